What follows belongs to an exercise in optimizing a design on an open flow for small area; a production flow would make more cautious choices.
Where RTL was checked, it was by simulation tests only, not by an equivalence proof against the original.
Runs are listed by start time; runs that overlapped did not see each other's results, and the first one shown may already differ from the original design.
The series may have gaps, and a smaller design here may also do less where the tests do not look.
The RTL of runs 8 and 9 was laid out without a check of its function.
Power and IR drop assume default switching activity.

==> flow/design.v <==
`default_nettype none
package motor_io_pkg;
	typedef enum logic [8-1:0] {
		count_0     = 8'h00,  
		count_1     = 8'h04,
		count_2     = 8'h08,
		count_3     = 8'h0C,
		duty_0      = 8'h10,  
		duty_1      = 8'h14,
		duty_2      = 8'h18,
		duty_3      = 8'h1C,
		count_clear = 8'h20   
	} reg_addr_e;
	typedef enum logic [1:0] {step_none, step_up, step_down, step_invalid} quad_step_e;
endpackage
`default_nettype wire
`default_nettype none
module apb_reg_file (
	input  logic                      clk_50,
	input  logic                      reset,
	input  logic                      psel,
	input  logic                      penable,
	input  logic                      pwrite,
	input  logic [8-1:0]  paddr,
	input  logic [32-1:0]  pwdata,
	output logic [32-1:0]  prdata,
	output logic                      pready,
	output logic                      pslverr,
	input  logic [4*32-1:0] enc_counts,
	output logic [4*11-1:0]   pwm_duties,
	output logic [4-1:0] count_clear
);
	logic                     access;    
	logic                     addr_err;  
	logic                     wr_en;     
	logic [1:0]               reg_idx;   
	logic [32-1:0] rd_data;
	assign access  = psel & penable;
	assign reg_idx = paddr[3:2];
	assign wr_en   = access & pwrite & ~addr_err;
	always_comb begin
		rd_data  = '0;
		addr_err = 1'b0;
		case (paddr)
			motor_io_pkg::count_0, motor_io_pkg::count_1, motor_io_pkg::count_2, motor_io_pkg::count_3: begin
				rd_data  = enc_counts[reg_idx*32 +: 32];  
				addr_err = pwrite;       
			end
			motor_io_pkg::duty_0, motor_io_pkg::duty_1, motor_io_pkg::duty_2, motor_io_pkg::duty_3: begin
				rd_data = {{(32 - 11){1'b0}}, pwm_duties[reg_idx*11 +: 11]};
			end
			motor_io_pkg::count_clear: begin
				rd_data = '0;  
			end
			default: begin
				addr_err = 1'b1;
			end
		endcase
	end
	always_comb begin
		pready  = access;
		pslverr = access & addr_err;
		if (access && !pwrite && !addr_err)
			prdata = rd_data;
		else
			prdata = '0;
	end
	always_ff @(posedge clk_50) begin
		if (reset) begin
			pwm_duties  <= '0;
			count_clear <= '0;
		end else begin
			count_clear <= '0;  
			if (wr_en) begin
				case (paddr)
					motor_io_pkg::duty_0, motor_io_pkg::duty_1, motor_io_pkg::duty_2, motor_io_pkg::duty_3: begin
						pwm_duties[reg_idx*11 +: 11] <= pwdata[11-1:0];
					end
					motor_io_pkg::count_clear: begin
						count_clear <= pwdata[4-1:0];  
					end
					default: begin
					end
				endcase
			end
		end
	end
endmodule
`default_nettype wire
`default_nettype none
module quad_decoder (
	input  logic                      clk_50,
	input  logic                      reset,
	input  logic [1:0]                pins,   
	input  logic                      clear,
	output logic [32-1:0] count
);
	logic [1:0]               sync_0;  
	logic [1:0]               sync_1;  
	logic [1:0]               prev;    
	logic [1:0]               delta;   
	motor_io_pkg::quad_step_e step;
	always_ff @(posedge clk_50) begin
		if (reset) begin
			sync_0 <= '0;
			sync_1 <= '0;
			prev   <= '0;
		end else begin
			sync_0 <= pins;
			sync_1 <= sync_0;
			prev   <= sync_1;
		end
	end
	assign delta = sync_1 ^ prev;
	always_comb begin
		case (delta)
			2'b00:   step = motor_io_pkg::step_none;
			2'b11:   step = motor_io_pkg::step_invalid;  
			default: step = (prev[1] ^ sync_1[0]) ? motor_io_pkg::step_down : motor_io_pkg::step_up;
		endcase
	end
	always_ff @(posedge clk_50) begin
		if (reset) begin
			count <= '0;
		end else if (clear) begin
			count <= '0;  
		end else begin
			case (step)
				motor_io_pkg::step_up:   count <= count + 1'b1;  
				motor_io_pkg::step_down: count <= count - 1'b1;
				default:   count <= count;         
			endcase
		end
	end
endmodule
`default_nettype wire
`default_nettype none
module pwm_bank (
	input  logic                      clk_50,
	input  logic                      reset,
	input  logic [4*11-1:0] pwm_duties,
	output logic [4-1:0] pwm_out
);
	logic [11-1:0] period_cnt;  
	logic                    wrap;        
	logic [4*11-1:0] active;      
	assign wrap = (period_cnt == '1);
	always_ff @(posedge clk_50) begin
		if (reset) begin
			period_cnt <= '0;
			active     <= '0;
		end else begin
			period_cnt <= period_cnt + 1'b1;  
			if (wrap)
				active <= pwm_duties;  
		end
	end
	always_ff @(posedge clk_50) begin
		if (reset) begin
			pwm_out <= '0;
		end else begin
			for (int i = 0; i < 4; i++) begin
				pwm_out[i] <= (period_cnt < active[i*11 +: 11]);  
			end
		end
	end
endmodule
`default_nettype wire
`default_nettype none
module motor_io_top (
	input  logic                                                clk_50,
	input  logic                                                reset,
	input  logic                                                psel,
	input  logic                                                penable,
	input  logic                                                pwrite,
	input  logic [8-1:0]                            paddr,
	input  logic [32-1:0]                            pwdata,
	output logic [32-1:0]                            prdata,
	output logic                                                pready,
	output logic                                                pslverr,
	input  logic [4-1:0]                           enc_a,
	input  logic [4-1:0]                           enc_b,
	output logic [4-1:0]                           pwm_out
);
	logic [4*32-1:0] enc_counts;   
	logic [4*11-1:0]   pwm_duties;   
	logic [4-1:0] count_clear;  
	apb_reg_file apb_reg_file_inst (
		.clk_50      (clk_50),
		.reset       (reset),
		.psel        (psel),
		.penable     (penable),
		.pwrite      (pwrite),
		.paddr       (paddr),
		.pwdata      (pwdata),
		.prdata      (prdata),
		.pready      (pready),
		.pslverr     (pslverr),
		.enc_counts  (enc_counts),
		.pwm_duties  (pwm_duties),
		.count_clear (count_clear)
	);
	for (genvar i = 0; i < 4; i++) begin : gen_enc
		quad_decoder quad_decoder_inst (
			.clk_50 (clk_50),
			.reset  (reset),
			.pins   ({enc_a[i], enc_b[i]}),
			.clear  (count_clear[i]),
			.count  (enc_counts[i*32 +: 32])
		);
	end
	pwm_bank pwm_bank_inst (
		.clk_50     (clk_50),
		.reset      (reset),
		.pwm_duties (pwm_duties),
		.pwm_out    (pwm_out)
	);
endmodule
`default_nettype wire
==> flow/run.sh <==
#!/bin/bash
# synth_recipe.tcl (not shown) runs the flow's synth.tcl, then flattens the netlist and writes it again
# the make line also repeats each setting of config.mk as NAME=value (left out here)
make -C /OpenROAD-flow-scripts/flow DESIGN_CONFIG=/design/flow/config.mk WORK_HOME=/design/flow/orfs CLKGATE_MAP_FILE= SYNTH_SCRIPT=/design/flow/synth_recipe.tcl finish
==> flow/config.mk <==
export PLATFORM = sky130hd
export DESIGN_NAME = motor_io_top
export DESIGN_NICKNAME = motor_io_top
export VERILOG_FILES = /design/flow/design.v
export SDC_FILE = /design/flow/constraint.sdc
export NUM_CORES = 4
export LEC_CHECK = 0
export CAP_MARGIN = 20
export CORE_MARGIN = 2
export CORE_UTILIZATION = 40
export SLEW_MARGIN = 20
==> flow/constraint.sdc <==
create_clock -name core_clock -period 10.0 [get_ports {clk_50}]
set_input_delay 2.0000 -clock core_clock [delete_from_list [all_inputs] [get_ports {clk_50}]]
set_output_delay 2.0000 -clock core_clock [all_outputs]
set_load 0.01 [all_outputs]
==> flow_metrics.py, run 1 <==
metrics = {
    "sta": {
        "max_clock_freq_ghz": 0.133,
        "hold_ws_ps": 432,
        "skew_ps": 24.5,
        "tns_ps": 0,
        "setup_violations": 0,
        "finalCritPeriodShare": 0.750,
        "finalHoldViolCount": 0,
        "finalCriticalPeriod_ps": 7500,
        "rsz0062_at_grt": "false",
        "slew_headroom": 0.256,
        "slew_violations": 0,
        "worstMarginPinSlew_ps": 1110,
    },
    "worst_setup_path": {
        "reg2reg_depth": 15,
        "cp_cell_sequence": "buf_2 -> buf_4 -> inv_1 -> ha_1 -> nor4_1 -> nor3_1 -> nand2b_1 -> or2_2 -> nor2b_1 -> clkdlybuf4s50_1",
        "r2r_slack_ps": 5320,
        "worstSetupStartpointType": "primary input",
        "crit_fanout": 47,
        "slowest_stage": "buf_4",
        "timing.rr.end": "gen_enc[0].quad_decoder_inst.count[22]$_SDFFE_PP0P_",
        "setup.worst_path.end_class": "output port",
        "slowest_delay_ps": 740,
        "worstSetupPathType": "primary input to output port",
        "cp.arrival_ps": 5500,
        "cp.required_ps": 8000,
        "rr_startpoint": "gen_enc[0].quad_decoder_inst.sync_1[0]$_SDFF_PP0_",
        "endpoint": "prdata[25]",
        "crit_start": "paddr[2]",
    },
    "clock_tree": {
        "cts_tree": "done",
        "cts_root_buf": "clkbuf_16",
        "post-cts-setup-buffers": 0,
        "cts_resized": 0,
        "clock-sinks": 259,
        "clk_latency_ps": 570,
        "clk_pin_slew_ps": 50,
        "cts_hold_buf": 0,
        "numCtsBuffers": 35,
        "cts-htree-levels": 2,
        "cts_max_path_buffers": 3,
    },
    "power_and_ir_drop": {
        "combPwrFrac": 0.286,
        "power_frac_seq": 0.370,
        "ir_worst_vdd_v": 0.000106,
        "p_leak_nw": 7.38,
        "sw_frac_of_total": 0.377,
        "p_int_mw": 2.38,
        "pwr-share-clk": 0.344,
        "power_density_nw_per_um2": 174,
        "switchingPower_mw": 1.44,
    },
    "synth": {
        "synth_ff_type": "dfxtp_1",
        "synth-seq-area-share": 0.259,
        "synth_edf_count": 0,
        "netlist-cell-type-count": 104,
        "synthesis.nets": 2753,
        "ys_ff_latch": 259,
        "synth_warnings": 3,
        "async_reset_ff_frac": 0,
        "syn_inst": 2638,
        "avgSynthCellArea_um2": 7.60,
        "syn_area_um2": 20000,
    },
    "min_path": {
        "hold_class": "flip-flop to flip-flop",
    },
    "run_status": {
        "status": "finished clean",
    },
    "floorplanning": {
        "io_pins": 91,
        "rows": 82,
        "initial_core_util": 0.403,
        "core_area_um2": 49800,
        "fp.dieW_um": 228,
        "die-area_um2": 51900,
        "die_h_um": 228,
    },
    "layout": {
        "layout-drive-gt1-share": 0.0744,
        "multiInputGateArea_um2": 13500,
        "ff_latch_area_um2": 5180,
        "fin_nets": 2628,
        "layout_commonest_cell": "dfxtp_1",
        "area_growth_pct": 9.29,
        "fin_area_um2": 21900,
        "mostFrequentLayoutCells": "dfxtp_1, nand2_1, a21oi_1",
        "fill_cells": 4973,
    },
    "drt": {
        "drc": 0,
        "drtIter0Drc": 1893,
        "viasPerCell": 6.12,
        "wire_per_inst_um": 20.0,
        "postRouteAntennaNets": 0,
        "wl_um": 64400,
        "drt-pass1-iter-count": 6,
        "num_vias": 19700,
    },
    "grt": {
        "antenna_found_initial": 2,
        "track_usage": 0.240,
        "grt_max_degree": 90,
        "grt_overflow": 0,
        "grt_pass1_vias": 18000,
        "grt_pass1_wl_um": 102000,
    },
    "place": {
        "io_buffers": 69,
        "gp_congestion": 0.901,
        "postPlaceCellArea_um2": 20700,
        "hpwl_um": 44500,
    },
    "run": {
        "drv_cap": 0,
    },
}
==> layer usage <==
| metal | vias to the layer above | GRT usage | share of wire |
|---|---|---|---|
| met5 | - | 0 | 0 |
| met4 | 0 | 0.0718 | 0.023 |
| met3 | 103 | 0.0406 | 0.076 |
| met2 | 644 | 0.388 | 0.46 |
| met1 | 9567 | 0.326 | 0.44 |
| li1 | 9350 | - | - |
==> final cells by class <==
type,instances,share of cell area
sequential,259,0.237
multi-input combinational,2048,0.618
clock inverter,15,0.00880
antenna,1,0.000114
clock buffer,49,0.0456
tap,672,0.0384
timing repair buffer,92,0.0389
inverter,77,0.0132
==> power by group through the flow <==
stage,clock (mW),sequential (mW),combinational [mW]
floorplan,0,1.19,1.01
global placement,0,1.42,1.05
detailed placement,0,1.42,1.07
CTS,1.34,1.40,1.08
global route,1.38,1.43,1.21
finish,1.31,1.41,1.09
==> Yosys cell counts, types with 55 or more instances <==
library cell | instances | area share
a21oi_1 | 229 | 0.057
clkbuf_1 | 186 | 0.035
dfxtp_1 | 259 | 0.26
ha_1 | 62 | 0.039
inv_1 | 76 | 0.014
nand2_1 | 232 | 0.043
nand3_1 | 77 | 0.019
nor2_1 | 227 | 0.043
nor2b_1 | 55 | 0.017
nor3_1 | 68 | 0.017
o21ai_0 | 172 | 0.043
or3_1 | 111 | 0.035
xnor2_1 | 88 | 0.038
==> kinds of logic (layout without fill, tap and decap cells) <==
group / after synthesis / after routing / synth area share
and+or+nand+nor: 992 / 992 / 0.253
AOI/OAI and AO/OA: 780 / 780 / 0.257
buffers and inverters: 331 / 233 / 0.0661
DFF: 259 / 259 / 0.259
xor gates and xnor gates: 118 / 118 / 0.0516
muxes: 96 / 96 / 0.0750
adders and majority gates: 62 / 62 / 0.0387
other: 0 / 1 / 0
==> stage by stage <==
stage | setup WS [ps] | utilization | total power, mW | instances
floorplan | 4110 | - | 2.21 | 2638
global placement | 2620 | 0.416 | 2.47 | 3148
detailed placement | 2490 | 0.416 | 2.50 | 3148
CTS | 2490 | 0.440 | 3.82 | 3212
global route | 2300 | 0.440 | 4.02 | 3212
finish | 2500 | 0.440 | 3.82 | 3213
==> worst min path at each step <==
stage / start / to / slack, ps / cells after the start
finish: gen_enc[0].quad_decoder_inst.sync_0[1]$_SDFF_PP0_ / gen_enc[0].quad_decoder_inst.sync_1[1]$_SDFF_PP0_ / 430 / 1
global route: gen_enc[0].quad_decoder_inst.sync_0[1]$_SDFF_PP0_ / gen_enc[0].quad_decoder_inst.sync_1[1]$_SDFF_PP0_ / 450 / 1
CTS: gen_enc[0].quad_decoder_inst.sync_0[1]$_SDFF_PP0_ / gen_enc[0].quad_decoder_inst.sync_1[1]$_SDFF_PP0_ / 440 / 1
detailed placement: gen_enc[0].quad_decoder_inst.sync_0[1]$_SDFF_PP0_ / gen_enc[0].quad_decoder_inst.sync_1[1]$_SDFF_PP0_ / 430 / 1
global placement: gen_enc[2].quad_decoder_inst.sync_0[0]$_SDFF_PP0_ / gen_enc[2].quad_decoder_inst.sync_1[0]$_SDFF_PP0_ / 430 / 1
floorplan: gen_enc[0].quad_decoder_inst.sync_0[0]$_SDFF_PP0_ / gen_enc[0].quad_decoder_inst.sync_1[0]$_SDFF_PP0_ / 410 / 1
==> state kept, by name (all words and copies together) (netlist names) <==
name and count:
gen_enc.quad_decoder_inst.sync_0 8, pwm_bank_inst.pwm_out 4, gen_enc.quad_decoder_inst.sync_1 8, apb_reg_file_inst.pwm_duties 44, gen_enc.quad_decoder_inst.prev 8, pwm_bank_inst.active 44
apb_reg_file_inst.count_clear 4, gen_enc.quad_decoder_inst.count 128, pwm_bank_inst.period_cnt 11
==> worst max-delay path: cells and delay by family <==
kind | cells | cell delay (ps)
AND/OR/NAND/NOR | 5 | 1590
adder cells (fa/ha/maj) | 1 | 350
buffers and inverters | 4 | 1550
==> run 2, diff against run 1 <==
--- a/flow/design.v
+++ b/flow/design.v
@@ -32,56 +32,46 @@
 );
-	logic                     access;    
-	logic                     addr_err;  
-	logic                     wr_en;     
-	logic [1:0]               reg_idx;   
-	logic [32-1:0] rd_data;
+	logic       access;   
+	logic       aligned;  
+	logic       in_cnt;   
+	logic       in_duty;  
+	logic       in_clr;   
+	logic [3:0] word;     
 	assign access  = psel & penable;
-	assign reg_idx = paddr[3:2];
-	assign wr_en   = access & pwrite & ~addr_err;
+	assign aligned = (paddr[1:0] == 2'b00);
+	assign in_cnt  = aligned & (paddr[7:4] == 4'h0);
+	assign in_duty = aligned & (paddr[7:4] == 4'h1);
+	assign in_clr  = (paddr == 8'h20);
+	for (genvar i = 0; i < 4; i++) begin : gen_word
+		assign word[i] = (paddr[3:2] == 2'(i));
+	end
+	logic rd, wr;
+	assign rd = access & ~pwrite;
+	assign wr = access & pwrite;
+	assign pready  = access;
+	assign pslverr = access & ~((in_cnt & ~pwrite) | in_duty | in_clr);
+	logic [3:0] sel_cnt, sel_duty;
+	for (genvar i = 0; i < 4; i++) begin : gen_sel
+		assign sel_cnt[i]  = rd & in_cnt & word[i];
+		assign sel_duty[i] = rd & in_duty & word[i];
+	end
 	always_comb begin
-		rd_data  = '0;
-		addr_err = 1'b0;
-		case (paddr)
-			motor_io_pkg::count_0, motor_io_pkg::count_1, motor_io_pkg::count_2, motor_io_pkg::count_3: begin
-				rd_data  = enc_counts[reg_idx*32 +: 32];  
-				addr_err = pwrite;       
-			end
-			motor_io_pkg::duty_0, motor_io_pkg::duty_1, motor_io_pkg::duty_2, motor_io_pkg::duty_3: begin
-				rd_data = {{(32 - 11){1'b0}}, pwm_duties[reg_idx*11 +: 11]};
-			end
-			motor_io_pkg::count_clear: begin
-				rd_data = '0;  
-			end
-			default: begin
-				addr_err = 1'b1;
-			end
-		endcase
-	end
-	always_comb begin
-		pready  = access;
-		pslverr = access & addr_err;
-		if (access && !pwrite && !addr_err)
-			prdata = rd_data;
-		else
-			prdata = '0;
-	end
-	always_ff @(posedge clk_50) begin
-		if (reset) begin
-			pwm_duties  <= '0;
-			count_clear <= '0;
-		end else begin
-			count_clear <= '0;  
-			if (wr_en) begin
-				case (paddr)
-					motor_io_pkg::duty_0, motor_io_pkg::duty_1, motor_io_pkg::duty_2, motor_io_pkg::duty_3: begin
-						pwm_duties[reg_idx*11 +: 11] <= pwdata[11-1:0];
-					end
-					motor_io_pkg::count_clear: begin
-						count_clear <= pwdata[4-1:0];  
-					end
-					default: begin
-					end
-				endcase
-			end
-		end
+		prdata = '0;
+		for (int i = 0; i < 4; i++) begin
+			prdata = prdata | ({32{sel_cnt[i]}} & enc_counts[i*32 +: 32]);
+			prdata[11-1:0] = prdata[11-1:0]
+				| ({11{sel_duty[i]}} & pwm_duties[i*11 +: 11]);
+		end
+	end
+	logic [11-1:0] wdata;
+	assign wdata = pwdata[11-1:0] & {11{~reset}};
+	for (genvar i = 0; i < 4; i++) begin : gen_duty
+		logic load;
+		assign load = reset | (wr & in_duty & word[i]);
+		always_ff @(posedge clk_50) begin
+			if (load)
+				pwm_duties[i*11 +: 11] <= wdata;  
+		end
+	end
+	always_ff @(posedge clk_50) begin
+		count_clear <= pwdata[4-1:0] & {4{~reset & wr & in_clr}};  
 	end
@@ -97,7 +87,5 @@
 );
-	logic [1:0]               sync_0;  
-	logic [1:0]               sync_1;  
-	logic [1:0]               prev;    
-	logic [1:0]               delta;   
-	motor_io_pkg::quad_step_e step;
+	logic [1:0] sync_0;  
+	logic [1:0] sync_1;  
+	logic [1:0] prev;    
 	always_ff @(posedge clk_50) begin
@@ -113,22 +101,15 @@
 	end
-	assign delta = sync_1 ^ prev;
-	always_comb begin
-		case (delta)
-			2'b00:   step = motor_io_pkg::step_none;
-			2'b11:   step = motor_io_pkg::step_invalid;  
-			default: step = (prev[1] ^ sync_1[0]) ? motor_io_pkg::step_down : motor_io_pkg::step_up;
-		endcase
-	end
-	always_ff @(posedge clk_50) begin
-		if (reset) begin
-			count <= '0;
-		end else if (clear) begin
-			count <= '0;  
-		end else begin
-			case (step)
-				motor_io_pkg::step_up:   count <= count + 1'b1;  
-				motor_io_pkg::step_down: count <= count - 1'b1;
-				default:   count <= count;         
-			endcase
-		end
+	logic step, down, kill;
+	assign step = sync_1[0] ^ prev[0] ^ sync_1[1] ^ prev[1];
+	assign down = prev[1] ^ sync_1[0];
+	assign kill = reset | clear;  
+	logic [32:0]   tog;   
+	logic [32-1:0] next;
+	assign tog[0] = step;
+	for (genvar i = 0; i < 32; i++) begin : gen_bit
+		assign tog[i+1] = tog[i] & (count[i] ^ down);
+		assign next[i]  = ~kill & (count[i] ^ tog[i]);
+	end
+	always_ff @(posedge clk_50) begin
+		count <= next;
 	end
@@ -145,22 +126,32 @@
 	logic                    wrap;        
-	logic [4*11-1:0] active;      
-	assign wrap = (period_cnt == '1);
-	always_ff @(posedge clk_50) begin
-		if (reset) begin
-			period_cnt <= '0;
-			active     <= '0;
-		end else begin
-			period_cnt <= period_cnt + 1'b1;  
-			if (wrap)
-				active <= pwm_duties;  
-		end
-	end
-	always_ff @(posedge clk_50) begin
-		if (reset) begin
-			pwm_out <= '0;
-		end else begin
-			for (int i = 0; i < 4; i++) begin
-				pwm_out[i] <= (period_cnt < active[i*11 +: 11]);  
-			end
-		end
+	logic                    valid;       
+	logic [4*11-1:0] active;  
+	assign wrap = &period_cnt;
+	logic [11:0]   carry;
+	logic [11-1:0] cnt_next;
+	assign carry[0] = 1'b1;
+	for (genvar b = 0; b < 11; b++) begin : gen_cnt
+		assign cnt_next[b]  = ~reset & (period_cnt[b] ^ carry[b]);
+		assign carry[b+1]   = period_cnt[b] & carry[b];
+	end
+	always_ff @(posedge clk_50) begin
+		period_cnt <= cnt_next;
+		valid      <= ~reset & (valid | wrap);
+		if (wrap)
+			active <= pwm_duties;  
+	end
+	logic [4-1:0] pwm_next;
+	for (genvar i = 0; i < 4; i++) begin : gen_ch
+		logic [11:0] lt;
+		assign lt[0] = 1'b0;
+		for (genvar b = 0; b < 11; b++) begin : gen_lt
+			logic nc, a;
+			assign nc = ~period_cnt[b];
+			assign a  = active[i*11 + b];
+			assign lt[b+1] = (nc & a) | (nc & lt[b]) | (a & lt[b]);
+		end
+		assign pwm_next[i] = ~reset & valid & lt[11];
+	end
+	always_ff @(posedge clk_50) begin
+		pwm_out <= pwm_next;  
 	end
==> flow_metrics.py, run 2 <==
metrics = {
    "run_status": {
        "status": "finished clean",
    },
    "clock_tree": {
        "cts_root_buf": "clkbuf_16",
        "cts_hold_buf": 0,
        "clock-sinks": 260,
        "cts_tree": "done",
        "cts_resized": 0,
        "clk_pin_slew_ps": 60,
        "cts-htree-levels": 1,
        "clk_latency_ps": 570,
        "cts_max_path_buffers": 3,
        "post-cts-setup-buffers": 0,
        "numCtsBuffers": 30,
    },
    "worst_setup_path": {
        "cp.required_ps": 8000,
        "crit_fanout": 21,
        "reg2reg_depth": 6,
        "rr_startpoint": "gen_enc[3].quad_decoder_inst.sync_1[0]$_SDFF_PP0_",
        "cp.arrival_ps": 4660,
        "slowest_delay_ps": 560,
        "cp_cell_sequence": "clkdlybuf4s50_1 -> nor4_1 -> nand2_1 -> or3_1 -> or2_2 -> nor2b_1 -> clkdlybuf4s50_1",
        "setup.worst_path.end_class": "output port",
        "crit_start": "paddr[1]",
        "crit_path_frequent_cell": "clkdlybuf4s50_1",
        "worstSetupPathType": "primary input to output port",
        "slowest_stage": "clkdlybuf4s50_1",
        "worstSetupStartpointType": "primary input",
    },
    "grt": {
        "grt_pass1_vias": 9536,
        "grt_max_degree": 53,
        "track_usage": 0.186,
        "grt_overflow": 0,
        "antenna_found_initial": 0,
        "grt_pass1_wl_um": 53400,
    },
    "synth": {
        "synthesis.nets": 1424,
        "avgSynthCellArea_um2": 10.1,
        "yosys.area.top_type": "dfxtp_1",
        "synth-seq-area-share": 0.443,
        "synthTopCellsByArea": "dfxtp_1, edfxtp_1, mux4_2",
        "ys_ff_latch": 260,
        "synth_common_cells": "dfxtp_1, nor2_1, xnor2_1, edfxtp_1, a21oi_1",
        "yosysMostFrequentCell": "dfxtp_1",
        "async_reset_ff_frac": 0,
        "synth_edf_count": 88,
        "netlist-cell-type-count": 66,
        "syn_area_um2": 13700,
        "synth_ff_type": "dfxtp_1",
        "synthDominantCellAreaShare": 0.250,
        "synth_warnings": 3,
        "syn_inst": 1362,
    },
    "sta": {
        "worstMarginPinSlew_ps": 874,
        "finalHoldViolCount": 0,
        "finalCritPeriodShare": 0.666,
        "slew_violations": 0,
        "slew_headroom": 0.409,
        "rsz0062_at_grt": "false",
        "max_clock_freq_ghz": 0.150,
        "finalCriticalPeriod_ps": 6660,
        "skew_ps": 20.7,
        "tns_ps": 0,
        "setup_violations": 0,
    },
    "place": {
        "io_buffers": 69,
        "gp_congestion": 0.846,
        "hpwl_um": 23900,
        "dp_cells": 1812,
    },
    "drt": {
        "num_vias": 10700,
        "wl_um": 34000,
        "drt-pass1-iter-count": 8,
        "wire_per_inst_um": 18.2,
        "drtIter0Drc": 800,
        "postRouteAntennaNets": 0,
        "viasPerCell": 5.70,
        "drc": 0,
    },
    "layout": {
        "stdcell_count": 1868,
        "mostFrequentLayoutCells": "dfxtp_1, nor2_1, xnor2_1, edfxtp_1, a21oi_1",
        "layout_commonest_cell": "dfxtp_1",
        "fin_nets": 1458,
        "top_regs": "gen_enc.quad_decoder_inst.count (128), apb_reg_file_inst.pwm_duties (44), pwm_bank_inst.active (44)",
        "ff_latch_area_um2": 6090,
        "final_core_util": 0.470,
        "layout-drive-gt1-share": 0.101,
        "area_growth_pct": 15.1,
        "fill_cells": 3142,
        "regMostFlops": "gen_enc.quad_decoder_inst.count",
        "multiInputGateArea_um2": 7320,
        "largest_reg_flops": 128,
        "diodes": 0,
    },
    "floorplanning": {
        "initial_core_util": 0.408,
        "io_pins": 91,
        "die_h_um": 189,
        "die-area_um2": 35900,
        "core_area_um2": 33700,
        "fp.dieW_um": 189,
        "rows": 67,
    },
    "min_path": {
        "hp-start": "gen_enc[2].quad_decoder_inst.sync_0[0]$_SDFF_PP0_",
        "hold_class": "flip-flop to flip-flop",
        "holdPathStages": 1,
    },
    "power_and_ir_drop": {
        "p_leak_nw": 5.17,
        "power_mw": 2.42,
        "power_density_nw_per_um2": 153,
        "ir_worst_vdd_v": 0.000138,
    },
    "run": {
        "drv_cap": 0,
    },
}
==> run 2: critical path, delay by kind of cell <==
family / cells / cell delay [ps]
buf+inv: 2 / 960
simple gates: 5 / 1690
==> run 2: per-stage QoR <==
| stage | hold slack (ps) | instance area (um^2) | setup WS, ps |
|---|---|---|---|
| CTS | 439 | 15800 | 3340 |
| global route | 448 | 15800 | 3170 |
| detailed placement | 425 | 14900 | 3350 |
| finish | 435 | 15800 | 3340 |
| floorplan | 414 | 13700 | 4200 |
| global placement | 422 | 14900 | 3340 |
==> run 2: area by class of cell <==
cell class,instances,share of cell area
Tap cell,448,0.0354
Sequential cell,260,0.385
Clock inverter,7,0.00380
Inverter,26,0.00617
Clock buffer,49,0.0572
Multi-Input combinational cell,993,0.462
Timing Repair Buffer,85,0.0504
==> run 2: metal layers <==
| layer | share of wire | routed length (um) | track usage | vias to the layer above |
|---|---|---|---|---|
| met5 | 0 | 0 | 0 | - |
| met4 | 0.012 | 409 | 0.0328 | 0 |
| met3 | 0.054 | 1840 | 0.0232 | 29 |
| met2 | 0.45 | 15200 | 0.287 | 249 |
| met1 | 0.49 | 16500 | 0.281 | 5171 |
| li1 | - | - | - | 5205 |
==> run 2: worst paths after layout <==
path	endpoint	slack (ps)
setup / recovery	prdata[26]	3340
hold / removal	gen_enc[2].quad_decoder_inst.sync_1[0]$_SDFF_PP0_	440
setup reg to reg	gen_enc[3].quad_decoder_inst.count[19]$_DFF_P_	6980
hold reg to reg	gen_enc[2].quad_decoder_inst.sync_1[0]$_SDFF_PP0_	440
==> run 2: cells by family after synthesis <==
kind of cell | synth area share
AND/OR/NAND/NOR | 0.207
AO/OA/AOI/OAI | 0.125
flip-flops | 0.443
XOR/XNOR | 0.0707
buffers and inverters | 0.0316
multiplexers | 0.103
adder cells (fa/ha/maj) | 0.0198
==> run 2: report_power, final <==
part           total [mW]  switching (mW)  internal [mW]
Clock                1.06           0.443          0.618
Sequential           1.16          0.0313           1.12
Combinational       0.198           0.110         0.0880
Total                2.42           0.585           1.83
==> run 3, diff against run 2 <==
--- a/flow/config.mk
+++ b/flow/config.mk
@@ -7,2 +7,3 @@
 export LEC_CHECK = 0
+export ABC_AREA = 1
 export CAP_MARGIN = 20
@@ -10,2 +11,3 @@
 export CORE_UTILIZATION = 40
+export CTS_BUF_LIST = sky130_fd_sc_hd__clkbuf_2
 export SLEW_MARGIN = 20
==> flow_metrics.py, run 3 <==
metrics = {
    "clock_tree": {
        "cts_tree": "done",
        "cts_hold_buf": 0,
        "cts-htree-levels": 3,
        "clock-sinks": 260,
        "cts_resized": 0,
        "clk_latency_ps": 890,
        "post-cts-setup-buffers": 0,
        "cts_root_buf": "clkbuf_2",
        "cts_max_path_buffers": 3,
        "numCtsBuffers": 72,
        "clk_pin_slew_ps": 90,
    },
    "synth": {
        "synth_ff_type": "dfxtp_1",
        "syn_area_um2": 13100,
        "synthesis.nets": 1771,
        "ys_ff_latch": 260,
        "avgSynthCellArea_um2": 7.68,
        "synth_warnings": 3,
        "synthDominantCellAreaShare": 0.262,
        "synth-seq-area-share": 0.464,
        "netlist-cell-type-count": 42,
        "syn_inst": 1709,
        "synth_common_cells": "nand2_1, inv_1, o21ai_0, nor2_1, dfxtp_1",
        "synth_edf_count": 88,
        "yosysMostFrequentCell": "nand2_1",
        "yosys.area.top_type": "dfxtp_1",
        "synthTopCellsByArea": "dfxtp_1, edfxtp_1, nand2_1",
        "async_reset_ff_frac": 0,
    },
    "worst_setup_path": {
        "worstSetupStartpointType": "primary input",
        "slowest_stage": "clkinv_1",
        "setup.worst_path.end_class": "output port",
        "slowest_delay_ps": 810,
        "cp.arrival_ps": 5750,
        "cp.required_ps": 8000,
        "cp_cell_sequence": "clkdlybuf4s50_1 -> nor2_1 -> inv_1 -> nor4_1 -> nand3_1 -> nor2_1 -> clkinv_1 -> o21ai_0 -> a21oi_1 -> o2111ai_1 -> clkdlybuf4s50_1",
        "crit_fanout": 28,
        "worstSetupPathType": "primary input to output port",
    },
    "floorplanning": {
        "initial_core_util": 0.404,
        "rows": 66,
        "io_pins": 91,
        "fp.dieW_um": 185,
        "die_h_um": 185,
        "core_area_um2": 32500,
        "die-area_um2": 34300,
    },
    "power_and_ir_drop": {
        "p_leak_nw": 5.82,
        "ir_worst_vdd_v": 0.0000668,
        "power_mw": 2.09,
        "power_density_nw_per_um2": 140,
    },
    "drt": {
        "drtIter0Drc": 936,
        "wl_um": 34300,
        "postRouteAntennaNets": 0,
        "wire_per_inst_um": 14.8,
        "viasPerCell": 5.10,
        "num_vias": 11800,
        "drc": 0,
        "drt-pass1-iter-count": 5,
    },
    "grt": {
        "antenna_found_initial": 1,
        "track_usage": 0.206,
        "grt_pass1_wl_um": 55700,
        "grt_max_degree": 46,
        "grt_pass1_vias": 11000,
        "grt_overflow": 0,
    },
    "layout": {
        "regMostFlops": "gen_enc.quad_decoder_inst.count",
        "stdcell_count": 2323,
        "mostFrequentLayoutCells": "nand2_1, inv_1, o21ai_0",
        "top_regs": "gen_enc.quad_decoder_inst.count (128), apb_reg_file_inst.pwm_duties (44), pwm_bank_inst.active (44)",
        "layout-drive-gt1-share": 0.126,
        "largest_reg_flops": 128,
        "fin_nets": 1884,
        "layout_commonest_cell": "nand2_1",
        "fill_cells": 3285,
        "area_growth_pct": 14.3,
        "final_core_util": 0.462,
    },
    "sta": {
        "rsz0062_at_grt": "false",
        "finalHoldViolCount": 0,
        "finalCriticalPeriod_ps": 7750,
        "worstMarginPinSlew_ps": 1030,
        "finalCritPeriodShare": 0.775,
        "skew_ps": 103,
        "tns_ps": 0,
        "slew_headroom": 0.311,
        "slew_violations": 0,
        "max_clock_freq_ghz": 0.129,
        "hold_ws_ps": 403,
        "setup_violations": 0,
    },
    "place": {
        "hpwl_um": 24600,
        "dp_cells": 2190,
        "io_buffers": 69,
        "gp_congestion": 0.848,
    },
    "run_status": {
        "status": "finished clean",
    },
    "min_path": {
        "hold_class": "flip-flop to flip-flop",
    },
    "run": {
        "drv_cap": 0,
    },
}
run 3: cell count changes in the layout (fill, tap and decap cells not counted), sizes merged, moves of 59 or more:
| cell | delta |
|---|---|
| o21ai | +170 |
| nand2 | +270 |
| a21oi | +59 |
| nor2b | -71 |
| nor2 | +101 |
| clkbuf | +60 |
| xnor2 | -88 |
| inv | +251 |
run 3: cells by family (layout without fill, tap and decap cells):
group / after synthesis / in the layout / share of synthesized area
DFF: 260 / 260 / 0.464
xor gates and xnor gates: 5 / 5 / 0.00334
and+or+nand+nor: 661 / 661 / 0.240
adders and majority gates: 9 / 9 / 0.00858
buffers and inverters: 319 / 490 / 0.0924
other: 0 / 1 / 0
AOI/OAI and AO/OA: 455 / 455 / 0.191
run 3: power by group:
| group | total, mW | switching, mW | internal (mW) | leakage (nW) |
|---|---|---|---|---|
| Sequential | 1.14 | 0.0217 | 1.12 | 2.21 |
| Clock | 0.812 | 0.467 | 0.345 | 0.526 |
| Combinational | 0.143 | 0.0981 | 0.0451 | 3.09 |
| Total | 2.09 | 0.587 | 1.51 | 5.82 |
run 3: layer usage:
metal	global-route usage	up-vias	part of all wire
met5	0	-	0
met4	0.0686	0	0.019
met2	0.320	346	0.44
met3	0.0411	44	0.066
met1	0.287	5468	0.47
li1	-	5990	-
run 3: path summary, 6_finish.rpt:
kind / from / to / slack (ps) / depth (start not counted)
max: paddr[1] / prdata[10] / 2250 / 11
max reg2reg: gen_enc[2].quad_decoder_inst.prev[1]$_SDFF_PP0_ / gen_enc[2].quad_decoder_inst.count[31]$_DFF_P_ / 6780 / 15
min reg2reg: gen_enc[1].quad_decoder_inst.sync_0[0]$_SDFF_PP0_ / gen_enc[1].quad_decoder_inst.sync_1[0]$_SDFF_PP0_ / 400 / 2
min: gen_enc[1].quad_decoder_inst.sync_0[0]$_SDFF_PP0_ / gen_enc[1].quad_decoder_inst.sync_1[0]$_SDFF_PP0_ / 400 / 2
run 3: final cells by class:
class / count / area [um^2] / share of cell area
clock buffer: 109 / 546 / 0.0364
clock inverter: 23 / 154 / 0.0103
timing repair buffer: 81 / 776 / 0.0517
inverter: 277 / 1040 / 0.0694
sequential: 260 / 6090 / 0.406
antenna: 1 / 2.50 / 0.000167
tap: 442 / 553 / 0.0369
multi-input combinational: 1130 / 5840 / 0.389
run 3: stage by stage:
step	worst slack, ps	instance area [um^2]
2_1_floorplan	4310	13100
3_3_place_gp	2260	14300
3_5_place_dp	2320	14300
4_1_cts	2290	15000
5_1_grt	1930	15000
6_report	2250	15000
run 3: worst max-delay path: cells and delay by family:
kind,cells,cell delay (ps)
and+or+nand+nor,4,1040
buffers and inverters,4,1910
AOI/OAI and AO/OA,3,790
==> run 4, diff against run 3 <==
--- a/flow/config.mk
+++ b/flow/config.mk
@@ -11,3 +11,3 @@
 export CORE_UTILIZATION = 40
-export CTS_BUF_LIST = sky130_fd_sc_hd__clkbuf_2
+export CTS_BUF_LIST = sky130_fd_sc_hd__clkbuf_4
 export SLEW_MARGIN = 20
==> flow_metrics.py, run 4 <==
metrics = {
    "floorplanning": {
        "core_area_um2": 32500,
        "die-area_um2": 34300,
        "die_h_um": 185,
        "initial_core_util": 0.404,
        "rows": 66,
        "io_pins": 91,
        "fp.dieW_um": 185,
    },
    "min_path": {
        "hold_path_end": "gen_enc[3].quad_decoder_inst.sync_1[0]$_SDFF_PP0_",
        "hp-start": "gen_enc[3].quad_decoder_inst.sync_0[0]$_SDFF_PP0_",
        "hold_class": "flip-flop to flip-flop",
        "holdPathStages": 2,
    },
    "sta": {
        "worstMarginPinSlew_ps": 1010,
        "setup_violations": 0,
        "hold_ws_ps": 394,
        "slew_violations": 0,
        "skew_ps": 61.8,
        "finalCritPeriodShare": 0.770,
        "max_clock_freq_ghz": 0.130,
        "tns_ps": 0,
        "timing.final.ws_setup_ps": 2300,
        "finalHoldViolCount": 0,
        "finalCriticalPeriod_ps": 7700,
        "slew_headroom": 0.322,
        "rsz0062_at_grt": "false",
    },
    "worst_setup_path": {
        "slowest_delay_ps": 800,
        "reg2reg_depth": 15,
        "crit_family": "buffers and inverters",
        "r2r_slack_ps": 6760,
        "cp.arrival_ps": 5700,
        "timing.rr.end": "gen_enc[2].quad_decoder_inst.count[31]$_DFF_P_",
        "rr_startpoint": "gen_enc[2].quad_decoder_inst.prev[1]$_SDFF_PP0_",
        "setup.worst_path.end_class": "output port",
        "worstSetupStartpointType": "primary input",
        "cp_cell_sequence": "clkdlybuf4s50_1 -> nor2_1 -> inv_1 -> nor4_1 -> nand3_1 -> nor2_1 -> clkinv_1 -> o21ai_0 -> a21oi_1 -> o2111ai_1 -> clkdlybuf4s50_1",
        "cp.required_ps": 8000,
        "cp.buffers_inverters": 4,
        "slowest_stage": "clkinv_1",
        "worstSetupPathType": "primary input to output port",
        "crit_fanout": 28,
    },
    "clock_tree": {
        "cts_max_path_buffers": 3,
        "post-cts-setup-buffers": 0,
        "numCtsBuffers": 75,
        "clk_pin_slew_ps": 60,
        "cts_tree": "done",
        "clock-sinks": 260,
        "cts_resized": 0,
        "cts-htree-levels": 3,
        "clk_latency_ps": 760,
        "cts_hold_buf": 0,
        "cts_root_buf": "clkbuf_4",
    },
    "run_status": {
        "status": "finished clean",
    },
    "drt": {
        "postRouteAntennaNets": 0,
        "drtIter0Drc": 1012,
        "num_vias": 11800,
        "viasPerCell": 5.10,
        "wl_um": 34400,
        "drc": 0,
        "wire_per_inst_um": 14.8,
        "drt-pass1-iter-count": 6,
    },
    "synth": {
        "synthTopCellsByArea": "dfxtp_1, edfxtp_1, nand2_1",
        "synth_fa_ha_area_frac": 0.00858,
        "ys_ff_latch": 260,
        "synth_comb_area_leader": "simple AND/OR/NAND/NOR gates",
        "syn_inst": 1709,
        "synth_edf_count": 88,
        "synth_common_cells": "nand2_1, inv_1, o21ai_0, nor2_1, dfxtp_1",
        "synth-seq-area-share": 0.464,
        "synthDominantCellAreaShare": 0.262,
        "synth_mux_area_frac": 0,
        "synth_xor_area_frac": 0.00334,
        "synth-compound-area-share": 0.191,
        "synthesis.nets": 1771,
        "avgSynthCellArea_um2": 7.68,
        "yosysMostFrequentCell": "nand2_1",
        "netlist-cell-type-count": 42,
        "synth_warnings": 3,
        "async_reset_ff_frac": 0,
        "synthSimpleGateAreaFrac": 0.240,
        "syn_area_um2": 13100,
        "yosys.area.top_type": "dfxtp_1",
        "synth_ff_type": "dfxtp_1",
    },
    "layout": {
        "area_growth_pct": 16.1,
        "fin_nets": 1887,
        "layout-drive-gt1-share": 0.123,
        "layout_commonest_cell": "nand2_1",
        "regMostFlops": "gen_enc.quad_decoder_inst.count",
        "largest_reg_flops": 128,
        "mostFrequentLayoutCells": "nand2_1, inv_1, o21ai_0",
        "top_regs": "gen_enc.quad_decoder_inst.count (128), apb_reg_file_inst.pwm_duties (44), pwm_bank_inst.active (44)",
    },
    "grt": {
        "grt_max_degree": 46,
        "grt_pass1_wl_um": 55800,
        "grt_pass1_vias": 11000,
        "grt_overflow": 0,
        "antenna_found_initial": 2,
        "track_usage": 0.207,
    },
    "power_and_ir_drop": {
        "power_density_nw_per_um2": 150,
        "ir_worst_vdd_v": 0.0000801,
        "power_mw": 2.28,
        "p_leak_nw": 5.84,
    },
    "place": {
        "hpwl_um": 24600,
        "io_buffers": 69,
        "dpl_worst_slack_ps": 2320,
        "gp_congestion": 0.848,
    },
    "run": {
        "drv_cap": 0,
    },
}
[run 4: logic make-up after synthesis]
kind of cell / after synthesis
AOI/OAI and AO/OA: 455
xor gates and xnor gates: 5
adders and majority gates: 9
buffers and inverters: 319
DFF: 260
and+or+nand+nor: 661
[run 4: per-stage QoR]
| stage | utilization | instance area [um^2] | std cells |
|---|---|---|---|
| floorplan | - | 13100 | 1709 |
| global placement | 0.440 | 14300 | 2190 |
| detailed placement | 0.440 | 14300 | 2190 |
| CTS | 0.469 | 15200 | 2316 |
| global route | 0.469 | 15200 | 2318 |
| finish | 0.469 | 15200 | 2318 |
[run 4: layout make-up]
type                            instances  area (um^2)
Inverter                              277         1040
Timing Repair Buffer                   81          776
Multi-Input combinational cell       1130         5840
Clock inverter                         23          164
Sequential cell                       260         6090
Clock buffer                          103          773
Fill cell                            3258        17200
Tap cell                              442          553
Antenna cell                            2         5.00
[run 4: worst max-delay path by stage]
stage / start / to / slack (ps) / depth (start not counted)
floorplan: paddr[1] / prdata[31] / 4310 / 10
global placement: paddr[1] / prdata[31] / 2260 / 11
detailed placement: paddr[1] / prdata[31] / 2320 / 11
CTS: paddr[1] / prdata[31] / 2290 / 11
global route: paddr[1] / prdata[10] / 1930 / 11
finish: paddr[1] / prdata[10] / 2300 / 11
[run 4: worst min-delay path, cell delays in order, from the launching register on]
cell	delay (ps)
dfxtp_1	290
inv_1	40
nor2_1	30
[run 4: power by group]
part           internal [mW]  switching (mW)  leakage, nW  total, mW
clock network          0.529           0.470        0.545      0.998
logic                 0.0451          0.0980         3.09      0.143
registers               1.12          0.0215         2.21       1.14
total                   1.69           0.589         5.84       2.28
[run 4: per-layer routing]
layer / share of wire / GRT usage / up-vias
met5: 0 / 0 / -
met2: 0.44 / 0.319 / 331
met1: 0.48 / 0.289 / 5444
met4: 0.019 / 0.0651 / 0
li1: - / - / 5999
met3: 0.064 / 0.0448 / 50
==> run 5, diff against run 4 <==
==> flow/flow/run.sh (new file) <==
#!/bin/bash
# Own layout flow: the standard ORFS flow, with three changes that only
# affect how the cells are chosen, not what is built or measured:
#  - synthesis maps the logic with an area-oriented ABC script (flow/abc.script)
#    instead of ORFS's speed script; everything else in synthesis is ORFS's
#    own synth.tcl and the standard flow's wrapper (flatten, rename) unchanged;
#  - port buffers are the smallest buffer, sky130_fd_sc_hd__buf_1;
#  - clock tree synthesis runs without dummy loads.
# Every tool's output goes to a log file in this folder (and ORFS's own logs
# under orfs/logs).
set -euo pipefail
W=$(pwd)
F=$W/flow

# synthesis script: ORFS's synth.tcl with the abc call pointed at our script
sed 's#log_cmd abc {\*}$abc_args#log_cmd abc -script '"$F"'/abc.script {*}[lrange $abc_args 2 end]#' \
	"$FLOW_HOME/scripts/synth.tcl" > "$W/own_synth.tcl"
grep -q "$F/abc.script" "$W/own_synth.tcl"
sed "s#source \$::env(SCRIPTS_DIR)/synth.tcl#source $W/own_synth.tcl#" "$W/synth_recipe.tcl" > "$W/own_synth_recipe.tcl"
grep -q "own_synth.tcl" "$W/own_synth_recipe.tcl"

# standard.sh, with the synthesis script swapped
sed "s#SYNTH_SCRIPT=[^ ]*synth_recipe.tcl#SYNTH_SCRIPT=$W/own_synth_recipe.tcl#" "$W/standard.sh" > "$W/own_standard.sh"
grep -q "own_synth_recipe.tcl" "$W/own_standard.sh"

bash "$W/own_standard.sh" \
	"BUFFER_PORTS_ARGS=-buffer_cell sky130_fd_sc_hd__buf_1" \
	"CTS_ARGS=-sink_clustering_enable -repair_clock_nets -dont_use_dummy_load -buf_list sky130_fd_sc_hd__clkbuf_2" \
	finish > "$W/flow_make.log" 2>&1
==> flow/flow/abc.script (new file) <==
strash
balance
rewrite
refactor
balance
rewrite
rewrite -z
balance
refactor -z
rewrite -z
balance
dch -f
&get -n
&nf -a -R 1000
&put
topo
==> flow/standard.sh (new file) <==
#!/bin/bash
# synth_recipe.tcl (not shown) runs the flow's synth.tcl, then flattens the netlist and writes it again
# the make line also repeats each setting of config.mk as NAME=value (left out here)
make -C /OpenROAD-flow-scripts/flow DESIGN_CONFIG=/design/flow/config.mk WORK_HOME=/design/flow/orfs CLKGATE_MAP_FILE= SYNTH_SCRIPT=/design/flow/synth_recipe.tcl "${@:-finish}"
--- a/flow/config.mk
+++ b/flow/config.mk
@@ -7,3 +7,2 @@
 export LEC_CHECK = 0
-export ABC_AREA = 1
 export CAP_MARGIN = 20
@@ -11,3 +10,3 @@
 export CORE_UTILIZATION = 40
-export CTS_BUF_LIST = sky130_fd_sc_hd__clkbuf_4
+export CTS_BUF_LIST = sky130_fd_sc_hd__clkbuf_2
 export SLEW_MARGIN = 20
removed: flow/run.sh
==> flow_metrics.py, run 5 <==
metrics = {
    "layout": {
        "multiInputGateArea_um2": 5240,
        "area_growth_pct": 11.3,
        "layout_commonest_cell": "nor2_1",
        "final_core_util": 0.452,
        "layout-drive-gt1-share": 0.0802,
        "fill_cells": 2648,
        "fin_nets": 1299,
        "regMostFlops": "gen_enc.quad_decoder_inst.count",
        "mostFrequentLayoutCells": "nor2_1, dfxtp_1, xnor2_1",
        "top_regs": "gen_enc.quad_decoder_inst.count (128), apb_reg_file_inst.pwm_duties (44), pwm_bank_inst.active (44)",
        "largest_reg_flops": 128,
        "ff_latch_area_um2": 6090,
    },
    "power_and_ir_drop": {
        "p_int_mw": 1.35,
        "pwr-share-clk": 0.308,
        "switchingPower_mw": 0.452,
        "power_frac_seq": 0.633,
        "power_density_nw_per_um2": 143,
        "sw_frac_of_total": 0.251,
        "ir_worst_vdd_v": 0.0000662,
        "p_leak_nw": 4.40,
        "combPwrFrac": 0.059,
    },
    "drt": {
        "drtIter0Drc": 447,
        "drc": 0,
        "wire_per_inst_um": 15.5,
        "viasPerCell": 4.85,
        "num_vias": 7838,
        "drt-pass1-iter-count": 5,
        "postRouteAntennaNets": 0,
        "wl_um": 25000,
    },
    "grt": {
        "grt_pass1_vias": 7883,
        "track_usage": 0.175,
        "antenna_found_initial": 1,
        "grt_pass1_wl_um": 40500,
        "grt_max_degree": 61,
        "grt_overflow": 0,
    },
    "floorplanning": {
        "die-area_um2": 29700,
        "io_pins": 91,
        "rows": 61,
        "die_h_um": 172,
        "core_area_um2": 27900,
        "initial_core_util": 0.406,
        "fp.dieW_um": 172,
    },
    "worst_setup_path": {
        "crit_fanout": 11,
        "cp_cell_sequence": "buf_1 -> nor4b_1 -> nand2_1 -> or3_1 -> nor2_1 -> a22o_1 -> a221oi_1 -> nand3_1 -> buf_1",
        "crit_path_frequent_cell": "buf_1",
        "crit_family": "simple AND/OR/NAND/NOR gates",
        "cp.required_ps": 8000,
        "slowest_stage": "nor2_1",
        "cp.buffers_inverters": 2,
        "setup.worst_path.end_class": "output port",
        "cp.depth": 9,
        "worstSetupStartpointType": "primary input",
        "slowest_delay_ps": 790,
        "reg2reg_depth": 36,
        "cp.arrival_ps": 4410,
        "worstSetupPathType": "primary input to output port",
    },
    "clock_tree": {
        "clock-sinks": 260,
        "cts_root_buf": "clkbuf_2",
        "cts_resized": 0,
        "cts_hold_buf": 0,
        "numCtsBuffers": 70,
        "clk_pin_slew_ps": 80,
        "clk_latency_ps": 790,
        "cts_max_path_buffers": 3,
        "post-cts-setup-buffers": 0,
        "cts-htree-levels": 3,
        "cts_tree": "done",
    },
    "sta": {
        "rsz0062_at_grt": "false",
        "max_clock_freq_ghz": 0.156,
        "skew_ps": 88.1,
        "slew_headroom": 0.282,
        "tns_ps": 0,
        "worstMarginPinSlew_ps": 1070,
        "hold_ws_ps": 389,
        "finalCritPeriodShare": 0.641,
        "finalCriticalPeriod_ps": 6410,
        "finalHoldViolCount": 0,
        "setup_violations": 0,
        "slew_violations": 0,
    },
    "synth": {
        "synth_common_cells": "nor2_1, dfxtp_1, xnor2_1, xor2_1, nand2_1",
        "synth_warnings": 3,
        "async_reset_ff_frac": 0,
        "synth-compound-area-share": 0.0862,
        "synth_fa_ha_area_frac": 0.0197,
        "synthSimpleGateAreaFrac": 0.148,
        "synth_mux_area_frac": 0,
        "synthTopCellsByArea": "dfxtp_1, edfxtp_1, xnor2_1",
        "netlist-cell-type-count": 34,
        "synth_edf_count": 88,
        "synth_ff_type": "dfxtp_1",
        "synthesis.nets": 1139,
        "syn_inst": 1077,
        "yosysMostFrequentCell": "nor2_1",
        "yosys.area.top_type": "dfxtp_1",
        "syn_area_um2": 11300,
        "synthDominantCellAreaShare": 0.304,
        "avgSynthCellArea_um2": 10.5,
        "synth_xor_area_frac": 0.205,
        "ys_ff_latch": 260,
        "synth_comb_area_leader": "XOR/XNOR gates",
        "synth-seq-area-share": 0.538,
    },
    "run": {
        "drv_cap": 0,
    },
    "place": {
        "hpwl_um": 15800,
        "gp_congestion": 0.770,
        "io_buffers": 69,
    },
    "min_path": {
        "holdPathStages": 0,
        "hold_class": "flip-flop to flip-flop",
    },
    "run_status": {
        "status": "finished clean",
    },
}
[run 5: cell types whose count changed after synthesis, moves of 123 or more]
cell / before / now
inv_1: 261 / 0
a21oi_1: 142 / 8
o21ai_0: 201 / 4
xor2_1: 1 / 124
nand2_1: 296 / 95
xnor2_1: 4 / 141
[run 5: power by group through the flow]
stage                     Clock, mW  Combinational, mW  Sequential (mW)
after floorplan                   0             0.0777             1.15
after global placement            0              0.105             1.16
after detailed placement          0              0.108             1.16
after CTS                     0.585              0.108             1.14
after global routing          0.636              0.120             1.14
final                         0.553              0.107             1.14
[run 5: logic make-up after synthesis]
group	after synthesis
simple gates	389
fa+ha+maj	20
buf+inv	12
flops	260
xor+xnor	265
compound gates	131
[run 5: area by class of cell]
class,instances,area share
flip-flops and latches,260,0.483
multi-input cells,805,0.416
well taps,378,0.0375
repair buffers,88,0.0320
clock buffers,70,0.0278
inverters,12,0.00357
diodes,2,0.000397
[run 5: path summary, 6_finish.rpt]
path,from,end,slack (ps)
max reg2reg,gen_enc[0].quad_decoder_inst.sync_1[0]$_SDFF_PP0_,gen_enc[0].quad_decoder_inst.count[31]$_DFF_P_,3630
min,apb_reg_file_inst.pwm_duties[39]$_DFFE_PP_,pwm_bank_inst.active[39]$_DFFE_PP_,390
max,paddr[5],prdata[4],3590
min reg2reg,apb_reg_file_inst.pwm_duties[39]$_DFFE_PP_,pwm_bank_inst.active[39]$_DFFE_PP_,390
[run 5: per-layer routing]
layer / part of all wire / vias to the layer above / global-route usage / routed length (um)
met2: 0.45 / 196 / 0.282 / 11300
met5: 0 / - / 0 / 0
met3: 0.054 / 40 / 0.0373 / 1350
met1: 0.48 / 3608 / 0.231 / 11900
li1: - / 3994 / - / -
met4: 0.016 / 0 / 0.0672 / 410
[run 5: stage by stage]
step | cells | power [mW] | worst slack [ps] | cell area (um^2)
global placement | 1543 | 1.27 | 3560 | 12200
detailed placement | 1543 | 1.27 | 3560 | 12200
floorplan | 1077 | 1.23 | 2830 | 11300
CTS | 1613 | 1.83 | 3560 | 12600
global route | 1615 | 1.90 | 2650 | 12600
finish | 1615 | 1.80 | 3590 | 12600
[run 5: worst register-to-register path, delay by kind of cell (launching register included)]
family | cells | cell delay [ps]
buf+inv | 1 | 500
compound gates | 2 | 200
flops | 1 | 410
xor+xnor | 2 | 310
simple gates | 31 | 4890
==> run 6, diff against run 5 <==
--- a/flow/config.mk
+++ b/flow/config.mk
@@ -9,3 +9,3 @@
 export CORE_MARGIN = 2
-export CORE_UTILIZATION = 40
+export CORE_UTILIZATION = 60
 export CTS_BUF_LIST = sky130_fd_sc_hd__clkbuf_2
==> flow_metrics.py, run 6 <==
metrics = {
    "min_path": {
        "hold_class": "flip-flop to flip-flop",
    },
    "synth": {
        "synth_xor_area_frac": 0.205,
        "yosysMostFrequentCell": "nor2_1",
        "yosys.area.top_type": "dfxtp_1",
        "syn_inst": 1077,
        "synth_fa_ha_area_frac": 0.0197,
        "synthDominantCellAreaShare": 0.304,
        "syn_area_um2": 11300,
        "synth_comb_area_leader": "XOR/XNOR gates",
        "synth_edf_count": 88,
        "synthTopCellsByArea": "dfxtp_1, edfxtp_1, xnor2_1",
        "synth-seq-area-share": 0.538,
        "synthSimpleGateAreaFrac": 0.148,
        "netlist-cell-type-count": 34,
        "synth_common_cells": "nor2_1, dfxtp_1, xnor2_1, xor2_1, nand2_1",
        "async_reset_ff_frac": 0,
        "synth-compound-area-share": 0.0862,
        "ys_ff_latch": 260,
        "synth_ff_type": "dfxtp_1",
        "synth_warnings": 3,
        "avgSynthCellArea_um2": 10.5,
        "synth_mux_area_frac": 0,
        "synthesis.nets": 1139,
    },
    "layout": {
        "layout_commonest_cell": "nor2_1",
        "largest_reg_flops": 128,
        "area_growth_pct": 9.79,
        "layout-drive-gt1-share": 0.0802,
        "fill_cells": 1518,
        "top_regs": "gen_enc.quad_decoder_inst.count (128), apb_reg_file_inst.pwm_duties (44), pwm_bank_inst.active (44)",
        "fin_nets": 1299,
        "regMostFlops": "gen_enc.quad_decoder_inst.count",
        "stdcell_count": 1470,
        "mostFrequentLayoutCells": "nor2_1, dfxtp_1, xnor2_1",
    },
    "place": {
        "io_buffers": 69,
        "dp_cells": 1399,
        "hpwl_um": 15100,
        "gp_congestion": 0.786,
    },
    "drt": {
        "postRouteAntennaNets": 0,
        "wire_per_inst_um": 16.3,
        "num_vias": 7882,
        "drt-pass1-iter-count": 5,
        "drc": 0,
        "wl_um": 24000,
        "viasPerCell": 5.36,
        "drtIter0Drc": 538,
    },
    "sta": {
        "slew_headroom": 0.324,
        "rsz0062_at_grt": "false",
        "worstMarginPinSlew_ps": 1010,
        "setup_violations": 0,
        "slew_violations": 0,
        "max_clock_freq_ghz": 0.154,
        "finalCritPeriodShare": 0.651,
        "finalCriticalPeriod_ps": 6510,
        "skew_ps": 107,
        "finalHoldViolCount": 0,
        "tns_ps": 0,
    },
    "worst_setup_path": {
        "cp.arrival_ps": 7180,
        "crit_fanout": 31,
        "slowest_delay_ps": 490,
        "r2r_slack_ps": 3490,
        "worstSetupPathType": "flip-flop to flip-flop",
        "setup.worst_path.end_class": "flip-flop",
        "slowest_stage": "buf_4",
        "cp.required_ps": 10670,
        "worstSetupStartpointType": "flip-flop",
    },
    "power_and_ir_drop": {
        "switchingPower_mw": 0.452,
        "ir_worst_vdd_v": 0.0000973,
        "power_frac_seq": 0.632,
        "power_density_nw_per_um2": 145,
        "power_mw": 1.80,
        "p_int_mw": 1.35,
        "sw_frac_of_total": 0.251,
        "combPwrFrac": 0.060,
        "p_leak_nw": 4.40,
        "pwr-share-clk": 0.308,
    },
    "floorplanning": {
        "io_pins": 91,
        "fp.dieW_um": 141,
        "die_h_um": 141,
        "core_area_um2": 18600,
        "rows": 50,
        "initial_core_util": 0.609,
        "die-area_um2": 20000,
    },
    "run_status": {
        "status": "finished clean",
    },
    "clock_tree": {
        "cts-htree-levels": 3,
        "cts_root_buf": "clkbuf_2",
        "cts_tree": "done",
        "post-cts-setup-buffers": 0,
        "clk_pin_slew_ps": 80,
        "cts_hold_buf": 0,
        "numCtsBuffers": 70,
        "cts_max_path_buffers": 3,
        "cts_resized": 0,
        "clk_latency_ps": 820,
        "clock-sinks": 260,
    },
    "grt": {
        "antenna_found_initial": 1,
        "track_usage": 0.248,
        "grt_util_met1": 0.355,
        "grt_util_met3": 0.0516,
        "busiest_layer": "met2",
        "grt_pass1_vias": 7603,
        "use_met2": 0.375,
        "grt_pass1_wl_um": 39000,
        "grt_overflow": 0,
        "grt_max_degree": 55,
    },
    "run": {
        "drv_cap": 0,
    },
}
[run 6: cells by family (layout without fill, tap and decap cells)]
group                      after synthesis  after routing
AOI/OAI and AO/OA                      131            131
xor gates and xnor gates               265            265
adders and majority gates               20             20
buffers and inverters                   12            170
DFF                                    260            260
other                                    0              1
and+or+nand+nor                        389            389
[run 6: final cells by class]
type / instances / area (um^2) / share of cell area
antenna: 1 / 2.50 / 0.000201
clock buffer: 70 / 350 / 0.0282
inverter: 12 / 45.0 / 0.00362
multi-input combinational: 805 / 5250 / 0.422
sequential: 260 / 6090 / 0.490
tap: 234 / 293 / 0.0236
timing repair buffer: 88 / 403 / 0.0324
[run 6: metal layers]
metal  up-vias  wire length [um]
met2       230             10500
li1       3984                 -
met5         -                 0
met4         0               361
met3        32              1460
met1      3636             11700
[run 6: worst paths after layout]
path	start	end	depth (start not counted)
worst max-delay path	gen_enc[1].quad_decoder_inst.sync_1[0]$_SDFF_PP0_	gen_enc[1].quad_decoder_inst.count[31]$_DFF_P_	36
worst min-delay path	apb_reg_file_inst.pwm_duties[3]$_DFFE_PP_	pwm_bank_inst.active[3]$_DFFE_PP_	0
worst max register to register	gen_enc[1].quad_decoder_inst.sync_1[0]$_SDFF_PP0_	gen_enc[1].quad_decoder_inst.count[31]$_DFF_P_	36
worst min register to register	apb_reg_file_inst.pwm_duties[3]$_DFFE_PP_	pwm_bank_inst.active[3]$_DFFE_PP_	0
[run 6: power groups by stage]
stage          combinational, mW  clock, mW  sequential, mW
6_report                   0.108      0.553            1.14
5_1_grt                    0.121      0.629            1.14
4_1_cts                    0.109      0.575            1.14
3_5_place_dp               0.108          0            1.16
3_3_place_gp               0.106          0            1.16
2_1_floorplan             0.0777          0            1.15
[run 6: worst max-delay path, delay by kind of cell, from the launching register on]
kind,cells,cell delay [ps]
XOR/XNOR,2,310
AO/OA/AOI/OAI,2,200
buffers and inverters,1,490
flip-flops,1,400
AND/OR/NAND/NOR,31,4920
[run 6: per-stage QoR]
| step | setup slack (ps) | utilization | area (um^2) | hold WS (ps) |
|---|---|---|---|---|
| global route | 2670 | 0.669 | 12400 | 367 |
| CTS | 3400 | 0.668 | 12400 | 348 |
| floorplan | 2830 | - | 11300 | 414 |
| detailed placement | 3390 | 0.649 | 12100 | 426 |
| global placement | 3520 | 0.649 | 12100 | 417 |
| finish | 3490 | 0.669 | 12400 | 368 |
==> run 7, diff against run 6 <==
--- a/flow/flow/run.sh
+++ b/flow/flow/run.sh
@@ -27,3 +27,3 @@
 	"BUFFER_PORTS_ARGS=-buffer_cell sky130_fd_sc_hd__buf_1" \
-	"CTS_ARGS=-sink_clustering_enable -repair_clock_nets -dont_use_dummy_load -buf_list sky130_fd_sc_hd__clkbuf_2" \
+	"CTS_ARGS=-sink_clustering_enable -repair_clock_nets -dont_use_dummy_load -buf_list sky130_fd_sc_hd__clkbuf_4 -sink_clustering_size 10 -sink_clustering_max_diameter 50" \
 	finish > "$W/flow_make.log" 2>&1
--- a/flow/config.mk
+++ b/flow/config.mk
@@ -10,3 +10,3 @@
 export CORE_UTILIZATION = 60
-export CTS_BUF_LIST = sky130_fd_sc_hd__clkbuf_2
+export CTS_BUF_LIST = sky130_fd_sc_hd__clkbuf_4
 export SLEW_MARGIN = 20
==> flow_metrics.py, run 7 <==
metrics = {
    "run_status": {
        "status": "finished clean",
    },
    "worst_setup_path": {
        "slowest_delay_ps": 490,
        "rr_startpoint": "gen_enc[1].quad_decoder_inst.sync_1[0]$_SDFF_PP0_",
        "worstSetupPathType": "flip-flop to flip-flop",
        "cp.required_ps": 10490,
        "reg2reg_depth": 36,
        "r2r_slack_ps": 3520,
        "timing.rr.end": "gen_enc[1].quad_decoder_inst.count[31]$_DFF_P_",
        "cp.arrival_ps": 6970,
        "slowest_stage": "buf_4",
        "worstSetupStartpointType": "flip-flop",
        "crit_fanout": 31,
        "setup.worst_path.end_class": "flip-flop",
    },
    "synth": {
        "synth_warnings": 3,
        "synthSimpleGateAreaFrac": 0.148,
        "syn_inst": 1077,
        "synthDominantCellAreaShare": 0.304,
        "synth_fa_ha_area_frac": 0.0197,
        "synthTopCellsByArea": "dfxtp_1, edfxtp_1, xnor2_1",
        "synth-compound-area-share": 0.0862,
        "synth_edf_count": 88,
        "async_reset_ff_frac": 0,
        "synth_xor_area_frac": 0.205,
        "syn_area_um2": 11300,
        "yosysMostFrequentCell": "nor2_1",
        "synth-seq-area-share": 0.538,
        "synth_mux_area_frac": 0,
        "synth_comb_area_leader": "XOR/XNOR gates",
        "avgSynthCellArea_um2": 10.5,
        "synth_ff_type": "dfxtp_1",
        "synth_common_cells": "nor2_1, dfxtp_1, xnor2_1, xor2_1, nand2_1",
        "netlist-cell-type-count": 34,
        "synthesis.nets": 1139,
        "yosys.area.top_type": "dfxtp_1",
        "ys_ff_latch": 260,
    },
    "floorplanning": {
        "rows": 50,
        "die-area_um2": 20000,
        "core_area_um2": 18600,
        "fp.dieW_um": 141,
        "die_h_um": 141,
        "io_pins": 91,
        "initial_core_util": 0.609,
    },
    "sta": {
        "slew_headroom": 0.283,
        "finalCriticalPeriod_ps": 6480,
        "timing.final.ws_setup_ps": 3520,
        "finalHoldViolCount": 0,
        "finalCritPeriodShare": 0.648,
        "hold_ws_ps": 442,
        "tns_ps": 0,
        "skew_ps": 45.0,
        "slew_violations": 0,
        "worstMarginPinSlew_ps": 1070,
        "max_clock_freq_ghz": 0.154,
        "setup_violations": 0,
        "rsz0062_at_grt": "false",
    },
    "drt": {
        "wl_um": 23600,
        "drt-pass1-iter-count": 5,
        "drtIter0Drc": 437,
        "drc": 0,
        "postRouteAntennaNets": 0,
        "viasPerCell": 5.37,
        "wire_per_inst_um": 16.5,
        "num_vias": 7701,
    },
    "run": {
        "drv_cap": 0,
    },
    "clock_tree": {
        "clock-sinks": 260,
        "post-cts-setup-buffers": 0,
        "cts-htree-levels": 2,
        "cts_tree": "done",
        "clk_pin_slew_ps": 80,
        "cts_root_buf": "clkbuf_4",
        "cts_max_path_buffers": 3,
        "numCtsBuffers": 34,
        "clk_latency_ps": 620,
        "cts_hold_buf": 0,
        "cts_resized": 0,
    },
    "min_path": {
        "hp-start": "gen_enc[1].quad_decoder_inst.sync_0[0]$_SDFF_PP0_",
        "hold_class": "flip-flop to flip-flop",
        "holdPathStages": 1,
        "hold_path_end": "gen_enc[1].quad_decoder_inst.sync_1[0]$_SDFF_PP0_",
    },
    "layout": {
        "fin_area_um2": 12300,
        "stdcell_count": 1434,
        "layout-drive-gt1-share": 0.0525,
        "layout_commonest_cell": "nor2_1",
        "largest_reg_flops": 128,
        "fin_nets": 1263,
        "mostFrequentLayoutCells": "nor2_1, dfxtp_1, xnor2_1",
        "area_growth_pct": 8.95,
        "top_regs": "gen_enc.quad_decoder_inst.count (128), apb_reg_file_inst.pwm_duties (44), pwm_bank_inst.active (44)",
        "regMostFlops": "gen_enc.quad_decoder_inst.count",
        "final_core_util": 0.664,
    },
    "grt": {
        "grt_pass1_wl_um": 38400,
        "grt_max_degree": 55,
        "grt_overflow": 0,
        "antenna_found_initial": 1,
        "grt_pass1_vias": 7257,
        "track_usage": 0.242,
    },
    "place": {
        "gp_congestion": 0.786,
        "dpl_worst_slack_ps": 3390,
        "postPlaceCellArea_um2": 12100,
        "io_buffers": 69,
        "dp_cells": 1399,
        "hpwl_um": 15100,
    },
    "power_and_ir_drop": {
        "power_density_nw_per_um2": 140,
        "power_mw": 1.73,
        "ir_worst_vdd_v": 0.0000871,
        "p_leak_nw": 4.27,
    },
}
-- run 7: cell counts after synthesis --
No cell type changed its count.
-- run 7: logic make-up after synthesis --
family	after synthesis
DFF	260
buffers and inverters	12
AOI/OAI and AO/OA	131
xor gates and xnor gates	265
adders and majority gates	20
and+or+nand+nor	389
-- run 7: how the worst max path moves through the flow --
stage,from,to,cells past startpoint
finish,gen_enc[1].quad_decoder_inst.sync_1[0]$_SDFF_PP0_,gen_enc[1].quad_decoder_inst.count[31]$_DFF_P_,36
global route,gen_enc[3].quad_decoder_inst.sync_1[0]$_SDFF_PP0_,gen_enc[3].quad_decoder_inst.count[31]$_DFF_P_,36
CTS,gen_enc[2].quad_decoder_inst.sync_1[0]$_SDFF_PP0_,gen_enc[2].quad_decoder_inst.count[31]$_DFF_P_,35
detailed placement,gen_enc[2].quad_decoder_inst.sync_1[0]$_SDFF_PP0_,gen_enc[2].quad_decoder_inst.count[31]$_DFF_P_,35
global placement,gen_enc[2].quad_decoder_inst.sync_1[0]$_SDFF_PP0_,gen_enc[2].quad_decoder_inst.count[31]$_DFF_P_,35
floorplan,gen_enc[0].quad_decoder_inst.sync_1[0]$_SDFF_PP0_,gen_enc[0].quad_decoder_inst.count[31]$_DFF_P_,35
-- run 7: metal layers --
layer / vias to the layer above / wire [um] / track usage
met1: 3557 / 11600 / 0.360
li1: 3909 / - / -
met4: 0 / 424 / 0.0674
met3: 38 / 1260 / 0.0368
met2: 197 / 10400 / 0.371
met5: - / 0 / 0
-- run 7: layout make-up --
class	count	area, um^2
Fill cell	1500	6250
Sequential cell	260	6090
Multi-Input combinational cell	805	5250
Timing Repair Buffer	88	403
Tap cell	234	293
Clock buffer	34	255
Inverter	12	45.0
Antenna cell	1	2.50
-- run 7: power breakdown --
part           switching (mW)  internal [mW]
sequential             0.0179           1.12
combinational          0.0630         0.0451
clock                   0.326          0.158
-- run 7: critical path: cells and delay by family, from the launching register on --
family / cells / cell delay (ps)
AND/OR/NAND/NOR: 31 / 4960
buffers and inverters: 1 / 490
flip-flops: 1 / 410
XOR/XNOR: 2 / 310
AO/OA/AOI/OAI: 2 / 200
==> run 8, diff against run 7 <==
--- a/flow/design.v
+++ b/flow/design.v
@@ -85,2 +85,3 @@
 	input  logic                      clear,
+	input  logic                      settle,  
 	output logic [32-1:0] count
@@ -91,11 +92,8 @@
 	always_ff @(posedge clk_50) begin
-		if (reset) begin
-			sync_0 <= '0;
-			sync_1 <= '0;
-			prev   <= '0;
-		end else begin
-			sync_0 <= pins;
-			sync_1 <= sync_0;
-			prev   <= sync_1;
-		end
+		sync_0 <= pins;
+		sync_1 <= sync_0;
+		if (reset || settle)
+			prev <= '0;
+		else
+			prev <= sync_1;
 	end
@@ -104,3 +102,3 @@
 	assign down = prev[1] ^ sync_1[0];
-	assign kill = reset | clear;  
+	assign kill = reset | settle | clear;  
 	logic [32:0]   tog;   
@@ -193,2 +191,8 @@
 	);
+	logic reset_d1, reset_d2, settle;
+	always_ff @(posedge clk_50) begin
+		reset_d1 <= reset;
+		reset_d2 <= reset_d1;
+	end
+	assign settle = reset_d1 | reset_d2;
 	for (genvar i = 0; i < 4; i++) begin : gen_enc
@@ -199,2 +203,3 @@
 			.clear  (count_clear[i]),
+			.settle (settle),
 			.count  (enc_counts[i*32 +: 32])
--- a/flow/flow/run.sh
+++ b/flow/flow/run.sh
@@ -7,3 +7,4 @@
 #  - port buffers are the smallest buffer, sky130_fd_sc_hd__buf_1;
-#  - clock tree synthesis runs without dummy loads.
+#  - clock tree synthesis runs without dummy loads, with clkbuf_4 buffers
+#    and clusters of at most 10 flip-flops.
 # Every tool's output goes to a log file in this folder (and ORFS's own logs
--- a/flow/config.mk
+++ b/flow/config.mk
@@ -9,3 +9,3 @@
 export CORE_MARGIN = 2
-export CORE_UTILIZATION = 60
+export CORE_UTILIZATION = 40
 export CTS_BUF_LIST = sky130_fd_sc_hd__clkbuf_4
==> flow_metrics.py, run 8 <==
metrics = {
    "run_status": {
        "status": "finished clean",
    },
    "layout": {
        "multiInputGateArea_um2": 5140,
        "layout_commonest_cell": "nor2_1",
        "ff_latch_area_um2": 6130,
        "mostFrequentLayoutCells": "nor2_1, dfxtp_1, xnor2_1",
        "layout-drive-gt1-share": 0.0572,
        "fill_cells": 2666,
        "regMostFlops": "gen_enc.quad_decoder_inst.count",
        "area_growth_pct": 10.8,
        "fin_nets": 1253,
        "fin_area_um2": 12500,
        "top_regs": "gen_enc.quad_decoder_inst.count (128), apb_reg_file_inst.pwm_duties (44), pwm_bank_inst.active (44)",
        "largest_reg_flops": 128,
        "stdcell_count": 1568,
    },
    "floorplanning": {
        "rows": 61,
        "fp.dieW_um": 172,
        "core_area_um2": 27800,
        "die_h_um": 172,
        "initial_core_util": 0.405,
        "die-area_um2": 29500,
        "io_pins": 91,
    },
    "grt": {
        "track_usage": 0.172,
        "grt_overflow": 0,
        "grt_pass1_vias": 7553,
        "grt_max_degree": 46,
        "grt_pass1_wl_um": 39700,
        "antenna_found_initial": 1,
    },
    "drt": {
        "drt-pass1-iter-count": 5,
        "postRouteAntennaNets": 0,
        "viasPerCell": 4.83,
        "drc": 0,
        "wl_um": 24600,
        "wire_per_inst_um": 15.7,
        "drtIter0Drc": 487,
        "num_vias": 7580,
    },
    "sta": {
        "skew_ps": 85.2,
        "rsz0062_at_grt": "false",
        "max_clock_freq_ghz": 0.156,
        "hold_ws_ps": 334,
        "finalHoldViolCount": 0,
        "worstMarginPinSlew_ps": 969,
        "timing.final.ws_setup_ps": 3610,
        "slew_violations": 0,
        "setup_violations": 0,
        "finalCritPeriodShare": 0.639,
        "slew_headroom": 0.352,
        "finalCriticalPeriod_ps": 6390,
        "tns_ps": 0,
    },
    "power_and_ir_drop": {
        "pwr-share-clk": 0.286,
        "power_frac_seq": 0.651,
        "p_leak_nw": 4.23,
        "power_density_nw_per_um2": 140,
        "ir_worst_vdd_v": 0.0000967,
        "switchingPower_mw": 0.412,
        "combPwrFrac": 0.063,
        "p_int_mw": 1.33,
        "sw_frac_of_total": 0.236,
    },
    "synth": {
        "yosys.area.top_type": "dfxtp_1",
        "ys_ff_latch": 262,
        "synth_edf_count": 88,
        "netlist-cell-type-count": 33,
        "async_reset_ff_frac": 0,
        "avgSynthCellArea_um2": 10.6,
        "syn_inst": 1065,
        "synthDominantCellAreaShare": 0.309,
        "synthTopCellsByArea": "dfxtp_1, edfxtp_1, xnor2_1",
        "syn_area_um2": 11300,
        "yosysMostFrequentCell": "nor2_1",
        "synth_warnings": 4,
        "synth_ff_type": "dfxtp_1",
        "synth_common_cells": "nor2_1, dfxtp_1, xnor2_1, xor2_1, nand2_1",
        "synth-seq-area-share": 0.544,
        "synthesis.nets": 1127,
    },
    "clock_tree": {
        "clock-sinks": 262,
        "numCtsBuffers": 36,
        "cts_hold_buf": 0,
        "clk_pin_slew_ps": 110,
        "cts_root_buf": "clkbuf_4",
        "cts_tree": "done",
        "clk_latency_ps": 650,
        "cts_max_path_buffers": 3,
        "cts_resized": 0,
        "cts-htree-levels": 2,
        "post-cts-setup-buffers": 0,
    },
    "worst_setup_path": {
        "worstSetupPathType": "flip-flop to flip-flop",
        "cp.required_ps": 10520,
        "slowest_stage": "buf_4",
        "crit_fanout": 31,
        "cp.arrival_ps": 6910,
        "slowest_delay_ps": 490,
        "worstSetupStartpointType": "flip-flop",
        "setup.worst_path.end_class": "flip-flop",
    },
    "place": {
        "dpl_worst_slack_ps": 3560,
        "io_buffers": 69,
        "dp_cells": 1531,
        "gp_congestion": 0.744,
        "hpwl_um": 15700,
        "postPlaceCellArea_um2": 12200,
    },
    "run": {
        "drv_cap": 0,
    },
    "min_path": {
        "hold_class": "flip-flop to flip-flop",
    },
}
run 8: cell types whose count changed after synthesis, sizes merged, moves of 3 or more:
cell and change:
clkinv +3, or2 -4, and2 +8, a22oi -5, nand2b +3, nor2b -24
o21bai -3, a22o +3, o21ai +3
run 8: power by group through the flow:
stage	clock network, mW	registers (mW)	logic (mW)
after global placement	0	1.16	0.108
after floorplan	0	1.16	0.0817
final	0.499	1.14	0.111
after detailed placement	0	1.16	0.111
after global routing	0.563	1.14	0.124
after CTS	0.524	1.14	0.111
run 8: critical path, delay by kind of cell (launching register included):
family,cells,cell delay [ps]
XOR/XNOR,2,300
buffers and inverters,1,490
AO/OA/AOI/OAI,2,200
flip-flops,1,420
AND/OR/NAND/NOR,31,4850
run 8: cell families after synthesis:
group / count (synthesis) / share of synthesized area
simple gates: 371 / 0.139
xor+xnor: 265 / 0.206
fa+ha+maj: 20 / 0.0198
flops: 262 / 0.544
buf+inv: 15 / 0.00500
compound gates: 132 / 0.0862
run 8: layout make-up:
class	count	share of cell area
antenna	1	0.000201
clock buffer	36	0.0217
inverter	15	0.00451
multi-input combinational	788	0.412
sequential	262	0.491
tap	378	0.0379
timing repair buffer	88	0.0322
run 8: layer usage:
layer  global-route usage  share of wire  vias to the layer above
met1                0.241           0.50                     3504
met2                0.273           0.44                      157
met3               0.0283          0.041                       41
met4               0.0508          0.023                        0
li1                     -              -                     3878
met5                    0              0                        -
run 8: final timing paths:
kind / start / end / slack, ps / cells after the start
setup reg to reg: gen_enc[2].quad_decoder_inst.sync_1[0]$_DFF_P_ / gen_enc[2].quad_decoder_inst.count[31]$_DFF_P_ / 3610 / 36
setup / recovery: gen_enc[2].quad_decoder_inst.sync_1[0]$_DFF_P_ / gen_enc[2].quad_decoder_inst.count[31]$_DFF_P_ / 3610 / 36
hold reg to reg: gen_enc[2].quad_decoder_inst.sync_0[0]$_DFF_P_ / gen_enc[2].quad_decoder_inst.sync_1[0]$_DFF_P_ / 330 / 0
hold / removal: gen_enc[2].quad_decoder_inst.sync_0[0]$_DFF_P_ / gen_enc[2].quad_decoder_inst.sync_1[0]$_DFF_P_ / 330 / 0
run 8: stage by stage:
stage / total power [mW] / util
after floorplan: 1.24 / -
after global placement: 1.27 / 0.439
after detailed placement: 1.27 / 0.439
after CTS: 1.77 / 0.449
after global routing: 1.83 / 0.449
final: 1.75 / 0.449
==> run 9, diff against run 8 <==
--- a/flow/flow/run.sh
+++ b/flow/flow/run.sh
@@ -29,2 +29,3 @@
 	"CTS_ARGS=-sink_clustering_enable -repair_clock_nets -dont_use_dummy_load -buf_list sky130_fd_sc_hd__clkbuf_4 -sink_clustering_size 10 -sink_clustering_max_diameter 50" \
+	"RECOVER_POWER=100" \
 	finish > "$W/flow_make.log" 2>&1
--- a/flow/config.mk
+++ b/flow/config.mk
@@ -7,3 +7,3 @@
 export LEC_CHECK = 0
-export CAP_MARGIN = 20
+export CAP_MARGIN = 0
 export CORE_MARGIN = 2
@@ -11,2 +11,2 @@
 export CTS_BUF_LIST = sky130_fd_sc_hd__clkbuf_4
-export SLEW_MARGIN = 20
+export SLEW_MARGIN = 0
==> flow_metrics.py, run 9 <==
metrics = {
    "drt": {
        "dr_wl_met2_um": 10800,
        "route.met3.wl_um": 968,
        "drtIter0Drc": 475,
        "wire_per_inst_um": 15.7,
        "num_vias": 7569,
        "drc": 0,
        "drt-pass1-iter-count": 5,
        "m1WireLength_um": 12200,
        "wl_um": 24600,
        "viasPerCell": 4.83,
        "highest_layer": "met4",
        "postRouteAntennaNets": 0,
    },
    "sta": {
        "max_clock_freq_ghz": 0.128,
        "finalCritPeriodShare": 0.784,
        "worstMarginPinSlew_ps": 2510,
        "finalHoldViolCount": 0,
        "setup_violations": 0,
        "hold_ws_ps": 334,
        "finalCriticalPeriod_ps": 7840,
        "skew_ps": 85.3,
        "tns_ps": 0,
        "slew_headroom": -0.673,
        "rsz0062_at_grt": "false",
        "slew_violations": 243,
    },
    "layout": {
        "mostFrequentLayoutCells": "nor2_1, dfxtp_1, xnor2_1",
        "largest_reg_flops": 128,
        "regMostFlops": "gen_enc.quad_decoder_inst.count",
        "layout_commonest_cell": "nor2_1",
        "layout-drive-gt1-share": 0.0429,
        "stdcell_count": 1568,
        "fin_nets": 1253,
        "top_regs": "gen_enc.quad_decoder_inst.count (128), apb_reg_file_inst.pwm_duties (44), pwm_bank_inst.active (44)",
        "multiInputGateArea_um2": 5120,
        "fin_area_um2": 12400,
        "area_growth_pct": 10.2,
        "ff_latch_area_um2": 6130,
        "fill_cells": 2681,
    },
    "synth": {
        "synth_common_cells": "nor2_1, dfxtp_1, xnor2_1, xor2_1, nand2_1",
        "ys_ff_latch": 262,
        "synth_ff_type": "dfxtp_1",
        "syn_inst": 1065,
        "synthSimpleGateAreaFrac": 0.139,
        "synth_warnings": 4,
        "syn_area_um2": 11300,
        "synthesis.nets": 1127,
        "synth_comb_area_leader": "XOR/XNOR gates",
        "netlist-cell-type-count": 33,
        "async_reset_ff_frac": 0,
        "yosysMostFrequentCell": "nor2_1",
        "synth_xor_area_frac": 0.206,
        "yosys.area.top_type": "dfxtp_1",
        "synth_fa_ha_area_frac": 0.0198,
        "synth-compound-area-share": 0.0862,
        "synthTopCellsByArea": "dfxtp_1, edfxtp_1, xnor2_1",
        "synth_mux_area_frac": 0,
        "synth-seq-area-share": 0.544,
        "avgSynthCellArea_um2": 10.6,
        "synth_edf_count": 88,
        "synthDominantCellAreaShare": 0.309,
    },
    "run_status": {
        "status": "failed layout checks",
        "so_faults": "capacitance limit, slew limit",
    },
    "clock_tree": {
        "post-cts-setup-buffers": 0,
        "cts_hold_buf": 0,
        "numCtsBuffers": 36,
        "cts_resized": 0,
        "cts-htree-levels": 2,
        "clk_pin_slew_ps": 100,
        "cts_tree": "done",
        "cts_root_buf": "clkbuf_4",
        "clk_latency_ps": 650,
        "clock-sinks": 262,
        "cts_max_path_buffers": 3,
    },
    "worst_setup_path": {
        "rr_startpoint": "gen_enc[3].quad_decoder_inst.sync_1[0]$_DFF_P_",
        "timing.rr.end": "gen_enc[3].quad_decoder_inst.count[31]$_DFF_P_",
        "cp.required_ps": 10520,
        "r2r_slack_ps": 2160,
        "reg2reg_depth": 36,
        "crit_fanout": 31,
        "setup.worst_path.end_class": "flip-flop",
        "cp.arrival_ps": 8360,
        "slowest_stage": "clkbuf_1",
        "worstSetupStartpointType": "flip-flop",
        "slowest_delay_ps": 1720,
        "worstSetupPathType": "flip-flop to flip-flop",
    },
    "floorplanning": {
        "fp.dieW_um": 172,
        "core_area_um2": 27800,
        "io_pins": 91,
        "die_h_um": 172,
        "initial_core_util": 0.405,
        "die-area_um2": 29500,
        "rows": 61,
    },
    "power_and_ir_drop": {
        "ir_worst_vdd_v": 0.0000969,
        "p_leak_nw": 4.19,
        "power_density_nw_per_um2": 141,
    },
    "min_path": {
        "holdPathStages": 0,
        "hold_path_end": "gen_enc[2].quad_decoder_inst.sync_1[0]$_DFF_P_",
        "hold_class": "flip-flop to flip-flop",
        "hp-start": "gen_enc[2].quad_decoder_inst.sync_0[0]$_DFF_P_",
    },
    "place": {
        "gp_congestion": 0.744,
        "io_buffers": 69,
        "postPlaceCellArea_um2": 12200,
        "dp_cells": 1531,
        "hpwl_um": 15700,
    },
    "run": {
        "drv_cap": 7,
    },
    "grt": {
        "track_usage": 0.172,
        "grt_max_degree": 46,
        "grt_overflow": 0,
        "grt_pass1_wl_um": 39700,
        "grt_pass1_vias": 7553,
        "antenna_found_initial": 1,
    },
}
## run 9: worst max-delay path, delay by kind of cell, from the launching register on
kind,cells,cell delay [ps]
flip-flops,1,410
AND/OR/NAND/NOR,31,4970
buffers and inverters,1,1720
AO/OA/AOI/OAI,2,280
XOR/XNOR,2,340
## run 9: layout make-up
cell class | instances | area share
Timing Repair Buffer | 88 | 0.0287
Antenna cell | 1 | 0.000202
Multi-Input combinational cell | 788 | 0.413
Inverter | 15 | 0.00454
Clock buffer | 36 | 0.0218
Tap cell | 378 | 0.0381
Sequential cell | 262 | 0.494
## run 9: metrics by stage
step                       util  setup WS, ps  power (mW)
after floorplan               -          2840        1.24
after global placement    0.439          3610        1.27
after detailed placement  0.439          3560        1.27
after CTS                 0.449          3590        1.77
after global routing      0.447          1370        1.83
final                     0.447          2160        1.74
## run 9: worst max-delay path by stage
stage / depth (start not counted) / end / slack, ps / startpoint
after floorplan: 35 / gen_enc[0].quad_decoder_inst.count[31]$_DFF_P_ / 2840 / gen_enc[0].quad_decoder_inst.sync_1[0]$_DFF_P_
after global placement: 9 / prdata[5] / 3610 / paddr[1]
after detailed placement: 8 / prdata[3] / 3560 / paddr[7]
after CTS: 36 / gen_enc[2].quad_decoder_inst.count[31]$_DFF_P_ / 3590 / gen_enc[2].quad_decoder_inst.sync_1[0]$_DFF_P_
after global routing: 36 / gen_enc[3].quad_decoder_inst.count[31]$_DFF_P_ / 1370 / gen_enc[3].quad_decoder_inst.sync_1[0]$_DFF_P_
final: 36 / gen_enc[3].quad_decoder_inst.count[31]$_DFF_P_ / 2160 / gen_enc[3].quad_decoder_inst.sync_1[0]$_DFF_P_
## run 9: where the power goes
group	internal (mW)	switching (mW)
registers	1.12	0.0129
clock network	0.166	0.332
logic	0.0437	0.0656
## run 9: cell families (layout without fill, tap and decap cells)
kind of cell | after synthesis | count (layout)
AOI/OAI and AO/OA | 132 | 132
xor gates and xnor gates | 265 | 265
adders and majority gates | 20 | 20
buffers and inverters | 15 | 139
DFF | 262 | 262
other | 0 | 1
and+or+nand+nor | 371 | 371
## run 9: layer usage
metal / GRT usage / vias to the layer above
met1: 0.241 / 3505
li1: - / 3876
met2: 0.273 / 147
met5: 0 / -
met3: 0.0283 / 41
met4: 0.0508 / 0
==> run 10, diff against run 9 <==
--- a/flow/design.v
+++ b/flow/design.v
@@ -103,8 +103,10 @@
 	assign kill = reset | settle | clear;  
-	logic [32:0]   tog;   
+	logic [32:0]   up_c, dn_c;
 	logic [32-1:0] next;
-	assign tog[0] = step;
+	assign up_c[0] = step & ~down;
+	assign dn_c[0] = step & down;
 	for (genvar i = 0; i < 32; i++) begin : gen_bit
-		assign tog[i+1] = tog[i] & (count[i] ^ down);
-		assign next[i]  = ~kill & (count[i] ^ tog[i]);
+		assign up_c[i+1] = up_c[i] & count[i];
+		assign dn_c[i+1] = dn_c[i] & ~count[i];
+		assign next[i]   = ~kill & (count[i] ^ (up_c[i] | dn_c[i]));
 	end
--- a/flow/flow/run.sh
+++ b/flow/flow/run.sh
@@ -29,3 +29,2 @@
 	"CTS_ARGS=-sink_clustering_enable -repair_clock_nets -dont_use_dummy_load -buf_list sky130_fd_sc_hd__clkbuf_4 -sink_clustering_size 10 -sink_clustering_max_diameter 50" \
-	"RECOVER_POWER=100" \
 	finish > "$W/flow_make.log" 2>&1
--- a/flow/config.mk
+++ b/flow/config.mk
@@ -7,3 +7,3 @@
 export LEC_CHECK = 0
-export CAP_MARGIN = 0
+export CAP_MARGIN = 20
 export CORE_MARGIN = 2
@@ -11,2 +11,2 @@
 export CTS_BUF_LIST = sky130_fd_sc_hd__clkbuf_4
-export SLEW_MARGIN = 0
+export SLEW_MARGIN = 20
==> flow_metrics.py, run 10 <==
metrics = {
    "place": {
        "hpwl_um": 18400,
        "gp_congestion": 0.805,
        "io_buffers": 69,
        "dp_cells": 1628,
    },
    "grt": {
        "grt_overflow": 0,
        "grt_pass1_vias": 8190,
        "antenna_found_initial": 1,
        "grt_pass1_wl_um": 42000,
        "grt_max_degree": 46,
        "track_usage": 0.180,
    },
    "drt": {
        "drt-pass1-iter-count": 6,
        "postRouteAntennaNets": 0,
        "drtIter0Drc": 601,
        "wire_per_inst_um": 15.7,
        "drc": 0,
        "num_vias": 9005,
        "viasPerCell": 5.41,
        "wl_um": 26200,
    },
    "clock_tree": {
        "cts_tree": "done",
        "clk_pin_slew_ps": 100,
        "post-cts-setup-buffers": 0,
        "cts-htree-levels": 2,
        "clock-sinks": 262,
        "cts_resized": 0,
        "numCtsBuffers": 37,
        "cts_hold_buf": 0,
        "cts_max_path_buffers": 3,
        "clk_latency_ps": 640,
        "cts_root_buf": "clkbuf_4",
    },
    "floorplanning": {
        "fp.dieW_um": 171,
        "die_h_um": 171,
        "die-area_um2": 29400,
        "initial_core_util": 0.404,
        "core_area_um2": 27700,
        "io_pins": 91,
        "rows": 61,
    },
    "synth": {
        "yosysMostFrequentCell": "dfxtp_1",
        "yosys.area.top_type": "dfxtp_1",
        "synth_xor_area_frac": 0.0164,
        "synth_comb_area_leader": "compound AO/OA/AOI/OAI gates",
        "synth-seq-area-share": 0.547,
        "synth_warnings": 4,
        "synth_mux_area_frac": 0.00268,
        "synthTopCellsByArea": "dfxtp_1, edfxtp_1, o21ai_0",
        "avgSynthCellArea_um2": 9.62,
        "synth_ff_type": "dfxtp_1",
        "syn_inst": 1165,
        "ys_ff_latch": 262,
        "syn_area_um2": 11200,
        "netlist-cell-type-count": 40,
        "synthSimpleGateAreaFrac": 0.194,
        "synthesis.nets": 1227,
        "synthDominantCellAreaShare": 0.311,
        "synth_fa_ha_area_frac": 0.0199,
        "synth_edf_count": 88,
        "async_reset_ff_frac": 0,
        "synth_common_cells": "dfxtp_1, nand2_1, o21ai_0, edfxtp_1, a21oi_1",
        "synth-compound-area-share": 0.206,
    },
    "run": {
        "drv_cap": 0,
    },
    "layout": {
        "layout-drive-gt1-share": 0.0458,
        "area_growth_pct": 10.3,
        "top_regs": "gen_enc.quad_decoder_inst.count (128), apb_reg_file_inst.pwm_duties (44), pwm_bank_inst.active (44)",
        "ff_latch_area_um2": 6130,
        "multiInputGateArea_um2": 4940,
        "mostFrequentLayoutCells": "dfxtp_1, nand2_1, o21ai_0",
        "stdcell_count": 1666,
        "layout_commonest_cell": "dfxtp_1",
        "fin_nets": 1351,
        "fill_cells": 2709,
        "largest_reg_flops": 128,
        "regMostFlops": "gen_enc.quad_decoder_inst.count",
    },
    "run_status": {
        "status": "finished clean",
    },
    "sta": {
        "skew_ps": 45.7,
        "rsz0062_at_grt": "false",
        "finalCritPeriodShare": 0.721,
        "setup_violations": 0,
        "finalCriticalPeriod_ps": 7210,
        "finalHoldViolCount": 0,
        "tns_ps": 0,
        "hold_ws_ps": 283,
        "worstMarginPinSlew_ps": 993,
        "slew_violations": 0,
        "slew_headroom": 0.336,
        "max_clock_freq_ghz": 0.139,
    },
    "power_and_ir_drop": {
        "ir_worst_vdd_v": 0.0000595,
        "power_density_nw_per_um2": 147,
        "p_leak_nw": 4.29,
    },
    "worst_setup_path": {
        "worstSetupPathType": "flip-flop to flip-flop",
        "cp.arrival_ps": 7700,
        "crit_fanout": 4,
        "cp.required_ps": 10490,
        "worstSetupStartpointType": "flip-flop",
        "setup.worst_path.end_class": "flip-flop",
        "r2r_slack_ps": 2790,
    },
    "min_path": {
        "hold_class": "flip-flop to flip-flop",
    },
}
==> run 10: cell types whose count changed in the layout (fill, tap and decap cells not counted), sizes merged, moves of 11 or more <==
cell | previous run | this run
a21oi | 10 | 80
a311oi | 0 | 19
a31oi | 2 | 21
and3 | 0 | 21
clkbuf | 48 | 37
clkinv | 15 | 43
nand2 | 93 | 156
nand3 | 9 | 44
nor2 | 204 | 62
o21ai | 7 | 139
or3 | 1 | 58
xnor2 | 141 | 14
xor2 | 124 | 7
==> run 10: final timing paths <==
kind                                                  start                                             end  depth (start not counted)
max          gen_enc[1].quad_decoder_inst.sync_1[1]$_DFF_P_  gen_enc[1].quad_decoder_inst.count[31]$_DFF_P_                         21
max reg2reg  gen_enc[1].quad_decoder_inst.sync_1[1]$_DFF_P_  gen_enc[1].quad_decoder_inst.count[31]$_DFF_P_                         21
min          gen_enc[1].quad_decoder_inst.sync_0[0]$_DFF_P_  gen_enc[1].quad_decoder_inst.sync_1[0]$_DFF_P_                          0
min reg2reg  gen_enc[1].quad_decoder_inst.sync_0[0]$_DFF_P_  gen_enc[1].quad_decoder_inst.sync_1[0]$_DFF_P_                          0
==> run 10: cell type report <==
class                   count  area share
multi-input cells         860       0.400
inverters                  43      0.0131
repair buffers             85      0.0307
well taps                 378      0.0383
flip-flops and latches    262       0.496
clock buffers              37      0.0225
diodes                      1    0.000202
==> run 10: logic make-up after synthesis <==
logic type,count (synthesis)
and+or+nand+nor,439
muxes,3
AOI/OAI and AO/OA,377
xor gates and xnor gates,21
DFF,262
adders and majority gates,20
buffers and inverters,43
==> run 10: power breakdown <==
part	internal, mW	switching (mW)	total (mW)
combinational	0.0542	0.0887	0.143
clock	0.171	0.339	0.510
sequential	1.14	0.0286	1.17
total	1.36	0.457	1.82
==> run 10: worst max-delay path, stage by stage (launching register included) <==
cell and delay (ps):
dfxtp_1 330, xor2_1 170, xnor2_1 260, or3b_1 430
or3_1 340, nand2b_1 200, or3_1 370, or3_1 390
or3_1 370, or3_1 390, or3_1 390, or3_1 380
or3_1 380, or3_1 380, or3_1 370, or3_1 380
or3_1 370, or3_1 380, or3_1 370, mux2i_1 180
a21oi_1 90, o21a_1 130
==> run 10: stage by stage <==
stage / power, mW / cell area, um^2 / util / setup WS (ps)
2_1_floorplan: 1.29 / 11200 / - / 3360
3_3_place_gp: 1.33 / 12100 / 0.436 / 2970
3_5_place_dp: 1.33 / 12100 / 0.436 / 2900
4_1_cts: 1.84 / 12400 / 0.446 / 2830
5_1_grt: 1.91 / 12400 / 0.446 / 2450
6_report: 1.82 / 12400 / 0.446 / 2790
==> run 10: layer usage <==
metal | part of all wire | routed length, um | track usage | vias to the layer above
met3 | 0.050 | 1320 | 0.0308 | 49
met1 | 0.49 | 12900 | 0.257 | 4142
met5 | 0 | 0 | 0 | -
met2 | 0.44 | 11500 | 0.281 | 188
li1 | - | - | - | 4626
met4 | 0.019 | 511 | 0.0512 | 0
==> run 11, diff against run 10 <==
--- a/flow/flow/run.sh
+++ b/flow/flow/run.sh
@@ -28,3 +28,3 @@
 	"BUFFER_PORTS_ARGS=-buffer_cell sky130_fd_sc_hd__buf_1" \
-	"CTS_ARGS=-sink_clustering_enable -repair_clock_nets -dont_use_dummy_load -buf_list sky130_fd_sc_hd__clkbuf_4 -sink_clustering_size 10 -sink_clustering_max_diameter 50" \
+	"CTS_ARGS=-sink_clustering_enable -repair_clock_nets -dont_use_dummy_load -buf_list sky130_fd_sc_hd__clkbuf_4 -sink_clustering_size 11 -sink_clustering_max_diameter 45" \
 	finish > "$W/flow_make.log" 2>&1
==> flow_metrics.py, run 11 <==
metrics = {
    "layout": {
        "area_growth_pct": 10.2,
        "mostFrequentLayoutCells": "dfxtp_1, nand2_1, o21ai_0",
        "layout_commonest_cell": "dfxtp_1",
        "fin_nets": 1350,
        "layout-drive-gt1-share": 0.0451,
        "largest_reg_flops": 128,
        "fin_area_um2": 12400,
        "final_core_util": 0.446,
        "regMostFlops": "gen_enc.quad_decoder_inst.count",
        "top_regs": "gen_enc.quad_decoder_inst.count (128), apb_reg_file_inst.pwm_duties (44), pwm_bank_inst.active (44)",
    },
    "worst_setup_path": {
        "worstSetupPathType": "flip-flop to flip-flop",
        "reg2reg_depth": 21,
        "cp.required_ps": 10510,
        "crit_fanout": 4,
        "rr_startpoint": "gen_enc[1].quad_decoder_inst.sync_1[1]$_DFF_P_",
        "endpoint": "gen_enc[1].quad_decoder_inst.count[31]$_DFF_P_",
        "cp.arrival_ps": 7670,
        "crit_start": "gen_enc[1].quad_decoder_inst.sync_1[1]$_DFF_P_",
        "setup.worst_path.end_class": "flip-flop",
        "r2r_slack_ps": 2830,
        "worstSetupStartpointType": "flip-flop",
        "timing.rr.end": "gen_enc[1].quad_decoder_inst.count[31]$_DFF_P_",
    },
    "drt": {
        "drtIter0Drc": 575,
        "wl_um": 26300,
        "viasPerCell": 5.38,
        "wire_per_inst_um": 15.8,
        "num_vias": 8956,
        "drc": 0,
        "drt-pass1-iter-count": 5,
        "postRouteAntennaNets": 0,
    },
    "floorplanning": {
        "io_pins": 91,
        "core_area_um2": 27700,
        "die-area_um2": 29400,
        "fp.dieW_um": 171,
        "rows": 61,
        "die_h_um": 171,
        "initial_core_util": 0.404,
    },
    "sta": {
        "setup_violations": 0,
        "max_clock_freq_ghz": 0.140,
        "finalCriticalPeriod_ps": 7170,
        "slew_violations": 0,
        "slew_headroom": 0.346,
        "rsz0062_at_grt": "false",
        "worstMarginPinSlew_ps": 977,
        "finalCritPeriodShare": 0.717,
        "finalHoldViolCount": 0,
        "skew_ps": 79.4,
        "tns_ps": 0,
    },
    "grt": {
        "track_usage": 0.181,
        "antenna_found_initial": 1,
        "grt_max_degree": 46,
        "grt_pass1_vias": 8191,
        "grt_pass1_wl_um": 42100,
        "grt_overflow": 0,
    },
    "run": {
        "drv_cap": 0,
    },
    "synth": {
        "ys_ff_latch": 262,
        "yosysMostFrequentCell": "dfxtp_1",
        "syn_inst": 1165,
        "synth_common_cells": "dfxtp_1, nand2_1, o21ai_0, edfxtp_1, a21oi_1",
        "synth_ff_type": "dfxtp_1",
        "yosys.area.top_type": "dfxtp_1",
        "netlist-cell-type-count": 40,
        "async_reset_ff_frac": 0,
        "synthDominantCellAreaShare": 0.311,
        "synth_warnings": 4,
        "synthesis.nets": 1227,
        "avgSynthCellArea_um2": 9.62,
        "synthTopCellsByArea": "dfxtp_1, edfxtp_1, o21ai_0",
        "syn_area_um2": 11200,
        "synth_edf_count": 88,
        "synth-seq-area-share": 0.547,
    },
    "clock_tree": {
        "clk_latency_ps": 660,
        "clk_pin_slew_ps": 110,
        "cts_hold_buf": 0,
        "cts-htree-levels": 2,
        "cts_resized": 0,
        "numCtsBuffers": 36,
        "post-cts-setup-buffers": 0,
        "clock-sinks": 262,
        "cts_tree": "done",
        "cts_root_buf": "clkbuf_4",
        "cts_max_path_buffers": 3,
    },
    "power_and_ir_drop": {
        "pwr-share-clk": 0.277,
        "combPwrFrac": 0.079,
        "power_mw": 1.81,
        "power_density_nw_per_um2": 147,
        "power_frac_seq": 0.644,
        "p_leak_nw": 4.28,
        "ir_worst_vdd_v": 0.0000649,
        "sw_frac_of_total": 0.250,
        "p_int_mw": 1.36,
        "switchingPower_mw": 0.453,
    },
    "place": {
        "hpwl_um": 18400,
        "gp_congestion": 0.805,
        "io_buffers": 69,
        "postPlaceCellArea_um2": 12100,
    },
    "min_path": {
        "hold_class": "flip-flop to flip-flop",
    },
    "run_status": {
        "status": "finished clean",
    },
}
run 11: cell counts after synthesis:
Identical to the previous run, type by type.
run 11: final cells by class:
class | count | area (um^2)
Fill cell | 2697 | 15400
Sequential cell | 262 | 6130
Multi-Input combinational cell | 860 | 4940
Tap cell | 378 | 473
Timing Repair Buffer | 85 | 379
Clock buffer | 36 | 270
Inverter | 43 | 161
Antenna cell | 1 | 2.50
run 11: cell families after synthesis:
kind of cell,count (synthesis),share of synthesized area
and+or+nand+nor,439,0.194
AOI/OAI and AO/OA,377,0.206
DFF,262,0.547
xor gates and xnor gates,21,0.0164
buffers and inverters,43,0.0144
muxes,3,0.00268
adders and majority gates,20,0.0199
run 11: per-stage QoR:
stage	cells	hold slack, ps	worst slack, ps
floorplan	1165	310	3360
global placement	1628	310	2970
detailed placement	1628	312	2900
CTS	1664	286	2840
global route	1665	307	2470
finish	1665	293	2830
run 11: worst max-delay path, stage by stage (launching register included):
cell and delay, ps:
dfxtp_1 340, xor2_1 170, xnor2_1 260, or3b_1 430
or3_1 340, nand2b_1 190, or3_1 370, or3_1 390
or3_1 370, or3_1 390, or3_1 390, or3_1 380
or3_1 390, or3_1 380, or3_1 370, or3_1 380
or3_1 380, or3_1 380, or3_1 370, mux2i_1 180
a21oi_1 90, o21a_1 130
run 11: worst min-delay path by stage:
stage	start	depth (start not counted)	endpoint	slack [ps]
4_1_cts	gen_enc[0].quad_decoder_inst.sync_0[1]$_DFF_P_	0	gen_enc[0].quad_decoder_inst.sync_1[1]$_DFF_P_	290
3_5_place_dp	gen_enc[3].quad_decoder_inst.sync_0[0]$_DFF_P_	0	gen_enc[3].quad_decoder_inst.sync_1[0]$_DFF_P_	310
2_1_floorplan	gen_enc[0].quad_decoder_inst.sync_0[0]$_DFF_P_	0	gen_enc[0].quad_decoder_inst.sync_1[0]$_DFF_P_	310
6_report	gen_enc[0].quad_decoder_inst.sync_0[1]$_DFF_P_	0	gen_enc[0].quad_decoder_inst.sync_1[1]$_DFF_P_	290
3_3_place_gp	gen_enc[0].quad_decoder_inst.sync_0[1]$_DFF_P_	0	gen_enc[0].quad_decoder_inst.sync_1[1]$_DFF_P_	310
5_1_grt	gen_enc[0].quad_decoder_inst.sync_0[1]$_DFF_P_	0	gen_enc[0].quad_decoder_inst.sync_1[1]$_DFF_P_	310
run 11: routing by layer:
metal,part of all wire,GRT usage,up-vias
met5,0,0,-
met4,0.023,0.0615,0
met3,0.040,0.0278,47
met2,0.44,0.282,170
met1,0.50,0.258,4118
li1,-,-,4621
run 11: power by group through the flow:
stage	logic (mW)	clock network (mW)	registers [mW]
2_1_floorplan	0.105	0	1.18
4_1_cts	0.144	0.527	1.17
6_report	0.143	0.502	1.17
5_1_grt	0.164	0.572	1.17
3_5_place_dp	0.142	0	1.19
3_3_place_gp	0.139	0	1.19
==> run 12, diff against run 11 <==
--- a/flow/flow/run.sh
+++ b/flow/flow/run.sh
@@ -26,5 +26,6 @@
 
+export DONT_USE_CELLS="sky130_fd_sc_hd__buf_4 sky130_fd_sc_hd__buf_6 sky130_fd_sc_hd__buf_8 sky130_fd_sc_hd__buf_12 sky130_fd_sc_hd__buf_16"
 bash "$W/own_standard.sh" \
 	"BUFFER_PORTS_ARGS=-buffer_cell sky130_fd_sc_hd__buf_1" \
-	"CTS_ARGS=-sink_clustering_enable -repair_clock_nets -dont_use_dummy_load -buf_list sky130_fd_sc_hd__clkbuf_4 -sink_clustering_size 11 -sink_clustering_max_diameter 45" \
+	"CTS_ARGS=-sink_clustering_enable -repair_clock_nets -dont_use_dummy_load -buf_list sky130_fd_sc_hd__clkbuf_4 -sink_clustering_size 10 -sink_clustering_max_diameter 50" \
 	finish > "$W/flow_make.log" 2>&1
==> flow_metrics.py, run 12 <==
metrics = {
    "run_status": {
        "status": "finished clean",
    },
    "synth": {
        "avgSynthCellArea_um2": 9.62,
        "async_reset_ff_frac": 0,
        "synthDominantCellAreaShare": 0.311,
        "synth_ff_type": "dfxtp_1",
        "synthTopCellsByArea": "dfxtp_1, edfxtp_1, o21ai_0",
        "synthesis.nets": 1227,
        "synth_edf_count": 88,
        "syn_area_um2": 11200,
        "yosys.area.top_type": "dfxtp_1",
        "synth-seq-area-share": 0.547,
        "netlist-cell-type-count": 40,
        "synth_common_cells": "dfxtp_1, nand2_1, o21ai_0, edfxtp_1, a21oi_1",
        "yosysMostFrequentCell": "dfxtp_1",
        "synth_warnings": 4,
        "syn_inst": 1165,
        "ys_ff_latch": 262,
    },
    "clock_tree": {
        "numCtsBuffers": 37,
        "cts-htree-levels": 2,
        "cts_tree": "done",
        "cts_max_path_buffers": 3,
        "clock-sinks": 262,
        "cts_root_buf": "clkbuf_4",
        "post-cts-setup-buffers": 0,
        "cts_hold_buf": 0,
        "cts_resized": 0,
        "clk_pin_slew_ps": 100,
        "clk_latency_ps": 640,
    },
    "grt": {
        "grt_pass1_vias": 8190,
        "grt_max_degree": 46,
        "use_met2": 0.281,
        "grt_util_met1": 0.257,
        "grt_overflow": 0,
        "antenna_found_initial": 1,
        "track_usage": 0.180,
        "busiest_layer": "met2",
        "grt_pass1_wl_um": 42000,
        "grt_util_met3": 0.0308,
    },
    "floorplanning": {
        "die-area_um2": 29400,
        "core_area_um2": 27700,
        "io_pins": 91,
        "die_h_um": 171,
        "initial_core_util": 0.404,
        "fp.dieW_um": 171,
        "rows": 61,
    },
    "sta": {
        "worstMarginPinSlew_ps": 993,
        "setup_violations": 0,
        "slew_violations": 0,
        "max_clock_freq_ghz": 0.139,
        "skew_ps": 45.7,
        "hold_ws_ps": 283,
        "tns_ps": 0,
        "rsz0062_at_grt": "false",
        "slew_headroom": 0.336,
        "finalCritPeriodShare": 0.721,
        "finalCriticalPeriod_ps": 7210,
        "finalHoldViolCount": 0,
    },
    "layout": {
        "largest_reg_flops": 128,
        "mostFrequentLayoutCells": "dfxtp_1, nand2_1, o21ai_0",
        "layout_commonest_cell": "dfxtp_1",
        "fill_cells": 2709,
        "top_regs": "gen_enc.quad_decoder_inst.count (128), apb_reg_file_inst.pwm_duties (44), pwm_bank_inst.active (44)",
        "regMostFlops": "gen_enc.quad_decoder_inst.count",
        "layout-drive-gt1-share": 0.0458,
        "area_growth_pct": 10.3,
        "fin_nets": 1351,
    },
    "min_path": {
        "hold_class": "flip-flop to flip-flop",
        "holdPathStages": 0,
    },
    "drt": {
        "viasPerCell": 5.41,
        "drc": 0,
        "num_vias": 9005,
        "postRouteAntennaNets": 0,
        "drtIter0Drc": 601,
        "drt-pass1-iter-count": 6,
        "wl_um": 26200,
        "wire_per_inst_um": 15.7,
    },
    "place": {
        "gp_congestion": 0.805,
        "io_buffers": 69,
        "hpwl_um": 18400,
    },
    "power_and_ir_drop": {
        "ir_worst_vdd_v": 0.0000595,
        "p_leak_nw": 4.29,
        "power_density_nw_per_um2": 147,
    },
    "run": {
        "drv_cap": 0,
    },
    "worst_setup_path": {
        "setup.worst_path.end_class": "flip-flop",
        "worstSetupPathType": "flip-flop to flip-flop",
        "worstSetupStartpointType": "flip-flop",
        "cp.arrival_ps": 7700,
        "reg2reg_depth": 21,
        "cp.required_ps": 10490,
        "crit_fanout": 4,
    },
}
-- run 12: per-stage QoR --
step           total power, mW  instance area (um^2)  setup WS, ps  utilization  std cells
2_1_floorplan             1.29                 11200          3360            -       1165
3_3_place_gp              1.33                 12100          2970        0.436       1628
3_5_place_dp              1.33                 12100          2900        0.436       1628
4_1_cts                   1.84                 12400          2830        0.446       1665
5_1_grt                   1.91                 12400          2450        0.446       1666
6_report                  1.82                 12400          2790        0.446       1666
-- run 12: cell type report --
class                           instances  area [um^2]  share of cell area
Tap cell                              378          473              0.0383
Antenna cell                            1         2.50            0.000202
Multi-Input combinational cell        860         4940               0.400
Clock buffer                           37          278              0.0225
Timing Repair Buffer                   85          379              0.0307
Sequential cell                       262         6130               0.496
Inverter                               43          161              0.0131
-- run 12: power breakdown --
| group | switching (mW) | internal, mW |
|---|---|---|
| registers | 0.0286 | 1.14 |
| logic | 0.0887 | 0.0542 |
| clock network | 0.339 | 0.171 |
| total | 0.457 | 1.36 |
-- run 12: worst max-delay path, stage by stage, from the launching register on --
cell	delay (ps)
dfxtp_1	330
xor2_1	170
xnor2_1	260
or3b_1	430
or3_1	340
nand2b_1	200
or3_1	370
or3_1	390
or3_1	370
or3_1	390
or3_1	390
or3_1	380
or3_1	380
or3_1	380
or3_1	370
or3_1	380
or3_1	370
or3_1	380
or3_1	370
mux2i_1	180
a21oi_1	90
o21a_1	130
-- run 12: final timing paths --
kind	slack (ps)	start	to
worst min-delay path	280	gen_enc[1].quad_decoder_inst.sync_0[0]$_DFF_P_	gen_enc[1].quad_decoder_inst.sync_1[0]$_DFF_P_
worst max register to register	2790	gen_enc[1].quad_decoder_inst.sync_1[1]$_DFF_P_	gen_enc[1].quad_decoder_inst.count[31]$_DFF_P_
worst min register to register	280	gen_enc[1].quad_decoder_inst.sync_0[0]$_DFF_P_	gen_enc[1].quad_decoder_inst.sync_1[0]$_DFF_P_
worst max-delay path	2790	gen_enc[1].quad_decoder_inst.sync_1[1]$_DFF_P_	gen_enc[1].quad_decoder_inst.count[31]$_DFF_P_
-- run 12: logic make-up (layout without fill, tap and decap cells) --
| kind of cell | after synthesis | count (layout) | synth area share |
|---|---|---|---|
| AO/OA/AOI/OAI | 377 | 377 | 0.206 |
| XOR/XNOR | 21 | 21 | 0.0164 |
| adder cells (fa/ha/maj) | 20 | 20 | 0.0199 |
| buffers and inverters | 43 | 165 | 0.0144 |
| flip-flops | 262 | 262 | 0.547 |
| multiplexers | 3 | 3 | 0.00268 |
| other | 0 | 1 | 0 |
| AND/OR/NAND/NOR | 439 | 439 | 0.194 |
-- run 12: metal layers --
layer | wire (um) | part of all wire | up-vias
met5 | 0 | 0 | -
met4 | 511 | 0.019 | 0
met3 | 1320 | 0.050 | 49
met2 | 11500 | 0.44 | 188
met1 | 12900 | 0.49 | 4142
li1 | - | - | 4626
==> run 13, diff against run 12 <==
--- a/flow/flow/run.sh
+++ b/flow/flow/run.sh
@@ -26,5 +26,10 @@
 
-export DONT_USE_CELLS="sky130_fd_sc_hd__buf_4 sky130_fd_sc_hd__buf_6 sky130_fd_sc_hd__buf_8 sky130_fd_sc_hd__buf_12 sky130_fd_sc_hd__buf_16"
+# the platform's don't-use cells, plus the larger buffers, so that repair
+# buffers the few high-fanout nets with small buffers
+PLAT_DU=$(bash "$W/own_standard.sh" print-DONT_USE_CELLS 2>/dev/null | sed -n 's/^DONT_USE_CELLS: //p')
+[[ -n "$PLAT_DU" ]]
+DU="$PLAT_DU sky130_fd_sc_hd__buf_4 sky130_fd_sc_hd__buf_6 sky130_fd_sc_hd__buf_8 sky130_fd_sc_hd__buf_12 sky130_fd_sc_hd__buf_16"
 bash "$W/own_standard.sh" \
 	"BUFFER_PORTS_ARGS=-buffer_cell sky130_fd_sc_hd__buf_1" \
+	"DONT_USE_CELLS=$DU" \
 	"CTS_ARGS=-sink_clustering_enable -repair_clock_nets -dont_use_dummy_load -buf_list sky130_fd_sc_hd__clkbuf_4 -sink_clustering_size 10 -sink_clustering_max_diameter 50" \
==> flow_metrics.py, run 13 <==
metrics = {
    "worst_setup_path": {
        "setup.worst_path.end_class": "flip-flop",
        "cp.arrival_ps": 7710,
        "cp.required_ps": 10510,
        "cp_cell_sequence": "xor2_1 -> xnor2_1 -> or3b_1 -> or3_1 -> nand2b_1 -> or3_1 -> or3_1 -> or3_1 -> or3_1 -> or3_1 -> or3_1 -> or3_1 -> or3_1 -> or3_1 -> or3_1 -> or3_1 -> or3_1 -> or3_1 -> mux2i_1 -> a21oi_1 -> o21a_1",
        "worstSetupStartpointType": "flip-flop",
        "slowest_stage": "or3b_1",
        "cp.buffers_inverters": 0,
        "crit_family": "simple AND/OR/NAND/NOR gates",
        "r2r_slack_ps": 2800,
        "worstSetupPathType": "flip-flop to flip-flop",
        "crit_path_frequent_cell": "or3_1",
        "slowest_delay_ps": 430,
        "timing.rr.end": "gen_enc[1].quad_decoder_inst.count[31]$_DFF_P_",
        "reg2reg_depth": 21,
        "rr_startpoint": "gen_enc[1].quad_decoder_inst.prev[1]$_SDFF_PP0_",
        "crit_fanout": 4,
    },
    "floorplanning": {
        "die-area_um2": 29400,
        "io_pins": 91,
        "fp.dieW_um": 171,
        "initial_core_util": 0.404,
        "rows": 61,
        "core_area_um2": 27700,
        "die_h_um": 171,
    },
    "sta": {
        "finalHoldViolCount": 0,
        "finalCritPeriodShare": 0.720,
        "setup_violations": 0,
        "slew_violations": 0,
        "slew_headroom": 0.265,
        "finalCriticalPeriod_ps": 7200,
        "worstMarginPinSlew_ps": 1100,
        "skew_ps": 73.8,
        "rsz0062_at_grt": "false",
        "tns_ps": 0,
        "max_clock_freq_ghz": 0.139,
    },
    "layout": {
        "layout_commonest_cell": "dfxtp_1",
        "final_core_util": 0.447,
        "area_growth_pct": 10.5,
        "top_regs": "gen_enc.quad_decoder_inst.count (128), apb_reg_file_inst.pwm_duties (44), pwm_bank_inst.active (44)",
        "regMostFlops": "gen_enc.quad_decoder_inst.count",
        "fill_cells": 2701,
        "layout-drive-gt1-share": 0.0358,
        "mostFrequentLayoutCells": "dfxtp_1, nand2_1, o21ai_0",
        "multiInputGateArea_um2": 4960,
        "largest_reg_flops": 128,
        "fin_nets": 1349,
        "ff_latch_area_um2": 6130,
    },
    "grt": {
        "grt_util_met3": 0.0285,
        "grt_pass1_vias": 8340,
        "busiest_layer": "met2",
        "antenna_found_initial": 1,
        "track_usage": 0.184,
        "use_met2": 0.301,
        "grt_overflow": 0,
        "grt_pass1_wl_um": 42800,
        "grt_util_met1": 0.254,
        "grt_max_degree": 46,
    },
    "drt": {
        "num_vias": 9061,
        "drt-pass1-iter-count": 5,
        "drtIter0Drc": 578,
        "wl_um": 26600,
        "wire_per_inst_um": 16.0,
        "postRouteAntennaNets": 0,
        "drc": 0,
        "viasPerCell": 5.45,
    },
    "power_and_ir_drop": {
        "power_density_nw_per_um2": 147,
        "ir_worst_vdd_v": 0.0000473,
        "power_mw": 1.82,
        "sw_frac_of_total": 0.251,
        "p_int_mw": 1.36,
        "p_leak_nw": 4.31,
        "power_frac_seq": 0.642,
        "switchingPower_mw": 0.456,
        "combPwrFrac": 0.079,
        "pwr-share-clk": 0.280,
    },
    "synth": {
        "async_reset_ff_frac": 0,
        "synth_warnings": 4,
        "synth_common_cells": "dfxtp_1, nand2_1, o21ai_0, edfxtp_1, a21oi_1",
        "avgSynthCellArea_um2": 9.62,
        "yosysMostFrequentCell": "dfxtp_1",
        "synth_ff_type": "dfxtp_1",
        "synth-seq-area-share": 0.547,
        "yosys.area.top_type": "dfxtp_1",
        "syn_inst": 1165,
        "netlist-cell-type-count": 40,
        "synthTopCellsByArea": "dfxtp_1, edfxtp_1, o21ai_0",
        "synth_edf_count": 88,
        "synthDominantCellAreaShare": 0.311,
        "syn_area_um2": 11200,
        "ys_ff_latch": 262,
        "synthesis.nets": 1227,
    },
    "clock_tree": {
        "clk_pin_slew_ps": 100,
        "clk_latency_ps": 650,
        "post-cts-setup-buffers": 0,
        "cts-htree-levels": 2,
        "cts_resized": 0,
        "numCtsBuffers": 37,
        "cts_root_buf": "clkbuf_4",
        "cts_tree": "done",
        "clock-sinks": 262,
        "cts_hold_buf": 0,
        "cts_max_path_buffers": 3,
    },
    "min_path": {
        "hp-start": "gen_enc[2].quad_decoder_inst.sync_0[1]$_DFF_P_",
        "hold_path_end": "gen_enc[2].quad_decoder_inst.sync_1[1]$_DFF_P_",
        "holdPathStages": 0,
        "hold_class": "flip-flop to flip-flop",
    },
    "run": {
        "drv_cap": 0,
    },
    "place": {
        "gp_congestion": 0.810,
        "io_buffers": 69,
        "hpwl_um": 18800,
    },
    "run_status": {
        "status": "finished clean",
    },
}
run 13: final cells by class:
type	count	area share
Inverter	43	0.0130
Tap cell	378	0.0382
Timing Repair Buffer	83	0.0310
Multi-Input combinational cell	860	0.401
Sequential cell	262	0.495
Antenna cell	1	0.000202
Clock buffer	37	0.0224
run 13: kinds of logic (layout without fill, tap and decap cells):
group / Yosys count / in the layout / share of synthesized area
and+or+nand+nor: 439 / 439 / 0.194
buffers and inverters: 43 / 163 / 0.0144
adders and majority gates: 20 / 20 / 0.0199
other: 0 / 1 / 0
AOI/OAI and AO/OA: 377 / 377 / 0.206
DFF: 262 / 262 / 0.547
xor gates and xnor gates: 21 / 21 / 0.0164
muxes: 3 / 3 / 0.00268
run 13: per-layer routing:
layer	part of all wire	wire (um)
met2	0.46	12200
met1	0.47	12600
met3	0.049	1300
met5	0	0
met4	0.018	488
run 13: worst max-delay path by stage:
stage | start | to | slack [ps] | depth (start not counted)
6_report | gen_enc[1].quad_decoder_inst.prev[1]$_SDFF_PP0_ | gen_enc[1].quad_decoder_inst.count[31]$_DFF_P_ | 2800 | 21
4_1_cts | gen_enc[1].quad_decoder_inst.prev[1]$_SDFF_PP0_ | gen_enc[1].quad_decoder_inst.count[31]$_DFF_P_ | 2800 | 21
2_1_floorplan | paddr[7] | prdata[10] | 3360 | 7
3_5_place_dp | gen_enc[1].quad_decoder_inst.sync_1[1]$_DFF_P_ | gen_enc[1].quad_decoder_inst.count[31]$_DFF_P_ | 2870 | 21
5_1_grt | gen_enc[1].quad_decoder_inst.prev[1]$_SDFF_PP0_ | gen_enc[1].quad_decoder_inst.count[31]$_DFF_P_ | 2390 | 21
3_3_place_gp | gen_enc[1].quad_decoder_inst.sync_1[1]$_DFF_P_ | gen_enc[1].quad_decoder_inst.count[31]$_DFF_P_ | 2990 | 21
run 13: stage by stage:
| step | area [um^2] | std cells | hold WS [ps] | setup slack (ps) |
|---|---|---|---|---|
| 2_1_floorplan | 11200 | 1165 | 310 | 3360 |
| 3_3_place_gp | 12100 | 1626 | 310 | 2990 |
| 3_5_place_dp | 12100 | 1626 | 312 | 2870 |
| 4_1_cts | 12400 | 1663 | 307 | 2800 |
| 5_1_grt | 12400 | 1664 | 304 | 2390 |
| 6_report | 12400 | 1664 | 302 | 2800 |
run 13: worst reg2reg max path: cells and delay by family, from the launching register on:
kind	cells	cell delay, ps
AND/OR/NAND/NOR	16	5910
XOR/XNOR	2	410
flip-flops	1	340
AO/OA/AOI/OAI	2	210
multiplexers	1	190
run 13: power groups by stage:
stage          logic (mW)  clock network (mW)  registers, mW
2_1_floorplan       0.105                   0           1.18
3_3_place_gp        0.138                   0           1.19
3_5_place_dp        0.142                   0           1.19
4_1_cts             0.143               0.537           1.17
5_1_grt             0.165               0.581           1.17
6_report            0.143               0.508           1.17
==> run 14, diff against run 13 <==
--- a/flow/flow/run.sh
+++ b/flow/flow/run.sh
@@ -26,10 +26,4 @@
 
-# the platform's don't-use cells, plus the larger buffers, so that repair
-# buffers the few high-fanout nets with small buffers
-PLAT_DU=$(bash "$W/own_standard.sh" print-DONT_USE_CELLS 2>/dev/null | sed -n 's/^DONT_USE_CELLS: //p')
-[[ -n "$PLAT_DU" ]]
-DU="$PLAT_DU sky130_fd_sc_hd__buf_4 sky130_fd_sc_hd__buf_6 sky130_fd_sc_hd__buf_8 sky130_fd_sc_hd__buf_12 sky130_fd_sc_hd__buf_16"
 bash "$W/own_standard.sh" \
 	"BUFFER_PORTS_ARGS=-buffer_cell sky130_fd_sc_hd__buf_1" \
-	"DONT_USE_CELLS=$DU" \
 	"CTS_ARGS=-sink_clustering_enable -repair_clock_nets -dont_use_dummy_load -buf_list sky130_fd_sc_hd__clkbuf_4 -sink_clustering_size 10 -sink_clustering_max_diameter 50" \
--- a/flow/flow/abc.script
+++ b/flow/flow/abc.script
@@ -15,2 +15,6 @@
 &put
+strash
+&get -n
+&nf -a -R 1000
+&put
 topo
==> flow_metrics.py, run 14 <==
metrics = {
    "sta": {
        "finalHoldViolCount": 0,
        "tns_ps": 0,
        "slew_headroom": 0.332,
        "slew_violations": 0,
        "skew_ps": 90.9,
        "finalCriticalPeriod_ps": 7020,
        "max_clock_freq_ghz": 0.143,
        "worstMarginPinSlew_ps": 998,
        "rsz0062_at_grt": "false",
        "finalCritPeriodShare": 0.702,
        "setup_violations": 0,
    },
    "worst_setup_path": {
        "cp_cell_sequence": "xor2_1 -> xnor2_1 -> nor2b_1 -> nand2b_1 -> or4_1 -> or3_1 -> or3_1 -> or3_1 -> or3_1 -> or3_1 -> or3_1 -> or3_1 -> or3_1 -> or3_1 -> or3_1 -> or3_1 -> or3_1 -> or3_1 -> o21ai_0 -> a21oi_1 -> o21a_1",
        "cp.required_ps": 10500,
        "slowest_stage": "or4_1",
        "crit_path_frequent_cell": "or3_1",
        "cp.arrival_ps": 7520,
        "worstSetupStartpointType": "flip-flop",
        "slowest_delay_ps": 480,
        "crit_fanout": 4,
        "worstSetupPathType": "flip-flop to flip-flop",
        "setup.worst_path.end_class": "flip-flop",
    },
    "synth": {
        "synthTopCellsByArea": "dfxtp_1, edfxtp_1, o21ai_0",
        "async_reset_ff_frac": 0,
        "yosysMostFrequentCell": "dfxtp_1",
        "netlist-cell-type-count": 38,
        "yosys.area.top_type": "dfxtp_1",
        "synth_common_cells": "dfxtp_1, o21ai_0, nand2_1, edfxtp_1, a22oi_1",
        "syn_inst": 1134,
        "synth_ff_type": "dfxtp_1",
        "synthDominantCellAreaShare": 0.313,
        "syn_area_um2": 11100,
        "synth_warnings": 4,
        "synthesis.nets": 1196,
        "avgSynthCellArea_um2": 9.83,
        "synth_edf_count": 88,
        "synth-seq-area-share": 0.550,
        "ys_ff_latch": 262,
    },
    "floorplanning": {
        "initial_core_util": 0.403,
        "die-area_um2": 29200,
        "io_pins": 91,
        "core_area_um2": 27600,
        "die_h_um": 171,
        "rows": 61,
        "fp.dieW_um": 171,
    },
    "drt": {
        "postRouteAntennaNets": 0,
        "wl_um": 26200,
        "viasPerCell": 5.55,
        "wire_per_inst_um": 16.0,
        "drt-pass1-iter-count": 5,
        "drtIter0Drc": 651,
        "drc": 0,
        "num_vias": 9062,
    },
    "layout": {
        "top_regs": "gen_enc.quad_decoder_inst.count (128), apb_reg_file_inst.pwm_duties (44), pwm_bank_inst.active (44)",
        "mostFrequentLayoutCells": "dfxtp_1, o21ai_0, nand2_1",
        "stdcell_count": 1632,
        "area_growth_pct": 10.2,
        "regMostFlops": "gen_enc.quad_decoder_inst.count",
        "layout_commonest_cell": "dfxtp_1",
        "layout-drive-gt1-share": 0.0463,
        "fin_nets": 1317,
        "largest_reg_flops": 128,
    },
    "place": {
        "io_buffers": 69,
        "gp_congestion": 0.792,
        "dp_cells": 1595,
        "hpwl_um": 18300,
    },
    "clock_tree": {
        "numCtsBuffers": 36,
        "clk_pin_slew_ps": 100,
        "cts-htree-levels": 2,
        "cts_resized": 0,
        "clock-sinks": 262,
        "cts_root_buf": "clkbuf_4",
        "post-cts-setup-buffers": 0,
        "cts_hold_buf": 0,
        "cts_max_path_buffers": 3,
        "clk_latency_ps": 640,
        "cts_tree": "done",
    },
    "grt": {
        "grt_pass1_vias": 8325,
        "antenna_found_initial": 1,
        "track_usage": 0.183,
        "grt_max_degree": 46,
        "grt_overflow": 0,
        "grt_pass1_wl_um": 42500,
    },
    "power_and_ir_drop": {
        "p_leak_nw": 4.26,
        "power_density_nw_per_um2": 147,
        "ir_worst_vdd_v": 0.0000586,
    },
    "run_status": {
        "status": "finished clean",
    },
    "min_path": {
        "hold_class": "flip-flop to flip-flop",
    },
    "run": {
        "drv_cap": 0,
    },
}
==> run 14: changes by cell type in the layout (fill, tap and decap cells not counted), moves of 7 or more <==
cell / before / now
a22o_1: 13 / 5
a22oi_1: 66 / 84
a311oi_1: 19 / 30
and3_1: 21 / 30
buf_4: 0 / 14
clkinv_1: 43 / 36
dlygate4sd1_1: 12 / 0
nand2_1: 156 / 129
nand2b_1: 10 / 22
nand3_1: 44 / 32
nand4_1: 4 / 15
nor2_1: 59 / 49
==> run 14: cell families (layout without fill, tap and decap cells) <==
family | after synthesis | count (layout) | share of synthesized area
AO/OA/AOI/OAI | 393 | 393 | 0.219
XOR/XNOR | 21 | 21 | 0.0165
adder cells (fa/ha/maj) | 20 | 20 | 0.0200
buffers and inverters | 36 | 155 | 0.0121
flip-flops | 262 | 262 | 0.550
multiplexers | 2 | 2 | 0.00180
other | 0 | 1 | 0
AND/OR/NAND/NOR | 400 | 400 | 0.181
==> run 14: per-stage QoR <==
step                setup slack (ps)   util  instance area, um^2  total power [mW]  hold WS [ps]
detailed placement              3020  0.435                12000              1.33           313
global placement                3090  0.435                12000              1.32           310
finish                          2980  0.445                12300              1.81           329
CTS                             2930  0.444                12300              1.83           332
floorplan                       3340      -                11100              1.28           310
global route                    2530  0.445                12300              1.90           336
==> run 14: worst paths after layout <==
check	to	start	cells after the start	slack (ps)
min reg2reg	gen_enc[0].quad_decoder_inst.sync_1[0]$_DFF_P_	gen_enc[0].quad_decoder_inst.sync_0[0]$_DFF_P_	0	330
max reg2reg	gen_enc[3].quad_decoder_inst.count[31]$_DFF_P_	gen_enc[3].quad_decoder_inst.sync_1[0]$_DFF_P_	21	2980
min	gen_enc[0].quad_decoder_inst.sync_1[0]$_DFF_P_	gen_enc[0].quad_decoder_inst.sync_0[0]$_DFF_P_	0	330
max	gen_enc[3].quad_decoder_inst.count[31]$_DFF_P_	gen_enc[3].quad_decoder_inst.sync_1[0]$_DFF_P_	21	2980
==> run 14: power breakdown <==
part	total [mW]	switching (mW)	internal (mW)
Combinational	0.140	0.0872	0.0531
Sequential	1.17	0.0295	1.14
Clock	0.505	0.338	0.167
==> run 14: routing by layer <==
metal,GRT usage,wire (um),vias up
li1,-,-,4560
met1,0.253,12500,4261
met2,0.295,11800,201
met3,0.0291,1280,40
met4,0.0582,586,0
met5,0,0,-
==> run 14: area by class of cell <==
cell class / instances / area (um^2)
Fill cell: 2728 / 15300
Sequential cell: 262 / 6130
Multi-Input combinational cell: 836 / 4920
Tap cell: 378 / 473
Timing Repair Buffer: 83 / 364
Clock buffer: 36 / 270
Inverter: 36 / 135
Antenna cell: 1 / 2.50
==> run 14: critical path, delay by kind of cell, from the launching register on <==
family          cells  cell delay [ps]
flops               1              390
xor+xnor            2              370
simple gates       16             5680
compound gates      3              460
==> run 15, diff against run 14 <==
--- a/flow/config.mk
+++ b/flow/config.mk
@@ -11,2 +11,4 @@
 export CTS_BUF_LIST = sky130_fd_sc_hd__clkbuf_4
+export GPL_TIMING_DRIVEN = 0
+export PLACE_DENSITY = 0.8
 export SLEW_MARGIN = 20
==> flow_metrics.py, run 15 <==
metrics = {
    "floorplanning": {
        "rows": 61,
        "die_h_um": 171,
        "die-area_um2": 29200,
        "initial_core_util": 0.403,
        "fp.dieW_um": 171,
        "core_area_um2": 27600,
        "io_pins": 91,
    },
    "synth": {
        "synth_warnings": 4,
        "synth_common_cells": "dfxtp_1, o21ai_0, nand2_1, edfxtp_1, a22oi_1",
        "synthesis.nets": 1196,
        "yosysMostFrequentCell": "dfxtp_1",
        "avgSynthCellArea_um2": 9.83,
        "syn_area_um2": 11100,
        "synth_xor_area_frac": 0.0165,
        "synth_ff_type": "dfxtp_1",
        "synthTopCellsByArea": "dfxtp_1, edfxtp_1, o21ai_0",
        "async_reset_ff_frac": 0,
        "synth_edf_count": 88,
        "synthSimpleGateAreaFrac": 0.181,
        "netlist-cell-type-count": 38,
        "synth_comb_area_leader": "compound AO/OA/AOI/OAI gates",
        "synthDominantCellAreaShare": 0.313,
        "yosys.area.top_type": "dfxtp_1",
        "synth-seq-area-share": 0.550,
        "synth-compound-area-share": 0.219,
        "synth_fa_ha_area_frac": 0.0200,
        "syn_inst": 1134,
        "synth_mux_area_frac": 0.00180,
        "ys_ff_latch": 262,
    },
    "clock_tree": {
        "clock-sinks": 262,
        "post-cts-setup-buffers": 0,
        "clk_pin_slew_ps": 100,
        "cts_resized": 0,
        "cts_root_buf": "clkbuf_4",
        "cts_max_path_buffers": 3,
        "clk_latency_ps": 640,
        "cts_hold_buf": 0,
        "cts-htree-levels": 2,
        "numCtsBuffers": 35,
        "cts_tree": "done",
    },
    "layout": {
        "stdcell_count": 1631,
        "final_core_util": 0.447,
        "top_regs": "gen_enc.quad_decoder_inst.count (128), apb_reg_file_inst.pwm_duties (44), pwm_bank_inst.active (44)",
        "fin_area_um2": 12400,
        "largest_reg_flops": 128,
        "mostFrequentLayoutCells": "dfxtp_1, o21ai_0, nand2_1",
        "layout-drive-gt1-share": 0.0503,
        "fin_nets": 1316,
        "regMostFlops": "gen_enc.quad_decoder_inst.count",
        "fill_cells": 2612,
        "area_growth_pct": 10.8,
        "layout_commonest_cell": "dfxtp_1",
    },
    "sta": {
        "finalCriticalPeriod_ps": 7040,
        "slew_violations": 0,
        "skew_ps": 112,
        "finalCritPeriodShare": 0.704,
        "finalHoldViolCount": 0,
        "rsz0062_at_grt": "false",
        "slew_headroom": 0.336,
        "tns_ps": 0,
        "max_clock_freq_ghz": 0.142,
        "worstMarginPinSlew_ps": 992,
        "setup_violations": 0,
    },
    "place": {
        "hpwl_um": 18500,
        "postPlaceCellArea_um2": 12100,
        "dp_cells": 1595,
        "gp_congestion": 0.895,
        "io_buffers": 69,
    },
    "power_and_ir_drop": {
        "ir_worst_vdd_v": 0.0000665,
        "power_density_nw_per_um2": 146,
        "p_leak_nw": 4.27,
    },
    "worst_setup_path": {
        "worstSetupPathType": "flip-flop to flip-flop",
        "crit_fanout": 4,
        "worstSetupStartpointType": "flip-flop",
        "cp.arrival_ps": 7580,
        "setup.worst_path.end_class": "flip-flop",
        "cp.required_ps": 10540,
    },
    "min_path": {
        "hold_class": "flip-flop to flip-flop",
    },
    "drt": {
        "viasPerCell": 5.70,
        "wl_um": 25400,
        "wire_per_inst_um": 15.6,
        "num_vias": 9303,
        "postRouteAntennaNets": 0,
        "drc": 0,
        "drt-pass1-iter-count": 5,
        "drtIter0Drc": 748,
    },
    "grt": {
        "grt_overflow": 0,
        "grt_pass1_wl_um": 41100,
        "grt_pass1_vias": 8684,
        "track_usage": 0.173,
        "grt_max_degree": 32,
        "antenna_found_initial": 1,
    },
    "run_status": {
        "status": "finished clean",
    },
    "run": {
        "drv_cap": 0,
    },
}
## run 15: cell families after synthesis
group / after synthesis
flops: 262
buf+inv: 36
mux: 2
xor+xnor: 21
compound gates: 393
fa+ha+maj: 20
simple gates: 400
## run 15: final timing paths
kind	start	to	slack, ps	depth (start not counted)
worst max register to register	gen_enc[3].quad_decoder_inst.sync_1[0]$_DFF_P_	gen_enc[3].quad_decoder_inst.count[31]$_DFF_P_	2960	21
worst min register to register	gen_enc[0].quad_decoder_inst.sync_0[0]$_DFF_P_	gen_enc[0].quad_decoder_inst.sync_1[0]$_DFF_P_	340	0
worst max-delay path	gen_enc[3].quad_decoder_inst.sync_1[0]$_DFF_P_	gen_enc[3].quad_decoder_inst.count[31]$_DFF_P_	2960	21
worst min-delay path	gen_enc[0].quad_decoder_inst.sync_0[0]$_DFF_P_	gen_enc[0].quad_decoder_inst.sync_1[0]$_DFF_P_	340	0
## run 15: through the flow
step / setup slack (ps) / hold slack [ps] / power [mW]
after floorplan: 3340 / 310 / 1.28
after global placement: 1260 / 310 / 1.32
after detailed placement: 2990 / 312 / 1.33
after CTS: 2970 / 334 / 1.81
after global routing: 2500 / 342 / 1.89
final: 2960 / 336 / 1.80
## run 15: area by class of cell
class / count / area [um^2] / share of cell area
Sequential cell: 262 / 6130 / 0.496
Multi-Input combinational cell: 836 / 4960 / 0.401
Tap cell: 378 / 473 / 0.0383
Timing Repair Buffer: 83 / 397 / 0.0321
Clock buffer: 35 / 263 / 0.0213
Inverter: 36 / 135 / 0.0109
Antenna cell: 1 / 2.50 / 0.000203
## run 15: per-layer routing
| metal | global-route usage | up-vias | wire length, um |
|---|---|---|---|
| met5 | 0 | - | 0 |
| met4 | 0.0818 | 0 | 975 |
| met3 | 0.0268 | 67 | 1520 |
| met2 | 0.290 | 309 | 11800 |
| met1 | 0.218 | 4360 | 11100 |
| li1 | - | 4567 | - |
## run 15: worst max-delay path, stage by stage (launching register included)
cell      delay [ps]
dfxtp_1          390
xor2_1           200
xnor2_1          190
nor2b_1          200
nand2b_1         130
or4_1            480
or3_1            380
or3_1            380
or3_1            380
or3_1            370
or3_1            380
or3_1            380
or3_1            370
or3_1            370
or3_1            380
or3_1            400
or3_1            390
or3_1            380
or3_1            370
o21ai_0          230
a21oi_1          100
o21a_1           130
## run 15: power breakdown
part	total (mW)	switching (mW)	internal, mW
clock network	0.494	0.332	0.162
registers	1.17	0.0308	1.14
logic	0.140	0.0876	0.0521
==> run 16, diff against run 15 <==
--- a/flow/design.v
+++ b/flow/design.v
@@ -64,4 +64,5 @@
 	end
-	logic [11-1:0] wdata;
-	assign wdata = pwdata[11-1:0] & {11{~reset}};
+	logic [4*11-1:0] pwm_duties_n;
+	logic [11-1:0] wdata_n;
+	assign wdata_n = ~(pwdata[11-1:0] & {11{~reset}});
 	for (genvar i = 0; i < 4; i++) begin : gen_duty
@@ -71,5 +72,6 @@
 			if (load)
-				pwm_duties[i*11 +: 11] <= wdata;  
+				pwm_duties_n[i*11 +: 11] <= wdata_n;  
 		end
 	end
+	assign pwm_duties = ~pwm_duties_n;
 	always_ff @(posedge clk_50) begin
@@ -127,3 +129,4 @@
 	logic                    valid;       
-	logic [4*11-1:0] active;  
+	logic [4*11-1:0] active;    
+	logic [4*11-1:0] active_n;  
 	assign wrap = &period_cnt;
@@ -140,4 +143,5 @@
 		if (wrap)
-			active <= pwm_duties;  
-	end
+			active_n <= ~pwm_duties;  
+	end
+	assign active = ~active_n;
 	logic [4-1:0] pwm_next;
--- a/flow/config.mk
+++ b/flow/config.mk
@@ -11,4 +11,2 @@
 export CTS_BUF_LIST = sky130_fd_sc_hd__clkbuf_4
-export GPL_TIMING_DRIVEN = 0
-export PLACE_DENSITY = 0.8
 export SLEW_MARGIN = 20
==> flow_metrics.py, run 16 <==
metrics = {
    "sta": {
        "setup_violations": 0,
        "worstMarginPinSlew_ps": 977,
        "finalCriticalPeriod_ps": 7130,
        "max_clock_freq_ghz": 0.140,
        "slew_violations": 0,
        "timing.final.ws_setup_ps": 2870,
        "slew_headroom": 0.348,
        "rsz0062_at_grt": "false",
        "tns_ps": 0,
        "finalCritPeriodShare": 0.713,
        "finalHoldViolCount": 0,
        "skew_ps": 76.9,
    },
    "clock_tree": {
        "post-cts-setup-buffers": 0,
        "cts-htree-levels": 2,
        "cts_max_path_buffers": 3,
        "clk_pin_slew_ps": 90,
        "cts_hold_buf": 0,
        "cts_root_buf": "clkbuf_4",
        "numCtsBuffers": 37,
        "cts_resized": 0,
        "clock-sinks": 262,
        "cts_tree": "done",
        "clk_latency_ps": 650,
    },
    "layout": {
        "stdcell_count": 1629,
        "final_core_util": 0.450,
        "layout_commonest_cell": "dfxtp_1",
        "top_regs": "gen_enc.quad_decoder_inst.count (128), apb_reg_file_inst.pwm_duties_n (44), pwm_bank_inst.active_n (44)",
        "area_growth_pct": 10.1,
        "layout-drive-gt1-share": 0.0446,
        "fin_area_um2": 12200,
        "fin_nets": 1320,
        "regMostFlops": "gen_enc.quad_decoder_inst.count",
        "largest_reg_flops": 128,
        "mostFrequentLayoutCells": "dfxtp_1, nand2_1, o21ai_0",
    },
    "power_and_ir_drop": {
        "p_leak_nw": 4.24,
        "ir_worst_vdd_v": 0.0000710,
        "power_density_nw_per_um2": 149,
    },
    "worst_setup_path": {
        "cp.required_ps": 10470,
        "crit_fanout": 4,
        "worstSetupStartpointType": "flip-flop",
        "worstSetupPathType": "flip-flop to flip-flop",
        "setup.worst_path.end_class": "flip-flop",
        "cp.arrival_ps": 7600,
    },
    "place": {
        "dpl_worst_slack_ps": 2970,
        "hpwl_um": 18500,
        "dp_cells": 1591,
        "gp_congestion": 0.808,
        "io_buffers": 69,
        "postPlaceCellArea_um2": 11900,
    },
    "drt": {
        "drtIter0Drc": 581,
        "postRouteAntennaNets": 0,
        "drc": 0,
        "viasPerCell": 5.53,
        "wl_um": 26700,
        "num_vias": 9011,
        "drt-pass1-iter-count": 5,
        "wire_per_inst_um": 16.4,
    },
    "grt": {
        "antenna_found_initial": 1,
        "grt_pass1_vias": 8460,
        "track_usage": 0.188,
        "grt_overflow": 0,
        "grt_pass1_wl_um": 43300,
        "grt_max_degree": 45,
    },
    "synth": {
        "synth_xor_area_frac": 0.0166,
        "yosys.area.top_type": "dfxtp_1",
        "synth-compound-area-share": 0.220,
        "synthDominantCellAreaShare": 0.315,
        "synthesis.nets": 1199,
        "synth-seq-area-share": 0.553,
        "yosysMostFrequentCell": "dfxtp_1",
        "synth_fa_ha_area_frac": 0.0165,
        "async_reset_ff_frac": 0,
        "syn_area_um2": 11100,
        "ys_ff_latch": 262,
        "synth_common_cells": "dfxtp_1, nand2_1, o21ai_0, edfxtp_1, a21oi_1",
        "synth_mux_area_frac": 0.00181,
        "syn_inst": 1137,
        "netlist-cell-type-count": 38,
        "avgSynthCellArea_um2": 9.74,
        "synthTopCellsByArea": "dfxtp_1, edfxtp_1, o21ai_0",
        "synth_warnings": 4,
        "synth_comb_area_leader": "compound AO/OA/AOI/OAI gates",
        "synth_ff_type": "dfxtp_1",
        "synth_edf_count": 88,
        "synthSimpleGateAreaFrac": 0.184,
    },
    "floorplanning": {
        "fp.dieW_um": 170,
        "die-area_um2": 29000,
        "initial_core_util": 0.408,
        "die_h_um": 170,
        "io_pins": 91,
        "rows": 60,
        "core_area_um2": 27100,
    },
    "min_path": {
        "hold_class": "flip-flop to flip-flop",
    },
    "run_status": {
        "status": "finished clean",
    },
    "run": {
        "drv_cap": 0,
    },
}
-- run 16: cell types whose count changed after synthesis, moves of 5 or more --
cell	before	now
nor2b_1	27	12
nand2b_1	22	36
o22ai_1	9	33
nand4_1	15	8
clkinv_1	36	22
a22o_1	5	0
nand2_1	129	144
nor2_1	53	67
a22oi_1	84	63
-- run 16: worst paths after layout --
path                                                                     start                                             end  slack [ps]  cells past startpoint
worst max register to register  gen_enc[3].quad_decoder_inst.sync_1[0]$_DFF_P_  gen_enc[3].quad_decoder_inst.count[31]$_DFF_P_        2870                     21
worst max-delay path            gen_enc[3].quad_decoder_inst.sync_1[0]$_DFF_P_  gen_enc[3].quad_decoder_inst.count[31]$_DFF_P_        2870                     21
worst min register to register  gen_enc[3].quad_decoder_inst.sync_0[1]$_DFF_P_  gen_enc[3].quad_decoder_inst.sync_1[1]$_DFF_P_         260                      0
worst min-delay path            gen_enc[3].quad_decoder_inst.sync_0[1]$_DFF_P_  gen_enc[3].quad_decoder_inst.sync_1[1]$_DFF_P_         260                      0
-- run 16: per-stage QoR --
step | total power, mW | hold WS, ps
5_1_grt | 1.91 | 250
3_5_place_dp | 1.33 | 312
3_3_place_gp | 1.33 | 310
6_report | 1.82 | 260
2_1_floorplan | 1.29 | 310
4_1_cts | 1.84 | 255
-- run 16: power breakdown --
group | switching, mW | total, mW | internal [mW]
registers | 0.0300 | 1.17 | 1.14
logic | 0.0871 | 0.141 | 0.0535
clock network | 0.344 | 0.515 | 0.171
total | 0.461 | 1.82 | 1.36
-- run 16: worst max-delay path: stages (launching register included) --
cell,delay [ps]
dfxtp_1,380
xor2_1,180
xnor2_1,190
nor2b_1,170
nand2b_1,110
or4_1,470
or3_1,380
or3_1,380
or3_1,390
or3_1,380
or3_1,380
or3_1,370
or3_1,380
or3_1,380
or3_1,380
or3_1,390
or3_1,390
or3_1,380
or3_1,370
o21ai_0,230
a21oi_1,100
o21a_1,140
-- run 16: area by class of cell --
class	instances	area (um^2)
Antenna cell	1	2.50
Clock buffer	37	278
Fill cell	2620	14900
Inverter	22	82.6
Multi-Input combinational cell	853	4880
Sequential cell	262	6130
Tap cell	372	465
Timing Repair Buffer	82	357
-- run 16: metal layers --
layer  vias to the layer above  GRT usage  wire length (um)
met5                         -          0                 0
met4                         0     0.0565               574
met3                        43     0.0281              1290
met2                       185      0.307             12100
met1                      4212      0.258             12800
li1                       4571          -                 -
-- run 16: cell families after synthesis --
logic type / Yosys count
fa+ha+maj: 16
flops: 262
buf+inv: 22
mux: 2
simple gates: 416
xor+xnor: 21
compound gates: 398
==> run 17, diff against run 16 <==
--- a/flow/config.mk
+++ b/flow/config.mk
@@ -7,3 +7,3 @@
 export LEC_CHECK = 0
-export CAP_MARGIN = 20
+export CAP_MARGIN = 0
 export CORE_MARGIN = 2
@@ -11,2 +11,2 @@
 export CTS_BUF_LIST = sky130_fd_sc_hd__clkbuf_4
-export SLEW_MARGIN = 20
+export SLEW_MARGIN = 0
==> flow_metrics.py, run 17 <==
metrics = {
    "run_status": {
        "status": "finished clean",
    },
    "clock_tree": {
        "cts_resized": 0,
        "cts_tree": "done",
        "cts-htree-levels": 2,
        "cts_hold_buf": 0,
        "clk_pin_slew_ps": 90,
        "clk_latency_ps": 650,
        "clock-sinks": 262,
        "cts_max_path_buffers": 3,
        "cts_root_buf": "clkbuf_4",
        "post-cts-setup-buffers": 0,
        "numCtsBuffers": 37,
    },
    "synth": {
        "ys_ff_latch": 262,
        "syn_area_um2": 11100,
        "avgSynthCellArea_um2": 9.74,
        "netlist-cell-type-count": 38,
        "synth_edf_count": 88,
        "synthTopCellsByArea": "dfxtp_1, edfxtp_1, o21ai_0",
        "yosysMostFrequentCell": "dfxtp_1",
        "synth_warnings": 4,
        "synth-seq-area-share": 0.553,
        "synthDominantCellAreaShare": 0.315,
        "synthesis.nets": 1199,
        "async_reset_ff_frac": 0,
        "synth_ff_type": "dfxtp_1",
        "yosys.area.top_type": "dfxtp_1",
        "synth_common_cells": "dfxtp_1, nand2_1, o21ai_0, edfxtp_1, a21oi_1",
        "syn_inst": 1137,
    },
    "layout": {
        "area_growth_pct": 10.1,
        "fin_nets": 1320,
        "largest_reg_flops": 128,
        "multiInputGateArea_um2": 4880,
        "top_regs": "gen_enc.quad_decoder_inst.count (128), apb_reg_file_inst.pwm_duties_n (44), pwm_bank_inst.active_n (44)",
        "regMostFlops": "gen_enc.quad_decoder_inst.count",
        "ff_latch_area_um2": 6130,
        "layout_commonest_cell": "dfxtp_1",
        "fill_cells": 2620,
        "mostFrequentLayoutCells": "dfxtp_1, nand2_1, o21ai_0",
        "layout-drive-gt1-share": 0.0446,
    },
    "sta": {
        "slew_headroom": 0.348,
        "finalCritPeriodShare": 0.713,
        "skew_ps": 76.9,
        "finalHoldViolCount": 0,
        "slew_violations": 0,
        "finalCriticalPeriod_ps": 7130,
        "rsz0062_at_grt": "false",
        "worstMarginPinSlew_ps": 977,
        "max_clock_freq_ghz": 0.140,
        "tns_ps": 0,
        "timing.final.ws_setup_ps": 2870,
        "setup_violations": 0,
    },
    "drt": {
        "wl_um": 26700,
        "drt-pass1-iter-count": 5,
        "viasPerCell": 5.53,
        "wire_per_inst_um": 16.4,
        "drc": 0,
        "num_vias": 9011,
        "drtIter0Drc": 581,
        "postRouteAntennaNets": 0,
    },
    "floorplanning": {
        "initial_core_util": 0.408,
        "die_h_um": 170,
        "fp.dieW_um": 170,
        "rows": 60,
        "io_pins": 91,
        "core_area_um2": 27100,
        "die-area_um2": 29000,
    },
    "run": {
        "drv_cap": 0,
    },
    "min_path": {
        "hp-start": "gen_enc[3].quad_decoder_inst.sync_0[1]$_DFF_P_",
        "hold_class": "flip-flop to flip-flop",
    },
    "grt": {
        "grt_max_degree": 45,
        "track_usage": 0.188,
        "antenna_found_initial": 1,
        "grt_pass1_wl_um": 43300,
        "grt_overflow": 0,
        "grt_pass1_vias": 8460,
    },
    "worst_setup_path": {
        "crit_fanout": 4,
        "cp.required_ps": 10470,
        "worstSetupPathType": "flip-flop to flip-flop",
        "r2r_slack_ps": 2870,
        "crit_start": "gen_enc[3].quad_decoder_inst.sync_1[0]$_DFF_P_",
        "worstSetupStartpointType": "flip-flop",
        "rr_startpoint": "gen_enc[3].quad_decoder_inst.sync_1[0]$_DFF_P_",
        "setup.worst_path.end_class": "flip-flop",
        "cp.arrival_ps": 7600,
    },
    "power_and_ir_drop": {
        "ir_worst_vdd_v": 0.0000710,
        "p_leak_nw": 4.24,
        "power_density_nw_per_um2": 149,
    },
    "place": {
        "hpwl_um": 18500,
        "io_buffers": 69,
        "gp_congestion": 0.808,
        "dpl_worst_slack_ps": 2970,
    },
}
run 17: cell counts after synthesis:
No cell type changed its count.
run 17: worst paths after layout:
path | cells past startpoint | end
max | 21 | gen_enc[3].quad_decoder_inst.count[31]$_DFF_P_
min | 0 | gen_enc[3].quad_decoder_inst.sync_1[1]$_DFF_P_
max reg2reg | 21 | gen_enc[3].quad_decoder_inst.count[31]$_DFF_P_
min reg2reg | 0 | gen_enc[3].quad_decoder_inst.sync_1[1]$_DFF_P_
run 17: kinds of logic after synthesis:
group           Yosys count  synth area share
buf+inv                  22           0.00746
flops                   262             0.553
xor+xnor                 21            0.0166
fa+ha+maj                16            0.0165
simple gates            416             0.184
compound gates          398             0.220
mux                       2           0.00181
run 17: per-stage QoR:
step / instance area [um^2] / total power, mW / utilization / cells / hold slack [ps]
detailed placement: 11900 / 1.33 / 0.440 / 1591 / 312
global placement: 11900 / 1.33 / 0.440 / 1591 / 310
finish: 12200 / 1.82 / 0.450 / 1629 / 260
CTS: 12200 / 1.84 / 0.450 / 1628 / 255
floorplan: 11100 / 1.29 / - / 1137 / 310
global route: 12200 / 1.91 / 0.450 / 1629 / 250
run 17: report_power, final:
| part | total (mW) | internal (mW) | switching [mW] |
|---|---|---|---|
| clock network | 0.515 | 0.171 | 0.344 |
| registers | 1.17 | 1.14 | 0.0300 |
| logic | 0.141 | 0.0535 | 0.0871 |
run 17: worst max-delay path, stage by stage, from the launching register on:
cell	delay [ps]
dfxtp_1	380
xor2_1	180
xnor2_1	190
nor2b_1	170
nand2b_1	110
or4_1	470
or3_1	380
or3_1	380
or3_1	390
or3_1	380
or3_1	380
or3_1	370
or3_1	380
or3_1	380
or3_1	380
or3_1	390
or3_1	390
or3_1	380
or3_1	370
o21ai_0	230
a21oi_1	100
o21a_1	140
run 17: area by class of cell:
cell class | count | share of cell area
repair buffers | 82 | 0.0292
diodes | 1 | 0.000205
inverters | 22 | 0.00677
multi-input cells | 853 | 0.400
flip-flops and latches | 262 | 0.502
clock buffers | 37 | 0.0228
well taps | 372 | 0.0382
run 17: layer usage:
metal	GRT usage	wire [um]	vias up
met1	0.258	12800	4212
met4	0.0565	574	0
li1	-	-	4571
met2	0.307	12100	185
met5	0	0	-
met3	0.0281	1290	43
==> run 18, diff against run 17 <==
--- a/flow/config.mk
+++ b/flow/config.mk
@@ -7,3 +7,3 @@
 export LEC_CHECK = 0
-export CAP_MARGIN = 0
+export CAP_MARGIN = 20
 export CORE_MARGIN = 2
@@ -11,2 +11,3 @@
 export CTS_BUF_LIST = sky130_fd_sc_hd__clkbuf_4
-export SLEW_MARGIN = 0
+export GPL_TIMING_DRIVEN = 0
+export SLEW_MARGIN = 20
==> flow_metrics.py, run 18 <==
metrics = {
    "clock_tree": {
        "cts_resized": 0,
        "cts_max_path_buffers": 3,
        "clk_pin_slew_ps": 100,
        "numCtsBuffers": 36,
        "cts_root_buf": "clkbuf_4",
        "clock-sinks": 262,
        "cts-htree-levels": 2,
        "post-cts-setup-buffers": 0,
        "cts_hold_buf": 0,
        "cts_tree": "done",
        "clk_latency_ps": 660,
    },
    "synth": {
        "avgSynthCellArea_um2": 9.74,
        "yosysMostFrequentCell": "dfxtp_1",
        "synth_comb_area_leader": "compound AO/OA/AOI/OAI gates",
        "synthesis.nets": 1199,
        "syn_inst": 1137,
        "ys_ff_latch": 262,
        "synth_fa_ha_area_frac": 0.0165,
        "synthTopCellsByArea": "dfxtp_1, edfxtp_1, o21ai_0",
        "synth_ff_type": "dfxtp_1",
        "synth_xor_area_frac": 0.0166,
        "synthDominantCellAreaShare": 0.315,
        "synth-compound-area-share": 0.220,
        "yosys.area.top_type": "dfxtp_1",
        "synthSimpleGateAreaFrac": 0.184,
        "synth_warnings": 4,
        "async_reset_ff_frac": 0,
        "netlist-cell-type-count": 38,
        "syn_area_um2": 11100,
        "synth_edf_count": 88,
        "synth_common_cells": "dfxtp_1, nand2_1, o21ai_0, edfxtp_1, a21oi_1",
        "synth_mux_area_frac": 0.00181,
        "synth-seq-area-share": 0.553,
    },
    "worst_setup_path": {
        "worstSetupStartpointType": "flip-flop",
        "crit_fanout": 4,
        "rr_startpoint": "gen_enc[3].quad_decoder_inst.sync_1[0]$_DFF_P_",
        "cp.required_ps": 10440,
        "setup.worst_path.end_class": "flip-flop",
        "cp.arrival_ps": 7550,
        "worstSetupPathType": "flip-flop to flip-flop",
        "crit_start": "gen_enc[3].quad_decoder_inst.sync_1[0]$_DFF_P_",
    },
    "floorplanning": {
        "die-area_um2": 29000,
        "initial_core_util": 0.408,
        "fp.dieW_um": 170,
        "die_h_um": 170,
        "io_pins": 91,
        "rows": 60,
        "core_area_um2": 27100,
    },
    "sta": {
        "finalHoldViolCount": 0,
        "worstMarginPinSlew_ps": 930,
        "rsz0062_at_grt": "false",
        "setup_violations": 0,
        "slew_headroom": 0.379,
        "max_clock_freq_ghz": 0.141,
        "tns_ps": 0,
        "hold_ws_ps": 312,
        "finalCriticalPeriod_ps": 7110,
        "finalCritPeriodShare": 0.711,
        "slew_violations": 0,
        "skew_ps": 121,
    },
    "grt": {
        "grt_pass1_wl_um": 43600,
        "grt_overflow": 0,
        "antenna_found_initial": 1,
        "grt_max_degree": 32,
        "track_usage": 0.189,
        "grt_pass1_vias": 8587,
    },
    "drt": {
        "viasPerCell": 5.58,
        "drtIter0Drc": 637,
        "drt-pass1-iter-count": 7,
        "postRouteAntennaNets": 0,
        "drc": 0,
        "wire_per_inst_um": 16.6,
        "wl_um": 26900,
        "num_vias": 9075,
    },
    "power_and_ir_drop": {
        "sw_frac_of_total": 0.255,
        "switchingPower_mw": 0.464,
        "power_frac_seq": 0.641,
        "combPwrFrac": 0.077,
        "p_int_mw": 1.36,
        "power_density_nw_per_um2": 148,
        "ir_worst_vdd_v": 0.0000693,
        "p_leak_nw": 4.26,
        "pwr-share-clk": 0.282,
    },
    "place": {
        "gp_congestion": 0.826,
        "io_buffers": 69,
        "hpwl_um": 19200,
    },
    "layout": {
        "final_core_util": 0.453,
        "ff_latch_area_um2": 6130,
        "fill_cells": 2628,
        "mostFrequentLayoutCells": "dfxtp_1, nand2_1, o21ai_0",
        "largest_reg_flops": 128,
        "fin_nets": 1318,
        "area_growth_pct": 10.9,
        "top_regs": "gen_enc.quad_decoder_inst.count (128), apb_reg_file_inst.pwm_duties_n (44), pwm_bank_inst.active_n (44)",
        "regMostFlops": "gen_enc.quad_decoder_inst.count",
        "layout-drive-gt1-share": 0.0494,
        "multiInputGateArea_um2": 4920,
        "layout_commonest_cell": "dfxtp_1",
    },
    "run": {
        "drv_cap": 0,
    },
    "min_path": {
        "hp-start": "gen_enc[0].quad_decoder_inst.sync_0[1]$_DFF_P_",
        "hold_class": "flip-flop to flip-flop",
    },
    "run_status": {
        "status": "finished clean",
    },
}
[run 18: cell counts after synthesis]
Identical to the previous run, type by type.
[run 18: power groups by stage]
| stage | clock network [mW] | registers, mW | logic, mW |
|---|---|---|---|
| 6_report | 0.513 | 1.17 | 0.140 |
| 3_3_place_gp | 0 | 1.19 | 0.134 |
| 5_1_grt | 0.567 | 1.17 | 0.163 |
| 2_1_floorplan | 0 | 1.18 | 0.104 |
| 4_1_cts | 0.531 | 1.17 | 0.141 |
| 3_5_place_dp | 0 | 1.19 | 0.140 |
[run 18: cell families (layout without fill, tap and decap cells)]
logic type / count (synthesis) / count (layout)
and+or+nand+nor: 416 / 416
AOI/OAI and AO/OA: 398 / 398
DFF: 262 / 262
buffers and inverters: 22 / 139
xor gates and xnor gates: 21 / 21
adders and majority gates: 16 / 16
muxes: 2 / 2
other: 0 / 1
[run 18: stage by stage]
stage	area [um^2]	instances	power, mW	setup slack (ps)
final	12300	1627	1.82	2890
after global routing	12300	1627	1.90	2350
after CTS	12300	1626	1.84	2860
after detailed placement	12000	1590	1.33	2960
after global placement	11800	1578	1.32	786
after floorplan	11100	1137	1.29	3330
[run 18: final cells by class]
type | count | share of cell area
Antenna cell | 1 | 0.000204
Clock buffer | 36 | 0.0220
Inverter | 22 | 0.00672
Multi-Input combinational cell | 853 | 0.401
Sequential cell | 262 | 0.499
Tap cell | 372 | 0.0379
Timing Repair Buffer | 81 | 0.0337
[run 18: path summary, 6_finish.rpt]
path	to	slack, ps	cells after the start
max	gen_enc[3].quad_decoder_inst.count[31]$_DFF_P_	2890	21
max reg2reg	gen_enc[3].quad_decoder_inst.count[31]$_DFF_P_	2890	21
min	gen_enc[0].quad_decoder_inst.sync_1[1]$_DFF_P_	310	0
min reg2reg	gen_enc[0].quad_decoder_inst.sync_1[1]$_DFF_P_	310	0
[run 18: routing by layer]
metal  GRT usage  vias to the layer above  part of all wire
met5           0                        -                 0
met4      0.0583                        0             0.024
met3      0.0312                       51             0.051
met2       0.313                      185              0.45
met1       0.255                     4278              0.47
li1            -                     4561                 -
[run 18: worst max-delay path: stages, from the launching register on]
cell and delay (ps):
dfxtp_1 370, xor2_1 190, xnor2_1 180, nor2b_1 160, nand2b_1 110, or4_1 460, or3_1 380, or3_1 380
or3_1 380, or3_1 380, or3_1 390, or3_1 380, or3_1 390, or3_1 380, or3_1 380, or3_1 390
or3_1 380, or3_1 390, or3_1 370, o21ai_0 240, a21oi_1 110, o21a_1 140
==> run 19, diff against run 18 <==
--- a/flow/flow/run.sh
+++ b/flow/flow/run.sh
@@ -28,3 +28,3 @@
 	"BUFFER_PORTS_ARGS=-buffer_cell sky130_fd_sc_hd__buf_1" \
-	"CTS_ARGS=-sink_clustering_enable -repair_clock_nets -dont_use_dummy_load -buf_list sky130_fd_sc_hd__clkbuf_4 -sink_clustering_size 10 -sink_clustering_max_diameter 50" \
+	"CTS_ARGS=-sink_clustering_enable -repair_clock_nets -dont_use_dummy_load -buf_list sky130_fd_sc_hd__clkbuf_4 -sink_clustering_size 10 -sink_clustering_max_diameter 60" \
 	finish > "$W/flow_make.log" 2>&1
--- a/flow/config.mk
+++ b/flow/config.mk
@@ -11,3 +11,2 @@
 export CTS_BUF_LIST = sky130_fd_sc_hd__clkbuf_4
-export GPL_TIMING_DRIVEN = 0
 export SLEW_MARGIN = 20
==> flow_metrics.py, run 19 <==
metrics = {
    "drt": {
        "drt-pass1-iter-count": 6,
        "wire_per_inst_um": 16.6,
        "drc": 0,
        "drtIter0Drc": 607,
        "num_vias": 8991,
        "wl_um": 26900,
        "postRouteAntennaNets": 0,
        "viasPerCell": 5.54,
    },
    "grt": {
        "antenna_found_initial": 1,
        "grt_util_met1": 0.261,
        "grt_pass1_vias": 8425,
        "grt_overflow": 0,
        "grt_pass1_wl_um": 43500,
        "grt_max_degree": 45,
        "busiest_layer": "met2",
        "track_usage": 0.187,
        "grt_util_met3": 0.0228,
        "use_met2": 0.311,
    },
    "place": {
        "postPlaceCellArea_um2": 11900,
        "gp_congestion": 0.808,
        "io_buffers": 69,
        "hpwl_um": 18500,
    },
    "layout": {
        "fin_area_um2": 12100,
        "top_regs": "gen_enc.quad_decoder_inst.count (128), apb_reg_file_inst.pwm_duties_n (44), pwm_bank_inst.active_n (44)",
        "layout_commonest_cell": "dfxtp_1",
        "fin_nets": 1314,
        "regMostFlops": "gen_enc.quad_decoder_inst.count",
        "mostFrequentLayoutCells": "dfxtp_1, nand2_1, o21ai_0",
        "largest_reg_flops": 128,
        "area_growth_pct": 9.73,
        "layout-drive-gt1-share": 0.0400,
        "final_core_util": 0.448,
        "fill_cells": 2619,
    },
    "sta": {
        "finalHoldViolCount": 0,
        "setup_violations": 0,
        "skew_ps": 105,
        "worstMarginPinSlew_ps": 969,
        "rsz0062_at_grt": "false",
        "max_clock_freq_ghz": 0.140,
        "finalCriticalPeriod_ps": 7140,
        "finalCritPeriodShare": 0.714,
        "slew_headroom": 0.354,
        "slew_violations": 0,
        "tns_ps": 0,
    },
    "power_and_ir_drop": {
        "p_leak_nw": 4.22,
        "power_mw": 1.79,
        "power_density_nw_per_um2": 147,
        "ir_worst_vdd_v": 0.0000612,
    },
    "min_path": {
        "holdPathStages": 0,
        "hp-start": "gen_enc[0].quad_decoder_inst.sync_0[0]$_DFF_P_",
        "hold_class": "flip-flop to flip-flop",
    },
    "worst_setup_path": {
        "rr_startpoint": "gen_enc[3].quad_decoder_inst.sync_1[0]$_DFF_P_",
        "crit_start": "gen_enc[3].quad_decoder_inst.sync_1[0]$_DFF_P_",
        "crit_fanout": 4,
        "cp.required_ps": 10520,
        "worstSetupStartpointType": "flip-flop",
        "reg2reg_depth": 21,
        "cp.arrival_ps": 7660,
        "setup.worst_path.end_class": "flip-flop",
        "worstSetupPathType": "flip-flop to flip-flop",
    },
    "synth": {
        "synth_edf_count": 88,
        "synth-compound-area-share": 0.220,
        "synth_common_cells": "dfxtp_1, nand2_1, o21ai_0, edfxtp_1, a21oi_1",
        "yosys.area.top_type": "dfxtp_1",
        "synthTopCellsByArea": "dfxtp_1, edfxtp_1, o21ai_0",
        "syn_inst": 1137,
        "synth_ff_type": "dfxtp_1",
        "synth_warnings": 4,
        "synthDominantCellAreaShare": 0.315,
        "synth-seq-area-share": 0.553,
        "synthesis.nets": 1199,
        "synth_mux_area_frac": 0.00181,
        "synth_comb_area_leader": "compound AO/OA/AOI/OAI gates",
        "syn_area_um2": 11100,
        "synthSimpleGateAreaFrac": 0.184,
        "synth_xor_area_frac": 0.0166,
        "avgSynthCellArea_um2": 9.74,
        "async_reset_ff_frac": 0,
        "netlist-cell-type-count": 38,
        "yosysMostFrequentCell": "dfxtp_1",
        "ys_ff_latch": 262,
        "synth_fa_ha_area_frac": 0.0165,
    },
    "floorplanning": {
        "die-area_um2": 29000,
        "fp.dieW_um": 170,
        "rows": 60,
        "initial_core_util": 0.408,
        "die_h_um": 170,
        "core_area_um2": 27100,
        "io_pins": 91,
    },
    "clock_tree": {
        "cts_resized": 0,
        "post-cts-setup-buffers": 0,
        "cts_hold_buf": 0,
        "cts_max_path_buffers": 3,
        "clk_latency_ps": 730,
        "clk_pin_slew_ps": 100,
        "numCtsBuffers": 31,
        "cts-htree-levels": 1,
        "clock-sinks": 262,
        "cts_tree": "done",
        "cts_root_buf": "clkbuf_4",
    },
    "run": {
        "drv_cap": 0,
    },
    "run_status": {
        "status": "finished clean",
    },
}
[run 19: path summary, 6_finish.rpt]
path	end	slack [ps]
max	gen_enc[3].quad_decoder_inst.count[31]$_DFF_P_	2860
min	gen_enc[0].quad_decoder_inst.sync_1[0]$_DFF_P_	330
max reg2reg	gen_enc[3].quad_decoder_inst.count[31]$_DFF_P_	2860
min reg2reg	gen_enc[0].quad_decoder_inst.sync_1[0]$_DFF_P_	330
[run 19: cells by family (layout without fill, tap and decap cells)]
logic type	Yosys count	in the layout
other	0	1
multiplexers	2	2
AND/OR/NAND/NOR	416	416
adder cells (fa/ha/maj)	16	16
buffers and inverters	22	135
AO/OA/AOI/OAI	398	398
flip-flops	262	262
XOR/XNOR	21	21
[run 19: layer usage]
metal | wire length [um] | part of all wire
met1 | 13000 | 0.48
met3 | 1160 | 0.043
met4 | 553 | 0.021
met5 | 0 | 0
met2 | 12200 | 0.45
[run 19: final cells by class]
type	instances	area, um^2	area share
sequential	262	6130	0.504
multi-input combinational	853	4880	0.402
tap	372	465	0.0383
timing repair buffer	82	357	0.0294
clock buffer	31	233	0.0192
inverter	22	82.6	0.00680
antenna	1	2.50	0.000206
[run 19: worst max-delay path, cell delays in order (launching register included)]
cell,delay [ps]
dfxtp_1,390
xor2_1,180
xnor2_1,190
nor2b_1,170
nand2b_1,110
or4_1,470
or3_1,380
or3_1,390
or3_1,390
or3_1,380
or3_1,380
or3_1,370
or3_1,380
or3_1,390
or3_1,380
or3_1,390
or3_1,390
or3_1,380
or3_1,370
o21ai_0,230
a21oi_1,100
o21a_1,140
[run 19: metrics by stage]
step / hold slack (ps) / setup slack, ps / std cells
5_1_grt: 342 / 2380 / 1623
2_1_floorplan: 310 / 3330 / 1137
3_5_place_dp: 312 / 2970 / 1591
6_report: 328 / 2860 / 1623
4_1_cts: 330 / 2850 / 1622
3_3_place_gp: 310 / 3070 / 1591
[run 19: where the power goes]
group          internal, mW  total (mW)  leakage [nW]  switching, mW
Sequential             1.14        1.17          2.25         0.0301
Clock                 0.142       0.480         0.143          0.338
Combinational        0.0535       0.140          1.83         0.0869

re-timing with driven ports:
Ports are ideal in the flow. The routed layouts listed here were re-timed in OpenROAD. Step 1: set_driving_cell puts a clkbuf_16 on clk_50 and a buf_2 on each other input, an assumption about the parent block. Step 2 also shifts input and output timing later by t, the mid clock arrival at the registers, as if the neighbouring blocks saw the same clock. Three values: no drivers, after step 1, after step 2; two values: the first two.
run	t, ns	setup slack, ns	cell pins on the clock port's net
run 1	0.623	2.496 / 2.467 / 2.467	1
run 2	0.606	3.342 / 3.319 / 3.319	1
run 3	0.888	2.251 / 2.225 / 2.225	1
run 4	0.786	2.299 / 2.273 / 2.273	1
run 5	0.786	3.595 / 3.574 / 3.574	1
run 6	0.816	3.487 / 3.487 / 3.487	1
run 7	0.637	3.522 / 3.522 / 3.522	1
run 8	0.650	3.609 / 3.609 / 3.609	1
run 9	0.649	2.160 / 2.160 / 2.160	1
run 10	0.657	2.794 / 2.794 / 2.794	1
run 11	0.666	2.833 / 2.833 / 2.833	1
run 12	0.657	2.794 / 2.794 / 2.794	1
run 13	0.658	2.798 / 2.798 / 2.798	1
run 14	0.633	2.984 / 2.984 / 2.984	1
run 15	0.624	2.960 / 2.960 / 2.960	1
run 16	0.656	2.874 / 2.874 / 2.874	1
run 17	0.656	2.874 / 2.874 / 2.874	1
run 18	0.640	2.888 / 2.888 / 2.888	1
run 19	0.718	2.864 / 2.864 / 2.864	1
For run 1, which loses most, drivers alone change the setup slack by -0.029 ns; drivers and shift together by -0.029 ns.
